Background: an optimization exercise with open tools, aiming at small area, a short achievable clock period and few clock cycles per item. Do not read the settings as production practice.
RTL that was checked went through simulation tests only; none was proved equivalent to the original.
Runs are listed by start time; runs that overlapped did not see each other's results, and the first one shown may already differ from the original design.
Some runs may be left out. An edit can pass the tests and still lose a function that they never use.
No functional check of the RTL was part of runs 2 to 5, 8 to 20 and 28.

### flow/config.mk
export PLATFORM = sky130hd
export DESIGN_NAME = hsl_to_rgb_converter
export DESIGN_NICKNAME = hsl_to_rgb_converter
export VERILOG_FILES = /design/flow/design.v
export SDC_FILE = /design/flow/constraint.sdc
export NUM_CORES = 4
export LEC_CHECK = 0
export CAP_MARGIN = 20
export CORE_MARGIN = 2
export CORE_UTILIZATION = 45
export PLACE_DENSITY = 0.6
export SLEW_MARGIN = 20
### flow/constraint.sdc
create_clock -name core_clock -period 8.0 [get_ports {i_clk}]
set_input_delay 1.6000 -clock core_clock [delete_from_list [all_inputs] [get_ports {i_clk}]]
set_output_delay 1.6000 -clock core_clock [all_outputs]
set_load 0.01 [all_outputs]
### flow/design.v
package hsl2rgb_pkg;
    localparam int unsigned FRAC_BITS_DEF = 12;
    localparam int unsigned HUE_W = 12;
    localparam int unsigned SL_W  = 13;
    localparam int unsigned CH_W  = 8;
    localparam int unsigned NUM_CH  = 3;
    localparam int unsigned CH_RED   = 0;
    localparam int unsigned CH_GREEN = 1;
    localparam int unsigned CH_BLUE  = 2;
    localparam logic [3*NUM_CH-1:0] CH_OFS = {3'd4, 3'd0, 3'd2};
    localparam int unsigned PIPE_DEPTH = 5;
endpackage
module hsl_to_rgb_converter #(
    parameter int unsigned FRAC_BITS = hsl2rgb_pkg::FRAC_BITS_DEF
) (
    input  logic             i_clk,
    input  logic             i_rst_n,
    input  logic             i_pix_valid,
    output logic             i_pix_ready,
    input  logic [hsl2rgb_pkg::HUE_W-1:0] i_pix_hue,
    input  logic [hsl2rgb_pkg::SL_W-1:0]  i_pix_saturation,
    input  logic [hsl2rgb_pkg::SL_W-1:0]  i_pix_lightness,
    output logic             o_pix_valid,
    input  logic             o_pix_ready,
    output logic [hsl2rgb_pkg::CH_W-1:0]  o_pix_red,
    output logic [hsl2rgb_pkg::CH_W-1:0]  o_pix_green,
    output logic [hsl2rgb_pkg::CH_W-1:0]  o_pix_blue
);
    localparam int unsigned HUE_W    = hsl2rgb_pkg::HUE_W;
    localparam int unsigned SL_W     = hsl2rgb_pkg::SL_W;
    localparam int unsigned CH_W     = hsl2rgb_pkg::CH_W;
    localparam int unsigned NUM_CH   = hsl2rgb_pkg::NUM_CH;
    localparam int unsigned CH_RED   = hsl2rgb_pkg::CH_RED;
    localparam int unsigned CH_GREEN = hsl2rgb_pkg::CH_GREEN;
    localparam int unsigned CH_BLUE  = hsl2rgb_pkg::CH_BLUE;
    localparam logic [3*NUM_CH-1:0] CH_OFS = hsl2rgb_pkg::CH_OFS;
    localparam int unsigned F     = FRAC_BITS;
    localparam int unsigned LW    = F + 1;                     
    localparam int unsigned CLW   = (LW > SL_W) ? LW : SL_W;   
    localparam int unsigned HXW   = (F > HUE_W) ? F : HUE_W;   
    localparam int unsigned XW    = F + 4;                     
    localparam int unsigned QW    = 2 * F + 1;                 
    localparam int unsigned PW    = 3 * F + 1;                 
    localparam int unsigned SW    = PW + 8;                    
    localparam int unsigned ONE_I = 1 << F;
    localparam logic [CLW-1:0] ONE_C  = CLW'(ONE_I);
    localparam logic [LW-1:0]  ONE_L  = LW'(ONE_I);
    localparam logic [LW-1:0]  HALF_L = LW'(ONE_I / 2);
    localparam logic [XW-1:0]  ONE_X  = XW'(ONE_I);
    localparam logic [XW-1:0]  THREE_X = XW'(3 * ONE_I);
    localparam logic [XW-1:0]  FOUR_X = XW'(4 * ONE_I);
    localparam logic [XW-1:0]  SIX_X  = XW'(6 * ONE_I);
    function automatic logic [LW-1:0] ramp_weight(input logic [XW-1:0] x);
        logic [XW-1:0] fall;
        logic [LW-1:0] w;
        fall = FOUR_X - x;
        if (x < ONE_X) begin
            w = x[LW-1:0];
        end else if (x < THREE_X) begin
            w = ONE_L;
        end else if (x < FOUR_X) begin
            w = fall[LW-1:0];
        end else begin
            w = '0;
        end
        ramp_weight = w;
    endfunction
    logic en1, en2, en3, en4, en5;
    logic              r_v1;
    logic [LW-1:0]     r_l1, r_s1;
    logic [QW-1:0]     r_ls1;
    logic              r_lo1;
    logic [LW-1:0]     r_t1 [NUM_CH];
    logic              r_v2;
    logic [QW-1:0]     r_p2, r_span2;
    logic [LW-1:0]     r_t2 [NUM_CH];
    logic              r_v3;
    logic [QW-1:0]     r_p3;
    logic [PW-1:0]     r_prod3 [NUM_CH];
    logic              r_v4;
    logic [PW-1:0]     r_lvl4 [NUM_CH];
    logic              r_v5;
    logic [CH_W-1:0]   r_ch5 [NUM_CH];
    logic [CLW-1:0]    n_s_ext, n_l_ext, n_s_c, n_l_c;
    logic [LW-1:0]     n_s1, n_l1;
    logic [HXW-1:0]    n_h_ext;
    logic [F-1:0]      n_h_m;
    logic [XW-1:0]     n_base;
    logic [XW-1:0]     n_x_raw [NUM_CH];
    logic [XW-1:0]     n_x [NUM_CH];
    logic [2*LW-1:0]   n_ls_full;
    logic [QW:0]       n_q_wide, n_p_wide;
    logic [QW-1:0]     n_q2, n_p2;
    logic [PW:0]       n_prod_full [NUM_CH];
    logic [PW:0]       n_lvl_full [NUM_CH];
    logic [SW-1:0]     n_scaled [NUM_CH];
    assign en5 = !r_v5 || o_pix_ready;
    assign en4 = !r_v4 || en5;
    assign en3 = !r_v3 || en4;
    assign en2 = !r_v2 || en3;
    assign en1 = !r_v1 || en2;
    assign i_pix_ready = en1;
    always_comb begin
        n_s_ext   = CLW'(i_pix_saturation);
        n_l_ext   = CLW'(i_pix_lightness);
        n_s_c     = (n_s_ext > ONE_C) ? ONE_C : n_s_ext;
        n_l_c     = (n_l_ext > ONE_C) ? ONE_C : n_l_ext;
        n_s1      = n_s_c[LW-1:0];
        n_l1      = n_l_c[LW-1:0];
        n_ls_full = n_l1 * n_s1;
        n_h_ext   = HXW'(i_pix_hue);
        n_h_m     = n_h_ext[F-1:0];
        n_base    = XW'({n_h_m, 2'b00}) + XW'({n_h_m, 1'b0});
        for (int k = 0; k < NUM_CH; k++) begin
            n_x_raw[k] = n_base + XW'(int'(CH_OFS[3*k +: 3]) * ONE_I);
            n_x[k]     = (n_x_raw[k] >= SIX_X) ? n_x_raw[k] - SIX_X : n_x_raw[k];
        end
    end
    always_comb begin
        if (r_lo1) begin
            n_q_wide = (QW + 1)'({r_l1, {F{1'b0}}}) + (QW + 1)'(r_ls1);
        end else begin
            n_q_wide = (QW + 1)'({r_l1, {F{1'b0}}}) + (QW + 1)'({r_s1, {F{1'b0}}})
                     - (QW + 1)'(r_ls1);
        end
        n_q2     = n_q_wide[QW-1:0];
        n_p_wide = (QW + 1)'({r_l1, {(F + 1){1'b0}}}) - (QW + 1)'(n_q2);
        n_p2     = n_p_wide[QW-1:0];
    end
    always_comb begin
        for (int k = 0; k < NUM_CH; k++) begin
            n_prod_full[k] = r_span2 * r_t2[k];
            n_lvl_full[k]  = (PW + 1)'({r_p3, {F{1'b0}}}) + (PW + 1)'(r_prod3[k]);
            n_scaled[k]    = {r_lvl4[k], 8'h00} - SW'(r_lvl4[k]);
        end
    end
    always_ff @(posedge i_clk) begin
        if (!i_rst_n) begin
            r_v1 <= 1'b0;
            r_v2 <= 1'b0;
            r_v3 <= 1'b0;
            r_v4 <= 1'b0;
            r_v5 <= 1'b0;
        end else begin
            if (en1) begin
                r_v1 <= i_pix_valid;
            end
            if (en2) begin
                r_v2 <= r_v1;
            end
            if (en3) begin
                r_v3 <= r_v2;
            end
            if (en4) begin
                r_v4 <= r_v3;
            end
            if (en5) begin
                r_v5 <= r_v4;
            end
        end
    end
    always_ff @(posedge i_clk) begin
        if (en1) begin
            r_l1  <= n_l1;
            r_s1  <= n_s1;
            r_ls1 <= n_ls_full[QW-1:0];
            r_lo1 <= (n_l1 < HALF_L);
            for (int k = 0; k < NUM_CH; k++) begin
                r_t1[k] <= ramp_weight(n_x[k]);
            end
        end
        if (en2) begin
            r_p2    <= n_p2;
            r_span2 <= n_q2 - n_p2;
            for (int k = 0; k < NUM_CH; k++) begin
                r_t2[k] <= r_t1[k];
            end
        end
        if (en3) begin
            r_p3 <= r_p2;
            for (int k = 0; k < NUM_CH; k++) begin
                r_prod3[k] <= n_prod_full[k][PW-1:0];
            end
        end
        if (en4) begin
            for (int k = 0; k < NUM_CH; k++) begin
                r_lvl4[k] <= n_lvl_full[k][PW-1:0];
            end
        end
        if (en5) begin
            for (int k = 0; k < NUM_CH; k++) begin
                r_ch5[k] <= n_scaled[k][3*F+7:3*F];
            end
        end
    end
    assign o_pix_valid = r_v5;
    assign o_pix_red   = r_ch5[CH_RED];
    assign o_pix_green = r_ch5[CH_GREEN];
    assign o_pix_blue  = r_ch5[CH_BLUE];
endmodule
### flow/run.sh
#!/bin/bash
# synth_recipe.tcl (not shown) runs the flow's synth.tcl, then flattens the netlist and writes it again
# the make line also repeats each setting of config.mk as NAME=value (left out here)
make -C /OpenROAD-flow-scripts/flow DESIGN_CONFIG=/design/flow/config.mk WORK_HOME=/design/flow/orfs CLKGATE_MAP_FILE= SYNTH_SCRIPT=/design/flow/synth_recipe.tcl finish
==> results.txt, run 1 <==
maxcap violations=0; first-pass GRT wire length=224600 microns; Detailed Route WL=138500 microns; Unique masters post-synth=88; area grow syn2layout=8.250%; largest net degree at the start of global routing=73; count leader, synth=inv_1; TritonCTS clock tree=done; clock sink count=437; Seq/Total Area, Yosys=22.84%; worst path required time=8.51 ns; YS warnings=11; Clock Pin Slew Worst Setup and Hold Paths=0.06 ns; worst-margin pin slew=1.058 ns; WP buf/inv=5; Hold Path End=r_p3[9]; CP startpoint=r_span2[7]; Post-Syn Area=0.05724 sq mm; drt first pass iters=6; number of enable flip-flop cells after synthesis=432; r2r endpoint=r_prod3[0][35]; vias in the first global route=40.80k; H-tree depth=2; Avg Inst Size Synth=9.610 sq um; worst min path class=reg -> reg; register bit total from synthesis=437; Nets=7449; status=finished clean; Synth Instances=5956; Primary FF master, synth=edfxtp_1; Setup Viol. Count Final=0; Die ar.=0.1301 sq mm; FF-to-FF Start=r_span2[7]; Final Critical Period=7.377 ns; Setup CP Type=reg -> reg; Final Max Slew Viols=0; gpl congestion=0.9055; chip width=360.6 microns; Inserted Diodes=0; Top delay family on crit path=adder cells; worst-path fanout max=11; core box area=0.1259 sq mm; hpwl dp=113100 microns; DRC marker count from the first detailed-route iteration=2627; TNS Setup=0 ns; Fin. Hold Viols=0; Worst slew margin=29.43%; Avg Vias per Cell=5.170; Ports=68; hold depth=0; post-route ant nets=0; CTS root buf=clkbuf_16; die height=360.6 microns; final hold slack=0.4166 ns; Slowest-stage cell, CP=edfxtp_1; Final Skew=0.03397 ns; Final period util=92.22%; DR WL/cell=17.99 microns; GRT overflow=0; most frequent cells after synthesis=inv_1, fa_1, nand2_1, ha_1, edfxtp_1; share of cells above drive strength 1=4.167%; via count=39.80k; fmax=0.1356 GHz; initial antenna violation count=4; hold_buf cts=0; crit path capture type=flop; Synth area leader=fa_1; residual DRC count=0; Initial Utilization=45.47%; largest cells by area after synthesis=fa_1, edfxtp_1, ha_1; RSZ-0062 raised after global routing=false; area fraction of the dominant cell type after synthesis=28.57%; worst reg-to-reg path cell count=22; r2r setup slk=0.62 ns; Post-synth ARST share=0%; CTS buffer count=51; worst hold start=r_p2[9]; most frequent CP cell=fa_1; worst-case clock buffer depth=3; crit-path cells=buf_4, buf_4, and2_1, fa_1, inv_1, fa_1, fa_1, fa_1, inv_1, fa_1, ha_1, a21boi_0, o21ai_0, o31ai_1, a21oi_1, a211oi_1, o31ai_1, a21boi_0, o2111a_1, or2_2, o311ai_0, buf_4; Setup crit start kind=flop; arrival time at the worst endpoint=7.89 ns; row cnt=130; setup repair bufs after CTS=0; I/O Buffers=67; CP max stage delay=0.69 ns; Worst-Skew Late Latency=0.65 ns; cts repair resizes=0; Tot GR Track Use=21.87%
## state kept, by name (all words and copies together) (netlist names)
signal   count
r_ls1       25
r_v3         1
r_l1        13
r_prod3    105
r_span2     24
r_lo1        1
r_v2         1
r_v5         1
r_p3        25
r_t1        36
r_v1         1
r_t2        36
r_ch5       24
r_p2        25
r_s1        13
r_lvl4     105
r_v4         1
## worst max-delay path by stage
stage,to,cells after the start,slack [ns]
finish,r_prod3[0][35],22,0.62
global route,r_prod3[0][35],23,0.25
CTS,r_prod3[1][36],23,0.70
detailed placement,r_ls1[24],25,0.1
global placement,r_ls1[24],25,0.18
floorplan,r_ls1[24],26,0.83
## metal layers
layer	part of all wire, %	GRT usage, %
met1	46	30.67
met2	46	35.51
met3	5.2	3.026
met4	2.9	5.989
met5	0	0
## cells by family (layout without fill, tap and decap cells)
logic type                 Yosys count  in the layout  synth area share (%)
AOI/OAI and AO/OA                  702            702                 7.990
xor gates and xnor gates           266            266                 4.214
adders and majority gates         1396           1396                 41.23
buffers and inverters             1405           1476                 9.249
DFF                                437            437                 22.84
muxes                               17             17                0.3213
other                                2             23               0.01312
and+or+nand+nor                   1731           1731                 14.14
## final cells by class
type                    instances  area (sq um)
repair buffers                190          1669
well taps                    1650          2064
multi-input cells            4135         38980
clock buffers                  58          1303
clock inverters                32         381.6
flip-flops and latches        437         13070
fillers                     11846         63940
inverters                    1196          4492
## cells in the final DEF, fill, tap and decap left out, types with 8 or more instances in the layout
master and n:
inv_1 1181, fa_1 817, nand2_1 809, ha_1 579
edfxtp_1 432, and2_1 298, nor2_1 260, a21oi_1 201
xnor2_1 188, o21ai_0 133, buf_4 117, a21o_1 91
nor3_1 74, xor2_1 72, clkdlybuf4s50_1 67, nand3_1 64
clkbuf_16 51, nor2b_1 43, o21a_1 43, nand2b_1 40
a31oi_1 32, o21bai_1 30, and3_1 26, conb_1 23
clkinv_1 21, o211ai_1 21, or3_1 19, a211oi_1 19
nand4_1 18, nor4_1 17, o31ai_1 16, or2_2 15
a21boi_0 14, mux2_2 11, o31a_1 10, nor3b_1 9
a41o_1 8, a2111oi_0 8
## stage by stage
step | util, % | instance area, sq um | instances | worst slack, ns
floorplan | - | 57320 | 5977 | 0.8303
global placement | 47.88 | 60280 | 7608 | 0.1782
detailed placement | 47.88 | 60280 | 7608 | 0.09928
CTS | 49.22 | 61960 | 7698 | 0.6964
global route | 49.22 | 61960 | 7698 | 0.2456
finish | 49.22 | 61960 | 7698 | 0.6226
Testbench counts, summed over its fixed seeds: cycles 32,040, items 32,000.
Power of run 1 is left out: the tool's default activity adds up to more than one toggle a clock period on the data nets, which glitch-free logic cannot reach.
==> run 2, diff against run 1 <==
==> flow/design.v (replaced) <==
package hsl2rgb_pkg;
    localparam int unsigned FRAC_BITS_DEF = 12;
    localparam int unsigned HUE_W = 12;
    localparam int unsigned SL_W  = 13;
    localparam int unsigned CH_W  = 8;
    localparam int unsigned NUM_CH  = 3;
    localparam int unsigned CH_RED   = 0;
    localparam int unsigned CH_GREEN = 1;
    localparam int unsigned CH_BLUE  = 2;
    localparam logic [3*NUM_CH-1:0] CH_OFS = {3'd4, 3'd0, 3'd2};
    localparam int unsigned PIPE_DEPTH = 5;
endpackage
module hsl_to_rgb_converter #(
    parameter int unsigned FRAC_BITS = hsl2rgb_pkg::FRAC_BITS_DEF
) (
    input  logic             i_clk,
    input  logic             i_rst_n,
    input  logic             i_pix_valid,
    output logic             i_pix_ready,
    input  logic [hsl2rgb_pkg::HUE_W-1:0] i_pix_hue,
    input  logic [hsl2rgb_pkg::SL_W-1:0]  i_pix_saturation,
    input  logic [hsl2rgb_pkg::SL_W-1:0]  i_pix_lightness,
    output logic             o_pix_valid,
    input  logic             o_pix_ready,
    output logic [hsl2rgb_pkg::CH_W-1:0]  o_pix_red,
    output logic [hsl2rgb_pkg::CH_W-1:0]  o_pix_green,
    output logic [hsl2rgb_pkg::CH_W-1:0]  o_pix_blue
);
    function automatic logic [7:0] scale255_25(input logic [24:0] x);
        scale255_25 = 8'(x[24:16] - 9'({x[15:0], 8'h00} < {1'b0, x}));
    endfunction
    function automatic logic [7:0] scale255_37(input logic [36:0] x);
        scale255_37 = 8'(x[36:28] - 9'({x[27:0], 8'h00} < {1'b0, x}));
    endfunction
    logic en;
    assign en = !o_pix_valid || o_pix_ready;
    assign i_pix_ready = en;
    logic [12:0] n_s, n_l;
    logic [11:0] n_m;
    logic [23:0] n_c;
    logic [14:0] n_x;
    always_comb begin
        n_s = i_pix_saturation[12] ? 13'd4096 : i_pix_saturation;
        n_l = i_pix_lightness[12]  ? 13'd4096 : i_pix_lightness;
        n_m = n_l[11] ? 12'(13'd4096 - n_l) : n_l[11:0];
        n_c = n_s * n_m;
        n_x = 15'(i_pix_hue) * 15'd6;
    end
    logic        r_v1;
    logic [23:0] r_c1;
    logic [12:0] r_l1;
    logic [2:0]  r_sec1;
    logic [11:0] r_f1;
    logic [24:0] n_q, n_p;
    logic [35:0] n_cf;
    logic [36:0] n_lvl;
    always_comb begin
        n_q   = {r_l1, 12'h000} + 25'(r_c1);
        n_p   = {r_l1, 12'h000} - 25'(r_c1);
        n_cf  = r_c1 * r_f1;
        n_lvl = r_sec1[0] ? {n_q, 12'h000} - {n_cf, 1'b0}
                          : {n_p, 12'h000} + {n_cf, 1'b0};
    end
    logic        r_v2;
    logic [7:0]  r_hi2, r_lo2;
    logic [36:0] r_lvl2;
    logic [2:0]  r_sec2;
    logic [7:0] n_ramp;
    assign n_ramp = scale255_37(r_lvl2);
    logic       r_v3;
    logic [7:0] r_r3, r_g3, r_b3;
    always_ff @(posedge i_clk) begin
        if (!i_rst_n) begin
            r_v1 <= 1'b0;
            r_v2 <= 1'b0;
            r_v3 <= 1'b0;
        end else if (en) begin
            r_v1 <= i_pix_valid;
            r_v2 <= r_v1;
            r_v3 <= r_v2;
        end
    end
    always_ff @(posedge i_clk) begin
        if (en) begin
            r_c1   <= n_c;
            r_l1   <= n_l;
            r_sec1 <= n_x[14:12];
            r_f1   <= n_x[11:0];
            r_hi2  <= scale255_25(n_q);
            r_lo2  <= scale255_25(n_p);
            r_lvl2 <= n_lvl;
            r_sec2 <= r_sec1;
            case (r_sec2)
                3'd0:    begin r_r3 <= r_hi2;  r_g3 <= n_ramp; r_b3 <= r_lo2;  end
                3'd1:    begin r_r3 <= n_ramp; r_g3 <= r_hi2;  r_b3 <= r_lo2;  end
                3'd2:    begin r_r3 <= r_lo2;  r_g3 <= r_hi2;  r_b3 <= n_ramp; end
                3'd3:    begin r_r3 <= r_lo2;  r_g3 <= n_ramp; r_b3 <= r_hi2;  end
                3'd4:    begin r_r3 <= n_ramp; r_g3 <= r_lo2;  r_b3 <= r_hi2;  end
                default: begin r_r3 <= r_hi2;  r_g3 <= r_lo2;  r_b3 <= n_ramp; end
            endcase
        end
    end
    assign o_pix_valid = r_v3;
    assign o_pix_red   = r_r3;
    assign o_pix_green = r_g3;
    assign o_pix_blue  = r_b3;
endmodule
==> results.txt, run 2 <==
residual DRC count=0; chip width=237.1 microns; Primary FF master, synth=edfxtp_1; arrival time at the worst endpoint=8.57 ns; Setup Viol. Count Final=4; row cnt=85; Setup CP Type=reg -> reg; Setup WS post-layout=-0.3474 ns; routed wl met2=32960 microns; Synth Instances=2793; Tot GR Track Use=24.24%; number of flip-flops under the largest register name=35; final instance area=0.03022 sq mm; gpl congestion=0.9260; Fail Reasons=setup timing; Biggest register=r_lvl2; worst-case clock buffer depth=2; Synth area leader=fa_1; first-pass GRT wire length=107400 microns; CP max stage delay=0.57 ns; wl on met1=27910 microns; share of cells above drive strength 1=18.44%; DRC marker count from the first detailed-route iteration=832; Seq/Total Area, Yosys=16.09%; core box area=0.05381 sq mm; maxcap violations=0; Final Critical Period=8.347 ns; CTS buffer count=17; Final period util=104.3%; worst min path class=reg -> reg; Nets=3804; hpwl dp=56250 microns; Post-Syn Area=0.02445 sq mm; register bit total from synthesis=132; Setup crit start kind=flop; Detailed Route WL=66370 microns; Avg Inst Size Synth=8.756 sq um; clock sink count=132; YS warnings=1; DR WL/cell=17.13 microns; worst-path fanout max=3; largest cells by area after synthesis=fa_1, edfxtp_1, ha_1; placed cell count=3794; area grow syn2layout=23.59%; commonest cells after routing, fill and taps aside=inv_1, nand2_1, buf_4; top sig layer=met4; fmax=0.1198 GHz; I/O Buffers=67; Final Instance Count excl. Fillers=3875; worst-margin pin slew=0.9238 ns; post-route ant nets=0; fill count=4718; commonest non-fill, non-tap cell in the layout=inv_1; drt first pass iters=7; Initial Utilization=45.44%; Clock Pin Slew Worst Setup and Hold Paths=0.07 ns; via count=20.22k; RSZ-0062 raised after global routing=true; GRT overflow=0; crit path capture type=flop; hold_buf cts=0; Fin. Hold Viols=0; Worst slew margin=37.97%; Final Max Slew Viols=0; DP Area=0.02847 sq mm; initial antenna violation count=0; H-tree depth=4; die height=237.1 microns; most frequent CP cell=fa_1; CTS root buf=clkbuf_16; Final Skew=0.01812 ns; count leader, synth=inv_1; area of the multi-input gates=0.01912 sq mm; Slowest-stage cell, CP=or4_4; number of enable flip-flop cells after synthesis=129; TritonCTS clock tree=done; Die ar.=0.05622 sq mm; Worst-Skew Late Latency=0.48 ns; metal3 WL=2911 microns; area fraction of the dominant cell type after synthesis=25.30%; Avg Vias per Cell=5.217; most frequent cells after synthesis=inv_1, nand2_1, fa_1, ha_1, nor2_1; worst path required time=8.23 ns; status=failed layout checks; Sequential Area=0.003934 sq mm; final hold slack=0.4419 ns; vias in the first global route=21.25k; Unique masters post-synth=76; Post-synth ARST share=0%; largest net degree at the start of global routing=53; Ports=68
-- run 2: layout make-up --
class,count,area share [%]
Antenna cell,1,0.008280
Clock buffer,17,1.408
Clock inverter,15,0.5671
Inverter,489,6.090
Multi-Input combinational cell,2068,63.26
Sequential cell,132,13.02
Tap cell,696,2.881
Timing Repair Buffer,457,12.77
-- run 2: timing repair --
action	in CTS	in global routing
gates cloned	1	0
endpoints found under the setup margin	9	14
pin swaps	80	68
gates resized for setup	67	92
setup buffers	37	11
-- run 2: cells by family after synthesis --
group	synth area share, %
flip-flops	16.09
XOR/XNOR	6.175
AND/OR/NAND/NOR	16.00
buffers and inverters	9.133
adder cells (fa/ha/maj)	40.03
AO/OA/AOI/OAI	12.17
multiplexers	0.4093
-- run 2: worst paths after layout --
check / start / to / slack [ns] / depth (start not counted)
max reg2reg: r_c1[5] / r_lvl2[35] / -0.35 / 28
max: r_c1[5] / r_lvl2[35] / -0.35 / 28
min: r_sec1[1] / r_sec2[1] / 0.44 / 0
min reg2reg: r_sec1[1] / r_sec2[1] / 0.44 / 0
-- run 2: critical path: cells and delay by family (launching register included) --
kind            cells  cell delay, ns
compound gates      9            2.15
flops               1            0.47
fa+ha+maj           7            3.08
xor+xnor            1            0.16
simple gates        6            1.73
buf+inv             5            0.51
-- run 2: per-layer routing --
layer / GRT usage (%) / up-vias
met4: 10.14 / 0
met3: 4.034 / 124
met5: 0 / -
met1: 29.49 / 9872
li1: - / 9786
met2: 42.57 / 434
-- run 2: stage by stage --
stage | setup TNS (ns) | setup WS, ns | utilization [%]
2_1_floorplan | 0 | 0.007985 | -
3_3_place_gp | -3.152 | -0.6486 | 52.90
3_5_place_dp | -3.701 | -0.5972 | 52.90
4_1_cts | -0.7261 | -0.3616 | 55.16
5_1_grt | -2.185 | -0.5677 | 56.16
6_report | -0.7953 | -0.3474 | 56.16
Power of run 2 is left out for the same reason.
--- run 3: outline of the changes from run 2 ---
flow/design.v: 107 -> 2258 lines; modules unchanged: 0
  hsl_to_rgb_converter: edited, 95 -> 2246 lines, shown in part
==> module hsl_to_rgb_converter, changes in run 3, first 60 of 2301 lines <==
@@ -14,82 +14,2233 @@
     output logic [hsl2rgb_pkg::CH_W-1:0]  o_pix_green,
     output logic [hsl2rgb_pkg::CH_W-1:0]  o_pix_blue
 );
-    function automatic logic [7:0] scale255_25(input logic [24:0] x);
-        scale255_25 = 8'(x[24:16] - 9'({x[15:0], 8'h00} < {1'b0, x}));
-    endfunction
-    function automatic logic [7:0] scale255_37(input logic [36:0] x);
-        scale255_37 = 8'(x[36:28] - 9'({x[27:0], 8'h00} < {1'b0, x}));
-    endfunction
     logic en;
-    assign en = !o_pix_valid || o_pix_ready;
+    logic r1_i_pix_saturation_1;
+    logic r1_i_pix_saturation_2;
+    logic sc_3;
+    logic r1_i_pix_saturation_4;
+    logic sc_5;
+    logic r1_i_pix_saturation_6;
+    logic sc_7;
+    logic r1_i_pix_saturation_8;
+    logic sc_9;
+    logic r1_i_pix_saturation_10;
+    logic sc_11;
+    logic r1_i_pix_saturation_12;
+    logic sc_13;
+    logic r1_i_pix_saturation_14;
+    logic sc_15;
+    logic r1_i_pix_saturation_16;
+    logic sc_17;
+    logic r1_i_pix_saturation_18;
+    logic sc_19;
+    logic r1_i_pix_saturation_20;
+    logic sc_21;
+    logic r1_i_pix_saturation_22;
+    logic sc_23;
+    logic r1_i_pix_saturation_24;
+    logic sc_25;
+    logic r1_i_pix_lightness_26;
+    logic r1_i_pix_lightness_27;
+    logic lc_28;
+    logic r1_i_pix_lightness_29;
+    logic lc_30;
+    logic r1_i_pix_lightness_31;
+    logic lc_32;
+    logic r1_i_pix_lightness_33;
+    logic lc_34;
+    logic r1_i_pix_lightness_35;
+    logic lc_36;
+    logic r1_i_pix_lightness_37;
+    logic lc_38;
+    logic r1_i_pix_lightness_39;
+    logic lc_40;
+    logic r1_i_pix_lightness_41;
+    logic lc_42;
+    logic r1_i_pix_lightness_43;
+    logic lc_44;
+    logic r1_i_pix_lightness_45;
+    logic lc_46;
+    logic r1_i_pix_lightness_47;
+    logic lc_48;
==> results.txt, run 3 <==
Final Critical Period=9.156 ns; Final Skew=0.02696 ns; Ports=68; Sequential Area=0.006596 sq mm; largest net degree at the start of global routing=85; commonest cells after routing, fill and taps aside=inv_1, buf_4, edfxtp_1; gr busiest metal=met2; worst reg-to-reg path cell count=40; Fail Reasons=setup timing; initial antenna violation count=0; placed cell count=3396; Final period util=114.4%; largest cells by area after synthesis=edfxtp_1, fa_1, ha_1; TNS Setup=-13.04 ns; CP startpoint=r1_i_pix_lightness_49; Primary FF master, synth=edfxtp_1; Final Instance Count excl. Fillers=3471; FF-to-FF Start=r1_i_pix_lightness_49; Tot GR Track Use=23.64%; TritonCTS clock tree=done; fill count=4721; status=failed layout checks; WP buf/inv=6; Avg Vias per Cell=5.328; Synth area leader=edfxtp_1; most frequent cells after synthesis=inv_1, xnor2_1, edfxtp_1, fa_1, nor2_1; Initial Utilization=45.47%; I/O Buffers=67; area grow syn2layout=21.96%; GRT overflow=0; number of enable flip-flop cells after synthesis=217; Critical Path Stages=40; clock sink count=221; Top delay family on crit path=adder cells; residual DRC count=0; Synth Instances=2470; Unique masters post-synth=89; hpwl dp=51630 microns; crit path capture type=flop; H-tree depth=1; CTS buffer count=26; RSZ-0062 raised after global routing=true; die height=234.4 microns; Post-Syn Area=0.02390 sq mm; final hold slack=0.4201 ns; area fraction of the dominant cell type after synthesis=27.27%; Slowest-stage cell, CP=fa_1; Final Max Slew Viols=0; fmax=0.1092 GHz; Clock Pin Slew Worst Setup and Hold Paths=0.06 ns; worst min path class=reg -> reg; Fin. Hold Viols=0; row cnt=84; vias in the first global route=18.94k; worst-margin pin slew=1.070 ns; share of cells above drive strength 1=19.01%; worst path required time=8.31 ns; Detailed Route WL=64490 microns; Nets=3213; post-route ant nets=0; count leader, synth=inv_1; Inserted Diodes=0; Seq/Total Area, Yosys=27.60%; grt met1 use=29.97%; Worst slew margin=28.42%; CTS root buf=clkbuf_16; register bit total from synthesis=221; commonest non-fill, non-tap cell in the layout=inv_1; Avg Inst Size Synth=9.675 sq um; arrival time at the worst endpoint=9.46 ns; r2r endpoint=r2_lo_477_1078; Worst-Skew Late Latency=0.56 ns; maxcap violations=0; via count=18.50k; Post-synth ARST share=0%; DR WL/cell=18.58 microns; Setup crit start kind=flop; worst-case clock buffer depth=3; gpl congestion=0.9321; Setup CP Type=reg -> reg; area of the multi-input gates=0.01644 sq mm; M2 GR Usage=41.82%; CP max stage delay=0.56 ns; Setup WS post-layout=-1.156 ns; drt first pass iters=5; first-pass GRT wire length=102300 microns; core box area=0.05255 sq mm; chip width=234.4 microns; met3 Use GR=2.217%; Setup Viol. Count Final=16; worst-path fanout max=6; YS warnings=1; DRC marker count from the first detailed-route iteration=1489; Die ar.=0.05496 sq mm; r2r setup slk=-1.16 ns; Final Util=55.46%; most frequent CP cell=fa_1; CP Capture Point=r2_lo_477_1078
-- run 3: how the worst min path moves through the flow --
stage | from | end | slack [ns] | cells after the start
global route | r2_y_74_1046 | r3_y_74_1047 | 0.43 | 0
global placement | r2_lo_477_1074 | r3_lo_477_1075 | 0.40 | 0
floorplan | r2_hi_475_1048 | r3_hi_475_1049 | 0.40 | 0
detailed placement | r2_hi_475_1048 | r3_hi_475_1049 | 0.41 | 0
CTS | r2_hi_475_1048 | r3_hi_475_1049 | 0.42 | 0
finish | r2_hi_475_1048 | r3_hi_475_1049 | 0.42 | 0
-- run 3: cells by family after synthesis --
family	share of synthesized area, %
flops	27.60
mux	0.4346
buf+inv	7.194
compound gates	13.97
fa+ha+maj	28.11
simple gates	11.56
xor+xnor	11.13
-- run 3: timing repair --
item / 4_1_cts / 5_1_grt
gates cloned: 0 / 1
setup buffers: 4 / 25
resized for setup: 25 / 117
pin swaps: 12 / 90
hold buffers: 0 / 0
endpoints found under the setup margin: 16 / 16
-- run 3: stage by stage --
stage | worst slack, ns | instance area, sq um
3_3_place_gp | -1.137 | 27360
2_1_floorplan | -0.8438 | 24130
3_5_place_dp | -1.243 | 27360
4_1_cts | -1.062 | 28350
5_1_grt | -1.464 | 29150
6_report | -1.156 | 29150
-- run 3: area by class of cell --
class	count	share of cell area (%)
clock buffer	30	2.357
tap	688	2.954
timing repair buffer	384	10.75
clock inverter	17	0.4980
inverter	340	4.405
sequential	221	22.63
multi-input combinational	1791	56.40
-- run 3: layer usage --
metal | wire [microns] | vias to the layer above | share of wire (%)
li1 | - | 8940 | -
met1 | 27130 | 8922 | 42
met2 | 32030 | 496 | 50
met3 | 2546 | 137 | 3.9
met4 | 2784 | 0 | 4.3
met5 | 0 | - | 0
-- run 3: worst reg2reg max path: cells and delay by family (launching register included) --
family | cells | cell delay (ns)
flops | 1 | 0.49
fa+ha+maj | 8 | 3.02
xor+xnor | 3 | 0.56
buf+inv | 6 | 0.53
simple gates | 7 | 1.17
compound gates | 14 | 2.59
mux | 2 | 0.55
Power of run 3 is left out for the same reason.
## Run 4: large edit since run 3, in outline
flow/design.v: 2258 -> 1974 lines; modules unchanged: 0
  hsl_to_rgb_converter: edited, 2246 -> 1962 lines, shown in part
==> module hsl_to_rgb_converter, changes in run 4, first 74 of 2914 lines <==
@@ -15,80 +15,80 @@
     output logic [hsl2rgb_pkg::CH_W-1:0]  o_pix_blue
 );
     logic en;
-    logic r1_i_pix_saturation_1;
-    logic r1_i_pix_saturation_2;
+    logic sc_1;
+    logic sc_2;
     logic sc_3;
-    logic r1_i_pix_saturation_4;
+    logic sc_4;
     logic sc_5;
-    logic r1_i_pix_saturation_6;
+    logic sc_6;
     logic sc_7;
-    logic r1_i_pix_saturation_8;
+    logic sc_8;
     logic sc_9;
-    logic r1_i_pix_saturation_10;
+    logic sc_10;
     logic sc_11;
-    logic r1_i_pix_saturation_12;
-    logic sc_13;
-    logic r1_i_pix_saturation_14;
-    logic sc_15;
-    logic r1_i_pix_saturation_16;
-    logic sc_17;
-    logic r1_i_pix_saturation_18;
-    logic sc_19;
-    logic r1_i_pix_saturation_20;
-    logic sc_21;
-    logic r1_i_pix_saturation_22;
-    logic sc_23;
-    logic r1_i_pix_saturation_24;
-    logic sc_25;
-    logic r1_i_pix_lightness_26;
-    logic r1_i_pix_lightness_27;
-    logic lc_28;
-    logic r1_i_pix_lightness_29;
-    logic lc_30;
-    logic r1_i_pix_lightness_31;
-    logic lc_32;
-    logic r1_i_pix_lightness_33;
-    logic lc_34;
-    logic r1_i_pix_lightness_35;
-    logic lc_36;
-    logic r1_i_pix_lightness_37;
-    logic lc_38;
-    logic r1_i_pix_lightness_39;
-    logic lc_40;
-    logic r1_i_pix_lightness_41;
-    logic lc_42;
-    logic r1_i_pix_lightness_43;
-    logic lc_44;
-    logic r1_i_pix_lightness_45;
-    logic lc_46;
-    logic r1_i_pix_lightness_47;
-    logic lc_48;
-    logic r1_i_pix_lightness_49;
-    logic lc_50;
-    logic mi_51;
-    logic mi_52;
-    logic mi_53;
-    logic mi_54;
-    logic mi_55;
-    logic mi_56;
-    logic mi_57;
-    logic mi_58;
-    logic mi_59;
-    logic mi_60;
-    logic mi_61;
-    logic r1_i_pix_hue_62;
-    logic r1_i_pix_hue_63;
-    logic r1_i_pix_hue_64;
==> results.txt, run 4 <==
worst path required time=8.13 ns; first-pass GRT wire length=96380 microns; share of cells above drive strength 1=18.93%; via count=17.20k; Post-synth ARST share=0%; Die ar.=0.04433 sq mm; hold_buf cts=0; Setup WS post-layout=-0.6119 ns; largest cells by area after synthesis=fa_1, ha_1, edfxtp_1; Worst-Skew Late Latency=0.38 ns; clock sink count=77; CTS buffer count=9; Sequential Area=0.002292 sq mm; Unique masters post-synth=79; YS warnings=1; Setup CP Type=reg -> reg; I/O Buffers=67; most frequent cells after synthesis=inv_1, fa_1, xnor2_1, nor2_1, ha_1; number of enable flip-flop cells after synthesis=75; DRC marker count from the first detailed-route iteration=1263; Worst slew margin=34.56%; Setup crit start kind=flop; worst-margin pin slew=0.9741 ns; GRT overflow=0; Final Critical Period=8.612 ns; register bit total from synthesis=77; Ports=68; count leader, synth=inv_1; fmax=0.1161 GHz; Final Skew=0.01673 ns; Avg Inst Size Synth=8.509 sq um; post-route ant nets=0; arrival time at the worst endpoint=8.75 ns; status=failed layout checks; largest net degree at the start of global routing=79; hpwl dp=50630 microns; residual DRC count=0; Synth area leader=fa_1; row cnt=75; Slowest-stage cell, CP=fa_1; area grow syn2layout=23.44%; RSZ-0062 raised after global routing=true; initial antenna violation count=0; Synth Instances=2256; Tot GR Track Use=27.88%; drt first pass iters=7; Nets=2979; worst-path fanout max=5; most frequent CP cell=nand4_1; area of the multi-input gates=0.01595 sq mm; Detailed Route WL=59920 microns; crit path capture type=flop; CTS root buf=clkbuf_16; Final period util=107.6%; H-tree depth=3; final hold slack=0.4676 ns; DP Worst Slack=-0.7756 ns; Primary FF master, synth=edfxtp_1; area fraction of the dominant cell type after synthesis=22.42%; commonest cells after routing, fill and taps aside=inv_1, buf_4, fa_1; chip width=210.5 microns; worst min path class=reg -> reg; Setup Viol. Count Final=24; Post-Syn Area=0.01920 sq mm; Clock Pin Slew Worst Setup and Hold Paths=0.07 ns; commonest non-fill, non-tap cell in the layout=inv_1; Initial Utilization=45.66%; DR WL/cell=19.48 microns; gpl congestion=0.9714; TritonCTS clock tree=done; die height=210.5 microns; Fail Reasons=setup timing; maxcap violations=0; fill count=3847; TNS Setup=-9.598 ns; Inserted Diodes=0; core box area=0.04204 sq mm; Avg Vias per Cell=5.593; worst-case clock buffer depth=2; vias in the first global route=17.79k; Final Max Slew Viols=0; CP max stage delay=0.60 ns; Fin. Hold Viols=0; Seq/Total Area, Yosys=11.94%
-- run 4: logic make-up after synthesis --
group | Yosys count | synth area share (%)
compound gates | 479 | 17.18
xor+xnor | 287 | 13.13
fa+ha+maj | 407 | 34.92
buf+inv | 460 | 9.164
flops | 77 | 11.94
mux | 13 | 0.6909
simple gates | 533 | 12.97
-- run 4: worst paths after layout --
kind	startpoint	to	slack (ns)	cells after the start
max	r1_y_36_480	r_blu[4]	-0.61	39
min	r_v[1]	r_v[2]	0.47	2
max reg2reg	r1_y_36_480	r_blu[4]	-0.61	39
min reg2reg	r_v[1]	r_v[2]	0.47	2
-- run 4: per-layer routing --
metal,up-vias,part of all wire (%),global-route usage [%]
met1,8425,46,38.88
met5,-,0,0
met2,593,45,45.02
li1,8082,-,-
met4,0,3.6,10.30
met3,98,5.7,2.771
-- run 4: repair_timing --
item                                    4_1_cts  5_1_grt
pin swaps                                    57       36
endpoints found under the setup margin       24       24
setup buffers                                14        9
resized for setup                            76       33
-- run 4: metrics by stage --
stage / area, sq um / utilization [%] / instances
detailed placement: 22680 / 53.96 / 3038
finish: 23700 / 56.37 / 3075
floorplan: 19600 / - / 2256
global route: 23700 / 56.37 / 3075
global placement: 22680 / 53.96 / 3038
CTS: 23440 / 55.75 / 3065
-- run 4: layout make-up --
| class | count | share of cell area (%) |
|---|---|---|
| clock buffer | 9 | 0.9504 |
| inverter | 337 | 5.359 |
| clock inverter | 7 | 0.3115 |
| timing repair buffer | 387 | 13.56 |
| sequential | 77 | 9.673 |
| multi-input combinational | 1719 | 67.29 |
| tap | 539 | 2.846 |
-- run 4: worst max-delay path, delay by kind of cell (launching register included) --
kind	cells	cell delay, ns
fa+ha+maj	9	3.01
compound gates	12	2.11
simple gates	10	1.63
xor+xnor	4	0.64
flops	1	0.49
buf+inv	4	0.48
Power of run 4 is left out for the same reason.
## Run 5: large edit since run 4, in outline
flow/design.v: 1974 -> 2430 lines; modules unchanged: 0
  hsl_to_rgb_converter: edited, 1962 -> 2418 lines, shown in part
==> module hsl_to_rgb_converter as of run 5, first 82 of 2418 lines <==
module hsl_to_rgb_converter #(
    parameter int unsigned FRAC_BITS = hsl2rgb_pkg::FRAC_BITS_DEF
) (
    input  logic             i_clk,
    input  logic             i_rst_n,
    input  logic             i_pix_valid,
    output logic             i_pix_ready,
    input  logic [hsl2rgb_pkg::HUE_W-1:0] i_pix_hue,
    input  logic [hsl2rgb_pkg::SL_W-1:0]  i_pix_saturation,
    input  logic [hsl2rgb_pkg::SL_W-1:0]  i_pix_lightness,
    output logic             o_pix_valid,
    input  logic             o_pix_ready,
    output logic [hsl2rgb_pkg::CH_W-1:0]  o_pix_red,
    output logic [hsl2rgb_pkg::CH_W-1:0]  o_pix_green,
    output logic [hsl2rgb_pkg::CH_W-1:0]  o_pix_blue
);
    logic en;
    logic sc_1;
    logic sc_2;
    logic sc_3;
    logic sc_4;
    logic sc_5;
    logic sc_6;
    logic sc_7;
    logic sc_8;
    logic sc_9;
    logic sc_10;
    logic sc_11;
    logic sc_12;
    logic lc_13;
    logic lc_14;
    logic lc_15;
    logic lc_16;
    logic lc_17;
    logic lc_18;
    logic lc_19;
    logic lc_20;
    logic lc_21;
    logic lc_22;
    logic lc_23;
    logic lc_24;
    logic mi_25;
    logic mi_26;
    logic mi_27;
    logic mi_28;
    logic mi_29;
    logic mi_30;
    logic mi_31;
    logic mi_32;
    logic mi_33;
    logic mi_34;
    logic mi_35;
    logic [13:0] y_36;
    logic pc_37;
    logic pc_38;
    logic pc_39;
    logic pc_40;
    logic pc_41;
    logic pc_42;
    logic pc_43;
    logic pc_44;
    logic pc_45;
    logic pc_46;
    logic pc_47;
    logic pc_48;
    logic pc_49;
    logic pc_50;
    logic pc_51;
    logic pc_52;
    logic pc_53;
    logic pc_54;
    logic pc_55;
    logic pc_56;
    logic pc_57;
    logic pc_58;
    logic pc_59;
    logic pc_60;
    logic pc_61;
    logic pc_62;
    logic pc_63;
    logic pc_64;
    logic pc_65;
==> results.txt, run 5 <==
via count=17.87k; RSZ-0062 raised after global routing=false; Final Util=48.97%; Clock Pin Slew Worst Setup and Hold Paths=0.08 ns; clock sink count=188; Worst slew margin=20.75%; maxcap violations=0; Synth area leader=edfxtp_1; YS warnings=1; Worst-Skew Late Latency=0.50 ns; H-tree depth=4; M2 GR Usage=40.22%; Unique masters post-synth=82; count leader, synth=inv_1; Final Max Slew Viols=0; Final Skew=0.01828 ns; CP max stage delay=0.88 ns; worst reg-to-reg path cell count=17; hpwl dp=52470 microns; crit-path cells=inv_1, ha_1, and3_1, and3_1, nand2_1, o21ai_2, a21oi_1, o311ai_0, o211ai_1, xor2_1, o22ai_1, xnor2_1, fa_1, fa_1, inv_1, fa_1, fa_1; worst min path class=reg -> reg; largest family of logic cells by synthesized area=adder cells; DP Area=0.02507 sq mm; grt met1 use=34.12%; post-route ant nets=0; Setup CP Type=reg -> reg; largest net degree at the start of global routing=66; Inserted Diodes=0; I/O Buffers=67; worst-margin pin slew=1.185 ns; die height=233.4 microns; CTS buffer count=17; Post-Syn Area=0.02368 sq mm; Tot GR Track Use=24.87%; Initial Utilization=45.24%; area grow syn2layout=8.254%; Detailed Route WL=65990 microns; hold depth=0; status=finished clean; chip width=233.4 microns; initial antenna violation count=1; post-synthesis xor/xnor area fraction=11.89%; Adder-Cell Fraction of Synth Area=31.49%; met3 Use GR=4.333%; drt first pass iters=5; Synth Instances=2473; Primary FF master, synth=edfxtp_1; Die ar.=0.05447 sq mm; Setup Viol. Count Final=0; final instance area=0.02563 sq mm; Setup crit start kind=flop; Avg Inst Size Synth=9.574 sq um; largest cells by area after synthesis=edfxtp_1, fa_1, ha_1; worst-path fanout max=11; mux contribution to synthesized area=0.4756%; Avg Vias per Cell=5.626; Final Critical Period=6.320 ns; commonest cells after routing, fill and taps aside=inv_1, fa_1, ha_1; crit path capture type=flop; most frequent cells after synthesis=inv_1, fa_1, ha_1, nor2_1, xnor2_1; arrival time at the worst endpoint=6.57 ns; Compound-Gate Fraction of Synth Area=14.66%; gpl congestion=0.9194; Seq/Total Area, Yosys=23.72%; Final period util=79.01%; gr busiest metal=met2; register bit total from synthesis=188; cts repair resizes=0; Nets=2972; TNS Setup=0 ns; post-synthesis simple-gate area fraction=10.93%; setup repair bufs after CTS=0; vias in the first global route=17.84k; share of cells above drive strength 1=4.783%; DRC marker count from the first detailed-route iteration=1665; first-pass GRT wire length=102600 microns; row cnt=84; area fraction of the dominant cell type after synthesis=23.46%; core box area=0.05234 sq mm; Slowest-stage cell, CP=xor2_1; fmax=0.1582 GHz; worst path required time=8.25 ns; commonest non-fill, non-tap cell in the layout=inv_1; Ports=68; GRT overflow=0; most frequent CP cell=fa_1; residual DRC count=0; number of enable flip-flop cells after synthesis=185; DR WL/cell=20.78 microns; Fin. Hold Viols=0; worst-case clock buffer depth=2; Post-synth ARST share=0%; TritonCTS clock tree=done; hold_buf cts=0; CTS root buf=clkbuf_16
==> run 5: final timing paths <==
kind / start / end / slack, ns
setup / recovery: r1_hcc_464 / r2_hrs_1094 / 1.68
hold / removal: r1_y_36_1148 / r2_y_36_1149 / 0.43
hold reg to reg: r1_y_36_1148 / r2_y_36_1149 / 0.43
setup reg to reg: r1_hcc_464 / r2_hrs_1094 / 1.68
==> run 5: area by class of cell <==
type	count	area (sq um)
Sequential cell	188	5615
Clock buffer	17	425.4
Multi-Input combinational cell	1861	16550
Inverter	311	1167
Clock inverter	15	123.9
Tap cell	688	860.8
Timing Repair Buffer	96	885.9
Fill cell	4852	26710
==> run 5: through the flow <==
step                setup slack [ns]  instances  hold WS (ns)
floorplan                     0.2078       2473        0.4003
global placement               1.584       3143        0.4032
detailed placement             1.540       3144        0.4152
CTS                            1.776       3176        0.4323
global route                   1.293       3176        0.4450
finish                         1.680       3176        0.4294
==> run 5: logic make-up after synthesis <==
family                     Yosys count
DFF                                188
and+or+nand+nor                    547
AOI/OAI and AO/OA                  530
buffers and inverters              424
xor gates and xnor gates           318
muxes                               11
adders and majority gates          455
==> run 5: worst max-delay path, delay by kind of cell (launching register included) <==
kind / cells / cell delay, ns
AO/OA/AOI/OAI: 5 / 1.41
XOR/XNOR: 2 / 1.13
adder cells (fa/ha/maj): 5 / 2.50
buffers and inverters: 2 / 0.12
flip-flops: 1 / 0.38
AND/OR/NAND/NOR: 3 / 0.52
==> run 5: metal layers <==
metal  share of wire [%]  routed length (microns)
met1                  45                    29400
met2                  47                    30800
met3                 6.5                     4299
met4                 2.3                     1485
met5                   0                        0
Power of run 5 is left out for the same reason.
## Run 6: large edit since run 5, in outline
flow/design.v: 2430 -> 1862 lines; modules unchanged: 0
  hsl_to_rgb_converter: edited, 2418 -> 1842 lines, shown in part
  hsl_fa: new, 4 lines
  hsl_ha: new, 4 lines
==> module hsl_to_rgb_converter as of run 6, first 82 of 1842 lines <==
module hsl_to_rgb_converter #(
    parameter int unsigned FRAC_BITS = hsl2rgb_pkg::FRAC_BITS_DEF
) (
    input  logic             i_clk,
    input  logic             i_rst_n,
    input  logic             i_pix_valid,
    output logic             i_pix_ready,
    input  logic [hsl2rgb_pkg::HUE_W-1:0] i_pix_hue,
    input  logic [hsl2rgb_pkg::SL_W-1:0]  i_pix_saturation,
    input  logic [hsl2rgb_pkg::SL_W-1:0]  i_pix_lightness,
    output logic             o_pix_valid,
    input  logic             o_pix_ready,
    output logic [hsl2rgb_pkg::CH_W-1:0]  o_pix_red,
    output logic [hsl2rgb_pkg::CH_W-1:0]  o_pix_green,
    output logic [hsl2rgb_pkg::CH_W-1:0]  o_pix_blue
);
    logic en;
    logic sc_1;
    logic sc_2;
    logic sc_3;
    logic sc_4;
    logic sc_5;
    logic sc_6;
    logic sc_7;
    logic sc_8;
    logic sc_9;
    logic sc_10;
    logic sc_11;
    logic sc_12;
    logic lc_13;
    logic lc_14;
    logic lc_15;
    logic lc_16;
    logic lc_17;
    logic lc_18;
    logic lc_19;
    logic lc_20;
    logic lc_21;
    logic lc_22;
    logic lc_23;
    logic lc_24;
    logic mi_25;
    logic mi_26;
    logic mi_27;
    logic mi_28;
    logic mi_29;
    logic mi_30;
    logic mi_31;
    logic mi_32;
    logic mi_33;
    logic mi_34;
    logic mi_35;
    logic [13:0] y_36;
    logic pc_37;
    logic pc_38;
    logic pc_39;
    logic pc_40;
    logic pc_41;
    logic pc_42;
    logic pc_43;
    logic pc_44;
    logic pc_45;
    logic pc_46;
    logic pc_47;
    logic pc_48;
    logic pc_49;
    logic pc_50;
    logic pc_51;
    logic pc_52;
    logic pc_53;
    logic pc_54;
    logic pc_55;
    logic pc_56;
    logic pc_57;
    logic pc_58;
    logic pc_59;
    logic pc_60;
    logic pc_61;
    logic pc_62;
    logic pc_63;
    logic pc_64;
    logic pc_65;
==> module hsl_fa as of run 6 <==
module hsl_fa (input logic a, b, c, output logic s, co);
    assign s  = a ^ b ^ c;
    assign co = (a & b) | (a & c) | (b & c);
endmodule
==> module hsl_ha as of run 6 <==
module hsl_ha (input logic a, b, output logic s, co);
    assign s  = a ^ b;
    assign co = a & b;
endmodule
--- a/flow/config.mk
+++ b/flow/config.mk
@@ -10,3 +10,4 @@
 export CORE_UTILIZATION = 45
 export PLACE_DENSITY = 0.6
 export SLEW_MARGIN = 20
+export SYNTH_HIERARCHICAL = 1
==> results.txt, run 6 <==
Final Skew=0.01652 ns; fmax=0.1527 GHz; arrival time at the worst endpoint=6.79 ns; drt first pass iters=6; Setup crit start kind=flop; core box area=0.05027 sq mm; Ports=68; Primary FF master, synth=edfxtp_1; largest net degree at the start of global routing=184; chip width=230.0 microns; Synth Instances=2302; residual DRC count=0; Die ar.=0.05291 sq mm; hold_buf cts=0; commonest non-fill, non-tap cell in the layout=nor2_1; cts repair resizes=0; gpl congestion=0.9582; Final Max Slew Viols=0; post-route ant nets=0; Final Critical Period=6.549 ns; commonest cells after routing, fill and taps aside=nor2_1, fa_1, ha_1; Post-Syn Area=0.02299 sq mm; Inserted Diodes=0; Worst slew margin=23.47%; worst-margin pin slew=1.140 ns; area grow syn2layout=8.719%; Worst-Skew Late Latency=0.50 ns; Final period util=81.87%; H-tree depth=4; status=finished clean; die height=230.0 microns; first-pass GRT wire length=104300 microns; Seq/Total Area, Yosys=24.43%; Unique masters post-synth=99; TNS Setup=0 ns; Avg Vias per Cell=5.931; crit path capture type=flop; count leader, synth=nor2_1; DR WL/cell=22.07 microns; largest cells by area after synthesis=edfxtp_1, fa_1, ha_1; CTS buffer count=17; YS warnings=7; most frequent cells after synthesis=nor2_1, fa_1, ha_1, xnor2_1, edfxtp_1; grt met1 use=35.35%; Detailed Route WL=66160 microns; Setup Viol. Count Final=0; row cnt=82; vias in the first global route=18.10k; GRT overflow=0; share of cells above drive strength 1=4.858%; maxcap violations=0; M2 GR Usage=40.14%; worst-path fanout max=9; Synth area leader=edfxtp_1; worst-case clock buffer depth=2; gr busiest metal=met2; Clock Pin Slew Worst Setup and Hold Paths=0.07 ns; worst path required time=8.24 ns; hpwl dp=51240 microns; TritonCTS clock tree=done; setup repair bufs after CTS=0; Setup CP Type=reg -> reg; Tot GR Track Use=25.59%; register bit total from synthesis=188; clock sink count=188; I/O Buffers=67; worst min path class=reg -> reg; Initial Utilization=45.73%; RSZ-0062 raised after global routing=false; DRC marker count from the first detailed-route iteration=1410; area fraction of the dominant cell type after synthesis=24.17%; Nets=2805; Post-synth ARST share=0%; number of enable flip-flop cells after synthesis=185; met3 Use GR=5.952%; Avg Inst Size Synth=9.986 sq um; CTS root buf=clkbuf_16; initial antenna violation count=1; via count=17.78k; Fin. Hold Viols=0
==> run 6: cell types whose count changed after synthesis, sizes merged, moves of 7 or more <==
cell / before / now
ha: 220 / 208
a21o: 62 / 52
nor2: 217 / 277
o22ai: 58 / 67
inv: 310 / 115
a22oi: 47 / 31
o21ai: 80 / 91
or2: 22 / 12
a21oi: 138 / 119
o211ai: 14 / 24
fa: 235 / 242
o21a: 17 / 27
xor2: 125 / 88
==> run 6: modules after synthesis, one instance, submodules excluded <==
| module | flops+latches | cells inside | cell area [sq um] |
|---|---|---|---|
| hsl_to_rgb_converter | 188 | 2014 | 17580 |
| hsl_fa | 0 | 1 | 20.02 |
| hsl_ha | 0 | 1 | 12.51 |
==> run 6: cell type report <==
cell class | instances | area [sq um]
Clock inverter | 13 | 180.2
Multi-Input combinational cell | 1892 | 16570
Sequential cell | 188 | 5615
Clock buffer | 19 | 432.9
Inverter | 116 | 435.4
Fill cell | 4614 | 25280
Timing Repair Buffer | 98 | 915.9
Tap cell | 672 | 840.8
==> run 6: final timing paths <==
| kind | startpoint | end | slack [ns] | cells after the start |
|---|---|---|---|---|
| max | r2_hrs_800 | r_blu[6] | 1.45 | 24 |
| min | r1_y_36_860 | r2_y_36_861 | 0.42 | 0 |
| max reg2reg | r2_hrs_800 | r_blu[6] | 1.45 | 24 |
| min reg2reg | r1_y_36_860 | r2_y_36_861 | 0.42 | 0 |
==> run 6: per-layer routing <==
metal / vias to the layer above / routed length (microns)
li1: 8145 / -
met2: 719 / 29850
met5: - / 9
met4: 2 / 1592
met1: 8799 / 29540
met3: 117 / 5165
==> run 6: cell families after synthesis <==
family	synth area share, %
AO/OA/AOI/OAI	15.46
XOR/XNOR	11.11
adder cells (fa/ha/maj)	32.44
buffers and inverters	3.794
flip-flops	24.43
multiplexers	0.4844
other	0.01631
AND/OR/NAND/NOR	12.26
==> run 6: worst max-delay path, cell delays in order (launching register included) <==
cell and delay [ns]:
edfxtp_1 0.37, ha_1 0.47, and4_1 0.34, nand4b_1 0.13, a211oi_1 0.37, nor3_1 0.13
o21ai_1 0.24, a221o_1 0.22, a31oi_1 0.11, xnor2_1 0.68, ha_1 0.37, o21ai_0 0.08
nand2b_1 0.08, a2111oi_0 0.49, o221ai_1 0.21, o2bb2ai_1 0.18, maj3_2 0.20, o31ai_2 0.06
a211o_1 0.28, ha_1 0.23, and4b_1 0.27, o211ai_2 0.12, xor2_1 0.27, a21oi_1 0.07
a311o_1 0.32
==> run 6: stage by stage <==
stage | hold WS [ns] | setup WS, ns | cells | util [%] | area, sq um
after floorplan | 0.4003 | 0.2078 | 2307 | - | 23010
after global placement | 0.4076 | 1.599 | 2966 | 48.49 | 24380
after detailed placement | 0.4071 | 1.503 | 2966 | 48.49 | 24380
after CTS | 0.4237 | 1.486 | 2998 | 49.71 | 24990
after global routing | 0.4280 | 0.9297 | 2998 | 49.71 | 24990
final | 0.4208 | 1.451 | 2998 | 49.71 | 24990
Testbench counts for the RTL of run 6, summed over its fixed seeds: cycles 32,024, items 32,000.
Power of run 6 is left out for the same reason.
==> run 7, diff against run 6 <==
--- a/flow/config.mk
+++ b/flow/config.mk
@@ -9,5 +9,6 @@
 export CORE_MARGIN = 2
 export CORE_UTILIZATION = 45
 export PLACE_DENSITY = 0.6
+export SETUP_SLACK_MARGIN = 2.5
 export SLEW_MARGIN = 20
 export SYNTH_HIERARCHICAL = 1
==> results.txt, run 7 <==
Setup crit start kind=flop; worst-case clock buffer depth=2; fmax=0.1749 GHz; Slowest-stage cell, CP=edfxtp_1; r2r setup slk=2.28 ns; Synth Instances=2302; CTS root buf=clkbuf_16; Avg Inst Size Synth=9.986 sq um; Clock Pin Slew Worst Setup and Hold Paths=0.07 ns; CP max stage delay=0.47 ns; Tot GR Track Use=25.74%; Final Skew=0.01996 ns; Post-synth ARST share=0%; Final period util=71.48%; final instance area=0.02712 sq mm; worst-path fanout max=5; Top delay family on crit path=compound AO/OA/AOI/OAI gates; Initial Utilization=45.73%; I/O Buffers=67; clock sink count=188; routed wl met2=31030 microns; via count=18.38k; Fin. Hold Viols=0; DR WL/cell=21.91 microns; arrival time at the worst endpoint=5.97 ns; drt first pass iters=5; Avg Vias per Cell=5.920; Die ar.=0.05291 sq mm; gpl congestion=0.9665; post-route ant nets=0; Final Max Slew Viols=0; commonest cells after routing, fill and taps aside=nor2_1, fa_1, edfxtp_1; vias in the first global route=18.17k; chip width=230.0 microns; CTS buffer count=17; Worst-Skew Late Latency=0.50 ns; Unique masters post-synth=99; Synth area leader=edfxtp_1; YS warnings=7; die height=230.0 microns; Post-Syn Area=0.02299 sq mm; count leader, synth=nor2_1; TNS Setup=0 ns; register bit total from synthesis=188; status=finished clean; Ports=68; Seq/Total Area, Yosys=24.43%; row cnt=82; commonest non-fill, non-tap cell in the layout=nor2_1; largest net degree at the start of global routing=81; share of cells above drive strength 1=16.56%; maxcap violations=0; RSZ-0062 raised after global routing=true; Primary FF master, synth=edfxtp_1; first-pass GRT wire length=104800 microns; residual DRC count=0; initial antenna violation count=1; H-tree depth=4; top sig layer=met5; area fraction of the dominant cell type after synthesis=24.17%; hold_buf cts=0; Detailed Route WL=68030 microns; wl on met1=29640 microns; area grow syn2layout=17.99%; core box area=0.05027 sq mm; Setup CP Type=reg -> reg; GRT overflow=0; most frequent cells after synthesis=nor2_1, fa_1, ha_1, xnor2_1, edfxtp_1; TritonCTS clock tree=done; hpwl dp=50610 microns; worst min path class=reg -> reg; metal3 WL=5533 microns; Nets=2912; Inserted Diodes=0; crit path capture type=flop; Worst slew margin=9.694%; largest cells by area after synthesis=edfxtp_1, fa_1, ha_1; Final Critical Period=5.718 ns; Setup Viol. Count Final=0; worst path required time=8.25 ns; DRC marker count from the first detailed-route iteration=1506; worst-margin pin slew=1.346 ns; number of enable flip-flop cells after synthesis=185; DP Area=0.02443 sq mm; WP buf/inv=3
[run 7: routing by layer]
metal,GRT usage (%),up-vias
met1,36.36,9084
met4,7.661,2
met3,5.345,112
met5,0,-
met2,39.89,819
li1,-,8364
[run 7: through the flow]
stage,worst slack (ns),instances,hold WS [ns],utilization (%)
floorplan,2.505,2307,0.4003,-
global route,2.073,3105,0.4297,53.95
detailed placement,1.580,2969,0.4089,48.60
global placement,1.585,2969,0.4084,48.58
finish,2.282,3105,0.4293,53.95
CTS,2.379,3045,0.4260,51.56
[run 7: logic make-up (layout without fill, tap and decap cells)]
kind of cell             Yosys count  count (layout)  synth area share, %
AND/OR/NAND/NOR                  601             601                12.26
AO/OA/AOI/OAI                    536             536                15.46
adder cells (fa/ha/maj)          451             451                32.44
XOR/XNOR                         287             287                11.11
buffers and inverters            227             353                3.794
flip-flops                       188             188                24.43
multiplexers                      11              11               0.4844
other                              1               6              0.01631
[run 7: layout make-up]
| cell class | instances | area, sq um |
|---|---|---|
| clock inverters | 13 | 176.4 |
| well taps | 672 | 840.8 |
| multi-input cells | 1892 | 17870 |
| flip-flops and latches | 188 | 5615 |
| fillers | 4495 | 23150 |
| clock buffers | 19 | 432.9 |
| inverters | 116 | 442.9 |
| repair inverters | 1 | 5.005 |
| repair buffers | 204 | 1739 |
[run 7: Yosys stat by module (local to each module, per instance)]
module | cell area, sq um | flops+latches | times used | cells inside
hsl_to_rgb_converter | 17580 | 188 | 1 | 2014
hsl_ha | 12.51 | 0 | 48 | 1
hsl_fa | 20.02 | 0 | 240 | 1
[run 7: worst paths after layout]
path	startpoint	endpoint	cells after the start
hold reg to reg	r1_y_36_860	r2_y_36_861	0
setup reg to reg	r2_hrc_825	r_grn[6]	25
setup / recovery	r2_hrc_825	r_grn[6]	25
hold / removal	r1_y_36_860	r2_y_36_861	0
[run 7: repair_timing]
action | in CTS | in global routing
gates cloned | 1 | 2
setup buffers | 43 | 57
pin swaps | 50 | 107
setup endpoints to repair | 99 | 88
resized for setup | 105 | 161
Power of run 7 is left out for the same reason.
--- run 8: outline of the changes from run 7 ---
flow/design.v: 1862 -> 1746 lines; modules unchanged: 2
  hsl_to_rgb_converter: edited, 1842 -> 1726 lines, shown in part
==> module hsl_to_rgb_converter as of run 8, first 82 of 1726 lines <==
module hsl_to_rgb_converter #(
    parameter int unsigned FRAC_BITS = hsl2rgb_pkg::FRAC_BITS_DEF
) (
    input  logic             i_clk,
    input  logic             i_rst_n,
    input  logic             i_pix_valid,
    output logic             i_pix_ready,
    input  logic [hsl2rgb_pkg::HUE_W-1:0] i_pix_hue,
    input  logic [hsl2rgb_pkg::SL_W-1:0]  i_pix_saturation,
    input  logic [hsl2rgb_pkg::SL_W-1:0]  i_pix_lightness,
    output logic             o_pix_valid,
    input  logic             o_pix_ready,
    output logic [hsl2rgb_pkg::CH_W-1:0]  o_pix_red,
    output logic [hsl2rgb_pkg::CH_W-1:0]  o_pix_green,
    output logic [hsl2rgb_pkg::CH_W-1:0]  o_pix_blue
);
    logic en;
    logic sc_1;
    logic sc_2;
    logic sc_3;
    logic sc_4;
    logic sc_5;
    logic sc_6;
    logic sc_7;
    logic sc_8;
    logic sc_9;
    logic sc_10;
    logic sc_11;
    logic sc_12;
    logic lc_13;
    logic lc_14;
    logic lc_15;
    logic lc_16;
    logic lc_17;
    logic lc_18;
    logic lc_19;
    logic lc_20;
    logic lc_21;
    logic lc_22;
    logic lc_23;
    logic lc_24;
    logic mi_25;
    logic mi_26;
    logic mi_27;
    logic mi_28;
    logic mi_29;
    logic mi_30;
    logic mi_31;
    logic mi_32;
    logic mi_33;
    logic mi_34;
    logic mi_35;
    logic [13:0] y_36;
    logic pc_37;
    logic pc_38;
    logic pc_39;
    logic pc_40;
    logic pc_41;
    logic pc_42;
    logic pc_43;
    logic pc_44;
    logic pc_45;
    logic pc_46;
    logic pc_47;
    logic pc_48;
    logic pc_49;
    logic pc_50;
    logic pc_51;
    logic pc_52;
    logic pc_53;
    logic pc_54;
    logic pc_55;
    logic pc_56;
    logic pc_57;
    logic pc_58;
    logic pc_59;
    logic pc_60;
    logic pc_61;
    logic pc_62;
    logic pc_63;
    logic pc_64;
    logic pc_65;
--- a/flow/config.mk
+++ b/flow/config.mk
@@ -9,6 +9,6 @@
 export CORE_MARGIN = 2
 export CORE_UTILIZATION = 45
 export PLACE_DENSITY = 0.6
-export SETUP_SLACK_MARGIN = 2.5
+export SETUP_SLACK_MARGIN = 2.0
 export SLEW_MARGIN = 20
 export SYNTH_HIERARCHICAL = 1
==> results.txt, run 8 <==
status=finished clean; residual DRC count=0; crit-path cells=clkdlybuf4s50_1, nand2b_1, nor2_1, fa_1, fa_1, fa_1, fa_1, fa_1; Clock Pin Slew Worst Setup and Hold Paths=0.06 ns; Avg Vias per Cell=5.730; Detailed Route WL=62080 microns; Slowest-stage cell, CP=clkdlybuf4s50_1; Setup crit start kind=input port; vias in the first global route=17.61k; commonest cells after routing, fill and taps aside=nor2_1, fa_1, edfxtp_1; worst-case clock buffer depth=3; Setup CP Type=in -> reg; die height=228.3 microns; GRT overflow=0; DRC marker count from the first detailed-route iteration=1189; commonest non-fill, non-tap cell in the layout=nor2_1; RSZ-0062 raised after global routing=true; Worst slew margin=32.15%; worst path required time=8.27 ns; Ports=68; initial antenna violation count=0; number of enable flip-flop cells after synthesis=206; YS warnings=7; first-pass GRT wire length=98810 microns; Final Critical Period=5.767 ns; via count=16.58k; Final period util=72.09%; Synth Instances=2182; Tot GR Track Use=24.05%; TritonCTS clock tree=done; Fin. Hold Viols=0; DP Worst Slack=1.628 ns; worst-margin pin slew=1.017 ns; most frequent CP cell=fa_1; row cnt=82; fmax=0.1734 GHz; Final Skew=0.02060 ns; worst-path fanout max=24; clock sink count=209; crit path capture type=flop; count leader, synth=nor2_1; Die ar.=0.05212 sq mm; drt first pass iters=5; Final Max Slew Viols=0; Seq/Total Area, Yosys=27.59%; hold_buf cts=0; Nets=2654; Worst-Skew Late Latency=0.55 ns; CP max stage delay=0.96 ns; Initial Utilization=45.40%; Post-synth ARST share=0%; post-route ant nets=0; Setup Viol. Count Final=0; largest cells by area after synthesis=edfxtp_1, fa_1, ha_1; worst reg-to-reg path cell count=15; most frequent cells after synthesis=nor2_1, fa_1, xnor2_1, edfxtp_1, ha_1; TNS Setup=0 ns; Top delay family on crit path=adder cells; Inserted Diodes=0; CTS buffer count=25; register bit total from synthesis=209; Post-Syn Area=0.02264 sq mm; CTS root buf=clkbuf_16; I/O Buffers=67; Setup WS post-layout=2.233 ns; DR WL/cell=21.46 microns; Synth area leader=edfxtp_1; area grow syn2layout=10.13%; CP Capture Point=r1_hcs_326; H-tree depth=1; Unique masters post-synth=88; final hold slack=0.4683 ns; Critical Path Stages=8; worst min path class=reg -> reg; r2r setup slk=2.29 ns; maxcap violations=0; area fraction of the dominant cell type after synthesis=27.33%; Final Util=50.00%; hpwl dp=48710 microns; arrival time at the worst endpoint=6.04 ns; largest net degree at the start of global routing=63; chip width=228.3 microns; share of cells above drive strength 1=6.664%; WP buf/inv=1; FF-to-FF Start=r1_hcs_327; r2r endpoint=r2_hrs_763; gpl congestion=0.8905; core box area=0.04986 sq mm; Avg Inst Size Synth=10.37 sq um; CP startpoint=i_pix_lightness[12]; Primary FF master, synth=edfxtp_1
## run 8: logic make-up (layout without fill, tap and decap cells)
group / after synthesis / after routing / synth area share [%]
fa+ha+maj: 410 / 410 / 29.99
compound gates: 452 / 452 / 13.60
buf+inv: 215 / 249 / 3.885
flops: 209 / 209 / 27.59
xor+xnor: 291 / 291 / 11.57
mux: 25 / 25 / 1.133
other cells: 1 / 6 / 0.01657
simple gates: 579 / 579 / 12.21
## run 8: how the worst min path moves through the flow
stage | startpoint | end | slack, ns | cells past startpoint
floorplan | r1_y_36_816 | r2_y_36_817 | 0.40 | 0
global placement | r_v[2] | r_v[3] | 0.46 | 2
detailed placement | r_v[2] | r_v[3] | 0.45 | 2
CTS | r_v[2] | r_v[3] | 0.47 | 2
global route | r_v[2] | r_v[3] | 0.51 | 2
finish | r_v[2] | r_v[3] | 0.47 | 2
## run 8: modules after synthesis, one instance, submodules excluded
module,cell area (sq um),cells,times used,flip-flops and latches
hsl_fa,20.02,1,219,0
hsl_ha,12.51,1,36,0
hsl_to_rgb_converter,17800,1927,1,209
## run 8: layout make-up
| type | instances | area (sq um) |
|---|---|---|
| fill | 4572 | 24930 |
| multi-input combinational | 1763 | 15750 |
| sequential | 209 | 6246 |
| timing repair buffer | 107 | 970.9 |
| tap | 672 | 840.8 |
| clock buffer | 31 | 648.1 |
| inverter | 99 | 375.4 |
| clock inverter | 12 | 97.59 |
## run 8: per-layer routing
layer / global-route usage, % / share of wire, % / vias to the layer above
li1: - / - / 7699
met1: 31.59 / 43 / 8212
met2: 40.37 / 47 / 541
met3: 3.456 / 5.4 / 125
met4: 9.191 / 3.9 / 0
met5: 0 / 0 / -
## run 8: through the flow
stage,instances,area (sq um)
4_1_cts,2888,24780
5_1_grt,2893,24930
3_3_place_gp,2844,24010
6_report,2893,24930
2_1_floorplan,2187,22660
3_5_place_dp,2844,24010
## run 8: what timing repair did
item                                    CTS  global route
endpoints found under the setup margin   18            39
gates resized for setup                   2            20
pin swaps                                 1             3
setup buffers                             1             5
## run 8: worst min-delay path: cells and delay by family, from the launching register on
kind                   cells  cell delay (ns)
buffers and inverters      1             0.04
DFF                        1             0.31
AOI/OAI and AO/OA          1             0.07
Power of run 8 is left out for the same reason.
==> run 9, diff against run 8 <==
--- a/flow/config.mk
+++ b/flow/config.mk
@@ -9,6 +9,6 @@
 export CORE_MARGIN = 2
 export CORE_UTILIZATION = 45
 export PLACE_DENSITY = 0.6
-export SETUP_SLACK_MARGIN = 2.0
+export SETUP_SLACK_MARGIN = 3.0
 export SLEW_MARGIN = 20
 export SYNTH_HIERARCHICAL = 1
==> results.txt, run 9 <==
crit-path cells=ha_2, fa_2, a21o_1, a21oi_2, o211ai_1, a41oi_2, buf_6, a211oi_4, o2111a_1, a21oi_2, xor2_2, inv_2, mux2i_1, a22oi_2, xnor2_1, fa_2, fa_2, fa_1, fa_2; GRT overflow=0; Final Max Slew Viols=0; Synth Instances=2182; vias in the first global route=18.15k; initial antenna violation count=8; register bit total from synthesis=209; worst-case clock buffer depth=3; Adder-Cell Fraction of Synth Area=29.99%; hold_buf cts=0; Top delay family on crit path=adder cells; Avg Vias per Cell=5.800; CTS buffer count=27; fmax=0.1838 GHz; gpl congestion=0.8837; largest net degree at the start of global routing=68; worst path required time=8.31 ns; share of cells above drive strength 1=20.38%; worst min path class=reg -> reg; hold depth=2; worst-path fanout max=5; largest cells by area after synthesis=edfxtp_1, fa_1, ha_1; CP max stage delay=0.59 ns; commonest non-fill, non-tap cell in the layout=nor2_1; die height=228.3 microns; post-route ant nets=0; TNS Setup=0 ns; largest family of logic cells by synthesized area=adder cells; FF-to-FF Start=r1_pc_313; most frequent cells after synthesis=nor2_1, fa_1, xnor2_1, edfxtp_1, ha_1; Synth area leader=edfxtp_1; Post-Syn Area=0.02264 sq mm; crit path capture type=flop; RSZ-0062 raised after global routing=true; Fin. Hold Viols=0; clock sink count=209; commonest cells after routing, fill and taps aside=nor2_1, edfxtp_1, xnor2_1; chip width=228.3 microns; DRC marker count from the first detailed-route iteration=1312; YS warnings=7; core box area=0.04986 sq mm; worst reg-to-reg path cell count=19; Setup crit start kind=flop; Post-synth ARST share=0%; Tot GR Track Use=25.54%; Final Skew=0.02958 ns; count leader, synth=nor2_1; area grow syn2layout=20.21%; r2r endpoint=r2_hrs_763; DR WL/cell=22.29 microns; number of enable flip-flop cells after synthesis=206; post-synthesis xor/xnor area fraction=11.57%; Clock Pin Slew Worst Setup and Hold Paths=0.06 ns; via count=17.37k; most frequent CP cell=fa_2; H-tree depth=1; Final period util=68.02%; residual DRC count=0; Unique masters post-synth=88; status=finished clean; Worst slew margin=31.32%; Ports=68; maxcap violations=0; Avg Inst Size Synth=10.37 sq um; Worst-Skew Late Latency=0.57 ns; Nets=2752; I/O Buffers=67; Final Critical Period=5.441 ns; Die ar.=0.05212 sq mm; Primary FF master, synth=edfxtp_1; mux contribution to synthesized area=1.133%; Setup Viol. Count Final=0; drt first pass iters=6; hpwl dp=49310 microns; Hold Path End=r_v[3]; Seq/Total Area, Yosys=27.59%; post-synthesis simple-gate area fraction=12.21%; Slowest-stage cell, CP=fa_2; worst-margin pin slew=1.025 ns; Compound-Gate Fraction of Synth Area=13.60%; worst hold start=r_v[2]; Setup CP Type=reg -> reg; TritonCTS clock tree=done; Detailed Route WL=66740 microns; r2r setup slk=2.56 ns; Initial Utilization=45.40%; area fraction of the dominant cell type after synthesis=27.33%; CTS root buf=clkbuf_16; first-pass GRT wire length=104000 microns; fill count=4398; row cnt=82; arrival time at the worst endpoint=5.75 ns; WP buf/inv=2
run 9: cell types whose count changed in the layout (fill, tap and decap cells not counted), moves of 14 or more:
| cell | change |
|---|---|
| buf_4 | +70 |
| fa_1 | -50 |
| fa_2 | +50 |
| ha_1 | -37 |
| ha_4 | +25 |
| buf_6 | +23 |
| xnor2_1 | -19 |
| a21oi_1 | -17 |
| xnor2_2 | +17 |
| nand2_1 | -15 |
| o21ai_0 | -15 |
| a21oi_2 | +14 |
run 9: worst min-delay path: stages (launching register included):
cell and delay (ns):
dfxtp_1 0.31, inv_1 0.05, a21boi_0 0.06
run 9: metal layers:
metal,wire (microns),vias up,global-route usage (%),part of all wire (%)
met5,0,-,0,0
met4,2864,0,10.11,4.3
met3,3767,144,2.333,5.6
met2,31630,665,42.98,47
met1,28480,8673,34.19,43
li1,-,7883,-,-
run 9: timing repair:
item                       4_1_cts  5_1_grt
pin swaps                      144       63
resized for setup              236      102
setup endpoints to repair       91       84
gates cloned                     2        0
setup buffers                   78       22
run 9: kinds of logic after synthesis:
group,count (synthesis)
buffers and inverters,215
AOI/OAI and AO/OA,452
xor gates and xnor gates,291
adders and majority gates,410
muxes,25
and+or+nand+nor,579
DFF,209
other,1
run 9: how the worst max path moves through the flow:
stage | from | end | slack (ns) | depth (start not counted)
finish | r1_pc_313 | r2_hrs_763 | 2.56 | 19
global route | r1_pc_313 | r2_hrs_765 | 2.38 | 19
CTS | r1_pc_313 | r2_hrs_763 | 2.55 | 19
detailed placement | i_pix_saturation[12] | r1_hcs_325 | 1.75 | 9
global placement | i_pix_saturation[12] | r1_hcs_325 | 1.87 | 9
floorplan | i_pix_lightness[11] | r1_hcs_322 | 3.00 | 10
run 9: area by class of cell:
class / instances / area, sq um / area share, %
clock buffer: 32 / 694.4 / 2.552
tap: 672 / 840.8 / 3.090
sequential: 209 / 6246 / 22.95
inverter: 99 / 377.9 / 1.389
timing repair inverter: 1 / 7.507 / 0.02759
timing repair buffer: 202 / 1772 / 6.510
antenna: 1 / 2.502 / 0.009195
clock inverter: 15 / 162.7 / 0.5977
multi-input combinational: 1763 / 17110 / 62.87
run 9: per-module statistics from Yosys (local to each module, per instance):
module / flops+latches / cells inside
hsl_to_rgb_converter: 209 / 1927
hsl_fa: 0 / 1
hsl_ha: 0 / 1
run 9: metrics by stage:
| step | area (sq um) | hold slack, ns | instances | setup WS, ns | util, % |
|---|---|---|---|---|---|
| floorplan | 22810 | 0.4003 | 2187 | 3.002 | - |
| detailed placement | 24080 | 0.4602 | 2844 | 1.755 | 48.30 |
| global route | 27210 | 0.5187 | 2993 | 2.381 | 54.57 |
| global placement | 24080 | 0.4450 | 2844 | 1.865 | 48.30 |
| finish | 27210 | 0.4642 | 2994 | 2.559 | 54.58 |
| CTS | 26610 | 0.4685 | 2971 | 2.554 | 53.36 |
Power of run 9 is left out for the same reason.
==> run 10: too many edits to list; what changed since run 9 <==
flow/design.v: 1746 -> 1920 lines; modules unchanged: 2
  hsl_to_rgb_converter: edited, 1726 -> 1876 lines, shown in part
  hsl_gt16: new, 9 lines
  hsl_gt28: new, 15 lines
==> module hsl_to_rgb_converter, changes in run 10, first 67 of 2201 lines <==
@@ -287,202 +287,202 @@
     logic hcs_270, hcc_270;
     logic hcs_271, hcc_271;
     logic hcs_272, hcc_272;
-    logic hcs_273, hcc_273;
-    logic hcs_274, hcc_274;
-    logic hcs_275, hcc_275;
-    logic hcs_276, hcc_276;
-    logic hcs_277, hcc_277;
-    logic hcs_278, hcc_278;
-    logic hcs_279, hcc_279;
-    logic hcs_280, hcc_280;
-    logic hcs_281, hcc_281;
-    logic hcs_282, hcc_282;
-    logic hcs_283, hcc_283;
-    logic hcs_284, hcc_284;
-    logic hcs_285, hcc_285;
-    logic hcs_286, hcc_286;
-    logic hcs_287, hcc_287;
-    logic hcs_288, hcc_288;
-    logic hcs_289, hcc_289;
-    logic hcs_290, hcc_290;
-    logic hcs_291, hcc_291;
-    logic hcs_292, hcc_292;
-    logic hcs_293, hcc_293;
-    logic hcs_294, hcc_294;
-    logic hcs_295, hcc_295;
-    logic hcs_296, hcc_296;
-    logic hcs_297, hcc_297;
-    logic hcs_298, hcc_298;
-    logic hcs_299, hcc_299;
-    logic hcs_300, hcc_300;
-    logic hcs_301, hcc_301;
-    logic hcs_302, hcc_302;
-    logic hcs_303, hcc_303;
-    logic hcs_304, hcc_304;
-    logic hcs_305, hcc_305;
-    logic hcs_306, hcc_306;
-    logic hcs_307, hcc_307;
-    logic hcs_308, hcc_308;
-    logic hcs_309, hcc_309;
-    logic hcs_310, hcc_310;
-    logic hcs_311, hcc_311;
-    logic hcs_312, hcc_312;
-    logic r1_pc_313;
+    logic r1_pc_273;
+    logic r1_pc_274;
+    logic r1_pc_275;
+    logic r1_pc_276;
+    logic r1_pc_277;
+    logic r1_pc_278;
+    logic r1_pc_279;
+    logic r1_pc_280;
+    logic r1_pc_281;
+    logic r1_hcs_282;
+    logic r1_pc_283;
+    logic r1_pc_284;
+    logic r1_pc_285;
+    logic r1_hcs_286;
+    logic r1_hcs_287;
+    logic r1_pc_288;
+    logic r1_hcc_289;
+    logic r1_hcs_290;
+    logic r1_hcs_291;
+    logic r1_hcc_292;
+    logic r1_hcc_293;
+    logic r1_hcs_294;
==> module hsl_gt16 as of run 10 <==
module hsl_gt16 (input logic [15:0] r, input logic [7:0] t, output logic gt);
    logic g0, e0;
    assign g0 = r[7:0] > t;
    assign e0 = r[7:0] == t;
    logic g1, e1;
    assign g1 = r[15:8] > t;
    assign e1 = r[15:8] == t;
    assign gt = (g1 | (e1 & g0));
endmodule
==> module hsl_gt28 as of run 10 <==
module hsl_gt28 (input logic [27:0] r, input logic [7:0] t, output logic gt);
    logic g0, e0;
    assign g0 = r[3:0] > t[7:4];
    assign e0 = r[3:0] == t[7:4];
    logic g1, e1;
    assign g1 = r[11:4] > t;
    assign e1 = r[11:4] == t;
    logic g2, e2;
    assign g2 = r[19:12] > t;
    assign e2 = r[19:12] == t;
    logic g3, e3;
    assign g3 = r[27:20] > t;
    assign e3 = r[27:20] == t;
    assign gt = (g3 | (e3 & (g2 | (e2 & (g1 | (e1 & g0))))));
endmodule
==> results.txt, run 10 <==
Nets=2739; Synth Instances=2201; area grow syn2layout=15.14%; Die ar.=0.05615 sq mm; worst hold start=r1_lc_400; CP startpoint=r3_pb_797; fmax=0.1867 GHz; Avg Vias per Cell=5.740; Initial Utilization=45.47%; post-route ant nets=0; H-tree depth=2; Worst slew margin=26.45%; Synth area leader=edfxtp_1; DRC marker count from the first detailed-route iteration=1382; Setup crit start kind=flop; most frequent CP cell=o21ai_1; Seq/Total Area, Yosys=34.76%; hold depth=0; chip width=237.0 microns; YS warnings=7; number of enable flip-flop cells after synthesis=280; CP max stage delay=0.36 ns; Worst-Skew Late Latency=0.55 ns; Detailed Route WL=62990 microns; Setup CP Type=reg -> reg; GRT overflow=0; Adder-Cell Fraction of Synth Area=28.29%; count leader, synth=edfxtp_1; worst path required time=8.39 ns; die height=237.0 microns; Final Skew=0.01526 ns; DR WL/cell=21.00 microns; hpwl dp=43870 microns; Slowest-stage cell, CP=edfxtp_1; Final Max Slew Viols=0; worst reg-to-reg path cell count=28; r2r setup slk=2.65 ns; Final Critical Period=5.355 ns; Primary FF master, synth=edfxtp_1; Fin. Hold Viols=0; gpl congestion=0.8949; initial antenna violation count=1; commonest cells after routing, fill and taps aside=edfxtp_1, nor2_1, fa_1; Tot GR Track Use=22.67%; Hold Path End=r2_lc_401; Inserted Diodes=0; Ports=68; RSZ-0062 raised after global routing=true; mux contribution to synthesized area=0.4252%; residual DRC count=0; Post-Syn Area=0.02442 sq mm; crit path capture type=flop; TritonCTS clock tree=done; worst-margin pin slew=1.103 ns; Avg Inst Size Synth=11.10 sq um; Post-synth ARST share=0%; drt first pass iters=6; register bit total from synthesis=284; CTS root buf=clkbuf_16; first-pass GRT wire length=99310 microns; worst-case clock buffer depth=3; TNS Setup=0 ns; Compound-Gate Fraction of Synth Area=12.63%; via count=17.21k; commonest non-fill, non-tap cell in the layout=edfxtp_1; worst-path fanout max=3; largest cells by area after synthesis=edfxtp_1, fa_1, ha_1; r2r endpoint=r_grn[6]; share of cells above drive strength 1=12.46%; post-synthesis xor/xnor area fraction=9.888%; area fraction of the dominant cell type after synthesis=34.43%; largest net degree at the start of global routing=170; worst min path class=reg -> reg; Clock Pin Slew Worst Setup and Hold Paths=0.06 ns; largest family of logic cells by synthesized area=adder cells; row cnt=85; clock sink count=284; vias in the first global route=18.03k; status=finished clean; FF-to-FF Start=r3_pb_797; arrival time at the worst endpoint=5.74 ns; Unique masters post-synth=89; maxcap violations=0; most frequent cells after synthesis=edfxtp_1, nor2_1, fa_1, xnor2_1, ha_1; Setup Viol. Count Final=0; Final period util=66.94%; CTS buffer count=35; post-synthesis simple-gate area fraction=10.09%; core box area=0.05371 sq mm; final hold slack=0.4102 ns; I/O Buffers=67
run 10: cell count changes after synthesis, moves of 13 or more:
cell and change:
a22oi_1 +31, buf_1 +14, edfxtp_1 +74, inv_1 +32, mux2i_1 -13, nand2_1 -27
nand3_1 -16, o21a_1 -14, xor2_1 -17
run 10: area by class of cell:
cell class | count | area [sq um]
Clock buffer | 43 | 915.9
Clock inverter | 19 | 216.5
Fill cell | 4610 | 25590
Inverter | 127 | 479.2
Multi-Input combinational cell | 1681 | 15820
Sequential cell | 284 | 8488
Tap cell | 696 | 870.8
Timing Repair Buffer | 149 | 1326
run 10: metrics by stage:
step	worst slack, ns	util (%)	instances	cell area, sq um
detailed placement	1.925	47.97	2882	25760
finish	2.645	52.36	2999	28120
global route	2.352	52.36	2999	28120
floorplan	3.008	-	2207	24470
global placement	1.997	47.96	2882	25760
CTS	2.697	51.14	2970	27460
run 10: cell families after synthesis:
kind of cell / Yosys count
AO/OA/AOI/OAI: 446
multiplexers: 10
other: 2
flip-flops: 284
XOR/XNOR: 274
adder cells (fa/ha/maj): 419
AND/OR/NAND/NOR: 523
buffers and inverters: 243
run 10: worst max-delay path by stage:
stage / endpoint / slack [ns] / depth (start not counted)
after CTS: r_grn[6] / 2.70 / 24
after floorplan: r3_hi_453_885 / 3.01 / 25
after detailed placement: r3_hi_453_885 / 1.93 / 24
final: r_grn[6] / 2.65 / 28
after global routing: r_grn[6] / 2.35 / 28
after global placement: r3_hi_453_885 / 2.00 / 24
run 10: per-module statistics from Yosys (local to each module, per instance):
module / cells inside / flip-flops and latches
hsl_fa: 1 / 0
hsl_gt16: 48 / 0
hsl_gt28: 83 / 0
hsl_ha: 1 / 0
hsl_to_rgb_converter: 1767 / 284
run 10: metal layers:
layer  vias to the layer above  part of all wire [%]  GRT usage (%)
met2                       630                    47          37.17
met4                         2                   3.5          9.666
met1                      8563                    43          30.04
li1                       7882                     -              -
met3                       137                   6.2          3.486
met5                         -                 0.021              0
run 10: timing repair:
| item | in CTS | in global routing |
|---|---|---|
| endpoints found under the hold margin | 0 | 0 |
| endpoints found under the setup margin | 38 | 37 |
| hold buffers | 0 | 0 |
| setup buffers | 25 | 29 |
| pin swaps | 37 | 59 |
| gates resized for setup | 67 | 91 |
| gates cloned | 1 | 0 |
run 10: worst max-delay path: cells and delay by family, from the launching register on:
| family | cells | cell delay [ns] |
|---|---|---|
| xor+xnor | 2 | 0.40 |
| simple gates | 5 | 0.87 |
| compound gates | 13 | 2.05 |
| buf+inv | 2 | 0.19 |
| fa+ha+maj | 5 | 1.22 |
| flops | 1 | 0.36 |
| mux | 1 | 0.11 |
Power of run 10 is left out for the same reason.
## Run 11: large edit since run 10, in outline
flow/design.v: 1920 -> 1686 lines; modules unchanged: 2
  hsl_to_rgb_converter: edited, 1876 -> 1666 lines, shown in part
  removed: hsl_gt16, hsl_gt28
==> module hsl_to_rgb_converter, changes in run 11, first 90 of 2902 lines <==
@@ -15,80 +15,80 @@
     output logic [hsl2rgb_pkg::CH_W-1:0]  o_pix_blue
 );
     logic en;
-    logic sc_1;
-    logic sc_2;
+    logic r1_i_pix_saturation_1;
+    logic r1_i_pix_saturation_2;
     logic sc_3;
-    logic sc_4;
+    logic r1_i_pix_saturation_4;
     logic sc_5;
-    logic sc_6;
+    logic r1_i_pix_saturation_6;
     logic sc_7;
-    logic sc_8;
+    logic r1_i_pix_saturation_8;
     logic sc_9;
-    logic sc_10;
+    logic r1_i_pix_saturation_10;
     logic sc_11;
-    logic sc_12;
-    logic lc_13;
-    logic lc_14;
-    logic lc_15;
-    logic lc_16;
-    logic lc_17;
-    logic lc_18;
-    logic lc_19;
-    logic lc_20;
-    logic lc_21;
-    logic lc_22;
-    logic lc_23;
-    logic lc_24;
-    logic mi_25;
-    logic mi_26;
-    logic mi_27;
-    logic mi_28;
-    logic mi_29;
-    logic mi_30;
-    logic mi_31;
-    logic mi_32;
-    logic mi_33;
-    logic mi_34;
-    logic mi_35;
-    logic [13:0] y_36;
-    logic pc_37;
-    logic pc_38;
-    logic pc_39;
-    logic pc_40;
-    logic pc_41;
-    logic pc_42;
-    logic pc_43;
-    logic pc_44;
-    logic pc_45;
-    logic pc_46;
-    logic pc_47;
-    logic pc_48;
-    logic pc_49;
-    logic pc_50;
-    logic pc_51;
-    logic pc_52;
-    logic pc_53;
-    logic pc_54;
-    logic pc_55;
-    logic pc_56;
-    logic pc_57;
-    logic pc_58;
-    logic pc_59;
-    logic pc_60;
-    logic pc_61;
-    logic pc_62;
-    logic pc_63;
-    logic pc_64;
-    logic pc_65;
-    logic pc_66;
-    logic pc_67;
-    logic pc_68;
-    logic pc_69;
-    logic pc_70;
-    logic pc_71;
-    logic pc_72;
-    logic pc_73;
-    logic pc_74;
+    logic r1_i_pix_saturation_12;
+    logic sc_13;
+    logic r1_i_pix_saturation_14;
+    logic sc_15;
+    logic r1_i_pix_saturation_16;
+    logic sc_17;
--- a/flow/config.mk
+++ b/flow/config.mk
@@ -9,6 +9,6 @@
 export CORE_MARGIN = 2
 export CORE_UTILIZATION = 45
 export PLACE_DENSITY = 0.6
-export SETUP_SLACK_MARGIN = 3.0
+export SETUP_SLACK_MARGIN = 2.0
 export SLEW_MARGIN = 20
 export SYNTH_HIERARCHICAL = 1
==> results.txt, run 11 <==
Post-synth ARST share=0%; GRT overflow=0; Avg Vias per Cell=5.710; final hold slack=0.4229 ns; first-pass GRT wire length=87090 microns; Clock Pin Slew Worst Setup and Hold Paths=0.08 ns; Detailed Route WL=55750 microns; Ports=68; DR WL/cell=20.15 microns; DP Area=0.02217 sq mm; fill count=4150; largest net degree at the start of global routing=58; DRC marker count from the first detailed-route iteration=1148; die height=220.4 microns; fmax=0.1720 GHz; hpwl dp=41430 microns; final instance area=0.02351 sq mm; Final Max Slew Viols=0; Setup CP Type=reg -> reg; Post-Syn Area=0.02108 sq mm; Avg Inst Size Synth=10.00 sq um; Seq/Total Area, Yosys=25.02%; Inserted Diodes=0; largest cells by area after synthesis=edfxtp_1, fa_1, ha_1; crit-path cells=buf_6, xor2_2, nand2b_4, nor2_1, fa_1, fa_1, fa_1, fa_1, fa_1, ha_4, a21o_1, a21o_1, a21o_1, a21oi_1, o21ai_0, a31o_2, o31a_1, a211oi_2, xnor2_1; CTS buffer count=17; Worst slew margin=27.78%; worst path required time=8.25 ns; CTS root buf=clkbuf_16; arrival time at the worst endpoint=6.06 ns; WP buf/inv=1; status=finished clean; Setup crit start kind=flop; TNS Setup=0 ns; maxcap violations=0; count leader, synth=nor2_1; Top delay family on crit path=adder cells; Slowest-stage cell, CP=fa_1; Fin. Hold Viols=0; Final period util=72.66%; drt first pass iters=6; number of enable flip-flop cells after synthesis=173; Synth Instances=2108; worst-case clock buffer depth=2; worst-path fanout max=6; area fraction of the dominant cell type after synthesis=24.64%; share of cells above drive strength 1=7.550%; post-route ant nets=0; RSZ-0062 raised after global routing=true; H-tree depth=4; clock sink count=177; worst min path class=reg -> reg; YS warnings=7; TritonCTS clock tree=done; Tot GR Track Use=23.47%; Final Skew=0.01718 ns; CP max stage delay=0.59 ns; Synth area leader=edfxtp_1; commonest non-fill, non-tap cell in the layout=xnor2_1; Final Critical Period=5.812 ns; worst-margin pin slew=1.083 ns; chip width=220.4 microns; crit path capture type=flop; Setup Viol. Count Final=0; initial antenna violation count=0; hold_buf cts=0; most frequent cells after synthesis=nor2_1, xnor2_1, fa_1, ha_1, edfxtp_1; Initial Utilization=45.47%; core box area=0.04636 sq mm; commonest cells after routing, fill and taps aside=xnor2_1, nor2_1, fa_1; vias in the first global route=15.70k; residual DRC count=0; Worst-Skew Late Latency=0.50 ns; row cnt=79; Unique masters post-synth=78; register bit total from synthesis=177; Die ar.=0.04859 sq mm; most frequent CP cell=fa_1; Primary FF master, synth=edfxtp_1; area grow syn2layout=11.53%; via count=15.79k; Nets=2601; gpl congestion=0.9069; I/O Buffers=67
-- run 11: cell count changes in the layout (fill, tap and decap cells not counted), sizes merged, moves of 9 or more --
| cell | delta |
|---|---|
| nand2 | +28 |
| buf | -17 |
| xnor2 | +22 |
| nor2 | +9 |
| edfxtp | -107 |
| inv | -12 |
| clkbuf | -24 |
| xor2 | -14 |
| a21oi | -10 |
-- run 11: timing repair --
item | in CTS | in global routing
setup buffers | 8 | 45
pin swaps | 0 | 2
endpoints found under the setup margin | 9 | 10
resized for setup | 23 | 37
cloned | 1 | 0
-- run 11: layer usage --
layer / routed length, microns / part of all wire [%] / global-route usage (%) / vias to the layer above
li1: - / - / - / 7396
met1: 23750 / 43 / 30.35 / 7768
met2: 26940 / 48 / 39.53 / 523
met3: 3189 / 5.7 / 3.849 / 107
met4: 1866 / 3.3 / 8.949 / 0
met5: 0 / 0 / 0 / -
-- run 11: area by class of cell --
cell class              count  area (sq um)  share of cell area, %
multi-input cells        1703         15200                  64.67
flip-flops and latches    177          5275                  22.44
repair buffers            132          1242                  5.285
well taps                 607         759.5                  3.230
clock buffers              19         442.9                  1.884
inverters                 114         431.7                  1.836
clock inverters            13         148.9                 0.6333
repair inverters            1         5.005                0.02129
-- run 11: final timing paths --
check             slack (ns)      endpoint                   from  cells after the start
setup reg to reg        2.19  r2_c_351_386  r1_i_pix_lightness_49                     19
hold / removal          0.42   r3_y_74_773            r2_y_74_772                      0
setup / recovery        2.19  r2_c_351_386  r1_i_pix_lightness_49                     19
hold reg to reg         0.42   r3_y_74_773            r2_y_74_772                      0
-- run 11: Yosys stat by module (local to each module, per instance) --
module	area (sq um)	times used
hsl_to_rgb_converter	16250	1
hsl_fa	20.02	219
hsl_ha	12.51	36
-- run 11: metrics by stage --
stage	setup slack, ns	cells	utilization, %
floorplan	2.085	2113	-
detailed placement	1.520	2680	47.81
finish	2.188	2766	50.71
global route	1.977	2766	50.71
CTS	2.012	2721	49.43
global placement	1.547	2680	47.81
-- run 11: cells by family after synthesis --
group	Yosys count	share of synthesized area (%)
buffers and inverters	233	4.220
AND/OR/NAND/NOR	554	12.13
AO/OA/AOI/OAI	442	14.15
multiplexers	6	0.2849
other	1	0.01779
XOR/XNOR	282	11.75
flip-flops	177	25.02
adder cells (fa/ha/maj)	413	32.42
Power of run 11 is left out for the same reason.
==> run 12: too many edits to list; what changed since run 11 <==
flow/design.v: 1686 -> 1712 lines; modules unchanged: 2
  hsl_to_rgb_converter: edited, 1666 -> 1692 lines, shown in part
==> module hsl_to_rgb_converter, changes in run 12, first 74 of 2477 lines <==
@@ -15,84 +15,84 @@
     output logic [hsl2rgb_pkg::CH_W-1:0]  o_pix_blue
 );
     logic en;
-    logic r1_i_pix_saturation_1;
-    logic r1_i_pix_saturation_2;
+    logic sc_1;
+    logic sc_2;
     logic sc_3;
-    logic r1_i_pix_saturation_4;
+    logic sc_4;
     logic sc_5;
-    logic r1_i_pix_saturation_6;
+    logic sc_6;
     logic sc_7;
-    logic r1_i_pix_saturation_8;
+    logic sc_8;
     logic sc_9;
-    logic r1_i_pix_saturation_10;
+    logic sc_10;
     logic sc_11;
-    logic r1_i_pix_saturation_12;
-    logic sc_13;
-    logic r1_i_pix_saturation_14;
-    logic sc_15;
-    logic r1_i_pix_saturation_16;
-    logic sc_17;
-    logic r1_i_pix_saturation_18;
-    logic sc_19;
-    logic r1_i_pix_saturation_20;
-    logic sc_21;
-    logic r1_i_pix_saturation_22;
-    logic sc_23;
-    logic r1_i_pix_saturation_24;
-    logic sc_25;
-    logic r1_i_pix_lightness_26;
-    logic r1_i_pix_lightness_27;
-    logic lc_28;
-    logic r1_i_pix_lightness_29;
-    logic lc_30;
-    logic r1_i_pix_lightness_31;
-    logic lc_32;
-    logic r1_i_pix_lightness_33;
-    logic lc_34;
-    logic r1_i_pix_lightness_35;
-    logic lc_36;
-    logic r1_i_pix_lightness_37;
-    logic lc_38;
-    logic r1_i_pix_lightness_39;
-    logic lc_40;
-    logic r1_i_pix_lightness_41;
-    logic lc_42;
-    logic r1_i_pix_lightness_43;
-    logic lc_44;
-    logic r1_i_pix_lightness_45;
-    logic lc_46;
-    logic r1_i_pix_lightness_47;
-    logic lc_48;
-    logic r1_i_pix_lightness_49;
-    logic lc_50;
-    logic mi_51;
-    logic mi_52;
-    logic mi_53;
-    logic mi_54;
-    logic mi_55;
-    logic mi_56;
-    logic mi_57;
-    logic mi_58;
-    logic mi_59;
-    logic mi_60;
-    logic mi_61;
-    logic r1_i_pix_hue_62;
-    logic r1_i_pix_hue_63;
-    logic r1_i_pix_hue_64;
==> results.txt, run 12 <==
status=finished clean; Avg Inst Size Synth=10.30 sq um; count leader, synth=xnor2_1; TritonCTS clock tree=done; Inserted Diodes=0; Avg Vias per Cell=5.661; worst-path fanout max=10; register bit total from synthesis=190; Setup Viol. Count Final=0; Seq/Total Area, Yosys=25.95%; most frequent CP cell=fa_1; core box area=0.04785 sq mm; die height=224.2 microns; Post-Syn Area=0.02183 sq mm; FF-to-FF Start=r2_y_36_405; GRT overflow=0; most frequent cells after synthesis=xnor2_1, fa_1, ha_1, edfxtp_1, and2_1; crit path capture type=flop; TNS Setup=0 ns; row cnt=80; r2r endpoint=r3_lv_737_743; vias in the first global route=15.82k; Worst-Skew Late Latency=0.49 ns; CTS root buf=clkbuf_16; Detailed Route WL=55390 microns; commonest non-fill, non-tap cell in the layout=xnor2_1; DR WL/cell=19.57 microns; worst reg-to-reg path cell count=16; Clock Pin Slew Worst Setup and Hold Paths=0.08 ns; DRC marker count from the first detailed-route iteration=1108; fmax=0.1764 GHz; Critical Path Stages=16; Synth area leader=edfxtp_1; met3 Use GR=3.396%; via count=16.02k; worst-margin pin slew=1.133 ns; CP Capture Point=r3_lv_737_743; Setup crit start kind=flop; initial antenna violation count=0; Synth Instances=2120; area grow syn2layout=11.85%; worst min path class=reg -> reg; maxcap violations=0; first-pass GRT wire length=86980 microns; I/O Buffers=67; H-tree depth=4; CTS buffer count=17; area fraction of the dominant cell type after synthesis=25.59%; grt met1 use=30.28%; largest net degree at the start of global routing=155; worst path required time=8.24 ns; WP buf/inv=0; clock sink count=190; chip width=224.2 microns; Primary FF master, synth=edfxtp_1; Initial Utilization=45.62%; Slowest-stage cell, CP=edfxtp_1; gpl congestion=0.9194; share of cells above drive strength 1=7.630%; commonest cells after routing, fill and taps aside=xnor2_1, fa_1, ha_1; worst-case clock buffer depth=2; r2r setup slk=2.33 ns; Die ar.=0.05029 sq mm; Fin. Hold Viols=0; residual DRC count=0; number of enable flip-flop cells after synthesis=186; Final Max Slew Viols=0; hpwl dp=41640 microns; crit-path cells=a22oi_1, xnor2_1, ha_1, fa_1, fa_1, fa_1, ha_1, a2111oi_0, o31ai_1, a31oi_1, a21oi_1, a21boi_0, o21ai_0, o31a_1, nor3_1, xnor2_1; Post-synth ARST share=0%; Final period util=70.85%; drt first pass iters=5; Final Skew=0.01621 ns; RSZ-0062 raised after global routing=false; Final Critical Period=5.668 ns; largest cells by area after synthesis=edfxtp_1, fa_1, ha_1; arrival time at the worst endpoint=5.91 ns; final hold slack=0.4210 ns; YS warnings=7; Nets=2656; Top delay family on crit path=adder cells; Worst slew margin=24.48%; M2 GR Usage=36.72%; gr busiest metal=met2; Ports=68; Unique masters post-synth=72; CP startpoint=r2_y_36_405; Tot GR Track Use=22.31%; post-route ant nets=0; Setup CP Type=reg -> reg; CP max stage delay=0.56 ns
-- run 12: cell count changes in the layout (fill, tap and decap cells not counted), moves of 8 or more --
cell / previous run / this run
nand2_1: 122 / 114
nand3_1: 23 / 33
nor2b_1: 30 / 45
nor2_1: 232 / 99
nor2_2: 11 / 0
edfxtp_1: 173 / 186
and2_1: 2 / 162
nand2b_4: 10 / 1
buf_4: 52 / 100
-- run 12: layer usage --
metal  share of wire [%]  vias up
met1                  44     7966
met5                   0        -
met4                 2.5        0
met3                 5.4       75
li1                    -     7537
met2                  48      442
-- run 12: per-module statistics from Yosys (local to each module, per instance) --
module	copies in the design	cell area [sq um]	flip-flops and latches
hsl_to_rgb_converter	1	16990	190
hsl_fa	219	20.02	0
hsl_ha	36	12.51	0
-- run 12: through the flow --
stage | setup slack (ns) | utilization (%) | cells | cell area, sq um
2_1_floorplan | 2.268 | - | 2125 | 21850
4_1_cts | 2.036 | 49.40 | 2744 | 23640
3_5_place_dp | 1.908 | 47.99 | 2703 | 22960
3_3_place_gp | 2.046 | 47.99 | 2703 | 22960
6_report | 2.332 | 51.03 | 2830 | 24410
5_1_grt | 2.068 | 51.03 | 2830 | 24410
-- run 12: kinds of logic after synthesis --
logic type / synth area share (%)
DFF: 25.95
AOI/OAI and AO/OA: 13.79
buffers and inverters: 4.070
and+or+nand+nor: 13.37
other: 0.01718
adders and majority gates: 31.34
xor gates and xnor gates: 11.23
muxes: 0.2293
-- run 12: worst min path at each step --
stage | start | depth (start not counted) | to
2_1_floorplan | r1_i_pix_lightness_362 | 0 | r2_i_pix_lightness_363
3_3_place_gp | r2_y_36_782 | 0 | r3_y_36_783
3_5_place_dp | r1_i_pix_lightness_362 | 0 | r2_i_pix_lightness_363
4_1_cts | r1_lc_353 | 0 | r2_lc_354
5_1_grt | r1_lc_347 | 0 | r2_lc_348
6_report | r1_lc_353 | 0 | r2_lc_354
-- run 12: layout make-up --
| cell class | instances | area [sq um] |
|---|---|---|
| Clock inverter | 15 | 178.9 |
| Timing Repair Buffer | 178 | 1624 |
| Inverter | 113 | 424.2 |
| Multi-Input combinational cell | 1702 | 15330 |
| Sequential cell | 190 | 5665 |
| Fill cell | 4321 | 23430 |
| Tap cell | 615 | 769.5 |
| Clock buffer | 17 | 425.4 |
-- run 12: timing repair --
action | 4_1_cts | 5_1_grt
hold buffers | 0 | 0
setup endpoints to repair | 3 | 13
gates resized for setup | 0 | 3
setup buffers | 9 | 86
Power of run 12 is left out for the same reason.
==> run 13, diff against run 12 <==
==> flow/design.v: back to that of run 11 <==
--- a/flow/config.mk
+++ b/flow/config.mk
@@ -5,6 +5,7 @@
 export SDC_FILE = /design/flow/constraint.sdc
 export NUM_CORES = 4
 export LEC_CHECK = 0
+export ABC_AREA = 1
 export CAP_MARGIN = 20
 export CORE_MARGIN = 2
 export CORE_UTILIZATION = 45
==> results.txt, run 13 <==
largest net degree at the start of global routing=82; drt first pass iters=6; Final Max Slew Viols=0; Post-Syn Area=0.02111 sq mm; I/O Buffers=67; fmax=0.1724 GHz; CTS buffer count=17; Final period util=72.49%; share of cells above drive strength 1=5.591%; gpl congestion=0.9217; Setup Viol. Count Final=0; Seq/Total Area, Yosys=24.99%; Setup WS post-layout=2.201 ns; placed cell count=2910; Synth area leader=edfxtp_1; post-route ant nets=0; register bit total from synthesis=177; Final Skew=0.01809 ns; crit path capture type=flop; Unique masters post-synth=59; maxcap violations=0; Initial Utilization=45.44%; row cnt=79; number of enable flip-flop cells after synthesis=173; Final Critical Period=5.799 ns; DR WL/cell=20.11 microns; commonest non-fill, non-tap cell in the layout=nand2_1; H-tree depth=4; TNS Setup=0 ns; CTS root buf=clkbuf_16; residual DRC count=0; RSZ-0062 raised after global routing=false; Nets=2785; core box area=0.04646 sq mm; Inserted Diodes=0; count leader, synth=nand2_1; CP max stage delay=0.77 ns; GRT overflow=0; die height=220.6 microns; Worst-Skew Late Latency=0.50 ns; DP Worst Slack=1.595 ns; Tot GR Track Use=25.50%; chip width=220.6 microns; vias in the first global route=17.02k; first-pass GRT wire length=94260 microns; area fraction of the dominant cell type after synthesis=24.61%; Clock Pin Slew Worst Setup and Hold Paths=0.08 ns; Detailed Route WL=59310 microns; Primary FF master, synth=edfxtp_1; worst-case clock buffer depth=2; clock sink count=177; worst-margin pin slew=1.078 ns; most frequent cells after synthesis=nand2_1, nor2_1, inv_1, xor2_1, fa_1; YS warnings=7; Avg Vias per Cell=5.634; area grow syn2layout=9.164%; fill count=4428; status=finished clean; Setup CP Type=reg -> reg; worst-path fanout max=23; Die ar.=0.04866 sq mm; TritonCTS clock tree=done; arrival time at the worst endpoint=6.05 ns; crit-path cells=inv_1, o22ai_1, xor2_1, ha_1, fa_1, fa_1, fa_1, ha_1, nand2_1, nor2_1, nand2_1, nor4_2, nand2_1, nand2_1, nand2_1, nand2_1, nand2_1, nand3_1, nand2_1; via count=16.62k; Avg Inst Size Synth=9.142 sq um; Final Instance Count excl. Fillers=2950; worst min path class=reg -> reg; largest cells by area after synthesis=edfxtp_1, fa_1, ha_1; DRC marker count from the first detailed-route iteration=1586; Synth Instances=2309; Ports=68; Worst slew margin=28.04%; Fin. Hold Viols=0; initial antenna violation count=0; Post-synth ARST share=0%; hpwl dp=46780 microns; most frequent CP cell=nand2_1; worst path required time=8.25 ns; Setup crit start kind=flop; commonest cells after routing, fill and taps aside=nand2_1, nor2_1, inv_1; Slowest-stage cell, CP=inv_1
## run 13: cell count changes in the layout (fill, tap and decap cells not counted), sizes merged, moves of 131 or more
| cell | before | now |
|---|---|---|
| nor2 | 99 | 289 |
| nand2 | 114 | 308 |
| xor2 | 33 | 230 |
| xnor2 | 246 | 38 |
| and2 | 162 | 0 |
| inv | 118 | 249 |
## run 13: path summary, 6_finish.rpt
| path | startpoint | to | slack (ns) | cells after the start |
|---|---|---|---|---|
| worst max register to register | r2_bo_434 | r3_lv_726_734 | 2.20 | 19 |
| worst min-delay path | r2_y_74_770 | r3_y_74_771 | 0.42 | 0 |
| worst max-delay path | r2_bo_434 | r3_lv_726_734 | 2.20 | 19 |
| worst min register to register | r2_y_74_770 | r3_y_74_771 | 0.42 | 0 |
## run 13: cell families after synthesis
group	after synthesis	share of synthesized area (%)
compound gates	408	11.36
mux	1	0.04742
simple gates	695	13.58
other cells	1	0.01776
buf+inv	346	6.319
xor+xnor	268	11.32
fa+ha+maj	413	32.38
flops	177	24.99
## run 13: layout make-up
class	count	area (sq um)	area share, %
Clock inverter	15	142.6	0.6190
Timing Repair Buffer	100	925.9	4.018
Inverter	243	927.1	4.023
Tap cell	607	759.5	3.296
Sequential cell	177	5275	22.89
Multi-Input combinational cell	1791	14590	63.31
Clock buffer	17	425.4	1.846
## run 13: timing repair
action | 4_1_cts | 5_1_grt
gates cloned | 0 | 1
hold buffers | 0 | 0
endpoints found under the hold margin | 0 | 0
resized for setup | 5 | 16
endpoints found under the setup margin | 7 | 4
setup buffers | 0 | 7
## run 13: stage by stage
stage | cell area (sq um) | hold slack (ns) | utilization, %
final | 23040 | 0.4223 | 49.60
after global routing | 23040 | 0.4435 | 49.60
after CTS | 22920 | 0.4230 | 49.33
after detailed placement | 22330 | 0.4045 | 48.07
after global placement | 22330 | 0.4050 | 48.07
after floorplan | 21130 | 0.4003 | -
## run 13: Yosys stat by module, one instance, submodules excluded
| module | flops+latches | area, sq um | copies in the design | cells inside |
|---|---|---|---|---|
| hsl_to_rgb_converter | 177 | 16270 | 1 | 2054 |
| hsl_fa | 0 | 20.02 | 219 | 1 |
| hsl_ha | 0 | 12.51 | 36 | 1 |
## run 13: worst max-delay path, delay by kind of cell (launching register included)
kind	cells	cell delay (ns)
XOR/XNOR	1	0.19
flip-flops	1	0.41
adder cells (fa/ha/maj)	5	2.36
buffers and inverters	1	0.77
AO/OA/AOI/OAI	1	0.18
AND/OR/NAND/NOR	11	1.62
## run 13: metal layers
metal | GRT usage, % | vias up | share of wire (%)
li1 | - | 7725 | -
met1 | 35.29 | 8104 | 45
met2 | 40.16 | 673 | 45
met3 | 3.890 | 118 | 6.4
met4 | 10.33 | 0 | 3.3
met5 | 0 | - | 0
Power of run 13 is left out for the same reason.
## Run 14: large edit since run 13, in outline
flow/design.v: 1686 -> 1708 lines; modules unchanged: 2
  hsl_to_rgb_converter: edited, 1666 -> 1688 lines, shown in part
==> module hsl_to_rgb_converter, changes in run 14, first 75 of 2412 lines <==
@@ -15,67 +15,67 @@
     output logic [hsl2rgb_pkg::CH_W-1:0]  o_pix_blue
 );
     logic en;
-    logic r1_i_pix_saturation_1;
-    logic r1_i_pix_saturation_2;
+    logic sc_1;
+    logic sc_2;
     logic sc_3;
-    logic r1_i_pix_saturation_4;
+    logic sc_4;
     logic sc_5;
-    logic r1_i_pix_saturation_6;
+    logic sc_6;
     logic sc_7;
-    logic r1_i_pix_saturation_8;
+    logic sc_8;
     logic sc_9;
-    logic r1_i_pix_saturation_10;
+    logic sc_10;
     logic sc_11;
-    logic r1_i_pix_saturation_12;
-    logic sc_13;
-    logic r1_i_pix_saturation_14;
-    logic sc_15;
-    logic r1_i_pix_saturation_16;
-    logic sc_17;
-    logic r1_i_pix_saturation_18;
-    logic sc_19;
-    logic r1_i_pix_saturation_20;
-    logic sc_21;
-    logic r1_i_pix_saturation_22;
-    logic sc_23;
-    logic r1_i_pix_saturation_24;
-    logic sc_25;
-    logic r1_i_pix_lightness_26;
-    logic r1_i_pix_lightness_27;
-    logic lc_28;
-    logic r1_i_pix_lightness_29;
-    logic lc_30;
-    logic r1_i_pix_lightness_31;
-    logic lc_32;
-    logic r1_i_pix_lightness_33;
-    logic lc_34;
-    logic r1_i_pix_lightness_35;
-    logic lc_36;
-    logic r1_i_pix_lightness_37;
-    logic lc_38;
-    logic r1_i_pix_lightness_39;
-    logic lc_40;
-    logic r1_i_pix_lightness_41;
-    logic lc_42;
-    logic r1_i_pix_lightness_43;
-    logic lc_44;
-    logic r1_i_pix_lightness_45;
-    logic lc_46;
-    logic r1_i_pix_lightness_47;
-    logic lc_48;
-    logic r1_i_pix_lightness_49;
-    logic lc_50;
-    logic mi_51;
-    logic mi_52;
-    logic mi_53;
-    logic mi_54;
-    logic mi_55;
-    logic mi_56;
-    logic mi_57;
-    logic mi_58;
-    logic mi_59;
-    logic mi_60;
-    logic mi_61;
+    logic sc_12;
+    logic lc_13;
+    logic lc_14;
+    logic lc_15;
--- a/flow/config.mk
+++ b/flow/config.mk
@@ -5,7 +5,6 @@
 export SDC_FILE = /design/flow/constraint.sdc
 export NUM_CORES = 4
 export LEC_CHECK = 0
-export ABC_AREA = 1
 export CAP_MARGIN = 20
 export CORE_MARGIN = 2
 export CORE_UTILIZATION = 45
==> results.txt, run 14 <==
CTS root buf=clkbuf_16; post-synthesis xor/xnor area fraction=11.85%; wl on met1=24650 microns; I/O Buffers=67; top sig layer=met5; hold_buf cts=0; Compound-Gate Fraction of Synth Area=14.53%; Die ar.=0.04969 sq mm; CTS buffer count=17; arrival time at the worst endpoint=5.96 ns; Unique masters post-synth=88; commonest non-fill, non-tap cell in the layout=xnor2_1; area fraction of the dominant cell type after synthesis=24.09%; Tot GR Track Use=22.47%; DR WL/cell=19.84 microns; Setup Viol. Count Final=0; TNS Setup=0 ns; initial antenna violation count=1; mux contribution to synthesized area=0.2321%; chip width=222.9 microns; row cnt=80; routed wl met2=24080 microns; Setup CP Type=reg -> reg; DRC marker count from the first detailed-route iteration=1289; register bit total from synthesis=177; drt first pass iters=5; worst-case clock buffer depth=2; YS warnings=7; Nets=2550; post-synthesis simple-gate area fraction=12.73%; worst min path class=reg -> reg; Final Skew=0.009565 ns; Final Critical Period=5.742 ns; Initial Utilization=45.36%; cts repair resizes=0; H-tree depth=4; Final Max Slew Viols=0; die height=222.9 microns; Adder-Cell Fraction of Synth Area=31.74%; Setup crit start kind=flop; Clock Pin Slew Worst Setup and Hold Paths=0.07 ns; Final period util=71.77%; Avg Inst Size Synth=10.26 sq um; RSZ-0062 raised after global routing=false; first-pass GRT wire length=86950 microns; area grow syn2layout=8.134%; largest net degree at the start of global routing=78; post-route ant nets=0; worst-margin pin slew=1.203 ns; vias in the first global route=15.66k; clock sink count=177; maxcap violations=0; Synth area leader=edfxtp_1; crit path capture type=flop; hpwl dp=40530 microns; largest family of logic cells by synthesized area=adder cells; Detailed Route WL=54020 microns; Post-Syn Area=0.02157 sq mm; Synth Instances=2102; Fin. Hold Viols=0; commonest cells after routing, fill and taps aside=xnor2_1, fa_1, ha_1; Ports=68; most frequent cells after synthesis=xnor2_1, fa_1, ha_1, edfxtp_1, and2_1; Worst-Skew Late Latency=0.48 ns; hold depth=0; status=finished clean; core box area=0.04755 sq mm; worst reg-to-reg path cell count=15; Worst slew margin=19.79%; fmax=0.1742 GHz; worst-path fanout max=24; number of enable flip-flop cells after synthesis=173; Avg Vias per Cell=5.713; worst path required time=8.22 ns; largest cells by area after synthesis=edfxtp_1, fa_1, ha_1; Primary FF master, synth=edfxtp_1; TritonCTS clock tree=done; Seq/Total Area, Yosys=24.46%; count leader, synth=xnor2_1; gpl congestion=0.8951; residual DRC count=0; GRT overflow=0; share of cells above drive strength 1=4.412%; Post-synth ARST share=0%; metal3 WL=3357 microns; Inserted Diodes=0; via count=15.56k
==> run 14: worst paths after layout <==
kind / slack, ns / endpoint / start
min reg2reg: 0.42 / r3_y_72_784 / r2_y_72_783
max reg2reg: 2.26 / r3_lv_737_741 / r2_bt_448
max: 2.26 / r3_lv_737_741 / r2_bt_448
min: 0.42 / r3_y_72_784 / r2_y_72_783
==> run 14: logic make-up (layout without fill, tap and decap cells) <==
family                     count (synthesis)  in the layout
AOI/OAI and AO/OA                        461            461
xor gates and xnor gates                 290            290
muxes                                      5              5
buffers and inverters                    247            248
and+or+nand+nor                          507            507
adders and majority gates                414            414
DFF                                      177            177
other                                      1              6
==> run 14: per-module statistics from Yosys (local to each module, per instance) <==
module,area [sq um],cells,times used
hsl_to_rgb_converter,16730,1847,1
hsl_fa,20.02,1,219
hsl_ha,12.51,1,36
==> run 14: layer usage <==
layer	GRT usage (%)	vias to the layer above
li1	-	7304
met1	30.85	7684
met2	34.97	480
met3	4.188	86
met4	9.504	2
met5	0	-
==> run 14: worst max-delay path, stage by stage (launching register included) <==
cell	delay, ns
edfxtp_1	0.97
a22oi_1	0.21
xnor2_1	0.20
ha_1	0.33
fa_1	0.52
fa_1	0.52
fa_1	0.46
ha_1	0.42
a21oi_1	0.19
o221ai_1	0.22
or3b_1	0.41
a211oi_1	0.34
o31ai_2	0.16
a31oi_1	0.24
a32oi_1	0.14
xor2_1	0.16
==> run 14: timing repair <==
item	CTS	global route
setup buffers	0	5
endpoints found under the setup margin	0	3
endpoints found under the hold margin	0	0
==> run 14: cell type report <==
cell class / instances / area, sq um
Clock buffer: 23 / 478.0
Clock inverter: 9 / 96.34
Fill cell: 4282 / 24220
Inverter: 123 / 461.7
Multi-Input combinational cell: 1683 / 15370
Sequential cell: 177 / 5275
Tap cell: 615 / 769.5
Timing Repair Buffer: 93 / 872.1
==> run 14: per-stage QoR <==
step | util (%) | cell area (sq um) | setup WS (ns) | cells | hold WS (ns)
6_report | 49.05 | 23320 | 2.258 | 2723 | 0.4242
5_1_grt | 49.05 | 23320 | 1.984 | 2723 | 0.4298
4_1_cts | 48.94 | 23270 | 2.283 | 2718 | 0.4322
3_5_place_dp | 47.73 | 22700 | 2.293 | 2686 | 0.4171
3_3_place_gp | 47.73 | 22700 | 2.352 | 2686 | 0.4108
2_1_floorplan | - | 21590 | 2.428 | 2107 | 0.4003
Power of run 14 is left out for the same reason.
==> run 15, diff against run 14 <==
==> flow/design.v: back to that of run 11 <==
--- a/flow/config.mk
+++ b/flow/config.mk
@@ -5,10 +5,11 @@
 export SDC_FILE = /design/flow/constraint.sdc
 export NUM_CORES = 4
 export LEC_CHECK = 0
+export ABC_AREA = 1
 export CAP_MARGIN = 20
 export CORE_MARGIN = 2
-export CORE_UTILIZATION = 45
-export PLACE_DENSITY = 0.6
+export CORE_UTILIZATION = 65
+export PLACE_DENSITY = 0.75
 export SETUP_SLACK_MARGIN = 2.0
 export SLEW_MARGIN = 20
 export SYNTH_HIERARCHICAL = 1
==> results.txt, run 15 <==
status=finished clean; initial antenna violation count=0; vias in the first global route=17.25k; CTS buffer count=17; Inserted Diodes=0; Avg Inst Size Synth=9.142 sq um; arrival time at the worst endpoint=5.97 ns; Avg Vias per Cell=6.186; Setup CP Type=reg -> reg; via count=17.16k; worst min path class=reg -> reg; number of enable flip-flop cells after synthesis=173; I/O Buffers=67; count leader, synth=nand2_1; worst-case clock buffer depth=2; Nets=2781; fill count=2391; r2r setup slk=2.25 ns; core box area=0.03180 sq mm; YS warnings=7; Synth Instances=2309; DP Area=0.02208 sq mm; Post-Syn Area=0.02111 sq mm; commonest cells after routing, fill and taps aside=nand2_1, nor2_1, inv_1; commonest non-fill, non-tap cell in the layout=nand2_1; worst reg-to-reg path cell count=16; area grow syn2layout=8.820%; chip width=184.2 microns; hold_buf cts=0; final hold slack=0.4287 ns; Final Util=72.24%; Post-synth ARST share=0%; Synth area leader=edfxtp_1; Final Skew=0.01466 ns; crit path capture type=flop; drt first pass iters=8; TNS Setup=0 ns; largest cells by area after synthesis=edfxtp_1, fa_1, ha_1; FF-to-FF Start=r2_bo_434; Initial Utilization=66.38%; row cnt=65; area fraction of the dominant cell type after synthesis=24.61%; largest net degree at the start of global routing=177; GRT overflow=0; Setup Viol. Count Final=0; Final Critical Period=5.748 ns; gpl congestion=0.9453; register bit total from synthesis=177; die height=184.2 microns; hpwl dp=44880 microns; Final Max Slew Viols=0; Worst-Skew Late Latency=0.47 ns; DRC marker count from the first detailed-route iteration=1852; share of cells above drive strength 1=5.772%; Fin. Hold Viols=0; worst-margin pin slew=1.035 ns; Hold Path End=r3_y_74_771; first-pass GRT wire length=92960 microns; TritonCTS clock tree=done; clock sink count=177; fmax=0.1740 GHz; maxcap violations=0; RSZ-0062 raised after global routing=true; Unique masters post-synth=59; Setup crit start kind=flop; Worst slew margin=30.89%; DR WL/cell=21.02 microns; worst path required time=8.22 ns; Tot GR Track Use=35.87%; r2r endpoint=r3_lv_726_728; worst-path fanout max=23; H-tree depth=4; Clock Pin Slew Worst Setup and Hold Paths=0.08 ns; Final period util=71.86%; most frequent cells after synthesis=nand2_1, nor2_1, inv_1, xor2_1, fa_1; Primary FF master, synth=edfxtp_1; CTS root buf=clkbuf_16; CP startpoint=r2_bo_434; worst hold start=r2_y_74_770; residual DRC count=0; post-route ant nets=0; Detailed Route WL=58310 microns; hold depth=0; Ports=68; final instance area=0.02297 sq mm; Seq/Total Area, Yosys=24.99%; Die ar.=0.03393 sq mm
-- run 15: logic make-up (layout without fill, tap and decap cells) --
logic type | after synthesis | in the layout | share of synthesized area (%)
simple gates | 695 | 696 | 13.58
fa+ha+maj | 413 | 413 | 32.38
compound gates | 408 | 408 | 11.36
buf+inv | 346 | 370 | 6.319
xor+xnor | 268 | 268 | 11.32
flops | 177 | 177 | 24.99
other cells | 1 | 6 | 0.01776
mux | 1 | 1 | 0.04742
-- run 15: modules after synthesis (local to each module, per instance) --
module	cell area [sq um]	cells	flip-flops and latches	times used
hsl_ha	12.51	1	0	36
hsl_fa	20.02	1	0	219
hsl_to_rgb_converter	16270	2054	177	1
-- run 15: worst max-delay path by stage --
stage | to | slack, ns | depth (start not counted)
after floorplan | r2_c_351_385 | 2.37 | 20
after global placement | r2_c_351_385 | 1.58 | 19
after detailed placement | r2_c_351_385 | 1.34 | 19
after CTS | r2_c_351_385 | 2.01 | 19
after global routing | r2_c_351_385 | 1.95 | 20
final | r3_lv_726_728 | 2.25 | 16
-- run 15: timing repair --
| item | 4_1_cts | 5_1_grt |
|---|---|---|
| pin swaps | 0 | 3 |
| setup endpoints to repair | 14 | 9 |
| endpoints found under the hold margin | 0 | 0 |
| cloned | 0 | 3 |
| resized for setup | 7 | 30 |
| setup buffers | 0 | 7 |
-- run 15: worst max-delay path: stages, from the launching register on --
cell and delay (ns):
edfxtp_1 0.43, inv_1 0.68, o22ai_1 0.20, xor2_1 0.28
fa_1 0.48, fa_1 0.51, fa_1 0.55, fa_1 0.49
ha_1 0.37, a21oi_1 0.30, inv_1 0.07, a31oi_1 0.29
o21ai_0 0.25, a221oi_1 0.37, nand2_1 0.11, nand2_1 0.07
nand2_1 0.05
-- run 15: area by class of cell --
cell class | instances | area [sq um] | area share [%]
inverters | 243 | 939.7 | 4.091
well taps | 435 | 544.3 | 2.369
repair buffers | 93 | 898.4 | 3.911
multi-input cells | 1792 | 14690 | 63.96
clock buffers | 17 | 425.4 | 1.852
repair inverters | 2 | 10.01 | 0.04358
flip-flops and latches | 177 | 5275 | 22.96
clock inverters | 15 | 186.4 | 0.8116
-- run 15: routing by layer --
layer / part of all wire [%] / track usage [%] / wire length [microns] / vias to the layer above
met5: 0 / 0 / 0 / -
met4: 4.0 / 14.78 / 2359 / 0
met3: 11 / 8.674 / 6192 / 155
met2: 45 / 55.52 / 26200 / 950
met1: 40 / 48.72 / 23570 / 8331
li1: - / - / - / 7724
-- run 15: metrics by stage --
step / std cells / worst slack, ns
5_1_grt: 2774 / 1.946
6_report: 2774 / 2.252
3_3_place_gp: 2732 / 1.584
2_1_floorplan: 2314 / 2.368
4_1_cts: 2764 / 2.009
3_5_place_dp: 2732 / 1.341
Power of run 15 is left out for the same reason.
## Run 16: large edit since run 15, in outline
flow/design.v: 1686 -> 2098 lines; modules unchanged: 2
  hsl_to_rgb_converter: edited, 1666 -> 2078 lines, shown in part
==> module hsl_to_rgb_converter, changes in run 16, first 75 of 3121 lines <==
@@ -15,67 +15,67 @@
     output logic [hsl2rgb_pkg::CH_W-1:0]  o_pix_blue
 );
     logic en;
-    logic r1_i_pix_saturation_1;
-    logic r1_i_pix_saturation_2;
+    logic sc_1;
+    logic sc_2;
     logic sc_3;
-    logic r1_i_pix_saturation_4;
+    logic sc_4;
     logic sc_5;
-    logic r1_i_pix_saturation_6;
+    logic sc_6;
     logic sc_7;
-    logic r1_i_pix_saturation_8;
+    logic sc_8;
     logic sc_9;
-    logic r1_i_pix_saturation_10;
+    logic sc_10;
     logic sc_11;
-    logic r1_i_pix_saturation_12;
-    logic sc_13;
-    logic r1_i_pix_saturation_14;
-    logic sc_15;
-    logic r1_i_pix_saturation_16;
-    logic sc_17;
-    logic r1_i_pix_saturation_18;
-    logic sc_19;
-    logic r1_i_pix_saturation_20;
-    logic sc_21;
-    logic r1_i_pix_saturation_22;
-    logic sc_23;
-    logic r1_i_pix_saturation_24;
-    logic sc_25;
-    logic r1_i_pix_lightness_26;
-    logic r1_i_pix_lightness_27;
-    logic lc_28;
-    logic r1_i_pix_lightness_29;
-    logic lc_30;
-    logic r1_i_pix_lightness_31;
-    logic lc_32;
-    logic r1_i_pix_lightness_33;
-    logic lc_34;
-    logic r1_i_pix_lightness_35;
-    logic lc_36;
-    logic r1_i_pix_lightness_37;
-    logic lc_38;
-    logic r1_i_pix_lightness_39;
-    logic lc_40;
-    logic r1_i_pix_lightness_41;
-    logic lc_42;
-    logic r1_i_pix_lightness_43;
-    logic lc_44;
-    logic r1_i_pix_lightness_45;
-    logic lc_46;
-    logic r1_i_pix_lightness_47;
-    logic lc_48;
-    logic r1_i_pix_lightness_49;
-    logic lc_50;
-    logic mi_51;
-    logic mi_52;
-    logic mi_53;
-    logic mi_54;
-    logic mi_55;
-    logic mi_56;
-    logic mi_57;
-    logic mi_58;
-    logic mi_59;
-    logic mi_60;
-    logic mi_61;
+    logic sc_12;
+    logic lc_13;
+    logic lc_14;
+    logic lc_15;
--- a/flow/config.mk
+++ b/flow/config.mk
@@ -8,8 +8,8 @@
 export ABC_AREA = 1
 export CAP_MARGIN = 20
 export CORE_MARGIN = 2
-export CORE_UTILIZATION = 65
-export PLACE_DENSITY = 0.75
-export SETUP_SLACK_MARGIN = 2.0
+export CORE_UTILIZATION = 45
+export PLACE_DENSITY = 0.6
+export SETUP_SLACK_MARGIN = 4.0
 export SLEW_MARGIN = 20
 export SYNTH_HIERARCHICAL = 1
==> results.txt, run 16 <==
register bit total from synthesis=373; number of enable flip-flop cells after synthesis=367; YS warnings=7; Seq/Total Area, Yosys=38.80%; Worst-Skew Late Latency=0.59 ns; status=finished clean; first-pass GRT wire length=116100 microns; Avg Vias per Cell=5.234; crit-path cells=dlygate4sd2_1, nor2_4, clkinvlp_4, buf_6; hold_buf cts=0; Final period util=48.94%; Post-Syn Area=0.02872 sq mm; TritonCTS clock tree=done; arrival time at the worst endpoint=2.32 ns; Tot GR Track Use=22.36%; fill count=5863; H-tree depth=2; maxcap violations=0; Worst slew margin=27.54%; WP buf/inv=3; drt first pass iters=6; area of the multi-input gates=0.01534 sq mm; CP max stage delay=0.26 ns; Final Critical Period=3.915 ns; post-route ant nets=0; initial antenna violation count=2; Clock Pin Slew Worst Setup and Hold Paths=0.06 ns; most frequent cells after synthesis=nand2_1, inv_1, edfxtp_1, xor2_1, fa_1; Avg Inst Size Synth=9.698 sq um; Slowest-stage cell, CP=dlygate4sd2_1; die height=256.6 microns; via count=20.29k; r2r setup slk=4.19 ns; Final Max Slew Viols=0; Fin. Hold Viols=0; fmax=0.2554 GHz; chip width=256.6 microns; clock sink count=373; hpwl dp=55790 microns; CTS buffer count=44; GRT overflow=0; largest cells by area after synthesis=edfxtp_1, fa_1, ha_1; share of cells above drive strength 1=4.688%; area grow syn2layout=10.28%; Nets=3451; Unique masters post-synth=54; Detailed Route WL=72430 microns; Initial Utilization=45.52%; row cnt=92; Die ar.=0.06585 sq mm; worst-margin pin slew=1.087 ns; Setup crit start kind=input port; worst path required time=6.40 ns; TNS Setup=0 ns; vias in the first global route=21.05k; Setup CP Type=in -> out; gpl congestion=0.9175; DR WL/cell=18.69 microns; Synth Instances=2961; Primary FF master, synth=edfxtp_1; crit path capture type=primary output; CTS root buf=clkbuf_16; worst-path fanout max=2; I/O Buffers=67; residual DRC count=0; RSZ-0062 raised after global routing=false; Setup Viol. Count Final=0; count leader, synth=nand2_1; area fraction of the dominant cell type after synthesis=38.38%; Final Skew=0.02267 ns; Post-synth ARST share=0%; Top delay family on crit path=buffers and inverters; commonest cells after routing, fill and taps aside=nand2_1, inv_1, edfxtp_1; DRC marker count from the first detailed-route iteration=1351; Synth area leader=edfxtp_1; largest net degree at the start of global routing=182; core box area=0.06308 sq mm; worst-case clock buffer depth=3; worst min path class=reg -> reg; Sequential Area=0.01114 sq mm; commonest non-fill, non-tap cell in the layout=nand2_1; Ports=68
## run 16: cell count changes after synthesis, moves of 7 or more
cell	previous run	this run
nand2_1	297	602
inv_1	236	472
edfxtp_1	173	367
nor2_1	282	169
nand3_1	51	76
nand4_1	11	32
buf_2	6	21
buf_1	9	1
o21ai_1	10	3
## run 16: layer usage
metal / vias to the layer above / track usage [%] / share of wire, %
met3: 156 / 3.470 / 5.2
met1: 9839 / 28.14 / 41
met2: 580 / 38.19 / 49
li1: 9710 / - / -
met4: 2 / 9.706 / 3.9
met5: - / 0 / 0.018
## run 16: path summary, 6_finish.rpt
path | start | endpoint | depth (start not counted)
worst max-delay path | o_pix_ready | i_pix_ready | 4
worst max register to register | r1_mi_43 | r2_hcs_375 | 7
worst min-delay path | r2_lr_417 | r3_lr_418 | 0
worst min register to register | r2_lr_417 | r3_lr_418 | 0
## run 16: cell families after synthesis
group / Yosys count / synth area share, %
muxes: 5 / 0.1917
DFF: 373 / 38.80
and+or+nand+nor: 935 / 13.45
other: 1 / 0.01306
AOI/OAI and AO/OA: 383 / 7.778
xor gates and xnor gates: 264 / 8.052
buffers and inverters: 586 / 7.878
adders and majority gates: 414 / 23.84
## run 16: per-module statistics from Yosys, one instance, submodules excluded
module | flip-flops and latches | cells inside
hsl_ha | 0 | 1
hsl_to_rgb_converter | 373 | 2706
hsl_fa | 0 | 1
## run 16: repair_timing
| action | in CTS | in global routing |
|---|---|---|
| setup buffers | 3 | 10 |
| gates resized for setup | 8 | 0 |
| pin swaps | 1 | 0 |
| gates cloned | 1 | 0 |
| endpoints found under the setup margin | 259 | 7 |
## run 16: final cells by class
cell class,instances,share of cell area [%]
Inverter,479,5.689
Multi-Input combinational cell,2007,48.44
Clock buffer,50,3.548
Sequential cell,373,35.18
Timing Repair Buffer,89,2.742
Tap cell,846,3.343
Antenna cell,1,0.007902
Clock inverter,30,1.039
Timing Repair inverter,1,0.01580
## run 16: stage by stage
stage          std cells  instance area [sq um]  util (%)  worst slack, ns  hold slack [ns]
2_1_floorplan       2966                  28750         -           0.2602           0.4003
3_3_place_gp        3781                  30090     47.70            2.787           0.4014
3_5_place_dp        3781                  30090     47.70            2.723           0.4045
4_1_cts             3865                  31580     50.06            4.023           0.4168
5_1_grt             3875                  31670     50.20            4.035           0.4200
6_report            3876                  31670     50.20            4.085           0.4154
## run 16: worst reg2reg max path: stages (launching register included)
cell,delay (ns)
edfxtp_1,0.80
nand2_1,0.13
inv_1,0.10
fa_1,0.44
fa_1,0.53
fa_1,0.52
fa_1,0.52
fa_1,0.49
Power of run 16 is not shown: the default activity estimate is doubtful for this run.
## Run 17: large edit since run 16, in outline
flow/design.v: 2098 -> 2000 lines; modules unchanged: 2
  hsl_to_rgb_converter: edited, 2078 -> 1980 lines, shown in part
==> module hsl_to_rgb_converter, changes in run 17, first 91 of 3352 lines <==
@@ -87,175 +87,175 @@
     logic r1_i_pix_hue_70;
     logic r1_i_pix_hue_71;
     logic [13:0] y_72;
-    logic r1_sc_73;
-    logic pc_74;
+    logic cbt_73;
+    logic r1_sc_74;
     logic r1_sc_75;
-    logic pc_76;
-    logic r1_sc_77;
-    logic pc_78;
-    logic r1_sc_79;
-    logic pc_80;
-    logic r1_sc_81;
-    logic pc_82;
-    logic r1_sc_83;
-    logic pc_84;
-    logic r1_sc_85;
-    logic pc_86;
-    logic r1_sc_87;
-    logic pc_88;
-    logic r1_sc_89;
-    logic pc_90;
-    logic r1_sc_91;
-    logic pc_92;
+    logic pcb_76;
+    logic r1_cbt_77;
+    logic pcb_78;
+    logic pcb_79;
+    logic pcb_80;
+    logic pcb_81;
+    logic pcb_82;
+    logic pcb_83;
+    logic pcb_84;
+    logic pcb_85;
+    logic pcb_86;
+    logic pcb_87;
+    logic pcb_88;
+    logic cbs_89;
+    logic cbo_90;
+    logic cbt_91;
+    logic r1_cbo_92;
     logic r1_sc_93;
-    logic pc_94;
-    logic r1_sc_95;
-    logic pc_96;
-    logic r1_i_pix_saturation_97;
-    logic pc_98;
-    logic pc_99;
-    logic pc_100;
-    logic pc_101;
-    logic pc_102;
-    logic pc_103;
-    logic pc_104;
-    logic pc_105;
-    logic pc_106;
-    logic pc_107;
-    logic pc_108;
-    logic pc_109;
-    logic pc_110;
-    logic pc_111;
-    logic pc_112;
-    logic pc_113;
-    logic pc_114;
-    logic pc_115;
-    logic pc_116;
-    logic pc_117;
-    logic pc_118;
-    logic pc_119;
-    logic pc_120;
-    logic pc_121;
-    logic pc_122;
-    logic pc_123;
-    logic pc_124;
-    logic pc_125;
-    logic pc_126;
-    logic pc_127;
-    logic pc_128;
-    logic pc_129;
-    logic pc_130;
-    logic pc_131;
-    logic pc_132;
-    logic pc_133;
-    logic pc_134;
-    logic pc_135;
-    logic pc_136;
-    logic pc_137;
-    logic pc_138;
-    logic pc_139;
-    logic pc_140;
==> results.txt, run 17 <==
Final Skew=0.01752 ns; number of enable flip-flop cells after synthesis=406; Primary FF master, synth=edfxtp_1; Inserted Diodes=0; clock sink count=413; die height=261.4 microns; CTS root buf=clkbuf_16; commonest cells after routing, fill and taps aside=nand2_1, edfxtp_1, inv_1; Biggest register=r_sd; Clock Pin Slew Worst Setup and Hold Paths=0.06 ns; largest cells by area after synthesis=edfxtp_1, fa_1, xor2_1; status=finished clean; GRT overflow=0; DRC marker count from the first detailed-route iteration=1713; Setup WS post-layout=4.217 ns; Initial Utilization=45.44%; Post-synth ARST share=0%; r2r setup slk=4.34 ns; Ports=68; Setup crit start kind=flop; TritonCTS clock tree=done; worst-margin pin slew=1.289 ns; via count=21.13k; Avg Inst Size Synth=9.959 sq um; worst-case clock buffer depth=3; Synth area leader=edfxtp_1; vias in the first global route=21.10k; post-route ant nets=0; number of flip-flops under the largest register name=24; RSZ-0062 raised after global routing=false; most frequent cells after synthesis=nand2_1, edfxtp_1, inv_1, xor2_1, ha_1; area fraction of the dominant cell type after synthesis=40.89%; share of cells above drive strength 1=4.073%; arrival time at the worst endpoint=2.18 ns; residual DRC count=0; worst hold start=r2_lr_349; Post-Syn Area=0.02982 sq mm; worst path required time=6.40 ns; Final Max Slew Viols=0; DR WL/cell=19.36 microns; chip width=261.4 microns; setup repair bufs after CTS=0; TNS Setup=0 ns; fill count=6056; worst min path class=reg -> reg; Synth Instances=2994; DP Worst Slack=4.287 ns; worst reg-to-reg path cell count=7; area grow syn2layout=9.903%; Final period util=47.29%; fmax=0.2643 GHz; Detailed Route WL=76140 microns; Die ar.=0.06834 sq mm; Final Instance Count excl. Fillers=3933; first-pass GRT wire length=118800 microns; Tot GR Track Use=22.57%; worst-path fanout max=74; core box area=0.06563 sq mm; cts repair resizes=0; r2r endpoint=r4_hrs_822; Nets=3457; Fin. Hold Viols=0; Sequential Area=0.01233 sq mm; Seq/Total Area, Yosys=41.36%; Worst-Skew Late Latency=0.59 ns; initial antenna violation count=2; hpwl dp=60040 microns; YS warnings=7; Setup Viol. Count Final=0; area of the multi-input gates=0.01572 sq mm; Worst slew margin=14.04%; hold_buf cts=0; Final Critical Period=3.783 ns; largest net degree at the start of global routing=188; register bit total from synthesis=413; FF-to-FF Start=r3_bt_503; CP Capture Point=i_pix_ready; placed cell count=3850; CTS buffer count=47; H-tree depth=2; maxcap violations=0; commonest non-fill, non-tap cell in the layout=nand2_1; crit path capture type=primary output; count leader, synth=nand2_1; row cnt=94; drt first pass iters=5; gpl congestion=0.9541; Avg Vias per Cell=5.372; CP startpoint=r_sv; Setup CP Type=reg -> out; I/O Buffers=67; Unique masters post-synth=57
-- run 17: cell types whose count changed in the layout (fill, tap and decap cells not counted), moves of 8 or more --
cell      before  now
ha_1         192  201
inv_1        471  352
nand2_2       12    0
o21ai_1        3   11
xor2_1       233  312
fa_1         222  179
conb_1         6   14
clkinv_1       7   18
nand3_1       76   93
nor2_1       168  179
o22ai_1      119  189
nand2_1      602  552
edfxtp_1     367  406
-- run 17: cell type report --
cell class                      count  area share [%]
Multi-Input combinational cell   2119           47.96
Tap cell                          864           3.299
Timing Repair Buffer               79           2.360
Inverter                          375           4.333
Sequential cell                   413           37.63
Clock inverter                     28          0.6376
Clock buffer                       55           3.776
-- run 17: worst min path at each step --
stage	endpoint	slack [ns]	depth (start not counted)
after floorplan	r2_i_pix_lightness_373	0.40	0
after global placement	r3_y_72_913	0.40	0
after detailed placement	r3_lr_350	0.41	0
after CTS	r3_lr_350	0.42	0
after global routing	r3_lr_356	0.42	0
final	r3_lr_350	0.42	0
-- run 17: critical path: stages, from the launching register on --
cell and delay [ns]:
dfxtp_1 0.30, buf_4 0.24, inv_8 0.39, clkdlybuf4s50_1 0.64
-- run 17: modules after synthesis, one instance, submodules excluded --
module | cells | flip-flops and latches | cell area [sq um] | copies in the design
hsl_to_rgb_converter | 2774 | 413 | 25740 | 1
hsl_ha | 1 | 0 | 12.51 | 44
hsl_fa | 1 | 0 | 20.02 | 176
-- run 17: cells by family (layout without fill, tap and decap cells) --
logic type | count (synthesis) | count (layout) | share of synthesized area [%]
adders and majority gates | 380 | 380 | 20.45
and+or+nand+nor | 913 | 913 | 12.70
other | 2 | 14 | 0.02519
xor gates and xnor gates | 343 | 343 | 10.07
muxes | 4 | 4 | 0.1510
AOI/OAI and AO/OA | 465 | 465 | 9.139
DFF | 413 | 413 | 41.36
buffers and inverters | 474 | 537 | 6.105
-- run 17: stage by stage --
| step | area (sq um) | utilization (%) | hold WS (ns) |
|---|---|---|---|
| floorplan | 29870 | - | 0.4003 |
| global placement | 31320 | 47.72 | 0.4007 |
| detailed placement | 31320 | 47.72 | 0.4066 |
| CTS | 32770 | 49.93 | 0.4205 |
| global route | 32770 | 49.94 | 0.4199 |
| finish | 32770 | 49.94 | 0.4183 |
-- run 17: per-layer routing --
layer	wire, microns	track usage (%)	up-vias
met5	18	0	-
met4	3007	8.160	2
met3	4760	4.510	156
met2	36160	37.58	679
met1	32200	29.26	10123
li1	-	-	10168
Power of run 17 is not shown: the default activity estimate is doubtful for this run.
==> run 18, diff against run 17 <==
--- a/flow/config.mk
+++ b/flow/config.mk
@@ -10,6 +10,6 @@
 export CORE_MARGIN = 2
 export CORE_UTILIZATION = 45
 export PLACE_DENSITY = 0.6
-export SETUP_SLACK_MARGIN = 4.0
+export SETUP_SLACK_MARGIN = 4.3
 export SLEW_MARGIN = 20
 export SYNTH_HIERARCHICAL = 1
==> results.txt, run 18 <==
status=finished clean; DR WL/cell=19.47 microns; Setup crit start kind=flop; most frequent cells after synthesis=nand2_1, edfxtp_1, inv_1, xor2_1, ha_1; Fin. Hold Viols=0; clock sink count=413; YS warnings=7; Detailed Route WL=77420 microns; area fraction of the dominant cell type after synthesis=40.89%; r2r setup slk=4.39 ns; initial antenna violation count=1; worst hold start=r2_lr_361; worst-margin pin slew=0.9749 ns; RSZ-0062 raised after global routing=true; hold depth=0; gpl congestion=0.9172; Avg Vias per Cell=5.379; GRT overflow=0; Final Critical Period=3.614 ns; Worst slew margin=35.01%; Synth area leader=edfxtp_1; via count=21.39k; area grow syn2layout=11.43%; Ports=68; Setup CP Type=reg -> reg; number of enable flip-flop cells after synthesis=406; FF-to-FF Start=r3_bt_571; vias in the first global route=21.15k; commonest non-fill, non-tap cell in the layout=nand2_1; CP max stage delay=0.54 ns; Synth Instances=2994; crit-path cells=clkinvlp_4, o22ai_1, xor2_1, fa_1, fa_1, fa_1, fa_1; r2r endpoint=r4_hrs_825; crit path capture type=flop; largest net degree at the start of global routing=80; hold_buf cts=0; Seq/Total Area, Yosys=41.36%; Setup Viol. Count Final=0; hpwl dp=58980 microns; Avg Inst Size Synth=9.959 sq um; Hold Path End=r3_lr_362; chip width=261.4 microns; worst min path class=reg -> reg; count leader, synth=nand2_1; commonest cells after routing, fill and taps aside=nand2_1, edfxtp_1, inv_1; largest cells by area after synthesis=edfxtp_1, fa_1, xor2_1; CTS buffer count=48; Tot GR Track Use=22.70%; Post-synth ARST share=0%; first-pass GRT wire length=120000 microns; Initial Utilization=45.44%; worst-path fanout max=12; share of cells above drive strength 1=5.880%; maxcap violations=0; gr busiest metal=met2; worst reg-to-reg path cell count=7; Inserted Diodes=0; grt met1 use=29.83%; arrival time at the worst endpoint=3.95 ns; Clock Pin Slew Worst Setup and Hold Paths=0.06 ns; row cnt=94; Primary FF master, synth=edfxtp_1; DRC marker count from the first detailed-route iteration=1711; Final period util=45.17%; Biggest register=r_sd; number of flip-flops under the largest register name=24; die height=261.4 microns; worst-case clock buffer depth=3; I/O Buffers=67; TNS Setup=0 ns; Final Skew=0.02403 ns; most frequent CP cell=fa_1; TritonCTS clock tree=done; H-tree depth=2; Unique masters post-synth=57; Final Util=50.63%; Final Max Slew Viols=0; fmax=0.2767 GHz; Post-Syn Area=0.02982 sq mm; Nets=3497; Worst-Skew Late Latency=0.60 ns; register bit total from synthesis=413; core box area=0.06563 sq mm; drt first pass iters=6; worst path required time=8.34 ns; M2 GR Usage=37.89%; met3 Use GR=3.329%; Die ar.=0.06834 sq mm; post-route ant nets=0; CTS root buf=clkbuf_16; residual DRC count=0; Slowest-stage cell, CP=fa_1
==> run 18: cell counts after synthesis <==
Identical to the previous run, type by type.
==> run 18: cell families after synthesis <==
group	after synthesis	share of synthesized area, %
muxes	4	0.1510
adders and majority gates	380	20.45
and+or+nand+nor	913	12.70
AOI/OAI and AO/OA	465	9.139
other	2	0.02519
buffers and inverters	474	6.105
DFF	413	41.36
xor gates and xnor gates	343	10.07
==> run 18: through the flow <==
stage	hold WS (ns)	setup WS (ns)	cells	instance area [sq um]
final	0.4154	4.386	3976	33230
after global routing	0.4244	4.264	3976	33230
after CTS	0.4154	4.309	3939	32910
after detailed placement	0.4045	3.722	3851	31320
after global placement	0.4027	3.815	3851	31320
after floorplan	0.4003	4.396	3006	29880
==> run 18: area by class of cell <==
class,count,area [sq um]
flip-flops and latches,413,12330
clock inverters,36,329.1
repair buffers,109,989.7
well taps,864,1081
fillers,5990,32400
repair inverters,9,48.80
inverters,375,1485
clock buffers,51,1234
multi-input cells,2119,15730
==> run 18: timing repair <==
action                                  4_1_cts  5_1_grt
gates resized for setup                       5       14
gates cloned                                  1        8
setup buffers                                 0       29
endpoints found under the setup margin        2       21
==> run 18: modules after synthesis, one instance, submodules excluded <==
module                cell area (sq um)  cells inside  flops+latches
hsl_ha                            12.51             1              0
hsl_to_rgb_converter              25740          2774            413
hsl_fa                            20.02             1              0
==> run 18: worst max-delay path by stage <==
stage	startpoint	end	slack (ns)	cells past startpoint
final	r3_bt_571	r4_hrs_825	4.39	7
after global placement	o_pix_ready	r_sd[11]	3.81	4
after global routing	r3_bt_503	r4_hrs_822	4.26	7
after CTS	r3_bo_568	r4_hrs_825	4.31	7
after detailed placement	o_pix_ready	r_sd[12]	3.72	4
after floorplan	r_sv	i_pix_ready	4.40	2
==> run 18: critical path: cells and delay by family (launching register included) <==
family                     cells  cell delay [ns]
DFF                            1             0.49
AOI/OAI and AO/OA              1             0.27
adders and majority gates      4             2.04
xor gates and xnor gates       1             0.21
buffers and inverters          1             0.33
==> run 18: layer usage <==
metal  share of wire, %  routed length [microns]
met1                 43                    33450
met2                 47                    36630
met5                  0                        0
met4                4.0                     3111
met3                5.5                     4221
Power of run 18 is not shown: the default activity estimate is doubtful for this run.
==> run 19, diff against run 18 <==
--- a/flow/config.mk
+++ b/flow/config.mk
@@ -10,6 +10,6 @@
 export CORE_MARGIN = 2
 export CORE_UTILIZATION = 45
 export PLACE_DENSITY = 0.6
-export SETUP_SLACK_MARGIN = 4.3
+export SETUP_SLACK_MARGIN = 5.0
 export SLEW_MARGIN = 20
 export SYNTH_HIERARCHICAL = 1
==> results.txt, run 19 <==
worst reg-to-reg path cell count=9; Synth Instances=2994; worst min path class=reg -> reg; I/O Buffers=67; Post-synth ARST share=0%; H-tree depth=2; Fin. Hold Viols=0; CTS root buf=clkbuf_16; Hold Path End=r3_lr_364; GRT overflow=0; first-pass GRT wire length=130200 microns; number of flip-flops under the largest register name=24; drt first pass iters=7; worst-margin pin slew=0.7933 ns; Seq/Total Area, Yosys=41.36%; initial antenna violation count=0; hpwl dp=60240 microns; Final Critical Period=3.381 ns; most frequent cells after synthesis=nand2_1, edfxtp_1, inv_1, xor2_1, ha_1; r2r endpoint=r4_hrs_821; FF-to-FF Start=r3_c_348_394; TritonCTS clock tree=done; fill count=5591; maxcap violations=0; core box area=0.06563 sq mm; Worst-Skew Late Latency=0.62 ns; RSZ-0062 raised after global routing=true; area grow syn2layout=22.95%; final instance area=0.03666 sq mm; die height=261.4 microns; YS warnings=7; Die ar.=0.06834 sq mm; hold depth=0; Worst slew margin=47.12%; fmax=0.2957 GHz; TNS Setup=0 ns; hold_buf cts=0; Biggest register=r_sd; Sequential Area=0.01234 sq mm; Setup CP Type=reg -> reg; Clock Pin Slew Worst Setup and Hold Paths=0.06 ns; residual DRC count=0; commonest cells after routing, fill and taps aside=nand2_1, edfxtp_1, inv_1; commonest non-fill, non-tap cell in the layout=nand2_1; row cnt=94; Avg Vias per Cell=5.467; Final Max Slew Viols=0; Synth area leader=edfxtp_1; vias in the first global route=22.94k; Post-Syn Area=0.02982 sq mm; Avg Inst Size Synth=9.959 sq um; Primary FF master, synth=edfxtp_1; r2r setup slk=4.62 ns; Detailed Route WL=86410 microns; DP Area=0.03141 sq mm; share of cells above drive strength 1=19.38%; Ports=68; largest net degree at the start of global routing=140; Final Skew=0.04114 ns; area fraction of the dominant cell type after synthesis=40.89%; worst-case clock buffer depth=3; Nets=3711; Setup Viol. Count Final=0; count leader, synth=nand2_1; gpl congestion=0.9428; post-route ant nets=0; area of the multi-input gates=0.01699 sq mm; chip width=261.4 microns; register bit total from synthesis=413; largest cells by area after synthesis=edfxtp_1, fa_1, xor2_1; arrival time at the worst endpoint=3.74 ns; Unique masters post-synth=57; via count=22.92k; number of enable flip-flop cells after synthesis=406; Inserted Diodes=0; worst hold start=r2_lr_363; DRC marker count from the first detailed-route iteration=1756; DR WL/cell=20.61 microns; worst-path fanout max=4; Tot GR Track Use=24.94%; crit path capture type=flop; status=finished clean; Final period util=42.27%; worst path required time=8.36 ns; CTS buffer count=47; Initial Utilization=45.44%; clock sink count=413; Setup crit start kind=flop
[run 19: changes by cell type in the layout (fill, tap and decap cells not counted), moves of 25 or more]
cell             change
buf_6               +47
fa_1                -63
fa_2                +63
dlygate4sd2_1       +25
inv_1               -31
o22ai_4             +30
buf_4              +147
clkdlybuf4s50_1     -26
o22ai_1             -71
o22ai_2             +41
[run 19: metrics by stage]
step	std cells	utilization (%)	setup WS, ns	hold WS, ns
2_1_floorplan	3006	-	4.898	0.4003
3_3_place_gp	3849	47.86	4.365	0.4014
3_5_place_dp	3849	47.86	4.337	0.4045
4_1_cts	4131	53.78	4.699	0.4174
5_1_grt	4192	55.86	4.559	0.4248
6_report	4192	55.86	4.619	0.4158
[run 19: layout make-up]
type | instances | share of cell area, %
Tap cell | 864 | 2.949
Sequential cell | 413 | 33.65
Timing Repair Buffer | 321 | 8.051
Inverter | 375 | 4.512
Multi-Input combinational cell | 2120 | 46.34
Timing Repair inverter | 11 | 0.2389
Clock inverter | 36 | 1.007
Clock buffer | 52 | 3.259
[run 19: per-module statistics from Yosys, one instance, submodules excluded]
module / flops+latches / area (sq um) / cells
hsl_to_rgb_converter: 413 / 25740 / 2774
hsl_ha: 0 / 12.51 / 1
hsl_fa: 0 / 20.02 / 1
[run 19: how the worst max path moves through the flow]
stage,to,start,slack (ns),cells after the start
finish,r4_hrs_821,r3_c_348_394,4.62,9
CTS,r4_hrs_824,r3_bo_500,4.70,7
detailed placement,r4_hrs_824,r3_bt_503,4.34,7
global placement,r4_hrs_824,r3_bt_503,4.36,7
global route,r4_hrs_821,r3_c_348_394,4.56,9
floorplan,i_pix_ready,r_sv,4.90,2
[run 19: worst max-delay path, cell delays in order (launching register included)]
cell and delay, ns:
edfxtp_1 0.39, clkinvlp_4 0.20, buf_4 0.19, buf_6 0.11, o22ai_4 0.09, xor2_1 0.25, fa_1 0.50, fa_2 0.47
fa_1 0.54, fa_2 0.43
[run 19: repair_timing]
item                       4_1_cts  5_1_grt
pin swaps                       97      129
setup buffers                  185       56
gates resized for setup        232      182
setup endpoints to repair      203      202
cloned                           9        5
[run 19: routing by layer]
metal	vias up	wire (microns)	global-route usage [%]
li1	10696	-	-
met1	10970	34390	31.45
met2	945	41030	41.58
met3	308	5430	3.804
met4	0	5565	13.07
met5	-	0	0
[run 19: cells by family after synthesis]
| kind of cell | after synthesis | share of synthesized area, % |
|---|---|---|
| xor+xnor | 343 | 10.07 |
| compound gates | 465 | 9.139 |
| flops | 413 | 41.36 |
| buf+inv | 474 | 6.105 |
| fa+ha+maj | 380 | 20.45 |
| other cells | 2 | 0.02519 |
| mux | 4 | 0.1510 |
| simple gates | 913 | 12.70 |
Power of run 19 is not shown: the default activity estimate is doubtful for this run.
==> run 20, diff against run 19 <==
--- a/flow/config.mk
+++ b/flow/config.mk
@@ -10,6 +10,6 @@
 export CORE_MARGIN = 2
 export CORE_UTILIZATION = 45
 export PLACE_DENSITY = 0.6
-export SETUP_SLACK_MARGIN = 5.0
+export SETUP_SLACK_MARGIN = 4.6
 export SLEW_MARGIN = 20
 export SYNTH_HIERARCHICAL = 1
==> results.txt, run 20 <==
status=finished clean; drt first pass iters=5; Avg Vias per Cell=5.369; Setup crit start kind=flop; row cnt=94; worst-margin pin slew=0.9844 ns; largest family of logic cells by synthesized area=adder cells; r2r setup slk=4.55 ns; area fraction of the dominant cell type after synthesis=40.89%; RSZ-0062 raised after global routing=true; YS warnings=7; TNS Setup=0 ns; Synth Instances=2994; Setup Viol. Count Final=0; register bit total from synthesis=413; mux contribution to synthesized area=0.1511%; most frequent CP cell=fa_1; Ports=68; post-route ant nets=0; arrival time at the worst endpoint=3.79 ns; Unique masters post-synth=57; die height=261.4 microns; gpl congestion=0.9172; crit path capture type=flop; Clock Pin Slew Worst Setup and Hold Paths=0.06 ns; Fin. Hold Viols=0; Die ar.=0.06834 sq mm; hpwl dp=58980 microns; worst-case clock buffer depth=3; area of the multi-input gates=0.01604 sq mm; Inserted Diodes=0; initial antenna violation count=1; fmax=0.2896 GHz; Post-Syn Area=0.02982 sq mm; Final Skew=0.02295 ns; fill count=5818; via count=22.06k; number of flip-flops under the largest register name=24; largest cells by area after synthesis=edfxtp_1, fa_1, xor2_1; core box area=0.06563 sq mm; Slowest-stage cell, CP=edfxtp_1; CTS buffer count=48; Detailed Route WL=80700 microns; largest net degree at the start of global routing=80; clock sink count=413; DR WL/cell=19.64 microns; residual DRC count=0; Nets=3630; crit-path cells=clkinvlp_4, o22ai_1, xor2_1, ha_1, fa_1, fa_1, fa_1; DRC marker count from the first detailed-route iteration=1815; Setup CP Type=reg -> reg; vias in the first global route=21.68k; maxcap violations=0; commonest cells after routing, fill and taps aside=nand2_1, edfxtp_1, inv_1; placed cell count=3851; H-tree depth=2; TritonCTS clock tree=done; worst path required time=8.34 ns; hold_buf cts=0; post-synthesis simple-gate area fraction=12.70%; I/O Buffers=67; share of cells above drive strength 1=12.14%; number of enable flip-flop cells after synthesis=406; Final Max Slew Viols=0; Avg Inst Size Synth=9.959 sq um; Final Critical Period=3.454 ns; Final period util=43.17%; Initial Utilization=45.44%; worst-path fanout max=12; post-synthesis xor/xnor area fraction=10.07%; Post-synth ARST share=0%; Compound-Gate Fraction of Synth Area=9.139%; area grow syn2layout=16.65%; commonest non-fill, non-tap cell in the layout=nand2_1; Synth area leader=edfxtp_1; GRT overflow=0; most frequent cells after synthesis=nand2_1, edfxtp_1, inv_1, xor2_1, ha_1; Seq/Total Area, Yosys=41.36%; Sequential Area=0.01233 sq mm; Final Instance Count excl. Fillers=4109; Biggest register=r_sd; Adder-Cell Fraction of Synth Area=20.45%; CTS root buf=clkbuf_16; Worst slew margin=34.37%; worst min path class=reg -> reg; count leader, synth=nand2_1; Primary FF master, synth=edfxtp_1; Worst-Skew Late Latency=0.60 ns; chip width=261.4 microns; CP max stage delay=0.53 ns; first-pass GRT wire length=123300 microns; Tot GR Track Use=23.40%
## run 20: worst max-delay path, delay by kind of cell (launching register included)
kind,cells,cell delay [ns]
AOI/OAI and AO/OA,1,0.32
buffers and inverters,1,0.40
DFF,1,0.53
xor gates and xnor gates,1,0.19
adders and majority gates,4,1.76
## run 20: area by class of cell
| cell class | count | share of cell area, % |
|---|---|---|
| clock buffer | 51 | 3.547 |
| sequential | 413 | 35.46 |
| multi-input combinational | 2119 | 46.12 |
| timing repair inverter | 14 | 0.2914 |
| tap | 864 | 3.108 |
| timing repair buffer | 237 | 5.964 |
| clock inverter | 36 | 0.9460 |
| inverter | 375 | 4.565 |
## run 20: Yosys stat by module (local to each module, per instance)
module / cell area [sq um] / copies in the design
hsl_ha: 12.51 / 44
hsl_fa: 20.02 / 176
hsl_to_rgb_converter: 25740 / 1
## run 20: worst paths after layout
check | startpoint | end | depth (start not counted)
hold / removal | r2_lr_353 | r3_lr_354 | 0
setup reg to reg | r3_bt_605 | r4_hrs_825 | 7
hold reg to reg | r2_lr_353 | r3_lr_354 | 0
setup / recovery | r3_bt_605 | r4_hrs_825 | 7
## run 20: cells by family (layout without fill, tap and decap cells)
family,after synthesis,after routing
buf+inv,474,713
mux,4,4
simple gates,913,913
compound gates,465,465
fa+ha+maj,380,380
other cells,2,14
xor+xnor,343,343
flops,413,413
## run 20: what timing repair did
item / 4_1_cts / 5_1_grt
gates cloned: 11 / 4
pin swaps: 7 / 70
setup buffers: 76 / 80
endpoints found under the setup margin: 77 / 60
gates resized for setup: 56 / 73
## run 20: per-stage QoR
step / worst slack, ns / instance area (sq um) / hold slack [ns] / util, %
global placement: 3.815 / 31320 / 0.4027 / 47.72
detailed placement: 3.722 / 31320 / 0.4045 / 47.72
global route: 4.483 / 34780 / 0.4244 / 53.00
finish: 4.546 / 34780 / 0.4130 / 53.00
CTS: 4.397 / 33750 / 0.4154 / 51.43
floorplan: 4.396 / 29880 / 0.4003 / -
## run 20: per-layer routing
| metal | track usage [%] | share of wire (%) | vias up |
|---|---|---|---|
| met5 | 0 | 0 | - |
| met4 | 10.53 | 4.9 | 0 |
| met3 | 3.649 | 6.0 | 190 |
| met2 | 39.01 | 47 | 765 |
| met1 | 30.15 | 42 | 10585 |
| li1 | - | - | 10520 |
Power of run 20 is not shown: the default activity estimate is doubtful for this run.
--- run 21: outline of the changes from run 20 ---
flow/design.v: 2000 -> 2028 lines; modules unchanged: 2
  hsl_to_rgb_converter: edited, 1980 -> 2008 lines, shown in part
==> module hsl_to_rgb_converter as of run 21, first 78 of 2008 lines <==
module hsl_to_rgb_converter #(
    parameter int unsigned FRAC_BITS = hsl2rgb_pkg::FRAC_BITS_DEF
) (
    input  logic             i_clk,
    input  logic             i_rst_n,
    input  logic             i_pix_valid,
    output logic             i_pix_ready,
    input  logic [hsl2rgb_pkg::HUE_W-1:0] i_pix_hue,
    input  logic [hsl2rgb_pkg::SL_W-1:0]  i_pix_saturation,
    input  logic [hsl2rgb_pkg::SL_W-1:0]  i_pix_lightness,
    output logic             o_pix_valid,
    input  logic             o_pix_ready,
    output logic [hsl2rgb_pkg::CH_W-1:0]  o_pix_red,
    output logic [hsl2rgb_pkg::CH_W-1:0]  o_pix_green,
    output logic [hsl2rgb_pkg::CH_W-1:0]  o_pix_blue
);
    logic en;
    logic sc_1;
    logic sc_2;
    logic sc_3;
    logic sc_4;
    logic sc_5;
    logic sc_6;
    logic sc_7;
    logic sc_8;
    logic sc_9;
    logic sc_10;
    logic sc_11;
    logic sc_12;
    logic lc_13;
    logic lc_14;
    logic lc_15;
    logic lc_16;
    logic lc_17;
    logic lc_18;
    logic lc_19;
    logic lc_20;
    logic lc_21;
    logic lc_22;
    logic lc_23;
    logic lc_24;
    logic mi_25;
    logic mi_26;
    logic mi_27;
    logic mi_28;
    logic mi_29;
    logic mi_30;
    logic mi_31;
    logic mi_32;
    logic mi_33;
    logic mi_34;
    logic mi_35;
    logic r1_mi_36;
    logic r1_lc_37;
    logic lr_38;
    logic r1_mi_39;
    logic lr_40;
    logic r1_mi_41;
    logic lr_42;
    logic r1_mi_43;
    logic lr_44;
    logic r1_mi_45;
    logic lr_46;
    logic r1_mi_47;
    logic lr_48;
    logic r1_mi_49;
    logic lr_50;
    logic r1_mi_51;
    logic lr_52;
    logic r1_mi_53;
    logic lr_54;
    logic r1_mi_55;
    logic lr_56;
    logic r1_mi_57;
    logic lr_58;
    logic r1_i_pix_lightness_59;
    logic r1_i_pix_hue_60;
    logic r1_i_pix_hue_61;
--- a/flow/config.mk
+++ b/flow/config.mk
@@ -10,6 +10,6 @@
 export CORE_MARGIN = 2
 export CORE_UTILIZATION = 45
 export PLACE_DENSITY = 0.6
-export SETUP_SLACK_MARGIN = 4.6
+export SETUP_SLACK_MARGIN = 4.4
 export SLEW_MARGIN = 20
 export SYNTH_HIERARCHICAL = 1
==> results.txt, run 21 <==
status=finished clean; gpl congestion=0.9130; Biggest register=r_sd; Hold Path End=r3_lr_370; initial antenna violation count=1; worst reg-to-reg path cell count=7; first-pass GRT wire length=119100 microns; Avg Vias per Cell=5.401; Nets=3459; FF-to-FF Start=r3_c_348_384; drt first pass iters=6; Clock Pin Slew Worst Setup and Hold Paths=0.06 ns; Ports=68; DRC marker count from the first detailed-route iteration=1615; share of cells above drive strength 1=7.527%; Detailed Route WL=76780 microns; r2r setup slk=4.41 ns; Primary FF master, synth=edfxtp_1; count leader, synth=nand2_1; Worst-Skew Late Latency=0.59 ns; die height=258.3 microns; commonest cells after routing, fill and taps aside=nand2_1, edfxtp_1, inv_1; DR WL/cell=19.57 microns; core box area=0.06423 sq mm; Seq/Total Area, Yosys=41.25%; RSZ-0062 raised after global routing=true; via count=21.19k; Setup CP Type=reg -> reg; row cnt=93; area grow syn2layout=13.24%; fill count=5855; Synth area leader=edfxtp_1; Avg Inst Size Synth=10.05 sq um; largest cells by area after synthesis=edfxtp_1, fa_1, xor2_1; worst-case clock buffer depth=3; Inserted Diodes=0; commonest non-fill, non-tap cell in the layout=nand2_1; Setup Viol. Count Final=0; most frequent cells after synthesis=nand2_1, edfxtp_1, inv_1, xor2_1, ha_1; Initial Utilization=45.30%; Final Max Slew Viols=0; Setup crit start kind=flop; Post-Syn Area=0.02910 sq mm; CTS buffer count=46; hold depth=0; CTS root buf=clkbuf_16; Final period util=44.93%; Fin. Hold Viols=0; number of flip-flops under the largest register name=24; post-route ant nets=0; worst path required time=8.33 ns; Unique masters post-synth=51; hold_buf cts=0; worst hold start=r2_lr_369; Worst slew margin=30.10%; I/O Buffers=67; worst-margin pin slew=1.049 ns; worst-path fanout max=9; Synth Instances=2896; worst min path class=reg -> reg; clock sink count=402; hpwl dp=58000 microns; largest net degree at the start of global routing=181; GRT overflow=0; crit-path cells=clkinvlp_4, o22ai_1, xor2_1, fa_1, fa_1, fa_1, fa_1; Tot GR Track Use=22.84%; residual DRC count=0; vias in the first global route=20.94k; Post-synth ARST share=0%; register bit total from synthesis=402; YS warnings=7; arrival time at the worst endpoint=3.92 ns; Die ar.=0.06671 sq mm; CP max stage delay=0.54 ns; number of enable flip-flop cells after synthesis=395; fmax=0.2782 GHz; Slowest-stage cell, CP=fa_1; TNS Setup=0 ns; DP Area=0.03066 sq mm; chip width=258.3 microns; Final Skew=0.02936 ns; final instance area=0.03295 sq mm; area fraction of the dominant cell type after synthesis=40.77%; r2r endpoint=r4_hrs_836; maxcap violations=0; crit path capture type=flop; H-tree depth=2; most frequent CP cell=fa_1; Final Critical Period=3.595 ns; TritonCTS clock tree=done
==> run 21: area by class of cell <==
cell class	count	area (sq um)	area share [%]
timing repair inverter	12	68.82	0.2088
sequential	402	12000	36.42
multi-input combinational	2056	15500	47.03
timing repair buffer	156	1360	4.128
clock buffer	64	1303	3.953
tap	855	1070	3.247
inverter	361	1469	4.458
clock inverter	18	182.7	0.5544
==> run 21: timing repair <==
action                                  4_1_cts  5_1_grt
setup buffers                                10       63
resized for setup                             9       37
endpoints found under the setup margin       38       31
gates cloned                                  7        5
endpoints found under the hold margin         0        0
pin swaps                                     0        5
==> run 21: worst max-delay path, delay by kind of cell, from the launching register on <==
family,cells,cell delay (ns)
flops,1,0.49
buf+inv,1,0.30
xor+xnor,1,0.23
fa+ha+maj,4,2.06
compound gates,1,0.27
==> run 21: logic make-up (layout without fill, tap and decap cells) <==
group	count (synthesis)	in the layout	synth area share, %
DFF	402	402	41.25
adders and majority gates	382	382	21.10
xor gates and xnor gates	339	339	10.20
AOI/OAI and AO/OA	459	459	9.267
other	2	14	0.02581
muxes	4	4	0.1548
and+or+nand+nor	858	858	12.09
buffers and inverters	450	611	5.913
==> run 21: per-stage QoR <==
stage | util (%) | setup WS [ns] | std cells | hold WS (ns)
global route | 51.30 | 4.317 | 3924 | 0.4233
CTS | 50.28 | 4.379 | 3856 | 0.4183
finish | 51.30 | 4.405 | 3924 | 0.4216
floorplan | - | 4.467 | 2908 | 0.4003
detailed placement | 47.73 | 3.749 | 3757 | 0.4054
global placement | 47.73 | 3.804 | 3757 | 0.4028
==> run 21: worst max path at each step <==
stage	to	depth (start not counted)	slack (ns)	start
5_1_grt	r5_lo_472_948	19	4.32	r4_c_348_400
2_1_floorplan	i_pix_ready	2	4.47	r_sv
4_1_cts	r_sd[5]	4	4.38	o_pix_ready
3_3_place_gp	r_sd[0]	4	3.80	o_pix_ready
6_report	r4_hrs_836	7	4.41	r3_c_348_384
3_5_place_dp	r_sd[0]	4	3.75	o_pix_ready
==> run 21: modules after synthesis, one instance, submodules excluded <==
module / area [sq um] / times used
hsl_fa: 20.02 / 176
hsl_to_rgb_converter: 25020 / 1
hsl_ha: 12.51 / 44
==> run 21: per-layer routing <==
metal  track usage (%)  up-vias  share of wire [%]
li1                  -    10088                  -
met1             30.98    10221                 44
met2             37.93      738                 47
met3             3.218      147                5.6
met4             7.466        0                3.6
met5                 0        -                  0
Testbench counts for the RTL of run 21, summed over its fixed seeds: cycles 32,048, items 32,000.
Power of run 21 is not shown: the default activity estimate is doubtful for this run.
==> run 22, diff against run 21 <==
--- a/flow/config.mk
+++ b/flow/config.mk
@@ -8,8 +8,9 @@
 export ABC_AREA = 1
 export CAP_MARGIN = 20
 export CORE_MARGIN = 2
-export CORE_UTILIZATION = 45
-export PLACE_DENSITY = 0.6
+export CORE_UTILIZATION = 55
+export CTS_BUF_LIST = sky130_fd_sc_hd__clkbuf_8
+export PLACE_DENSITY = 0.75
 export SETUP_SLACK_MARGIN = 4.4
 export SLEW_MARGIN = 20
 export SYNTH_HIERARCHICAL = 1
==> results.txt, run 22 <==
placed cell count=3586; Final period util=45.85%; M2 GR Usage=46.50%; residual DRC count=0; vias in the first global route=21.23k; initial antenna violation count=1; arrival time at the worst endpoint=4.05 ns; commonest cells after routing, fill and taps aside=nand2_1, edfxtp_1, inv_1; number of flip-flops under the largest register name=24; grt met1 use=34.01%; met3 Use GR=4.523%; GRT overflow=0; Setup crit start kind=flop; RSZ-0062 raised after global routing=true; TritonCTS clock tree=done; CP max stage delay=0.53 ns; hpwl dp=56680 microns; CTS buffer count=68; Final Skew=0.05396 ns; worst-margin pin slew=1.044 ns; worst-case clock buffer depth=3; YS warnings=7; Tot GR Track Use=27.40%; largest net degree at the start of global routing=86; Synth area leader=edfxtp_1; gr busiest metal=met2; fill count=4244; DR WL/cell=19.96 microns; Fin. Hold Viols=0; area of the multi-input gates=0.01553 sq mm; Slowest-stage cell, CP=edfxtp_1; largest cells by area after synthesis=edfxtp_1, fa_1, xor2_1; Nets=3467; Top delay family on crit path=adder cells; commonest non-fill, non-tap cell in the layout=nand2_1; Avg Vias per Cell=5.666; drt first pass iters=6; fmax=0.2726 GHz; share of cells above drive strength 1=7.849%; Final Instance Count excl. Fillers=3785; most frequent CP cell=fa_1; maxcap violations=0; WP buf/inv=1; first-pass GRT wire length=114600 microns; CTS root buf=clkbuf_8; count leader, synth=nand2_1; area grow syn2layout=11.93%; DRC marker count from the first detailed-route iteration=1509; Setup CP Type=reg -> reg; Worst-Skew Late Latency=0.69 ns; H-tree depth=3; Final Critical Period=3.668 ns; worst path required time=8.38 ns; core box area=0.05245 sq mm; chip width=234.0 microns; Post-synth ARST share=0%; TNS Setup=0 ns; crit-path cells=clkinvlp_4, o22ai_2, xor2_1, fa_1, fa_1, fa_1, fa_1; Detailed Route WL=75540 microns; Unique masters post-synth=51; crit path capture type=flop; Primary FF master, synth=edfxtp_1; Sequential Area=0.01200 sq mm; Synth Instances=2896; register bit total from synthesis=402; I/O Buffers=67; Initial Utilization=55.48%; worst min path class=reg -> reg; number of enable flip-flop cells after synthesis=395; Avg Inst Size Synth=10.05 sq um; Worst slew margin=30.39%; status=finished clean; Seq/Total Area, Yosys=41.25%; Ports=68; area fraction of the dominant cell type after synthesis=40.77%; Post-Syn Area=0.02910 sq mm; row cnt=84; Biggest register=r_sd; worst-path fanout max=5; Die ar.=0.05476 sq mm; clock sink count=402; Setup Viol. Count Final=0; die height=234.0 microns; most frequent cells after synthesis=nand2_1, edfxtp_1, inv_1, xor2_1, ha_1; Clock Pin Slew Worst Setup and Hold Paths=0.06 ns; via count=21.44k; Final Max Slew Viols=0; gpl congestion=0.9669; post-route ant nets=0
## run 22: cell counts after synthesis
No cell type changed its count.
## run 22: path summary, 6_finish.rpt
check	slack, ns	cells after the start	startpoint	endpoint
worst max-delay path	4.33	7	r3_c_348_383	r4_hrs_835
worst min-delay path	0.40	0	r2_y_72_930	r3_y_72_931
worst max register to register	4.33	7	r3_c_348_383	r4_hrs_835
worst min register to register	0.40	0	r2_y_72_930	r3_y_72_931
## run 22: routing by layer
metal  vias to the layer above  part of all wire (%)  wire length [microns]
li1                      10115                     -                      -
met1                     10162                    40                  29880
met2                       923                    48                  36350
met3                       242                   6.7                   5096
met4                         2                   5.6                   4199
met5                         -                 0.013                     10
## run 22: area by class of cell
| type | instances | share of cell area, % |
|---|---|---|
| diodes | 1 | 0.007684 |
| clock buffers | 72 | 3.043 |
| clock inverters | 51 | 1.106 |
| inverters | 361 | 4.472 |
| multi-input cells | 2056 | 47.69 |
| flip-flops and latches | 402 | 36.86 |
| well taps | 688 | 2.643 |
| repair buffers | 142 | 3.938 |
| repair inverters | 12 | 0.2420 |
## run 22: metrics by stage
step           utilization [%]  area, sq um  setup WS (ns)  hold WS, ns
2_1_floorplan                -        29150          4.467       0.4003
5_1_grt                  62.09        32570          4.288       0.4236
4_1_cts                  60.79        31880          4.378       0.4082
6_report                 62.10        32570          4.332       0.4036
3_5_place_dp             57.98        30410          4.252       0.4045
3_3_place_gp             57.98        30410          4.381       0.4004
## run 22: timing repair
item / in CTS / in global routing
cloned: 7 / 6
setup buffers: 5 / 57
resized for setup: 12 / 41
pin swaps: 0 / 2
setup endpoints to repair: 14 / 44
hold buffers: 0 / 0
## run 22: logic make-up after synthesis
logic type / share of synthesized area, %
other cells: 0.02581
xor+xnor: 10.20
mux: 0.1548
flops: 41.25
buf+inv: 5.913
simple gates: 12.09
fa+ha+maj: 21.10
compound gates: 9.267
## run 22: Yosys stat by module (local to each module, per instance)
module | cells inside | area (sq um) | times used | flops+latches
hsl_to_rgb_converter | 2676 | 25020 | 1 | 402
hsl_fa | 1 | 20.02 | 176 | 0
hsl_ha | 1 | 12.51 | 44 | 0
Power of run 22 is not shown: the default activity estimate is doubtful for this run.
==> run 23, diff against run 22 <==
--- a/flow/config.mk
+++ b/flow/config.mk
@@ -9,7 +9,7 @@
 export CAP_MARGIN = 20
 export CORE_MARGIN = 2
 export CORE_UTILIZATION = 55
-export CTS_BUF_LIST = sky130_fd_sc_hd__clkbuf_8
+export CTS_BUF_LIST = sky130_fd_sc_hd__clkbuf_4
 export PLACE_DENSITY = 0.75
 export SETUP_SLACK_MARGIN = 4.4
 export SLEW_MARGIN = 20
==> results.txt, run 23 <==
Biggest register=r_sd; gpl congestion=0.9669; Final Critical Period=3.636 ns; number of enable flip-flop cells after synthesis=395; worst hold start=r2_lr_357; Final Max Slew Viols=0; maxcap violations=0; clock sink count=402; met3 Use GR=4.292%; worst-path fanout max=6; TNS Setup=0 ns; worst-margin pin slew=1.045 ns; Seq/Total Area, Yosys=41.25%; hpwl dp=56680 microns; Post-Syn Area=0.02910 sq mm; area fraction of the dominant cell type after synthesis=40.77%; largest cells by area after synthesis=edfxtp_1, fa_1, xor2_1; Post-synth ARST share=0%; crit path capture type=flop; Initial Utilization=55.48%; Die ar.=0.05476 sq mm; chip width=234.0 microns; largest net degree at the start of global routing=86; CTS buffer count=101; I/O Buffers=67; area grow syn2layout=11.94%; r2r setup slk=4.36 ns; most frequent cells after synthesis=nand2_1, edfxtp_1, inv_1, xor2_1, ha_1; H-tree depth=3; Synth Instances=2896; drt first pass iters=7; fmax=0.2750 GHz; DR WL/cell=19.79 microns; row cnt=84; Setup CP Type=reg -> reg; gr busiest metal=met2; Nets=3519; worst-case clock buffer depth=3; commonest cells after routing, fill and taps aside=nand2_1, edfxtp_1, inv_1; FF-to-FF Start=r3_c_348_385; die height=234.0 microns; share of cells above drive strength 1=10.08%; Worst slew margin=30.32%; Avg Vias per Cell=5.678; worst reg-to-reg path cell count=8; initial antenna violation count=1; Primary FF master, synth=edfxtp_1; worst min path class=reg -> reg; Tot GR Track Use=27.71%; area of the multi-input gates=0.01547 sq mm; Setup crit start kind=flop; via count=21.83k; DRC marker count from the first detailed-route iteration=1609; count leader, synth=nand2_1; vias in the first global route=21.60k; Detailed Route WL=76080 microns; r2r endpoint=r4_hrs_834; first-pass GRT wire length=115900 microns; commonest non-fill, non-tap cell in the layout=nand2_1; Sequential Area=0.01200 sq mm; status=finished clean; core box area=0.05245 sq mm; Clock Pin Slew Worst Setup and Hold Paths=0.08 ns; residual DRC count=0; arrival time at the worst endpoint=4.19 ns; worst path required time=8.56 ns; grt met1 use=34.27%; Fin. Hold Viols=0; register bit total from synthesis=402; post-route ant nets=0; Synth area leader=edfxtp_1; TritonCTS clock tree=done; hold depth=0; Unique masters post-synth=51; Hold Path End=r3_lr_358; M2 GR Usage=46.88%; Final Skew=0.1023 ns; Worst-Skew Late Latency=0.89 ns; fill count=4238; Avg Inst Size Synth=10.05 sq um; Setup Viol. Count Final=0; GRT overflow=0; Final period util=45.45%; RSZ-0062 raised after global routing=true; Ports=68; hold_buf cts=0; number of flip-flops under the largest register name=24; YS warnings=7; CTS root buf=clkbuf_4
==> run 23: worst max-delay path, cell delays in order, from the launching register on <==
cell,delay [ns]
edfxtp_1,0.45
clkinvlp_4,0.22
clkbuf_4,0.23
o22ai_1,0.18
xor2_1,0.22
fa_1,0.47
fa_1,0.52
fa_1,0.52
fa_1,0.48
==> run 23: cells by family (layout without fill, tap and decap cells) <==
kind of cell	after synthesis	in the layout	synth area share [%]
other cells	2	15	0.02581
fa+ha+maj	382	382	21.10
simple gates	858	858	12.09
mux	4	4	0.1548
compound gates	459	459	9.267
xor+xnor	339	339	10.20
flops	402	402	41.25
buf+inv	450	698	5.913
==> run 23: modules after synthesis (local to each module, per instance) <==
module,copies in the design,cells,cell area (sq um)
hsl_to_rgb_converter,1,2676,25020
hsl_fa,176,1,20.02
hsl_ha,44,1,12.51
==> run 23: per-stage QoR <==
stage	hold WS [ns]	util, %	setup WS, ns	area, sq um	std cells
after global routing	0.4251	62.11	4.317	32570	3845
after detailed placement	0.4045	57.98	4.252	30410	3586
after global placement	0.4004	57.98	4.381	30410	3586
after CTS	0.4212	60.66	4.376	31810	3767
final	0.4187	62.11	4.364	32570	3845
after floorplan	0.4003	-	4.467	29150	2908
==> run 23: final cells by class <==
| cell class | count | area share, % |
|---|---|---|
| inverters | 361 | 4.579 |
| well taps | 688 | 2.643 |
| flip-flops and latches | 402 | 36.85 |
| diodes | 1 | 0.007683 |
| repair inverters | 10 | 0.2074 |
| repair buffers | 163 | 4.421 |
| clock inverters | 29 | 0.6838 |
| multi-input cells | 2056 | 47.50 |
| clock buffers | 135 | 3.112 |
==> run 23: routing by layer <==
metal | vias to the layer above | share of wire (%)
met5 | - | 0
met4 | 0 | 5.5
met3 | 242 | 6.9
met2 | 1010 | 48
met1 | 10328 | 39
li1 | 10253 | -
==> run 23: how the worst max path moves through the flow <==
stage	startpoint	end	slack (ns)	cells past startpoint
after global routing	r1_mi_47	r2_hcs_310	4.32	7
after detailed placement	r3_y_72_480	r4_hrs_835	4.25	7
final	r3_c_348_385	r4_hrs_834	4.36	8
after global placement	r3_bt_517	r4_hrs_837	4.38	7
after floorplan	r_sv	i_pix_ready	4.47	2
after CTS	r3_y_72_480	r4_hrs_823	4.38	7
==> run 23: repair_timing <==
item                                    CTS  global route
endpoints found under the setup margin   20            45
pin swaps                                 0             4
setup buffers                             9            74
cloned                                    8             3
gates resized for setup                  15            40
Power of run 23 is not shown: the default activity estimate is doubtful for this run.
==> run 24, diff against run 23 <==
--- a/flow/config.mk
+++ b/flow/config.mk
@@ -8,9 +8,8 @@
 export ABC_AREA = 1
 export CAP_MARGIN = 20
 export CORE_MARGIN = 2
-export CORE_UTILIZATION = 55
-export CTS_BUF_LIST = sky130_fd_sc_hd__clkbuf_4
-export PLACE_DENSITY = 0.75
+export CORE_UTILIZATION = 65
+export PLACE_DENSITY = 0.85
 export SETUP_SLACK_MARGIN = 4.4
 export SLEW_MARGIN = 20
 export SYNTH_HIERARCHICAL = 1
==> results.txt, run 24 <==
status=finished clean; number of enable flip-flop cells after synthesis=395; area fraction of the dominant cell type after synthesis=40.77%; die height=215.6 microns; crit path capture type=flop; DRC marker count from the first detailed-route iteration=2033; worst min path class=reg -> reg; post-synthesis xor/xnor area fraction=10.20%; via count=22.01k; Tot GR Track Use=32.42%; register bit total from synthesis=402; FF-to-FF Start=r3_c_348_380; r2r endpoint=r4_hrs_834; Fin. Hold Viols=0; share of cells above drive strength 1=7.364%; DR WL/cell=21.05 microns; Seq/Total Area, Yosys=41.25%; Biggest register=r_sd; TritonCTS clock tree=done; residual DRC count=0; clock sink count=402; mux contribution to synthesized area=0.1548%; YS warnings=7; area of the multi-input gates=0.01545 sq mm; Worst slew margin=30.17%; chip width=215.6 microns; Inserted Diodes=0; Primary FF master, synth=edfxtp_1; Worst-Skew Late Latency=0.62 ns; Sequential Area=0.01200 sq mm; commonest cells after routing, fill and taps aside=nand2_1, edfxtp_1, inv_1; Nets=3457; WP buf/inv=1; core box area=0.04422 sq mm; GRT overflow=0; Post-Syn Area=0.02910 sq mm; first-pass GRT wire length=117200 microns; H-tree depth=2; Setup crit start kind=flop; Synth area leader=edfxtp_1; RSZ-0062 raised after global routing=true; Synth Instances=2896; Clock Pin Slew Worst Setup and Hold Paths=0.07 ns; arrival time at the worst endpoint=3.96 ns; most frequent cells after synthesis=nand2_1, edfxtp_1, inv_1, xor2_1, ha_1; Slowest-stage cell, CP=fa_1; I/O Buffers=67; Final period util=45.48%; largest family of logic cells by synthesized area=adder cells; worst path required time=8.32 ns; hpwl dp=55610 microns; Avg Inst Size Synth=10.05 sq um; maxcap violations=0; Die ar.=0.04647 sq mm; Adder-Cell Fraction of Synth Area=21.10%; gpl congestion=1.018; post-route ant nets=0; Final Critical Period=3.638 ns; drt first pass iters=9; CTS buffer count=44; Setup CP Type=reg -> reg; Top delay family on crit path=adder cells; post-synthesis simple-gate area fraction=12.09%; fill count=2985; r2r setup slk=4.36 ns; crit-path cells=inv_1, o22ai_1, xor2_1, fa_1, fa_1, fa_1, fa_1; Avg Vias per Cell=6.012; CP Capture Point=r4_hrs_834; CP max stage delay=0.53 ns; vias in the first global route=21.91k; worst reg-to-reg path cell count=7; Post-synth ARST share=0%; worst-case clock buffer depth=3; Initial Utilization=65.80%; Detailed Route WL=77060 microns; worst-path fanout max=11; CP startpoint=r3_c_348_380; area grow syn2layout=12.32%; most frequent CP cell=fa_1; Unique masters post-synth=51; largest net degree at the start of global routing=177; Critical Path Stages=7; worst-margin pin slew=1.047 ns; row cnt=77; Compound-Gate Fraction of Synth Area=9.267%; largest cells by area after synthesis=edfxtp_1, fa_1, xor2_1; Final Util=73.90%; hold_buf cts=0; count leader, synth=nand2_1; number of flip-flops under the largest register name=24; Ports=68; Setup Viol. Count Final=0; initial antenna violation count=0; commonest non-fill, non-tap cell in the layout=nand2_1; fmax=0.2749 GHz; TNS Setup=0 ns; CTS root buf=clkbuf_16; Final Skew=0.04338 ns; Final Max Slew Viols=0
## run 24: worst min path at each step
stage / from / slack [ns] / cells after the start / end
after floorplan: r1_i_pix_lightness_59 / 0.40 / 0 / r2_i_pix_lightness_373
after global placement: r3_y_72_931 / 0.40 / 0 / r4_y_72_932
after detailed placement: r2_lr_365 / 0.40 / 0 / r3_lr_366
after CTS: r2_lr_365 / 0.42 / 0 / r3_lr_366
after global routing: r4_y_72_932 / 0.42 / 0 / r5_y_72_933
final: r4_y_72_928 / 0.42 / 0 / r5_y_72_929
## run 24: worst reg2reg max path: stages, from the launching register on
cell and delay, ns:
edfxtp_1 0.43, inv_1 0.45, o22ai_1 0.20, xor2_1 0.18, fa_1 0.50, fa_1 0.52
fa_1 0.53, fa_1 0.53
## run 24: final cells by class
type,count,share of cell area [%]
Timing Repair Buffer,157,4.296
Inverter,361,4.514
Timing Repair inverter,11,0.2106
Tap cell,592,2.267
Sequential cell,402,36.73
Clock inverter,26,0.9993
Multi-Input combinational cell,2056,47.29
Clock buffer,56,3.695
## run 24: cell families (layout without fill, tap and decap cells)
| family | Yosys count | in the layout |
|---|---|---|
| AOI/OAI and AO/OA | 459 | 459 |
| adders and majority gates | 382 | 382 |
| muxes | 4 | 4 |
| DFF | 402 | 402 |
| other | 2 | 14 |
| buffers and inverters | 450 | 611 |
| xor gates and xnor gates | 339 | 339 |
| and+or+nand+nor | 858 | 858 |
## run 24: routing by layer
layer	GRT usage (%)	vias up	wire, microns	part of all wire, %
met5	0	-	0	0
met4	17.56	0	4834	6.3
met3	4.609	306	5782	7.5
met2	56.25	1184	37880	49
met1	39.31	10435	28570	37
li1	-	10085	-	-
## run 24: per-stage QoR
stage	instances	hold slack [ns]	area [sq um]	setup WS, ns
final	3661	0.4154	32680	4.362
after detailed placement	3488	0.4045	30290	4.295
after global routing	3661	0.4246	32680	4.285
after floorplan	2908	0.4003	29150	4.467
after CTS	3588	0.4180	31980	4.404
after global placement	3488	0.4010	30290	4.406
## run 24: timing repair
item,CTS,global route
resized for setup,11,34
cloned,7,5
endpoints found under the setup margin,12,44
setup buffers,11,67
## run 24: per-module statistics from Yosys, one instance, submodules excluded
| module | cell area (sq um) | cells |
|---|---|---|
| hsl_fa | 20.02 | 1 |
| hsl_to_rgb_converter | 25020 | 2676 |
| hsl_ha | 12.51 | 1 |
Power of run 24 is not shown: the default activity estimate is doubtful for this run.
==> run 25, diff against run 24 <==
--- a/flow/config.mk
+++ b/flow/config.mk
@@ -8,8 +8,8 @@
 export ABC_AREA = 1
 export CAP_MARGIN = 20
 export CORE_MARGIN = 2
-export CORE_UTILIZATION = 65
-export PLACE_DENSITY = 0.85
-export SETUP_SLACK_MARGIN = 4.4
+export CORE_UTILIZATION = 55
+export PLACE_DENSITY = 0.75
+export SETUP_SLACK_MARGIN = 4.7
 export SLEW_MARGIN = 20
 export SYNTH_HIERARCHICAL = 1
==> results.txt, run 25 <==
row cnt=84; clock sink count=402; Biggest register=r_sd; Initial Utilization=55.48%; commonest non-fill, non-tap cell in the layout=nand2_1; Worst slew margin=30.10%; worst min path class=reg -> reg; die height=234.0 microns; worst path required time=8.34 ns; largest net degree at the start of global routing=176; via count=22.61k; Slowest-stage cell, CP=fa_1; Tot GR Track Use=28.77%; Unique masters post-synth=51; Post-Syn Area=0.02910 sq mm; crit-path cells=clkinvlp_4, buf_6, o22ai_2, xor2_2, fa_1, fa_1, fa_1, fa_1; crit path capture type=flop; fmax=0.2797 GHz; Setup Viol. Count Final=0; Detailed Route WL=82700 microns; most frequent cells after synthesis=nand2_1, edfxtp_1, inv_1, xor2_1, ha_1; register bit total from synthesis=402; fill count=3943; Clock Pin Slew Worst Setup and Hold Paths=0.06 ns; hold depth=0; area grow syn2layout=18.42%; gpl congestion=0.9613; CP max stage delay=0.52 ns; status=finished clean; drt first pass iters=7; I/O Buffers=67; Setup CP Type=reg -> reg; arrival time at the worst endpoint=3.91 ns; Final Util=65.70%; wl on met1=31350 microns; Inserted Diodes=0; Fin. Hold Viols=0; Nets=3581; TritonCTS clock tree=done; share of cells above drive strength 1=14.33%; worst-case clock buffer depth=3; Avg Vias per Cell=5.823; Setup WS post-layout=4.425 ns; vias in the first global route=21.77k; RSZ-0062 raised after global routing=true; Final Critical Period=3.575 ns; core box area=0.05245 sq mm; routed wl met2=39230 microns; initial antenna violation count=2; DRC marker count from the first detailed-route iteration=2070; hold_buf cts=0; H-tree depth=2; worst reg-to-reg path cell count=8; CTS buffer count=46; DP Worst Slack=4.254 ns; post-route ant nets=0; Seq/Total Area, Yosys=41.25%; most frequent CP cell=fa_1; metal3 WL=7000 microns; Synth Instances=2896; worst-margin pin slew=1.049 ns; Post-synth ARST share=0%; YS warnings=7; CTS root buf=clkbuf_16; number of enable flip-flop cells after synthesis=395; Final Max Slew Viols=0; maxcap violations=0; GRT overflow=0; largest cells by area after synthesis=edfxtp_1, fa_1, xor2_1; first-pass GRT wire length=120100 microns; number of flip-flops under the largest register name=24; Avg Inst Size Synth=10.05 sq um; Worst-Skew Late Latency=0.60 ns; hpwl dp=55860 microns; Die ar.=0.05476 sq mm; Primary FF master, synth=edfxtp_1; top sig layer=met5; Final period util=44.69%; Synth area leader=edfxtp_1; chip width=234.0 microns; Final Skew=0.02335 ns; Ports=68; DR WL/cell=21.30 microns; residual DRC count=0; area fraction of the dominant cell type after synthesis=40.77%; TNS Setup=0 ns; Final Instance Count excl. Fillers=3883; placed cell count=3584; worst-path fanout max=7; count leader, synth=nand2_1; commonest cells after routing, fill and taps aside=nand2_1, edfxtp_1, inv_1; Setup crit start kind=flop
==> run 25: routing by layer <==
layer  track usage [%]  vias to the layer above
met2             48.16                     1232
li1                  -                    10318
met5                 0                        -
met1             35.68                    10712
met4             15.27                        2
met3             5.083                      345
==> run 25: worst paths after layout <==
| path | end | slack, ns | startpoint |
|---|---|---|---|
| worst max-delay path | r4_hrs_834 | 4.42 | r3_c_348_385 |
| worst min-delay path | r3_lr_366 | 0.42 | r2_lr_365 |
| worst max register to register | r4_hrs_834 | 4.42 | r3_c_348_385 |
| worst min register to register | r3_lr_366 | 0.42 | r2_lr_365 |
==> run 25: worst max-delay path: cells and delay by family (launching register included) <==
family	cells	cell delay (ns)
AOI/OAI and AO/OA	1	0.29
DFF	1	0.41
buffers and inverters	2	0.47
adders and majority gates	4	1.90
xor gates and xnor gates	1	0.24
==> run 25: Yosys stat by module (local to each module, per instance) <==
module / area (sq um) / copies in the design / cells inside / flops+latches
hsl_to_rgb_converter: 25020 / 1 / 2676 / 402
hsl_fa: 20.02 / 176 / 1 / 0
hsl_ha: 12.51 / 44 / 1 / 0
==> run 25: through the flow <==
step                      hold WS, ns  area [sq um]
after floorplan                0.4003         29180
after global placement         0.4006         30410
after detailed placement       0.4061         30410
after CTS                      0.4202         33130
after global routing           0.4199         34460
final                          0.4150         34460
==> run 25: area by class of cell <==
type	instances	area, sq um	share of cell area (%)
repair inverters	21	151.4	0.4394
inverters	361	1533	4.448
multi-input cells	2056	15960	46.33
well taps	688	860.8	2.498
flip-flops and latches	402	12000	34.83
clock buffers	51	1170	3.395
repair buffers	269	2392	6.943
clock inverters	35	384.1	1.115
==> run 25: timing repair <==
item	in CTS	in global routing
setup buffers	92	99
resized for setup	90	104
pin swaps	16	95
setup endpoints to repair	61	90
cloned	16	6
==> run 25: kinds of logic after synthesis <==
family,after synthesis,synth area share (%)
multiplexers,4,0.1548
adder cells (fa/ha/maj),382,21.10
flip-flops,402,41.25
buffers and inverters,450,5.913
other,2,0.02581
XOR/XNOR,339,10.20
AND/OR/NAND/NOR,858,12.09
AO/OA/AOI/OAI,459,9.267
Power of run 25 is not shown: the default activity estimate is doubtful for this run.
==> run 26: too many edits to list; what changed since run 25 <==
flow/design.v: 2028 -> 2080 lines; modules unchanged: 2
  hsl_to_rgb_converter: edited, 2008 -> 2060 lines, shown in part
==> module hsl_to_rgb_converter, changes in run 26, first 65 of 2618 lines <==
@@ -229,8 +229,8 @@
     logic pc_212;
     logic r1_i_pix_saturation_213;
     logic pc_214;
-    logic hcs_215, hcc_215;
-    logic hcs_216, hcc_216;
+    logic hces_215, hcec_215;
+    logic [23:0] cer_216;
     logic hcs_217, hcc_217;
     logic hcs_218, hcc_218;
     logic hcs_219, hcc_219;
@@ -279,98 +279,98 @@
     logic hcs_262, hcc_262;
     logic hcs_263, hcc_263;
     logic hcs_264, hcc_264;
-    logic hcs_265, hcc_265;
-    logic hcs_266, hcc_266;
-    logic hcs_267, hcc_267;
-    logic hcs_268, hcc_268;
-    logic hcs_269, hcc_269;
-    logic hcs_270, hcc_270;
-    logic hcs_271, hcc_271;
-    logic hcs_272, hcc_272;
-    logic hcs_273, hcc_273;
-    logic hcs_274, hcc_274;
-    logic hcs_275, hcc_275;
-    logic hcs_276, hcc_276;
-    logic hcs_277, hcc_277;
-    logic hcs_278, hcc_278;
-    logic hcs_279, hcc_279;
-    logic hcs_280, hcc_280;
-    logic hcs_281, hcc_281;
-    logic hcs_282, hcc_282;
-    logic hcs_283, hcc_283;
-    logic hcs_284, hcc_284;
-    logic hcs_285, hcc_285;
-    logic hcs_286, hcc_286;
-    logic hcs_287, hcc_287;
-    logic hcs_288, hcc_288;
-    logic hcs_289, hcc_289;
-    logic hcs_290, hcc_290;
-    logic hcs_291, hcc_291;
-    logic hcs_292, hcc_292;
-    logic hcs_293, hcc_293;
-    logic hcs_294, hcc_294;
-    logic hcs_295, hcc_295;
-    logic hcs_296, hcc_296;
-    logic hcs_297, hcc_297;
-    logic hcs_298, hcc_298;
-    logic hcs_299, hcc_299;
-    logic r2_hcs_300;
-    logic r2_hcs_301;
+    logic r2_pcb_265;
+    logic r2_cer_216_266;
+    logic r2_pcb_267;
+    logic r2_cer_216_268;
+    logic r2_pcb_269;
+    logic r2_pcb_270;
+    logic r2_cer_216_271;
+    logic r2_pcb_272;
+    logic r2_pcb_273;
+    logic r2_cer_216_274;
+    logic r2_hcs_275;
+    logic r2_pcb_276;
+    logic r2_cer_216_277;
--- a/flow/config.mk
+++ b/flow/config.mk
@@ -10,6 +10,6 @@
 export CORE_MARGIN = 2
 export CORE_UTILIZATION = 55
 export PLACE_DENSITY = 0.75
-export SETUP_SLACK_MARGIN = 4.7
+export SETUP_SLACK_MARGIN = 4.6
 export SLEW_MARGIN = 20
 export SYNTH_HIERARCHICAL = 1
==> results.txt, run 26 <==
Final Critical Period=3.402 ns; Setup crit start kind=flop; arrival time at the worst endpoint=3.73 ns; largest cells by area after synthesis=edfxtp_1, fa_1, xor2_1; Post-synth ARST share=0%; final hold slack=0.4180 ns; I/O Buffers=67; Post-Syn Area=0.03100 sq mm; row cnt=87; vias in the first global route=22.48k; largest net degree at the start of global routing=191; Nets=3600; hpwl dp=63330 microns; most frequent cells after synthesis=nand2_1, edfxtp_1, inv_1, xor2_1, ha_1; TritonCTS clock tree=done; GRT overflow=0; Setup WS post-layout=4.598 ns; count leader, synth=nand2_1; Fin. Hold Viols=0; worst min path class=reg -> reg; crit-path cells=clkinvlp_4, o22ai_1, xor2_1, fa_1, fa_1, fa_1; CTS root buf=clkbuf_16; commonest cells after routing, fill and taps aside=nand2_1, edfxtp_1, inv_1; Clock Pin Slew Worst Setup and Hold Paths=0.06 ns; DP Worst Slack=4.545 ns; Slowest-stage cell, CP=edfxtp_1; Ports=68; residual DRC count=0; worst path required time=8.33 ns; chip width=241.4 microns; status=finished clean; CTS buffer count=50; Initial Utilization=55.31%; Final Max Slew Viols=0; final instance area=0.03428 sq mm; commonest non-fill, non-tap cell in the layout=nand2_1; crit path capture type=flop; YS warnings=7; CP max stage delay=0.65 ns; initial antenna violation count=3; worst-path fanout max=10; Setup Viol. Count Final=0; share of cells above drive strength 1=4.950%; RSZ-0062 raised after global routing=true; worst-case clock buffer depth=3; Avg Vias per Cell=5.728; first-pass GRT wire length=127200 microns; most frequent CP cell=fa_1; via count=22.73k; maxcap violations=0; Worst-Skew Late Latency=0.61 ns; Biggest register=r_sd; DP Area=0.03238 sq mm; TNS Setup=0 ns; DR WL/cell=21.01 microns; Final period util=42.52%; post-route ant nets=0; Synth area leader=edfxtp_1; number of flip-flops under the largest register name=24; register bit total from synthesis=439; fmax=0.2940 GHz; Detailed Route WL=83380 microns; H-tree depth=2; clock sink count=439; die height=241.4 microns; Tot GR Track Use=28.76%; DRC marker count from the first detailed-route iteration=2214; Setup CP Type=reg -> reg; core box area=0.05606 sq mm; gpl congestion=0.9782; Synth Instances=3114; Die ar.=0.05829 sq mm; Seq/Total Area, Yosys=42.29%; number of enable flip-flop cells after synthesis=432; Final Skew=0.04210 ns; Primary FF master, synth=edfxtp_1; area grow syn2layout=10.58%; drt first pass iters=8; worst-margin pin slew=1.068 ns; Worst slew margin=28.77%; area fraction of the dominant cell type after synthesis=41.84%; Unique masters post-synth=50; Avg Inst Size Synth=9.957 sq um
[run 26: kinds of logic after synthesis]
kind of cell | synth area share, %
other | 0.02422
muxes | 0.1453
buffers and inverters | 5.932
and+or+nand+nor | 12.66
AOI/OAI and AO/OA | 9.249
xor gates and xnor gates | 10.23
DFF | 42.29
adders and majority gates | 19.47
[run 26: layout make-up]
type                       count  area, sq um
sequential                   439        13110
multi-input combinational   2204        16160
inverter                     385         1485
antenna                        1        2.502
tap                          756        945.9
timing repair inverter         3        25.02
clock inverter                33        359.1
fill                        4676        21780
timing repair buffer          91        898.4
clock buffer                  57         1299
[run 26: repair_timing]
action,in CTS,in global routing
setup buffers,0,9
hold buffers,0,0
gates resized for setup,6,28
endpoints found under the setup margin,5,34
pin swaps,0,3
gates cloned,2,1
[run 26: per-module statistics from Yosys (local to each module, per instance)]
module,flops+latches,cell area [sq um],cells inside,times used
hsl_ha,0,12.51,1,48
hsl_fa,0,20.02,1,158
hsl_to_rgb_converter,439,27240,2908,1
[run 26: worst paths after layout]
path,cells after the start,start,end,slack (ns)
max,6,r3_c_356_404,r4_hrs_814,4.60
min,0,r2_y_72_956,r3_y_72_957,0.42
max reg2reg,6,r3_c_356_404,r4_hrs_814,4.60
min reg2reg,0,r2_y_72_956,r3_y_72_957,0.42
[run 26: worst max-delay path, delay by kind of cell (launching register included)]
family,cells,cell delay (ns)
AOI/OAI and AO/OA,1,0.28
adders and majority gates,3,1.53
DFF,1,0.65
xor gates and xnor gates,1,0.29
buffers and inverters,1,0.39
[run 26: metal layers]
metal | GRT usage, % | share of wire (%) | vias to the layer above | routed length [microns]
met4 | 11.50 | 4.1 | 2 | 3403
met1 | 36.49 | 40 | 10909 | 33610
li1 | - | - | 10686 | -
met3 | 4.330 | 6.2 | 195 | 5175
met5 | 0 | 0.017 | - | 14
met2 | 49.56 | 49 | 941 | 41180
[run 26: per-stage QoR]
step	utilization, %	std cells
3_5_place_dp	57.77	3866
2_1_floorplan	-	3118
4_1_cts	60.79	3958
3_3_place_gp	57.74	3865
6_report	61.16	3969
5_1_grt	61.15	3968
Testbench counts for the RTL of run 26, summed over its fixed seeds: cycles 32,048, items 32,000.
Power of run 26 is not shown: the default activity estimate is doubtful for this run.
==> run 27, diff against run 26 <==
==> flow/design.v: back to that of run 21 <==
--- a/flow/config.mk
+++ b/flow/config.mk
@@ -10,6 +10,6 @@
 export CORE_MARGIN = 2
 export CORE_UTILIZATION = 55
 export PLACE_DENSITY = 0.75
-export SETUP_SLACK_MARGIN = 4.6
+export SETUP_SLACK_MARGIN = 4.4
 export SLEW_MARGIN = 20
 export SYNTH_HIERARCHICAL = 1
==> results.txt, run 27 <==
status=finished clean; Ports=68; YS warnings=7; worst min path class=reg -> reg; Clock Pin Slew Worst Setup and Hold Paths=0.07 ns; clock sink count=402; commonest cells after routing, fill and taps aside=nand2_1, edfxtp_1, inv_1; WP buf/inv=1; CTS buffer count=43; core box area=0.05245 sq mm; count leader, synth=nand2_1; TNS Setup=0 ns; drt first pass iters=5; DR WL/cell=20.02 microns; area grow syn2layout=11.06%; Detailed Route WL=74370 microns; Seq/Total Area, Yosys=41.25%; number of enable flip-flop cells after synthesis=395; I/O Buffers=67; largest net degree at the start of global routing=86; Final Util=61.61%; vias in the first global route=20.96k; Avg Inst Size Synth=10.05 sq um; Adder-Cell Fraction of Synth Area=21.10%; worst-margin pin slew=1.056 ns; row cnt=84; H-tree depth=2; TritonCTS clock tree=done; hold_buf cts=0; worst-case clock buffer depth=3; Slowest-stage cell, CP=fa_1; area fraction of the dominant cell type after synthesis=40.77%; final hold slack=0.4172 ns; Synth area leader=edfxtp_1; number of flip-flops under the largest register name=24; first-pass GRT wire length=114500 microns; Worst-Skew Late Latency=0.60 ns; most frequent CP cell=fa_1; largest family of logic cells by synthesized area=adder cells; Final Critical Period=3.550 ns; post-synthesis xor/xnor area fraction=10.20%; post-route ant nets=0; DRC marker count from the first detailed-route iteration=1535; Avg Vias per Cell=5.677; residual DRC count=0; Nets=3415; Tot GR Track Use=27.28%; gpl congestion=0.9669; Fin. Hold Viols=0; Unique masters post-synth=51; Post-synth ARST share=0%; via count=21.09k; initial antenna violation count=1; arrival time at the worst endpoint=3.86 ns; die height=234.0 microns; hpwl dp=56680 microns; commonest non-fill, non-tap cell in the layout=nand2_1; RSZ-0062 raised after global routing=true; share of cells above drive strength 1=5.684%; Final Max Slew Viols=0; Initial Utilization=55.48%; post-synthesis simple-gate area fraction=12.09%; Final Skew=0.03797 ns; largest cells by area after synthesis=edfxtp_1, fa_1, xor2_1; Biggest register=r_sd; Setup Viol. Count Final=0; crit path capture type=flop; Primary FF master, synth=edfxtp_1; most frequent cells after synthesis=nand2_1, edfxtp_1, inv_1, xor2_1, ha_1; Synth Instances=2896; chip width=234.0 microns; worst-path fanout max=11; fmax=0.2817 GHz; Post-Syn Area=0.02910 sq mm; DP Worst Slack=4.252 ns; worst path required time=8.31 ns; CTS root buf=clkbuf_16; mux contribution to synthesized area=0.1548%; CP max stage delay=0.53 ns; Setup WS post-layout=4.450 ns; Worst slew margin=29.62%; Setup crit start kind=flop; Setup CP Type=reg -> reg; Compound-Gate Fraction of Synth Area=9.267%; Die ar.=0.05476 sq mm; crit-path cells=inv_1, o22ai_1, xor2_1, fa_1, fa_1, fa_1, fa_1; GRT overflow=0; maxcap violations=0; Final period util=44.38%; Top delay family on crit path=adder cells; register bit total from synthesis=402
run 27: cell count changes after synthesis, moves of 17 or more:
| cell | change |
|---|---|
| a21oi_1 | -17 |
| nand2_1 | -55 |
| nor2_1 | -30 |
| fa_1 | +17 |
| ha_1 | -19 |
| inv_1 | -22 |
| edfxtp_1 | -37 |
| xor2_1 | -27 |
run 27: final timing paths:
path	startpoint	to	slack (ns)	cells past startpoint
hold / removal	r2_lr_351	r3_lr_352	0.42	0
setup reg to reg	r3_c_348_381	r4_hrs_835	4.45	7
setup / recovery	r3_c_348_381	r4_hrs_835	4.45	7
hold reg to reg	r2_lr_351	r3_lr_352	0.42	0
run 27: modules after synthesis, one instance, submodules excluded:
module	times used	area [sq um]	cells inside	flops+latches
hsl_ha	44	12.51	1	0
hsl_fa	176	20.02	1	0
hsl_to_rgb_converter	1	25020	2676	402
run 27: timing repair:
action,4_1_cts,5_1_grt
gates resized for setup,10,24
endpoints found under the setup margin,13,39
setup buffers,6,33
pin swaps,0,1
cloned,7,2
run 27: area by class of cell:
| class | count | area [sq um] |
|---|---|---|
| clock buffers | 52 | 1130 |
| clock inverters | 28 | 266.5 |
| flip-flops and latches | 402 | 12000 |
| fillers | 4241 | 20130 |
| multi-input cells | 2056 | 15480 |
| well taps | 688 | 860.8 |
| repair buffers | 118 | 1082 |
| repair inverters | 9 | 58.81 |
| diodes | 1 | 2.502 |
| inverters | 361 | 1435 |
run 27: routing by layer:
layer / vias to the layer above / share of wire [%] / GRT usage [%]
met1: 9994 / 40 / 34.53
li1: 9992 / - / -
met3: 236 / 6.3 / 3.368
met5: - / 0.013 / 0
met2: 865 / 48 / 46.69
met4: 2 / 5.6 / 12.95
run 27: through the flow:
| step | instance area (sq um) | instances |
|---|---|---|
| 2_1_floorplan | 29150 | 2908 |
| 3_3_place_gp | 30410 | 3586 |
| 3_5_place_dp | 30410 | 3586 |
| 4_1_cts | 31930 | 3679 |
| 5_1_grt | 32310 | 3714 |
| 6_report | 32310 | 3715 |
run 27: kinds of logic (layout without fill, tap and decap cells):
family	count (synthesis)	in the layout
buffers and inverters	450	568
multiplexers	4	4
flip-flops	402	402
other	2	15
AO/OA/AOI/OAI	459	459
AND/OR/NAND/NOR	858	858
XOR/XNOR	339	339
adder cells (fa/ha/maj)	382	382
Testbench counts for the RTL of run 27, summed over its fixed seeds: cycles 32,048, items 32,000.
Power of run 27 is not shown: the default activity estimate is doubtful for this run.
## Run 28: large edit since run 27, in outline
flow/design.v: 2028 -> 2104 lines; modules unchanged: 2
  hsl_to_rgb_converter: edited, 2008 -> 2084 lines, shown in part
==> module hsl_to_rgb_converter, changes in run 28, first 65 of 2689 lines <==
@@ -229,8 +229,8 @@
     logic pc_212;
     logic r1_i_pix_saturation_213;
     logic pc_214;
-    logic hcs_215, hcc_215;
-    logic hcs_216, hcc_216;
+    logic hces_215, hcec_215;
+    logic [23:0] cer_216;
     logic hcs_217, hcc_217;
     logic hcs_218, hcc_218;
     logic hcs_219, hcc_219;
@@ -279,98 +279,98 @@
     logic hcs_262, hcc_262;
     logic hcs_263, hcc_263;
     logic hcs_264, hcc_264;
-    logic hcs_265, hcc_265;
-    logic hcs_266, hcc_266;
-    logic hcs_267, hcc_267;
-    logic hcs_268, hcc_268;
-    logic hcs_269, hcc_269;
-    logic hcs_270, hcc_270;
-    logic hcs_271, hcc_271;
-    logic hcs_272, hcc_272;
-    logic hcs_273, hcc_273;
-    logic hcs_274, hcc_274;
-    logic hcs_275, hcc_275;
-    logic hcs_276, hcc_276;
-    logic hcs_277, hcc_277;
-    logic hcs_278, hcc_278;
-    logic hcs_279, hcc_279;
-    logic hcs_280, hcc_280;
-    logic hcs_281, hcc_281;
-    logic hcs_282, hcc_282;
-    logic hcs_283, hcc_283;
-    logic hcs_284, hcc_284;
-    logic hcs_285, hcc_285;
-    logic hcs_286, hcc_286;
-    logic hcs_287, hcc_287;
-    logic hcs_288, hcc_288;
-    logic hcs_289, hcc_289;
-    logic hcs_290, hcc_290;
-    logic hcs_291, hcc_291;
-    logic hcs_292, hcc_292;
-    logic hcs_293, hcc_293;
-    logic hcs_294, hcc_294;
-    logic hcs_295, hcc_295;
-    logic hcs_296, hcc_296;
-    logic hcs_297, hcc_297;
-    logic hcs_298, hcc_298;
-    logic hcs_299, hcc_299;
-    logic r2_hcs_300;
-    logic r2_hcs_301;
+    logic r2_pcb_265;
+    logic r2_cer_216_266;
+    logic r2_pcb_267;
+    logic r2_cer_216_268;
+    logic r2_pcb_269;
+    logic r2_pcb_270;
+    logic r2_cer_216_271;
+    logic r2_pcb_272;
+    logic r2_pcb_273;
+    logic r2_cer_216_274;
+    logic r2_hcs_275;
+    logic r2_pcb_276;
+    logic r2_cer_216_277;
--- a/flow/config.mk
+++ b/flow/config.mk
@@ -10,6 +10,6 @@
 export CORE_MARGIN = 2
 export CORE_UTILIZATION = 55
 export PLACE_DENSITY = 0.75
-export SETUP_SLACK_MARGIN = 4.4
+export SETUP_SLACK_MARGIN = 5.0
 export SLEW_MARGIN = 20
 export SYNTH_HIERARCHICAL = 1
==> results.txt, run 28 <==
Worst-Skew Late Latency=0.63 ns; residual DRC count=0; Biggest register=r_sd; core box area=0.05650 sq mm; number of enable flip-flop cells after synthesis=443; Final Critical Period=3.147 ns; maxcap violations=0; Die ar.=0.05913 sq mm; worst-margin pin slew=1.024 ns; chip width=243.2 microns; largest net degree at the start of global routing=80; commonest non-fill, non-tap cell in the layout=nand2_1; TritonCTS clock tree=done; area fraction of the dominant cell type after synthesis=42.28%; placed cell count=3887; number of flip-flops under the largest register name=24; Nets=3817; register bit total from synthesis=450; worst path required time=8.37 ns; hold_buf cts=0; drt first pass iters=9; TNS Setup=0 ns; Primary FF master, synth=edfxtp_1; vias in the first global route=23.97k; Compound-Gate Fraction of Synth Area=9.215%; Adder-Cell Fraction of Synth Area=19.23%; I/O Buffers=67; H-tree depth=2; Final period util=39.33%; arrival time at the worst endpoint=3.51 ns; most frequent cells after synthesis=nand2_1, edfxtp_1, inv_1, xor2_1, ha_1; post-synthesis simple-gate area fraction=12.63%; Post-synth ARST share=0%; GRT overflow=0; Unique masters post-synth=53; Setup WS post-layout=4.853 ns; count leader, synth=nand2_1; DRC marker count from the first detailed-route iteration=2561; Fin. Hold Viols=0; DP Worst Slack=4.245 ns; commonest cells after routing, fill and taps aside=nand2_1, edfxtp_1, inv_1; fill count=4253; Initial Utilization=55.69%; clock sink count=450; mux contribution to synthesized area=0.1432%; Final Instance Count excl. Fillers=4182; Avg Vias per Cell=5.888; row cnt=87; YS warnings=7; Avg Inst Size Synth=10.01 sq um; Worst slew margin=31.76%; Synth area leader=edfxtp_1; Final Max Slew Viols=0; crit path capture type=flop; Clock Pin Slew Worst Setup and Hold Paths=0.06 ns; via count=24.62k; fmax=0.3178 GHz; hpwl dp=61510 microns; die height=243.2 microns; Ports=68; RSZ-0062 raised after global routing=true; Final Skew=0.06481 ns; post-synthesis xor/xnor area fraction=10.05%; largest cells by area after synthesis=edfxtp_1, fa_1, xor2_1; Seq/Total Area, Yosys=42.73%; worst-case clock buffer depth=3; DP Area=0.03280 sq mm; first-pass GRT wire length=135000 microns; post-route ant nets=0; Tot GR Track Use=29.58%; Detailed Route WL=90310 microns; Setup Viol. Count Final=0; Setup CP Type=reg -> reg; Synth Instances=3143; status=finished clean; CTS root buf=clkbuf_16; CTS buffer count=49; initial antenna violation count=4; gpl congestion=0.9632; share of cells above drive strength 1=14.69%; worst-path fanout max=11; worst min path class=reg -> reg; final instance area=0.03707 sq mm; Post-Syn Area=0.03146 sq mm; DR WL/cell=21.60 microns; Setup crit start kind=flop; largest family of logic cells by synthesized area=adder cells; area grow syn2layout=17.83%
==> run 28: cell count changes after synthesis, sizes merged, moves of 10 or more <==
cell	change
clkinv	-10
nand2	+54
fa	-17
a21oi	+21
xor2	+27
ha	+20
inv	+43
nand3	+22
nor2	+32
edfxtp	+48
==> run 28: worst paths after layout <==
path / depth (start not counted) / to / start / slack (ns)
max: 7 / r4_hrs_823 / r3_bo_534 / 4.85
min: 0 / r3_lr_366 / r2_lr_365 / 0.42
max reg2reg: 7 / r4_hrs_823 / r3_bo_534 / 4.85
min reg2reg: 0 / r3_lr_366 / r2_lr_365 / 0.42
==> run 28: area by class of cell <==
| cell class | instances | area [sq um] | area share (%) |
|---|---|---|---|
| antenna | 2 | 5.005 | 0.01350 |
| clock buffer | 58 | 1260 | 3.399 |
| clock inverter | 27 | 324.1 | 0.8742 |
| inverter | 394 | 1684 | 4.543 |
| multi-input combinational | 2208 | 16900 | 45.58 |
| sequential | 450 | 13450 | 36.28 |
| tap | 756 | 945.9 | 2.552 |
| timing repair buffer | 263 | 2326 | 6.275 |
| timing repair inverter | 24 | 180.2 | 0.4861 |
==> run 28: repair_timing <==
action                                  in CTS  in global routing
gates resized for setup                    124                133
cloned                                      19                  5
setup buffers                              113                 71
endpoints found under the hold margin        0                  0
pin swaps                                   56                100
endpoints found under the setup margin     245                 91
==> run 28: critical path, cell delays in order (launching register included) <==
cell and delay (ns):
edfxtp_1 0.32, buf_4 0.16, clkinvlp_4 0.28, o22ai_1 0.37
xor2_1 0.32, fa_1 0.50, fa_1 0.54, fa_1 0.40
==> run 28: modules after synthesis (local to each module, per instance) <==
| module | cell area, sq um | cells | flops+latches |
|---|---|---|---|
| hsl_ha | 12.51 | 1 | 0 |
| hsl_fa | 20.02 | 1 | 0 |
| hsl_to_rgb_converter | 27700 | 2937 | 450 |
==> run 28: metal layers <==
metal	part of all wire [%]	track usage, %	vias up	wire length, microns
li1	-	-	11126	-
met1	37	36.04	11750	33700
met2	48	51.23	1364	43720
met3	8.4	5.517	378	7590
met4	5.7	13.08	4	5153
met5	0.16	0	-	143
==> run 28: cell families after synthesis <==
| kind of cell | Yosys count |
|---|---|
| other | 2 |
| AND/OR/NAND/NOR | 965 |
| flip-flops | 450 |
| adder cells (fa/ha/maj) | 385 |
| multiplexers | 4 |
| XOR/XNOR | 361 |
| buffers and inverters | 489 |
| AO/OA/AOI/OAI | 487 |
==> run 28: through the flow <==
step	utilization (%)	hold WS [ns]
6_report	65.61	0.4181
5_1_grt	65.61	0.4275
4_1_cts	63.40	0.4189
3_5_place_dp	58.06	0.4045
3_3_place_gp	58.06	0.4014
2_1_floorplan	-	0.4003
Power of run 28 is not shown: the default activity estimate is doubtful for this run.
==> run 29, diff against run 28 <==
==> flow/design.v: back to that of run 26 <==
--- a/flow/config.mk
+++ b/flow/config.mk
@@ -10,6 +10,6 @@
 export CORE_MARGIN = 2
 export CORE_UTILIZATION = 55
 export PLACE_DENSITY = 0.75
-export SETUP_SLACK_MARGIN = 5.0
+export SETUP_SLACK_MARGIN = 4.9
 export SLEW_MARGIN = 20
 export SYNTH_HIERARCHICAL = 1
==> results.txt, run 29 <==
area fraction of the dominant cell type after synthesis=41.84%; H-tree depth=2; crit path capture type=flop; CTS root buf=clkbuf_16; commonest non-fill, non-tap cell in the layout=nand2_1; register bit total from synthesis=439; Final Skew=0.01779 ns; I/O Buffers=67; Avg Inst Size Synth=9.957 sq um; Post-Syn Area=0.03100 sq mm; count leader, synth=nand2_1; WP buf/inv=1; worst min path class=reg -> reg; Ports=68; share of cells above drive strength 1=10.75%; FF-to-FF Start=r3_c_356_387; number of enable flip-flop cells after synthesis=432; status=finished clean; row cnt=87; Initial Utilization=55.31%; initial antenna violation count=2; Clock Pin Slew Worst Setup and Hold Paths=0.06 ns; Biggest register=r_sd; TNS Setup=0 ns; Final Max Slew Viols=0; Hold Path End=r3_y_72_953; fill count=4425; DR WL/cell=20.76 microns; CP max stage delay=0.53 ns; r2r endpoint=r4_hrs_824; final instance area=0.03573 sq mm; number of flip-flops under the largest register name=24; Unique masters post-synth=50; Primary FF master, synth=edfxtp_1; die height=241.4 microns; Nets=3743; Synth Instances=3114; DRC marker count from the first detailed-route iteration=2254; crit-path cells=clkinvlp_4, o22ai_1, xor2_1, fa_1, fa_1, fa_1; Worst slew margin=40.91%; Worst-Skew Late Latency=0.60 ns; hpwl dp=62110 microns; DP Area=0.03238 sq mm; YS warnings=7; Detailed Route WL=85420 microns; Final period util=39.46%; Seq/Total Area, Yosys=42.29%; r2r setup slk=4.84 ns; Die ar.=0.05829 sq mm; most frequent CP cell=fa_1; via count=23.83k; Tot GR Track Use=28.53%; gpl congestion=0.9611; Final Critical Period=3.157 ns; CP startpoint=r3_c_356_387; RSZ-0062 raised after global routing=true; fmax=0.3168 GHz; CTS buffer count=50; clock sink count=439; Avg Vias per Cell=5.791; hold depth=0; vias in the first global route=23.10k; maxcap violations=0; worst-path fanout max=6; hold_buf cts=0; worst path required time=8.32 ns; Setup crit start kind=flop; worst-margin pin slew=0.8863 ns; core box area=0.05606 sq mm; largest net degree at the start of global routing=138; residual DRC count=0; commonest cells after routing, fill and taps aside=nand2_1, edfxtp_1, xor2_1; Fin. Hold Viols=0; worst hold start=r2_y_72_952; Setup CP Type=reg -> reg; Slowest-stage cell, CP=edfxtp_1; drt first pass iters=8; Top delay family on crit path=adder cells; first-pass GRT wire length=126800 microns; TritonCTS clock tree=done; area grow syn2layout=15.23%; most frequent cells after synthesis=nand2_1, edfxtp_1, inv_1, xor2_1, ha_1; chip width=241.4 microns; GRT overflow=0; arrival time at the worst endpoint=3.48 ns; largest cells by area after synthesis=edfxtp_1, fa_1, xor2_1; Synth area leader=edfxtp_1; worst-case clock buffer depth=3; post-route ant nets=0; worst reg-to-reg path cell count=6; Setup Viol. Count Final=0; Post-synth ARST share=0%
==> run 29: cell types whose count changed after synthesis, moves of 4 or more <==
cell      before  now
o21ai_1        6   12
nor4_1         5   10
o221ai_1       0    4
inv_2         10    6
nand2_1      570  576
o21ai_0       75   82
inv_1        369  354
edfxtp_1     443  432
clkbuf_1      66   61
clkinv_1      15   25
nand2_2        8    3
nand3_1      110   99
==> run 29: cell type report <==
class	count	area, sq um	share of cell area (%)
clock inverter	31	280.3	0.7845
timing repair buffer	220	1964	5.498
clock buffer	62	1318	3.688
timing repair inverter	17	130.1	0.3642
antenna	1	2.502	0.007004
inverter	385	1598	4.472
multi-input combinational	2204	16370	45.83
tap	756	945.9	2.648
sequential	439	13120	36.71
==> run 29: timing repair <==
item,4_1_cts,5_1_grt
setup buffers,34,105
resized for setup,66,80
setup endpoints to repair,112,152
gates cloned,8,9
pin swaps,15,25
==> run 29: how the worst max path moves through the flow <==
stage,to,slack (ns),cells past startpoint
global placement,r_sd[11],4.52,4
floorplan,i_pix_ready,4.80,4
global route,r5_lo_480_974,4.66,19
finish,r4_hrs_824,4.84,6
CTS,i_pix_ready,4.80,2
detailed placement,r2_cer_216_280,4.41,4
==> run 29: cells by family after synthesis <==
kind of cell,count (synthesis),synth area share [%]
other cells,2,0.02422
compound gates,491,9.249
simple gates,957,12.66
buf+inv,475,5.932
flops,439,42.29
mux,4,0.1453
xor+xnor,362,10.23
fa+ha+maj,384,19.47
==> run 29: per-stage QoR <==
stage	std cells	utilization, %	hold WS (ns)	worst slack, ns
after floorplan	3118	-	0.4003	4.798
after global placement	3864	57.74	0.4008	4.517
after detailed placement	3865	57.77	0.4045	4.411
after CTS	4000	61.59	0.4180	4.796
after global routing	4114	63.73	0.4190	4.657
final	4115	63.73	0.4153	4.843
==> run 29: per-layer routing <==
metal / GRT usage (%) / part of all wire [%] / vias to the layer above
li1: - / - / 10995
met1: 33.74 / 37 / 11268
met2: 49.76 / 49 / 1237
met3: 4.535 / 7.2 / 330
met4: 15.79 / 6.8 / 2
met5: 0 / 0.015 / -
==> run 29: Yosys stat by module (local to each module, per instance) <==
module	copies in the design	cell area, sq um	flops+latches	cells
hsl_ha	48	12.51	0	1
hsl_to_rgb_converter	1	27240	439	2908
hsl_fa	158	20.02	0	1
Testbench counts for the RTL of run 29, summed over its fixed seeds: cycles 32,048, items 32,000.
Power of run 29 is not shown: the default activity estimate is doubtful for this run.
==> run 30, diff against run 29 <==
--- a/flow/config.mk
+++ b/flow/config.mk
@@ -10,6 +10,6 @@
 export CORE_MARGIN = 2
 export CORE_UTILIZATION = 55
 export PLACE_DENSITY = 0.75
-export SETUP_SLACK_MARGIN = 4.9
+export SETUP_SLACK_MARGIN = 5.0
 export SLEW_MARGIN = 20
 export SYNTH_HIERARCHICAL = 1
==> results.txt, run 30 <==
status=finished clean; Biggest register=r_sd; fmax=0.3113 GHz; area fraction of the dominant cell type after synthesis=41.84%; Setup crit start kind=flop; Setup Viol. Count Final=0; Avg Inst Size Synth=9.957 sq um; I/O Buffers=67; vias in the first global route=23.78k; Worst slew margin=35.48%; Final Skew=0.03125 ns; worst min path class=reg -> reg; first-pass GRT wire length=134700 microns; RSZ-0062 raised after global routing=true; residual DRC count=0; Seq/Total Area, Yosys=42.29%; chip width=241.4 microns; hold_buf cts=0; Synth Instances=3114; worst-margin pin slew=0.9678 ns; Setup CP Type=reg -> reg; CTS buffer count=48; commonest non-fill, non-tap cell in the layout=nand2_1; Initial Utilization=55.31%; Final Max Slew Viols=0; DR WL/cell=22.36 microns; Final period util=40.15%; gpl congestion=0.9660; core box area=0.05606 sq mm; Post-synth ARST share=0%; H-tree depth=2; Unique masters post-synth=50; largest net degree at the start of global routing=165; area grow syn2layout=19.43%; YS warnings=7; largest cells by area after synthesis=edfxtp_1, fa_1, xor2_1; Avg Vias per Cell=5.898; most frequent cells after synthesis=nand2_1, edfxtp_1, inv_1, xor2_1, ha_1; register bit total from synthesis=439; Primary FF master, synth=edfxtp_1; row cnt=87; worst-case clock buffer depth=3; DRC marker count from the first detailed-route iteration=2535; CTS root buf=clkbuf_16; Die ar.=0.05829 sq mm; crit path capture type=flop; fill count=4189; hpwl dp=63740 microns; GRT overflow=0; number of flip-flops under the largest register name=24; count leader, synth=nand2_1; Synth area leader=edfxtp_1; Final Critical Period=3.212 ns; Nets=3800; Ports=68; TNS Setup=0 ns; via count=24.61k; Tot GR Track Use=30.42%; clock sink count=439; Fin. Hold Viols=0; Detailed Route WL=93310 microns; drt first pass iters=9; commonest cells after routing, fill and taps aside=nand2_1, edfxtp_1, xor2_1; Post-Syn Area=0.03100 sq mm; share of cells above drive strength 1=15.06%; maxcap violations=0; Clock Pin Slew Worst Setup and Hold Paths=0.07 ns; initial antenna violation count=9; TritonCTS clock tree=done; number of enable flip-flop cells after synthesis=432; arrival time at the worst endpoint=3.57 ns; worst path required time=8.35 ns; Worst-Skew Late Latency=0.61 ns; worst-path fanout max=10; post-route ant nets=0; die height=241.4 microns
==> run 30: final timing paths <==
kind                      from          end  slack [ns]  depth (start not counted)
setup / recovery  r3_c_356_405   r4_hrs_816        4.79                          6
hold / removal     r3_y_72_957  r4_y_72_958        0.42                          0
setup reg to reg  r3_c_356_405   r4_hrs_816        4.79                          6
hold reg to reg    r3_y_72_957  r4_y_72_958        0.42                          0
==> run 30: logic make-up (layout without fill, tap and decap cells) <==
group / count (synthesis) / after routing / synth area share (%)
adders and majority gates: 384 / 384 / 19.47
buffers and inverters: 475 / 768 / 5.932
xor gates and xnor gates: 362 / 362 / 10.23
and+or+nand+nor: 957 / 958 / 12.66
muxes: 4 / 4 / 0.1453
AOI/OAI and AO/OA: 491 / 491 / 9.249
DFF: 439 / 439 / 42.29
other: 2 / 10 / 0.02422
==> run 30: repair_timing <==
action,CTS,global route
resized for setup,109,165
setup buffers,84,106
pin swaps,12,91
endpoints found under the setup margin,116,133
cloned,15,9
==> run 30: per-stage QoR <==
step / instance area, sq um / utilization (%) / setup slack [ns] / instances / hold WS [ns]
finish: 37030 / 66.06 / 4.788 / 4172 / 0.4186
detailed placement: 32430 / 57.84 / 4.437 / 3866 / 0.4045
global placement: 32430 / 57.84 / 4.463 / 3866 / 0.4012
CTS: 35280 / 62.93 / 4.831 / 4053 / 0.4187
floorplan: 31100 / - / 4.798 / 3118 / 0.4003
global route: 37020 / 66.04 / 4.615 / 4169 / 0.4248
==> run 30: final cells by class <==
cell class	instances	area (sq um)	area share [%]
multi-input cells	2205	16900	45.63
flip-flops and latches	439	13110	35.41
repair buffers	274	2537	6.852
inverters	385	1652	4.460
clock buffers	56	1272	3.436
well taps	756	945.9	2.554
clock inverters	32	442.9	1.196
repair inverters	21	157.7	0.4257
diodes	4	10.01	0.02703
==> run 30: Yosys stat by module (local to each module, per instance) <==
| module | times used | flops+latches | cells inside | area [sq um] |
|---|---|---|---|---|
| hsl_fa | 158 | 0 | 1 | 20.02 |
| hsl_ha | 48 | 0 | 1 | 12.51 |
| hsl_to_rgb_converter | 1 | 439 | 2908 | 27240 |
==> run 30: per-layer routing <==
metal  GRT usage [%]  part of all wire, %
met3           6.427                  8.3
met5               0                0.070
met2           51.63                   47
met1           36.51                   37
met4           15.97                  7.5
==> run 30: worst max-delay path, cell delays in order (launching register included) <==
cell and delay (ns):
edfxtp_1 0.69, inv_4 0.18, o22ai_2 0.24, xor2_1 0.24
fa_1 0.55, fa_2 0.63, fa_1 0.42
Power of run 30 is not shown: the default activity estimate is doubtful for this run.
==> run 31, diff against run 30 <==
--- a/flow/config.mk
+++ b/flow/config.mk
@@ -5,11 +5,11 @@
 export SDC_FILE = /design/flow/constraint.sdc
 export NUM_CORES = 4
 export LEC_CHECK = 0
-export ABC_AREA = 1
+export ABC_AREA = 0
 export CAP_MARGIN = 20
 export CORE_MARGIN = 2
 export CORE_UTILIZATION = 55
 export PLACE_DENSITY = 0.75
-export SETUP_SLACK_MARGIN = 5.0
+export SETUP_SLACK_MARGIN = 4.9
 export SLEW_MARGIN = 20
 export SYNTH_HIERARCHICAL = 1
==> results.txt, run 31 <==
DR WL/cell=21.18 microns; worst reg-to-reg path cell count=17; via count=20.48k; WP buf/inv=2; I/O Buffers=67; Detailed Route WL=71860 microns; die height=237.4 microns; crit path capture type=flop; Inserted Diodes=0; Tot GR Track Use=24.96%; YS warnings=7; TritonCTS clock tree=done; Unique masters post-synth=82; residual DRC count=0; drt first pass iters=7; most frequent cells after synthesis=edfxtp_1, xnor2_1, ha_1, a22oi_1, fa_1; Synth area leader=edfxtp_1; RSZ-0062 raised after global routing=true; Post-Syn Area=0.02996 sq mm; Setup Viol. Count Final=0; worst-path fanout max=4; Setup crit start kind=flop; TNS Setup=0 ns; Avg Inst Size Synth=11.95 sq um; gpl congestion=0.8864; Final period util=44.54%; crit-path cells=buf_6, ha_4, a21o_1, a21o_1, a21oi_2, or3b_4, a211oi_2, o21bai_2, ha_2, ha_4, inv_4, or3_4, xor2_4, nor2_1, a21oi_1, o21ai_1, mux2_4; vias in the first global route=20.82k; Fin. Hold Viols=0; Slowest-stage cell, CP=edfxtp_1; Nets=3085; row cnt=85; Biggest register=r_sd; Clock Pin Slew Worst Setup and Hold Paths=0.06 ns; Seq/Total Area, Yosys=43.76%; Initial Utilization=55.68%; commonest non-fill, non-tap cell in the layout=edfxtp_1; arrival time at the worst endpoint=3.91 ns; number of flip-flops under the largest register name=24; H-tree depth=2; Die ar.=0.05637 sq mm; commonest cells after routing, fill and taps aside=edfxtp_1, xnor2_1, ha_1; count leader, synth=edfxtp_1; worst-case clock buffer depth=3; Critical Path Stages=17; area grow syn2layout=16.76%; maxcap violations=0; Ports=68; Sequential Area=0.01312 sq mm; Avg Vias per Cell=6.037; CTS buffer count=49; post-route ant nets=0; Final Skew=0.03031 ns; worst min path class=reg -> reg; Final Max Slew Viols=0; fill count=3959; clock sink count=439; chip width=237.4 microns; status=finished clean; Setup CP Type=reg -> reg; number of enable flip-flop cells after synthesis=432; CP max stage delay=0.40 ns; CTS root buf=clkbuf_16; hold_buf cts=0; Synth Instances=2508; largest net degree at the start of global routing=164; largest cells by area after synthesis=edfxtp_1, fa_1, xnor2_1; core box area=0.05381 sq mm; GRT overflow=0; initial antenna violation count=0; Post-synth ARST share=0%; Worst slew margin=30.52%; worst path required time=8.34 ns; hpwl dp=47220 microns; hold depth=0; area fraction of the dominant cell type after synthesis=43.29%; Final Critical Period=3.563 ns; Primary FF master, synth=edfxtp_1; Top delay family on crit path=compound AO/OA/AOI/OAI gates; Worst-Skew Late Latency=0.60 ns; register bit total from synthesis=439; share of cells above drive strength 1=14.43%; area of the multi-input gates=0.01661 sq mm; first-pass GRT wire length=111500 microns; worst-margin pin slew=1.042 ns; DRC marker count from the first detailed-route iteration=1828; fmax=0.2806 GHz
[run 31: cell families after synthesis]
| kind of cell | Yosys count | synth area share, % |
|---|---|---|
| DFF | 439 | 43.76 |
| adders and majority gates | 384 | 20.14 |
| buffers and inverters | 262 | 3.290 |
| xor gates and xnor gates | 393 | 11.49 |
| AOI/OAI and AO/OA | 553 | 13.03 |
| and+or+nand+nor | 447 | 7.236 |
| muxes | 28 | 1.031 |
| other | 2 | 0.02506 |
[run 31: area by class of cell]
cell class	count	share of cell area, %
multi-input combinational	1812	47.49
sequential	439	37.49
timing repair buffer	226	6.405
clock buffer	61	3.694
tap	696	2.489
inverter	128	1.455
clock inverter	27	0.8940
timing repair inverter	3	0.08940
[run 31: worst paths after layout]
kind	start	end	slack, ns
max	r5_lv_907_909	r_grn[4]	4.44
min	r2_lr_373	r3_lr_374	0.42
max reg2reg	r5_lv_907_909	r_grn[4]	4.44
min reg2reg	r2_lr_373	r3_lr_374	0.42
[run 31: metal layers]
layer / vias up / routed length [microns] / part of all wire, % / track usage [%]
li1: 9326 / - / - / -
met1: 10076 / 28260 / 39 / 30.87
met2: 862 / 36290 / 51 / 44.09
met3: 214 / 4454 / 6.2 / 3.705
met4: 0 / 2852 / 4.0 / 9.910
met5: - / 0 / 0 / 0
[run 31: timing repair]
item	4_1_cts	5_1_grt
gates cloned	1	4
resized for setup	80	96
setup endpoints to repair	124	130
setup buffers	57	76
pin swaps	29	45
endpoints found under the hold margin	0	0
[run 31: through the flow]
step,instance area [sq um],util (%),hold slack [ns],std cells,setup slack (ns)
6_report,34990,65.02,0.4185,3392,4.437
5_1_grt,34990,65.02,0.4250,3392,4.299
4_1_cts,33830,62.86,0.4182,3312,4.401
3_5_place_dp,31360,58.27,0.4045,3166,4.257
3_3_place_gp,31350,58.26,0.4030,3166,4.310
2_1_floorplan,30150,-,0.4003,2512,4.701
[run 31: per-module statistics from Yosys (local to each module, per instance)]
module / cells inside / cell area, sq um / flip-flops and latches
hsl_fa: 1 / 20.02 / 0
hsl_ha: 1 / 12.51 / 0
hsl_to_rgb_converter: 2302 / 26200 / 439
Power of run 31 is not shown: the default activity estimate is doubtful for this run.
==> run 32, diff against run 31 <==
--- a/flow/config.mk
+++ b/flow/config.mk
@@ -5,11 +5,11 @@
 export SDC_FILE = /design/flow/constraint.sdc
 export NUM_CORES = 4
 export LEC_CHECK = 0
-export ABC_AREA = 0
+export ABC_AREA = 1
 export CAP_MARGIN = 20
 export CORE_MARGIN = 2
-export CORE_UTILIZATION = 55
-export PLACE_DENSITY = 0.75
+export CORE_UTILIZATION = 45
+export PLACE_DENSITY = 0.6
 export SETUP_SLACK_MARGIN = 4.9
 export SLEW_MARGIN = 20
 export SYNTH_HIERARCHICAL = 1
==> results.txt, run 32 <==
worst-case clock buffer depth=3; GRT overflow=0; area of the multi-input gates=0.01659 sq mm; final instance area=0.03642 sq mm; core box area=0.06835 sq mm; number of flip-flops under the largest register name=24; H-tree depth=2; Avg Vias per Cell=5.542; Tot GR Track Use=24.60%; Unique masters post-synth=50; maxcap violations=0; DR WL/cell=21.22 microns; Die ar.=0.07101 sq mm; Setup crit start kind=flop; status=finished clean; gpl congestion=0.9785; area grow syn2layout=17.47%; Avg Inst Size Synth=9.957 sq um; CTS root buf=clkbuf_16; r2r endpoint=r4_hrs_839; worst-path fanout max=6; hold depth=0; largest net degree at the start of global routing=186; via count=23.59k; RSZ-0062 raised after global routing=true; drt first pass iters=6; chip width=266.5 microns; Primary FF master, synth=edfxtp_1; hpwl dp=65180 microns; row cnt=96; DP Area=0.03251 sq mm; worst min path class=reg -> reg; clock sink count=439; Setup Viol. Count Final=0; post-route ant nets=0; residual DRC count=0; Detailed Route WL=90310 microns; CP startpoint=r3_c_356_387; Final Critical Period=3.154 ns; worst path required time=8.32 ns; Initial Utilization=45.36%; DRC marker count from the first detailed-route iteration=2396; FF-to-FF Start=r3_c_356_387; Synth area leader=edfxtp_1; share of cells above drive strength 1=12.48%; worst reg-to-reg path cell count=7; Setup CP Type=reg -> reg; worst-margin pin slew=1.124 ns; Seq/Total Area, Yosys=42.29%; Ports=68; CTS buffer count=50; fmax=0.3170 GHz; commonest non-fill, non-tap cell in the layout=nand2_1; Post-Syn Area=0.03100 sq mm; placed cell count=3988; Worst-Skew Late Latency=0.60 ns; Final Max Slew Viols=0; Fin. Hold Viols=0; vias in the first global route=23.12k; worst hold start=r2_lr_357; register bit total from synthesis=439; Biggest register=r_sd; number of enable flip-flop cells after synthesis=432; I/O Buffers=67; Post-synth ARST share=0%; die height=266.5 microns; arrival time at the worst endpoint=3.48 ns; most frequent cells after synthesis=nand2_1, edfxtp_1, inv_1, xor2_1, ha_1; crit path capture type=flop; TNS Setup=0 ns; Nets=3760; Final Instance Count excl. Fillers=4256; final hold slack=0.4141 ns; Final period util=39.43%; hold_buf cts=0; r2r setup slk=4.85 ns; Hold Path End=r3_lr_358; YS warnings=7; area fraction of the dominant cell type after synthesis=41.84%; Clock Pin Slew Worst Setup and Hold Paths=0.06 ns; initial antenna violation count=1; TritonCTS clock tree=done; commonest cells after routing, fill and taps aside=nand2_1, edfxtp_1, inv_1; first-pass GRT wire length=134200 microns; fill count=6022; largest cells by area after synthesis=edfxtp_1, fa_1, xor2_1; Sequential Area=0.01311 sq mm; Synth Instances=3114; Final Skew=0.02035 ns; Worst slew margin=25.07%; count leader, synth=nand2_1
run 32: changes by cell type after synthesis, moves of 57 or more:
cell / before / now
o22ai_1: 5 / 190
xor2_1: 71 / 329
nand3_1: 18 / 99
xnor2_1: 322 / 33
inv_1: 127 / 354
clkbuf_1: 118 / 61
nor2_1: 122 / 194
nand2_1: 132 / 576
a22oi_1: 178 / 2
run 32: worst max path at each step:
stage / endpoint / slack (ns) / cells after the start
6_report: r4_hrs_839 / 4.85 / 7
5_1_grt: r5_lo_480_974 / 4.73 / 22
3_5_place_dp: r_sd[17] / 4.44 / 4
4_1_cts: i_pix_ready / 4.85 / 3
2_1_floorplan: i_pix_ready / 4.80 / 4
3_3_place_gp: r_sd[17] / 4.46 / 4
run 32: per-module statistics from Yosys (local to each module, per instance):
module	flip-flops and latches	cells inside	cell area (sq um)
hsl_fa	0	1	20.02
hsl_to_rgb_converter	439	2908	27240
hsl_ha	0	1	12.51
run 32: stage by stage:
| step | worst slack [ns] | utilization [%] |
|---|---|---|
| after floorplan | 4.798 | - |
| after global placement | 4.464 | 47.57 |
| after detailed placement | 4.444 | 47.57 |
| after CTS | 4.854 | 51.24 |
| after global routing | 4.729 | 53.29 |
| final | 4.846 | 53.29 |
run 32: layout make-up:
cell class / count / share of cell area [%]
Antenna cell: 1 / 0.006871
Multi-Input combinational cell: 2204 / 45.56
Clock inverter: 28 / 0.9825
Timing Repair inverter: 20 / 0.4054
Timing Repair Buffer: 234 / 5.923
Sequential cell: 439 / 36.01
Clock buffer: 63 / 3.655
Tap cell: 882 / 3.030
Inverter: 385 / 4.428
run 32: cell families (layout without fill, tap and decap cells):
logic type,count (synthesis),count (layout),share of synthesized area (%)
multiplexers,4,4,0.1453
XOR/XNOR,362,362,10.23
AO/OA/AOI/OAI,491,491,9.249
other,2,7,0.02422
AND/OR/NAND/NOR,957,957,12.66
adder cells (fa/ha/maj),384,384,19.47
buffers and inverters,475,730,5.932
flip-flops,439,439,42.29
run 32: timing repair:
action | CTS | global route
pin swaps | 15 | 80
setup buffers | 60 | 94
endpoints found under the setup margin | 142 | 84
endpoints found under the hold margin | 0 | 0
resized for setup | 71 | 116
cloned | 12 | 10
run 32: critical path: stages, from the launching register on:
cell and delay [ns]:
edfxtp_1 0.53, clkinvlp_4 0.32, buf_4 0.22, o22ai_4 0.16
xor2_2 0.17, fa_1 0.48, fa_1 0.58, fa_1 0.41
run 32: layer usage:
layer / up-vias / routed length, microns / global-route usage (%) / part of all wire (%)
met4: 0 / 3903 / 8.974 / 4.3
met3: 237 / 5671 / 3.524 / 6.3
met5: - / 0 / 0 / 0
met1: 11352 / 37030 / 31.71 / 41
met2: 995 / 43710 / 42.14 / 48
li1: 11001 / - / - / -
Power of run 32 is not shown: the default activity estimate is doubtful for this run.

-- re-timing with driven ports --
Ports are ideal in the flow. The routed layouts listed here were re-timed in OpenROAD.
Step 1, drivers: a clkbuf_16 drives i_clk and a buf_2 each remaining input, both assumed.
Step 2, shift: input delay + t, output delay - t, t = (earliest + latest rising clock arrival at the registers) / 2. This alone moves slack from input paths to output paths.
a / b / c = ideal / step 1 / step 2; a / b = the first two.
| run | shift t [ns] | slack for setup (ns) | latest minus earliest clock arrival (ns) | worst data-port slew with drivers (ns) |
|---|---|---|---|---|
| run 1 | 0.704 | 0.623 / 0.623 / 0.035 | 0.034 / 0.034 | 0.05 |
| run 2 | 0.528 | -0.347 / -0.347 / -0.347 | 0.019 / 0.019 | 0.05 |
| run 3 | 0.611 | -1.156 / -1.156 / -1.156 | 0.031 / 0.031 | 0.10 |
| run 4 | 0.424 | -0.612 / -0.612 / -0.612 | 0.016 / 0.017 | 0.04 |
| run 5 | 0.546 | 1.680 / 1.680 / 1.532 | 0.019 / 0.018 | 0.05 |
| run 6 | 0.549 | 1.451 / 1.451 / 1.451 | 0.019 / 0.018 | 0.05 |
| run 7 | 0.544 | 2.282 / 2.282 / 2.207 | 0.020 / 0.020 | 0.03 |
| run 8 | 0.601 | 2.233 / 2.268 / 1.667 | 0.022 / 0.022 | 0.07 |
| run 9 | 0.609 | 2.559 / 2.559 / 2.487 | 0.030 / 0.030 | 0.08 |
| run 10 | 0.598 | 2.645 / 2.645 / 2.645 | 0.016 / 0.016 | 0.03 |
| run 11 | 0.550 | 2.188 / 2.188 / 2.188 | 0.017 / 0.017 | 0.06 |
| run 12 | 0.545 | 2.332 / 2.332 / 2.332 | 0.018 / 0.018 | 0.04 |
| run 13 | 0.547 | 2.201 / 2.201 / 2.201 | 0.018 / 0.018 | 0.05 |
| run 14 | 0.532 | 2.258 / 2.258 / 2.258 | 0.009 / 0.009 | 0.05 |
| run 15 | 0.518 | 2.252 / 2.252 / 2.252 | 0.016 / 0.015 | 0.04 |
| run 16 | 0.643 | 4.085 / 4.068 / 3.606 | 0.023 / 0.024 | 0.04 |
| run 17 | 0.646 | 4.217 / 4.152 / 4.336 | 0.018 / 0.018 | 0.04 |
| run 18 | 0.662 | 4.386 / 4.385 / 4.386 | 0.024 / 0.024 | 0.05 |
| run 19 | 0.667 | 4.619 / 4.619 / 4.619 | 0.042 / 0.042 | 0.04 |
| run 20 | 0.661 | 4.546 / 4.546 / 4.499 | 0.023 / 0.023 | 0.05 |
| run 21 | 0.639 | 4.405 / 4.405 / 4.405 | 0.030 / 0.030 | 0.06 |
| run 22 | 0.716 | 4.332 / 4.332 / 4.332 | 0.068 / 0.069 | 0.06 |
| run 23 | 0.887 | 4.364 / 4.364 / 4.364 | 0.106 / 0.107 | 0.06 |
| run 24 | 0.656 | 4.362 / 4.362 / 4.362 | 0.048 / 0.048 | 0.06 |
| run 25 | 0.659 | 4.425 / 4.425 / 4.425 | 0.024 / 0.024 | 0.06 |
| run 26 | 0.651 | 4.598 / 4.598 / 4.589 | 0.044 / 0.043 | 0.12 |
| run 27 | 0.641 | 4.450 / 4.450 / 4.450 | 0.038 / 0.039 | 0.06 |
| run 28 | 0.664 | 4.853 / 4.853 / 4.577 | 0.065 / 0.065 | 0.04 |
| run 29 | 0.651 | 4.843 / 4.843 / 4.499 | 0.019 / 0.019 | 0.10 |
| run 30 | 0.660 | 4.788 / 4.788 / 4.685 | 0.038 / 0.038 | 0.14 |
| run 31 | 0.641 | 4.437 / 4.437 / 4.437 | 0.031 / 0.031 | 0.07 |
| run 32 | 0.654 | 4.846 / 4.846 / 4.454 | 0.020 / 0.020 | 0.14 |
The setup slack of run 1, which loses most, moves by 0.000 ns with the drivers and by -0.588 ns with both steps.
